Context: an optimization exercise on an open-source flow, tuned for a short achievable clock period and few clock cycles per item. The choices shown serve that exercise and are no tape-out recipe.
RTL that was checked went through simulation tests only; none was proved equivalent to the original.
The runs stand in the order in which they began. Some may have run side by side, so a run need not build on the results above it, and the first need not be the original design.
Some runs may be left out. An edit can pass the tests and still lose a function that they never use.
For runs 4, 14 and 15, only the layout was checked, not whether the RTL still works.
No driver is modelled on the clock port, so clock power and skew are understated where the tree is cut down; a real chip needs a root buffer or a tree.
No activity file was given, so power comes from the tool's default toggle rates.

`run.sh`:
```
#!/bin/bash
# synth_recipe.tcl (not shown) runs the flow's synth.tcl, then flattens the netlist and writes it again
# the make line also repeats each setting of config.mk as NAME=value (left out here)
make -C /OpenROAD-flow-scripts/flow DESIGN_CONFIG=/design/flow/config.mk WORK_HOME=/design/flow/orfs CLKGATE_MAP_FILE= SYNTH_SCRIPT=/design/flow/synth_recipe.tcl finish
```
`config.mk`:
```
export PLATFORM = sky130hd
export DESIGN_NAME = wb_subsys
export DESIGN_NICKNAME = wb_subsys
export VERILOG_FILES = /design/flow/design.v
export SDC_FILE = /design/flow/constraint.sdc
export NUM_CORES = 4
export LEC_CHECK = 0
export CAP_MARGIN = 20
export CORE_MARGIN = 2
export CORE_UTILIZATION = 40
export SLEW_MARGIN = 20
```
`constraint.sdc`:
```
create_clock -name core_clock -period 5.5 [get_ports {clk}]
set_input_delay 1.1000 -clock core_clock [delete_from_list [all_inputs] [get_ports {clk}]]
set_output_delay 1.1000 -clock core_clock [all_outputs]
set_load 0.01 [all_outputs]
```
`design.v`:
```
`default_nettype none
package wb_pkg;
	localparam int ADDR_W = 32;
	localparam int DATA_W = 64;
	localparam int OFFSET_W = 3;
	localparam int ID_W = 4;
	localparam int LINE_W = ADDR_W + DATA_W;
	typedef logic [ADDR_W-1:0] addr_t;
	typedef logic [DATA_W-1:0] data_t;
	typedef logic [ID_W-1:0] axi_id_t;
	typedef enum logic {
		WBQ_IDLE,	 
		WBQ_READY	 
	} wbq_state_t;
endpackage
`default_nettype wire
`default_nettype none
module wb_fifo #(
	parameter int DEPTH = 4,
	parameter int WIDTH = 8
) (
	input  logic             clk,
	input  logic             rst_n,
	input  logic             push_i,
	input  logic [WIDTH-1:0] push_data_i,
	output logic             afull_o,
	output logic             empty_o,
	input  logic             pop_i,
	output logic [WIDTH-1:0] head_o
);
	localparam int PTR_W = (DEPTH > 1) ? $clog2(DEPTH) : 1;
	localparam int CNT_W = $clog2(DEPTH + 1);
	logic [WIDTH-1:0] mem [DEPTH];
	logic [PTR_W-1:0] wptr_q;
	logic [PTR_W-1:0] rptr_q;
	logic [CNT_W-1:0] count_q;
	logic             do_push;
	logic             do_pop;
	assign do_push = push_i && (count_q != CNT_W'(DEPTH));
	assign do_pop  = pop_i && (count_q != '0);
	always_ff @(posedge clk) begin
		if (!rst_n) begin
			wptr_q  <= '0;
			rptr_q  <= '0;
			count_q <= '0;
		end else begin
			if (do_push) begin
				wptr_q <= (wptr_q == PTR_W'(DEPTH - 1)) ? '0 : wptr_q + 1'b1;
			end
			if (do_pop) begin
				rptr_q <= (rptr_q == PTR_W'(DEPTH - 1)) ? '0 : rptr_q + 1'b1;
			end
			case ({do_push, do_pop})
				2'b10:   count_q <= count_q + 1'b1;
				2'b01:   count_q <= count_q - 1'b1;
				default: count_q <= count_q;
			endcase
		end
	end
	always_ff @(posedge clk) begin
		if (do_push) begin
			mem[wptr_q] <= push_data_i;
		end
	end
	assign head_o  = mem[rptr_q];	 
	assign empty_o = (count_q == '0);
	assign afull_o = (count_q >= CNT_W'(DEPTH - 1));
endmodule
`default_nettype wire
`default_nettype none
module wb_queue #(
	parameter int FIFO_DEPTH = 4
) (
	input  logic          clk,
	input  logic          rst_n,
	input  logic          push_i,
	input  wb_pkg::addr_t push_addr_i,
	input  wb_pkg::data_t push_data_i,
	output logic          afull_o,
	output logic          req_o,
	output wb_pkg::addr_t addr_o,
	output wb_pkg::data_t data_o,
	input  logic          gnt_ready_i
);
	wb_pkg::wbq_state_t state_q;
	wb_pkg::wbq_state_t state_d;
	logic [wb_pkg::LINE_W-1:0] fifo_head;
	logic                      fifo_empty;
	logic                      fifo_pop;
	logic                      load;
	wb_pkg::addr_t             head_addr;
	wb_pkg::addr_t             addr_q;
	wb_pkg::data_t             data_q;
	wb_fifo #(
		.DEPTH (FIFO_DEPTH),
		.WIDTH (wb_pkg::LINE_W)
	) u_fifo (
		.clk         (clk),
		.rst_n       (rst_n),
		.push_i      (push_i),
		.push_data_i ({push_addr_i, push_data_i}),
		.afull_o     (afull_o),
		.empty_o     (fifo_empty),
		.pop_i       (fifo_pop),
		.head_o      (fifo_head)
	);
	assign head_addr = fifo_head[wb_pkg::DATA_W +: wb_pkg::ADDR_W];
	always_comb begin
		state_d  = state_q;
		load     = 1'b0;
		fifo_pop = 1'b0;
		case (state_q)
			wb_pkg::WBQ_IDLE: begin
				if (!fifo_empty) begin
					load    = 1'b1;
					state_d = wb_pkg::WBQ_READY;
				end
			end
			wb_pkg::WBQ_READY: begin
				if (gnt_ready_i) begin
					fifo_pop = 1'b1;
					state_d  = wb_pkg::WBQ_IDLE;
				end
			end
			default: state_d = wb_pkg::WBQ_IDLE;
		endcase
	end
	always_ff @(posedge clk) begin
		if (!rst_n) begin
			state_q <= wb_pkg::WBQ_IDLE;
		end else begin
			state_q <= state_d;
		end
	end
	always_ff @(posedge clk) begin
		if (load) begin
			addr_q <= {head_addr[wb_pkg::ADDR_W-1:wb_pkg::OFFSET_W],
				{wb_pkg::OFFSET_W{1'b0}}};	 
			data_q <= fifo_head[wb_pkg::DATA_W-1:0];
		end
	end
	assign req_o  = (state_q == wb_pkg::WBQ_READY);	 
	assign addr_o = addr_q;
	assign data_o = data_q;
endmodule
`default_nettype wire
`default_nettype none
module evict_router #(
	parameter int NUM_BANKS = 4
) (
	input  logic                 evict_i,
	input  wb_pkg::addr_t        evict_addr_i,
	input  logic [NUM_BANKS-1:0] bank_afull_i,
	output logic [NUM_BANKS-1:0] push_o,
	output logic                 evict_afull_o
);
	localparam int BANK_W = (NUM_BANKS > 1) ? $clog2(NUM_BANKS) : 1;
	logic [BANK_W-1:0] bank_sel;
	generate
		if (NUM_BANKS > 1) begin : g_decode
			assign bank_sel = evict_addr_i[wb_pkg::OFFSET_W +: BANK_W];
		end else begin : g_single
			assign bank_sel = '0;
		end
	endgenerate
	always_comb begin
		push_o = '0;
		for (int k = 0; k < NUM_BANKS; k++) begin
			if (evict_i && (bank_sel == BANK_W'(k))) begin
				push_o[k] = 1'b1;
			end
		end
	end
	assign evict_afull_o = |bank_afull_i;
endmodule
`default_nettype wire
`default_nettype none
module axi_wr_arbiter #(
	parameter int NUM_BANKS = 4
) (
	input  logic                 clk,
	input  logic                 rst_n,
	input  logic [NUM_BANKS-1:0] req_i,
	input  logic [NUM_BANKS-1:0][wb_pkg::ADDR_W-1:0] addr_i,
	input  logic [NUM_BANKS-1:0][wb_pkg::DATA_W-1:0] data_i,
	output logic [NUM_BANKS-1:0] gnt_ready_o,
	output wb_pkg::axi_id_t      awid_o,
	output wb_pkg::addr_t        awaddr_o,
	output logic                 awvalid_o,
	input  logic                 awready_i,
	output wb_pkg::axi_id_t      wid_o,
	output wb_pkg::data_t        wdata_o,
	output logic                 wvalid_o,
	input  logic                 wready_i
);
	localparam int IDX_W = (NUM_BANKS > 1) ? $clog2(NUM_BANKS) : 1;
	logic [IDX_W-1:0] last_q;	 
	logic             locked_q;
	logic [IDX_W-1:0] lock_idx_q;
	logic [IDX_W-1:0] pick;
	logic             found;
	logic [IDX_W-1:0] sel;
	logic             valid;
	logic             handshake;
	always_comb begin
		pick  = last_q;
		found = 1'b0;
		for (int i = 1; i <= NUM_BANKS; i++) begin
			if (!found && req_i[(int'(last_q) + i) % NUM_BANKS]) begin
				pick  = IDX_W'((int'(last_q) + i) % NUM_BANKS);
				found = 1'b1;
			end
		end
	end
	assign sel       = locked_q ? lock_idx_q : pick;
	assign valid     = locked_q || found;
	assign handshake = valid && awready_i && wready_i;
	always_comb begin
		gnt_ready_o = '0;
		gnt_ready_o[sel] = handshake;
	end
	always_ff @(posedge clk) begin
		if (!rst_n) begin
			last_q     <= '0;
			locked_q   <= 1'b0;
			lock_idx_q <= '0;
		end else if (handshake) begin
			last_q   <= sel;
			locked_q <= 1'b0;
		end else if (valid) begin
			locked_q   <= 1'b1;
			lock_idx_q <= sel;
		end
	end
	assign awvalid_o = valid;
	assign wvalid_o  = valid;
	assign awid_o    = wb_pkg::axi_id_t'(sel);
	assign wid_o     = wb_pkg::axi_id_t'(sel);
	assign awaddr_o  = addr_i[sel];
	assign wdata_o   = data_i[sel];
endmodule
`default_nettype wire
`default_nettype none
module wb_subsys #(
	parameter int NUM_BANKS  = 4,
	parameter int FIFO_DEPTH = 4
) (
	input  logic            clk,
	input  logic            rst_n,
	input  logic            evict_i,
	input  wb_pkg::addr_t   evict_addr_i,
	input  wb_pkg::data_t   evict_data_i,
	output logic            evict_afull_o,
	output wb_pkg::axi_id_t awid_o,
	output wb_pkg::addr_t   awaddr_o,
	output logic            awvalid_o,
	input  logic            awready_i,
	output wb_pkg::axi_id_t wid_o,
	output wb_pkg::data_t   wdata_o,
	output logic            wvalid_o,
	input  logic            wready_i
);
	logic [NUM_BANKS-1:0] push;
	logic [NUM_BANKS-1:0] bank_afull;
	logic [NUM_BANKS-1:0] req;
	logic [NUM_BANKS-1:0] gnt_ready;
	logic [NUM_BANKS-1:0][wb_pkg::ADDR_W-1:0] q_addr;
	logic [NUM_BANKS-1:0][wb_pkg::DATA_W-1:0] q_data;
	evict_router #(
		.NUM_BANKS (NUM_BANKS)
	) u_router (
		.evict_i       (evict_i),
		.evict_addr_i  (evict_addr_i),
		.bank_afull_i  (bank_afull),
		.push_o        (push),
		.evict_afull_o (evict_afull_o)
	);
	generate
		for (genvar k = 0; k < NUM_BANKS; k++) begin : g_bank
			wb_queue #(
				.FIFO_DEPTH (FIFO_DEPTH)
			) u_queue (
				.clk         (clk),
				.rst_n       (rst_n),
				.push_i      (push[k]),
				.push_addr_i (evict_addr_i),
				.push_data_i (evict_data_i),
				.afull_o     (bank_afull[k]),
				.req_o       (req[k]),
				.addr_o      (q_addr[k]),
				.data_o      (q_data[k]),
				.gnt_ready_i (gnt_ready[k])
			);
		end
	endgenerate
	axi_wr_arbiter #(
		.NUM_BANKS (NUM_BANKS)
	) u_arbiter (
		.clk         (clk),
		.rst_n       (rst_n),
		.req_i       (req),
		.addr_i      (q_addr),
		.data_i      (q_data),
		.gnt_ready_o (gnt_ready),
		.awid_o      (awid_o),
		.awaddr_o    (awaddr_o),
		.awvalid_o   (awvalid_o),
		.awready_i   (awready_i),
		.wid_o       (wid_o),
		.wdata_o     (wdata_o),
		.wvalid_o    (wvalid_o),
		.wready_i    (wready_i)
	);
endmodule
`default_nettype wire
```
==> impl_metrics.env, run 1 <==
export IMPL_synth_most_common_cell="edfxtp_1"
export IMPL_gp_congestion=0.740
export IMPL_syn_cell_area_um2=72300
export IMPL_clock_latency_ps=830
export IMPL_ys_seq_elements=1897
export IMPL_synth_area_leaders="edfxtp_1, mux4_2, mux2_2, a222oi_1, mux2i_1"
export IMPL_wire_per_inst_um=29.6
export IMPL_clockBufferDepth=3
export IMPL_status="timing/DRC/antenna clean"
export IMPL_drive_gt1_share_pct=26.2
export IMPL_io_pins=208
export IMPL_hold_end="u_arbiter.lock_idx_q[0]"
export IMPL_reg2reg_to="g_bank[3].u_queue.u_fifo.count_q[2]"
export IMPL_ys_async_sr_fraction_pct=0
export IMPL_tightest_slew_ps=1140
export IMPL_h_tree_depth=4
export IMPL_swShare_pct=23.3
export IMPL_crit_type="flip-flop to output pin"
export IMPL_die_x_um=429
export IMPL_synth_distinct_cells=55
export IMPL_drc=0
export IMPL_drv_slew=0
export IMPL_vias=34289
export IMPL_startpoint_type="flip-flop"
export IMPL_comb_power_share_pct=10.7
export IMPL_clock_sinks=1897
export IMPL_die_h_um=429
export IMPL_fin_crit_sh_pct=96.6
export IMPL_start_util_pct=40.1
export IMPL_holdCritPathClass="flip-flop to flip-flop"
export IMPL_portBuffers=197
export IMPL_max_freq_mhz=188
export IMPL_reg2reg_slack_ps=850
export IMPL_place_ws_ps=856
export IMPL_globalRoute_totalOverflow=0
export IMPL_antenna_found_initial=17
export IMPL_grt_usage_pct=19.1
export IMPL_ant_nets=0
export IMPL_dp_hpwl_um=92400
export IMPL_timing_rr_start="u_arbiter.last_q[1]"
export IMPL_cp_required_ps=4400
export IMPL_cts_root_buf="clkbuf_16"
export IMPL_path_clk_slew_ps=60
export IMPL_peakVddDrop_v=0.000248
export IMPL_seqPwrFrac_pct=50.7
export IMPL_yosysSeqAreaShare_pct=78.3
export IMPL_fin_cells=5983
export IMPL_grt_max_degree=96
export IMPL_yosys_most_used_dff="edfxtp_1"
export IMPL_p_per_area_nw_per_um2=383
export IMPL_layout_setup_ws_ps=186
export IMPL_rows=156
export IMPL_maxCapViolCount=0
export IMPL_hold_path_depth=2
export IMPL_fin_crit_ps=5310
export IMPL_vias_per_cell=5.73
export IMPL_p_int_w=0.0246
export IMPL_yosysWarnings=4
export IMPL_grt_pass1_wl_um=253000
export IMPL_fin_total_pwr_w=0.0321
export IMPL_synthToLayoutAreaGrowth_pct=15.9
export IMPL_synth_edf_count=1860
export IMPL_cts_tree="done"
export IMPL_synth_top_area_share_pct=77.3
export IMPL_yosysTopAreaCell="edfxtp_1"
export IMPL_p_switching_w=0.00747
export IMPL_fin_skew_ps=32.4
export IMPL_reg2reg_depth=14
export IMPL_tns_ps=0
export IMPL_slew_headroom_pct=23.8
export IMPL_dp_cells=5635
export IMPL_netlist_instances=3156
export IMPL_crit_arrival_ps=4210
export IMPL_die_area_um2=184000
export IMPL_setup_viol=0
export IMPL_grt_pass1_vias=35398
export IMPL_rsz0062_at_grt="false"
export IMPL_fin_util_pct=46.5
export IMPL_drt_iter0_markers=3499
export IMPL_core_um2=180000
export IMPL_finalNetCount=3586
export IMPL_min_delay_start="u_arbiter.lock_idx_q[0]"
export IMPL_synth_area_per_cell_um2=22.9
export IMPL_endpoint_kind="output pin"
export IMPL_hold_violations=0
export IMPL_drt_first_pass_iters=9
export IMPL_routed_wl_um=177000
export IMPL_p_leak_nw=25.7
export IMPL_synth_common_cells="edfxtp_1, mux4_2, a222oi_1, mux2_2, clkbuf_1"
export IMPL_worst_path_max_fanout=15
export IMPL_clockPowerShare_pct=38.6
export IMPL_cts_buffers=186
-- repair_timing --
action,CTS,global route
setup endpoints to repair,0,1
setup buffers,0,2
hold buffers,0,0
gates resized for setup,0,1
-- power groups by stage --
stage	clock (W)	sequential [W]	combinational (W)
after floorplan	0	0.0165	0.00164
after global placement	0	0.0166	0.00343
after detailed placement	0	0.0166	0.00346
after CTS	0.0126	0.0163	0.00347
after global routing	0.0132	0.0163	0.00359
final	0.0124	0.0163	0.00342
-- cells in the final DEF (no fill, tap or decap), drive strengths merged, types with 3 or more instances in the layout --
cell type,instances
a21oi,17
a222oi,186
a22oi,3
a31oi,5
and2,16
buf,100
bufinv,16
clkbuf,231
clkdlybuf4s50,197
clkinv,81
clkinvlp,5
conb,7
dfxtp,37
diode,7
edfxtp,1860
fa,4
ha,25
inv,34
mux2,186
mux2i,101
mux4,372
nand2,17
nand3,5
nor2,32
nor2b,6
nor3,5
nor3b,4
o21ai,12
or3,7
or4,3
xor2,8
-- layer usage --
layer / vias up / part of all wire, % / global-route usage [%] / wire length, µm
li1: 14260 / - / - / -
met1: 18588 / 39 / 24.1 / 69700
met2: 1161 / 52 / 33.5 / 92900
met3: 272 / 5.7 / 3.23 / 10200
met4: 8 / 2.5 / 5.76 / 4400
met5: - / 0.029 / 0 / 52
-- worst max-delay path by stage --
stage          slack [ps]  cells after the start                           startpoint                                   to
5_1_grt                30                      8                  u_arbiter.last_q[1]                          wdata_o[24]
3_3_place_gp          880                      5                      evict_addr_i[4]  g_bank[0].u_queue.u_fifo.mem[1][12]
2_1_floorplan         320                      2  g_bank[0].u_queue.u_fifo.count_q[0]         g_bank[0].u_queue.addr_q[10]
3_5_place_dp          860                      5                      evict_addr_i[4]  g_bank[0].u_queue.u_fifo.mem[1][12]
4_1_cts                30                      8            g_bank[1].u_queue.state_q                         awaddr_o[26]
6_report              190                      8                  u_arbiter.last_q[1]                          wdata_o[24]
-- per-stage QoR --
stage,cell area [µm²],hold WS (ps)
finish,83800,508
global route,83800,535
CTS,83700,509
detailed placement,77800,501
global placement,77800,481
floorplan,72300,457
-- registers in the layout (all words and copies together), names as in the netlist, 4 cells and up --
signal and cells:
g_bank.u_queue.u_fifo.count_q 12, g_bank.u_queue.u_fifo.wptr_q 8, g_bank.u_queue.state_q 4, g_bank.u_queue.addr_q 116
g_bank.u_queue.u_fifo.rptr_q 8, g_bank.u_queue.data_q 256, g_bank.u_queue.u_fifo.mem 1488
-- kinds of logic (layout without fill, tap and decap cells) --
| kind of cell | after synthesis | after routing | share of synthesized area [%] |
|---|---|---|---|
| AOI/OAI and AO/OA | 237 | 237 | 3.05 |
| xor gates and xnor gates | 8 | 8 | 0.0969 |
| DFF | 1897 | 1897 | 78.3 |
| other | 1 | 14 | 0.00519 |
| buffers and inverters | 220 | 664 | 1.37 |
| and+or+nand+nor | 105 | 105 | 0.767 |
| adders and majority gates | 29 | 29 | 0.543 |
| muxes | 659 | 659 | 15.9 |
-- worst max-delay path, stage by stage, from the launching register on --
cell	delay, ps
dfxtp_1	470
and2b_1	220
or3b_1	430
a22oi_4	290
or2_4	380
buf_12	260
buf_4	360
mux2i_1	340
clkdlybuf4s50_1	600
-- final cells by class --
cell class	instances	area [µm²]
clock inverter	108	1030
timing repair buffer	298	3340
tap	2370	2970
clock buffer	230	4860
inverter	28	105
antenna	7	17.5
multi-input combinational	1045	14800
fill	14677	96400
sequential	1897	56600
==> inputs of run 2 (changes only) <==
==> design.v (replaced) <==
`default_nettype none
package wb_pkg;
	localparam int ADDR_W = 32;
	localparam int DATA_W = 64;
	localparam int OFFSET_W = 3;
	localparam int ID_W = 4;
	localparam int LINE_W = ADDR_W + DATA_W;
	typedef logic [ADDR_W-1:0] addr_t;
	typedef logic [DATA_W-1:0] data_t;
	typedef logic [ID_W-1:0] axi_id_t;
	typedef enum logic {
		WBQ_IDLE,	 
		WBQ_READY	 
	} wbq_state_t;
endpackage
`default_nettype wire
`default_nettype none
module wb_subsys #(
	parameter int FIFO_DEPTH = 4
) (
	input  logic            clk,
	input  logic            rst_n,
	input  logic            evict_i,
	input  wb_pkg::addr_t   evict_addr_i,
	input  wb_pkg::data_t   evict_data_i,
	output logic            evict_afull_o,
	output wb_pkg::axi_id_t awid_o,
	output wb_pkg::addr_t   awaddr_o,
	output logic            awvalid_o,
	input  logic            awready_i,
	output wb_pkg::axi_id_t wid_o,
	output wb_pkg::data_t   wdata_o,
	output logic            wvalid_o,
	input  logic            wready_i
);
	localparam int AW    = wb_pkg::ADDR_W - wb_pkg::OFFSET_W;	 
	localparam int LW    = AW + wb_pkg::DATA_W;
	localparam int PTR_W = $clog2(FIFO_DEPTH);
	localparam int CNT_W = $clog2(FIFO_DEPTH + 1);
	logic [LW-1:0]    mem [FIFO_DEPTH];
	logic [PTR_W-1:0] wptr_q;
	logic [PTR_W-1:0] rptr_q;
	logic [CNT_W-1:0] cnt_q;
	logic             afull_q;
	logic             ov_q;
	logic [LW-1:0]    o_q;
	logic [LW-1:0]    in_line;
	logic [LW-1:0]    src;
	logic             fifo_empty;
	logic             fifo_full;
	logic             load;
	logic             push;
	logic             pop;
	logic [CNT_W-1:0] cnt_d;
	assign in_line    = {evict_addr_i[wb_pkg::ADDR_W-1:wb_pkg::OFFSET_W], evict_data_i};
	assign fifo_empty = (cnt_q == '0);
	assign fifo_full  = (cnt_q == CNT_W'(FIFO_DEPTH));
	assign load = !ov_q || (awready_i && wready_i);
	assign src  = fifo_empty ? in_line : mem[rptr_q];
	assign pop  = load && !fifo_empty;
	assign push = evict_i && !(load && fifo_empty);
	always_comb begin
		cnt_d = cnt_q;
		if (push && !pop) cnt_d = cnt_q + 1'b1;
		if (pop && !push) cnt_d = cnt_q - 1'b1;
	end
	always_ff @(posedge clk) begin
		if (!rst_n) begin
			wptr_q  <= '0;
			rptr_q  <= '0;
			cnt_q   <= '0;
			afull_q <= 1'b0;
			ov_q    <= 1'b0;
		end else begin
			if (push) wptr_q <= (wptr_q == PTR_W'(FIFO_DEPTH - 1)) ? '0 : wptr_q + 1'b1;
			if (pop)  rptr_q <= (rptr_q == PTR_W'(FIFO_DEPTH - 1)) ? '0 : rptr_q + 1'b1;
			cnt_q <= cnt_d;
			afull_q <= (cnt_d >= CNT_W'(FIFO_DEPTH - 1));
			if (load) ov_q <= !fifo_empty || evict_i;
		end
	end
	always_ff @(posedge clk) begin
		for (int k = 0; k < FIFO_DEPTH; k++) begin
			if (!fifo_full && wptr_q == PTR_W'(k)) mem[k] <= in_line;
		end
	end
	always_ff @(posedge clk) begin
		if (load) o_q <= src;
	end
	assign evict_afull_o = afull_q;
	assign awvalid_o     = ov_q;
	assign wvalid_o      = ov_q;
	assign awid_o        = wb_pkg::axi_id_t'(o_q[wb_pkg::DATA_W +: 2]);
	assign wid_o         = wb_pkg::axi_id_t'(o_q[wb_pkg::DATA_W +: 2]);
	assign awaddr_o      = {o_q[wb_pkg::DATA_W +: AW], {wb_pkg::OFFSET_W{1'b0}}};
	assign wdata_o       = o_q[wb_pkg::DATA_W-1:0];
endmodule
`default_nettype wire
==> impl_metrics.env, run 2 <==
export IMPL_grt_usage_pct=16.3
export IMPL_cp_required_ps=5700
export IMPL_rsz0062_at_grt="false"
export IMPL_drc=0
export IMPL_vias_per_cell=5.42
export IMPL_num_antenna_cells=0
export IMPL_p_per_area_nw_per_um2=482
export IMPL_synth_area_per_cell_um2=18.1
export IMPL_p_leak_nw=8.25
export IMPL_crit_type="flip-flop to flip-flop"
export IMPL_vias=9775
export IMPL_ctsHoldBuffers=0
export IMPL_synth_distinct_cells=34
export IMPL_die_h_um=216
export IMPL_finalNetCount=1288
export IMPL_yosysTopAreaCell="edfxtp_1"
export IMPL_fin_total_pwr_w=0.0106
export IMPL_synth_most_common_cell="edfxtp_1"
export IMPL_synth_area_leaders="edfxtp_1, a222oi_1, o211a_1, a21o_1, nand2_1"
export IMPL_clockBufferDepth=3
export IMPL_routed_wl_um=38400
export IMPL_met3WireLength_um=2340
export IMPL_synth_edf_count=465
export IMPL_drt_met1_wl_um=16800
export IMPL_grt_pass1_vias=10054
export IMPL_ys_async_sr_fraction_pct=0
export IMPL_slew_headroom_pct=35.9
export IMPL_die_area_um2=46600
export IMPL_yosysWarnings=2
export IMPL_netlist_instances=994
export IMPL_portBuffers=197
export IMPL_fin_crit_sh_pct=50.1
export IMPL_rows=77
export IMPL_ant_nets=0
export IMPL_grt_pass1_wl_um=58600
export IMPL_globalRoute_totalOverflow=0
export IMPL_largest_register_ffs=372
export IMPL_clock_sinks=474
export IMPL_layout_common_cells="edfxtp_1, clkdlybuf4s50_1, nand2_1"
export IMPL_die_x_um=216
export IMPL_top_layer_used="met5"
export IMPL_peakVddDrop_v=0.000327
export IMPL_dp_hpwl_um=19300
export IMPL_synthToLayoutAreaGrowth_pct=22.2
export IMPL_synth_common_cells="edfxtp_1, nand2_1, a222oi_1"
export IMPL_worst_path_max_fanout=55
export IMPL_setup_viol=0
export IMPL_start_util_pct=40.6
export IMPL_drt_iter0_markers=931
export IMPL_wire_per_inst_um=21.2
export IMPL_cts_buffers=49
export IMPL_cts_resized=0
export IMPL_clock_latency_ps=580
export IMPL_hold_violations=0
export IMPL_io_pins=208
export IMPL_startpoint_type="flip-flop"
export IMPL_route_met2_wl_um=18600
export IMPL_holdWs_ps=517
export IMPL_reg_top3="mem x372, o_q x93, cnt_q x3"
export IMPL_drv_slew=0
export IMPL_final_area_um2=21900
export IMPL_ys_seq_elements=474
export IMPL_crit_arrival_ps=2950
export IMPL_post_cts_buffers=0
export IMPL_gp_congestion=0.675
export IMPL_syn_cell_area_um2=17900
export IMPL_yosysSeqAreaShare_pct=78.8
export IMPL_regMostFlops="mem"
export IMPL_fin_util_pct=49.6
export IMPL_drt_first_pass_iters=8
export IMPL_tns_ps=0
export IMPL_endpoint_kind="flip-flop"
export IMPL_cts_tree="done"
export IMPL_antenna_found_initial=3
export IMPL_fin_skew_ps=20.2
export IMPL_cts_root_buf="clkbuf_16"
export IMPL_h_tree_depth=2
export IMPL_nFillCells=3678
export IMPL_synth_top_area_share_pct=77.8
export IMPL_final_common_cell="edfxtp_1"
export IMPL_fin_crit_ps=2750
export IMPL_path_clk_slew_ps=60
export IMPL_core_um2=44200
export IMPL_status="timing/DRC/antenna clean"
export IMPL_maxCapViolCount=0
export IMPL_holdCritPathClass="flip-flop to flip-flop"
export IMPL_grt_max_degree=110
export IMPL_drive_gt1_share_pct=7.91
export IMPL_yosys_most_used_dff="edfxtp_1"
export IMPL_placed_cell_area_um2=20400
export IMPL_tightest_slew_ps=961
export IMPL_max_freq_mhz=363
run 2: worst paths after layout:
check / startpoint / end / slack, ps / cells past startpoint
hold reg to reg: wptr_q[0] / wptr_q[0] / 520 / 2
setup reg to reg: cnt_q[0] / mem[0][85] / 2750 / 5
hold / removal: wptr_q[0] / wptr_q[0] / 520 / 2
setup / recovery: cnt_q[0] / mem[0][85] / 2750 / 5
run 2: layer usage:
layer | track usage, % | vias to the layer above
met1 | 21.4 | 4977
met3 | 3.57 | 39
met5 | 0 | -
met4 | 4.53 | 2
li1 | - | 4467
met2 | 27.4 | 290
run 2: power breakdown:
group / total [W] / internal (W) / switching, W / leakage, nW
registers: 0.00494 / 0.00477 / 0.000178 / 4.52
logic: 0.00253 / 0.00112 / 0.00140 / 3.00
clock network: 0.00308 / 0.00178 / 0.00131 / 0.735
run 2: stage by stage:
step	std cells	worst slack [ps]
6_report	1805	2750
5_1_grt	1805	2510
4_1_cts	1805	2680
3_5_place_dp	1717	2460
3_3_place_gp	1717	2480
2_1_floorplan	1000	2150
run 2: critical path, stage by stage (launching register included):
cell and delay [ps]:
dfxtp_1 380, inv_1 80, ha_1 270, nand2_1 150, and2_4 760, buf_4 680
run 2: layout make-up:
class | instances | area (µm²) | share of cell area, %
Clock buffer | 59 | 1310 | 5.96
Timing Repair Buffer | 210 | 2080 | 9.50
Tap cell | 592 | 741 | 3.38
Inverter | 11 | 48.8 | 0.223
Multi-Input combinational cell | 430 | 3410 | 15.5
Clock inverter | 29 | 191 | 0.873
Sequential cell | 474 | 14100 | 64.5
run 2: logic make-up (layout without fill, tap and decap cells):
group,after synthesis,after routing,synth area share [%]
AO/OA/AOI/OAI,289,289,14.8
adder cells (fa/ha/maj),11,11,0.767
buffers and inverters,96,309,2.66
flip-flops,474,474,78.8
multiplexers,4,4,0.223
other,1,7,0.0209
AND/OR/NAND/NOR,119,119,2.75
Testbench counts for the RTL of run 2, summed over its fixed seeds: cycles 16,016, items 16,000.
==> inputs of run 3 (changes only) <==
--- a/config.mk
+++ b/config.mk
@@ -10,2 +10,3 @@
 export CORE_UTILIZATION = 40
+export SETUP_SLACK_MARGIN = 4
 export SLEW_MARGIN = 20
==> impl_metrics.env, run 3 <==
export IMPL_max_freq_mhz=414
export IMPL_cts_root_buf="clkbuf_16"
export IMPL_wire_per_inst_um=28.9
export IMPL_cts_buffers=50
export IMPL_endpoint_kind="output pin"
export IMPL_synth_common_cells="edfxtp_1, nand2_1, a222oi_1"
export IMPL_crit_arrival_ps=1320
export IMPL_die_h_um=216
export IMPL_regMostFlops="mem"
export IMPL_grt_usage_pct=23.1
export IMPL_largest_register_ffs=372
export IMPL_yosysSeqAreaShare_pct=78.8
export IMPL_yosysWarnings=2
export IMPL_reg2reg_slack_ps=3310
export IMPL_ctsHoldBuffers=0
export IMPL_drv_slew=0
export IMPL_clockBufferDepth=3
export IMPL_io_pins=208
export IMPL_worst_path_max_fanout=2
export IMPL_portBuffers=197
export IMPL_nFillCells=3367
export IMPL_ant_nets=0
export IMPL_crit_type="flip-flop to output pin"
export IMPL_fin_total_pwr_w=0.0119
export IMPL_clock_sinks=474
export IMPL_fin_crit_ps=2420
export IMPL_fin_util_pct=57.2
export IMPL_reg_top3="mem x372, o_q x93, cnt_q x3"
export IMPL_antenna_found_initial=4
export IMPL_peakVddDrop_v=0.000259
export IMPL_gp_congestion=0.680
export IMPL_cts_tree="done"
export IMPL_cp_required_ps=4400
export IMPL_rows=77
export IMPL_globalRoute_totalOverflow=0
export IMPL_netlist_instances=994
export IMPL_die_area_um2=46600
export IMPL_yosysTopAreaCell="edfxtp_1"
export IMPL_dp_hpwl_um=19500
export IMPL_finalNetCount=1482
export IMPL_drt_first_pass_iters=8
export IMPL_synth_area_leaders="edfxtp_1, a222oi_1, o211a_1, a21o_1, nand2_1"
export IMPL_final_common_cell="edfxtp_1"
export IMPL_synth_most_common_cell="edfxtp_1"
export IMPL_h_tree_depth=2
export IMPL_worst_path_most_repeated_cell="buf_6"
export IMPL_drive_gt1_share_pct=29.7
export IMPL_routed_wl_um=57900
export IMPL_synth_edf_count=465
export IMPL_tns_ps=0
export IMPL_holdCritPathClass="flip-flop to flip-flop"
export IMPL_slowest_stage="edfxtp_1"
export IMPL_tightest_slew_ps=570
export IMPL_synth_area_per_cell_um2=18.1
export IMPL_slowest_delay_ps=460
export IMPL_fin_skew_ps=16.3
export IMPL_grt_max_degree=65
export IMPL_vias=11479
export IMPL_drc=0
export IMPL_layout_common_cells="edfxtp_1, nand2_1, a222oi_1, clkdlybuf4s50_1"
export IMPL_maxCapViolCount=0
export IMPL_vias_per_cell=5.73
export IMPL_status="timing/DRC/antenna clean"
export IMPL_slew_headroom_pct=62.0
export IMPL_p_per_area_nw_per_um2=470
export IMPL_hold_violations=0
export IMPL_yosys_most_used_dff="edfxtp_1"
export IMPL_grt_pass1_vias=10942
export IMPL_syn_cell_area_um2=17900
export IMPL_critical_path_cell_chain="buf_6 -> buf_6"
export IMPL_p_leak_nw=9.97
export IMPL_path_clk_slew_ps=60
export IMPL_clock_latency_ps=590
export IMPL_fin_crit_sh_pct=43.9
export IMPL_ys_seq_elements=474
export IMPL_rsz0062_at_grt="true"
export IMPL_startpoint_type="flip-flop"
export IMPL_synthToLayoutAreaGrowth_pct=41.1
export IMPL_ys_async_sr_fraction_pct=0
export IMPL_setup_viol=0
export IMPL_start_util_pct=40.6
export IMPL_synth_distinct_cells=34
export IMPL_core_um2=44200
export IMPL_die_x_um=216
export IMPL_grt_pass1_wl_um=77300
export IMPL_synth_top_area_share_pct=77.8
export IMPL_drt_iter0_markers=1464
## run 3: cell count changes in the layout (fill, tap and decap cells not counted), sizes merged, moves of 2 or more
cell           delta
buf             +241
clkdlybuf4s50   -104
clkbuf           +28
and2             +17
inv              +13
clkinv            -6
diode             +2
nand2b            +2
## run 3: final timing paths
kind,depth (start not counted),from,to
min,2,wptr_q[0],wptr_q[0]
min reg2reg,2,wptr_q[0],wptr_q[0]
max,2,o_q[65],awaddr_o[4]
max reg2reg,10,rptr_q[0],o_q[64]
## run 3: critical path, delay by kind of cell (launching register included)
| family | cells | cell delay (ps) |
|---|---|---|
| buffers and inverters | 2 | 270 |
| flip-flops | 1 | 460 |
## run 3: per-layer routing
layer,wire (µm),up-vias,global-route usage (%)
met4,1380,4,6.69
met3,5130,87,6.47
met1,23500,5893,30.9
met5,23,-,0
li1,-,4924,-
met2,27900,571,37.1
## run 3: area by class of cell
cell class | count | area [µm²] | share of cell area [%]
Clock buffer | 70 | 1370 | 5.40
Multi-Input combinational cell | 452 | 3810 | 15.0
Timing Repair Buffer | 366 | 4750 | 18.8
Sequential cell | 474 | 14200 | 56.0
Clock inverter | 22 | 155 | 0.613
Inverter | 11 | 96.3 | 0.381
Antenna cell | 2 | 5.00 | 0.0198
Tap cell | 592 | 741 | 2.93
Timing Repair inverter | 15 | 226 | 0.895
## run 3: power by group
group	internal, W	total (W)	leakage, nW	switching [W]
registers	0.00476	0.00495	4.52	0.000189
logic	0.00176	0.00378	4.71	0.00202
clock network	0.00182	0.00318	0.737	0.00136
total	0.00834	0.0119	9.97	0.00357
## run 3: cell families (layout without fill, tap and decap cells)
family,Yosys count,count (layout),share of synthesized area [%]
muxes,4,4,0.223
adders and majority gates,11,11,0.767
AOI/OAI and AO/OA,289,290,14.8
buffers and inverters,96,484,2.66
other,1,9,0.0209
DFF,474,474,78.8
and+or+nand+nor,119,140,2.75
## run 3: stage by stage
step | hold WS, ps | cell area [µm²] | worst slack, ps | cells
floorplan | 468 | 18200 | 3410 | 1000
global placement | 503 | 20400 | 2530 | 1715
detailed placement | 517 | 20400 | 2510 | 1715
CTS | 524 | 23900 | 3090 | 1935
global route | 603 | 25300 | 3050 | 2002
finish | 577 | 25300 | 3080 | 2004
## run 3: what timing repair did
item,4_1_cts,5_1_grt
gates cloned,54,31
gates resized for setup,588,72
endpoints found under the setup margin,667,625
setup buffers,74,36
pin swaps,61,38
==> inputs of run 4 (changes only) <==
==> design.v (replaced) <==
`default_nettype none
package wb_pkg;
	localparam int ADDR_W = 32;
	localparam int DATA_W = 64;
	localparam int OFFSET_W = 3;
	localparam int ID_W = 4;
	localparam int LINE_W = ADDR_W + DATA_W;
	typedef logic [ADDR_W-1:0] addr_t;
	typedef logic [DATA_W-1:0] data_t;
	typedef logic [ID_W-1:0] axi_id_t;
	typedef enum logic {
		WBQ_IDLE,	 
		WBQ_READY	 
	} wbq_state_t;
endpackage
`default_nettype wire
`default_nettype none
module wb_subsys (
	input  logic            clk,
	input  logic            rst_n,
	input  logic            evict_i,
	input  wb_pkg::addr_t   evict_addr_i,
	input  wb_pkg::data_t   evict_data_i,
	output logic            evict_afull_o,
	output wb_pkg::axi_id_t awid_o,
	output wb_pkg::addr_t   awaddr_o,
	output logic            awvalid_o,
	input  logic            awready_i,
	output wb_pkg::axi_id_t wid_o,
	output wb_pkg::data_t   wdata_o,
	output logic            wvalid_o,
	input  logic            wready_i
);
	localparam int AW = wb_pkg::ADDR_W - wb_pkg::OFFSET_W;	 
	localparam int LW = AW + wb_pkg::DATA_W;
	logic [LW-1:0] slot0_q;
	logic [LW-1:0] slot1_q;
	logic          wptr_q;	 
	logic          rptr_q;	 
	logic [1:0]    cnt_q;
	logic          empty_q;	 
	logic [1:0]    wen_q;	 
	logic          afull_q;
	logic          ov_q;
	logic [LW-1:0] o_q;
	logic [LW-1:0] in_line;
	logic [LW-1:0] head;
	logic [LW-1:0] src;
	logic          load;
	logic          push;
	logic          pop;
	logic [1:0]    cnt_d;
	logic          wptr_d;
	assign in_line = {evict_addr_i[wb_pkg::ADDR_W-1:wb_pkg::OFFSET_W], evict_data_i};
	assign head    = rptr_q ? slot1_q : slot0_q;
	assign load = !ov_q || (awready_i && wready_i);
	assign src  = empty_q ? in_line : head;
	assign pop  = load && !empty_q;
	assign push = evict_i && !(load && empty_q);
	always_comb begin
		cnt_d = cnt_q;
		if (push && !pop) cnt_d = cnt_q + 1'b1;
		if (pop && !push) cnt_d = cnt_q - 1'b1;
	end
	assign wptr_d = wptr_q ^ push;
	always_ff @(posedge clk) begin
		if (!rst_n) begin
			wptr_q  <= 1'b0;
			rptr_q  <= 1'b0;
			cnt_q   <= '0;
			empty_q <= 1'b1;
			wen_q   <= 2'b01;
			afull_q <= 1'b0;
			ov_q    <= 1'b0;
		end else begin
			wptr_q  <= wptr_d;
			rptr_q  <= rptr_q ^ pop;
			cnt_q   <= cnt_d;
			empty_q <= (cnt_d == 2'd0);
			wen_q   <= (cnt_d == 2'd2) ? 2'b00 : (wptr_d ? 2'b10 : 2'b01);
			afull_q <= (cnt_d != 2'd0);
			if (load) ov_q <= !empty_q || evict_i;
		end
	end
	always_ff @(posedge clk) begin
		if (wen_q[0]) slot0_q <= in_line;
		if (wen_q[1]) slot1_q <= in_line;
	end
	always_ff @(posedge clk) begin
		o_q <= ({LW{load}} & src) | ({LW{!load}} & o_q);
	end
	assign evict_afull_o = afull_q;
	assign awvalid_o     = ov_q;
	assign wvalid_o      = ov_q;
	assign awid_o        = wb_pkg::axi_id_t'(o_q[wb_pkg::DATA_W +: 2]);
	assign wid_o         = wb_pkg::axi_id_t'(o_q[wb_pkg::DATA_W +: 2]);
	assign awaddr_o      = {o_q[wb_pkg::DATA_W +: AW], {wb_pkg::OFFSET_W{1'b0}}};
	assign wdata_o       = o_q[wb_pkg::DATA_W-1:0];
endmodule
`default_nettype wire
==> impl_metrics.env, run 4 <==
export IMPL_slowest_delay_ps=420
export IMPL_critPathBufInv=1
export IMPL_ys_seq_elements=288
export IMPL_drc=0
export IMPL_die_h_um=168
export IMPL_gp_congestion=0.696
export IMPL_min_delay_start="slot0_q[32]"
export IMPL_setup_viol=0
export IMPL_dp_hpwl_um=11900
export IMPL_fin_skew_ps=8.76
export IMPL_globalRoute_totalOverflow=0
export IMPL_ctsHoldBuffers=0
export IMPL_max_freq_mhz=449
export IMPL_synth_area_per_cell_um2=16.6
export IMPL_grt_usage_pct=16.7
export IMPL_hold_path_depth=2
export IMPL_nFillCells=2158
export IMPL_ant_nets=0
export IMPL_slowest_stage="edfxtp_1"
export IMPL_p_leak_nw=5.43
export IMPL_yosys_mux_area_fraction_pct=8.84
export IMPL_drt_iter0_markers=418
export IMPL_drive_gt1_share_pct=24.5
export IMPL_die_x_um=168
export IMPL_seq_area_um2=8580
export IMPL_yosys_area_share_simple_pct=4.09
export IMPL_status="timing/DRC/antenna clean"
export IMPL_peakVddDrop_v=0.000292
export IMPL_wire_per_inst_um=19.3
export IMPL_synth_adder_area_share_pct=0
export IMPL_yosysSeqAreaShare_pct=79.2
export IMPL_fin_util_pct=54.7
export IMPL_clockBufferDepth=3
export IMPL_synth_xor_area_share_pct=0.243
export IMPL_drt_first_pass_iters=5
export IMPL_core_um2=26700
export IMPL_synth_most_common_cell="edfxtp_1"
export IMPL_yosys_most_used_dff="edfxtp_1"
export IMPL_fin_cells=1259
export IMPL_layout_common_cells="edfxtp_1, buf_2, nand2_1"
export IMPL_dp_cells=1155
export IMPL_synth_comb_area_leader="multiplexers"
export IMPL_drv_slew=0
export IMPL_start_util_pct=40.4
export IMPL_critical_path_cell_chain="buf_2"
export IMPL_synth_area_leaders="edfxtp_1, mux2i_1, nand2_1, o21ai_0, o21ai_1"
export IMPL_final_common_cell="edfxtp_1"
export IMPL_maxCapViolCount=0
export IMPL_rows=60
export IMPL_multi_input_area_um2=2080
export IMPL_rsz0062_at_grt="true"
export IMPL_placed_cell_area_um2=13000
export IMPL_netlist_instances=649
export IMPL_hold_violations=0
export IMPL_synth_compound_area_share_pct=5.03
export IMPL_ys_async_sr_fraction_pct=0
export IMPL_io_pins=208
export IMPL_fin_crit_ps=2230
export IMPL_vias=6107
export IMPL_reg2reg_depth=9
export IMPL_cts_buffers=31
export IMPL_routed_wl_um=24400
export IMPL_timing_rr_start="ov_q"
export IMPL_synth_common_cells="edfxtp_1, mux2i_1, nand2_1"
export IMPL_portBuffers=197
export IMPL_clock_sinks=288
export IMPL_yosysWarnings=1
export IMPL_cp_required_ps=4400
export IMPL_vias_per_cell=4.85
export IMPL_synthToLayoutAreaGrowth_pct=35.3
export IMPL_finalNetCount=993
export IMPL_antenna_found_initial=2
export IMPL_h_tree_depth=1
export IMPL_synth_top_area_share_pct=77.5
export IMPL_grt_pass1_wl_um=36200
export IMPL_p_per_area_nw_per_um2=405
export IMPL_crit_arrival_ps=1130
export IMPL_grt_pass1_vias=6236
export IMPL_holdCritPathClass="flip-flop to flip-flop"
export IMPL_synth_distinct_cells=30
export IMPL_synth_edf_count=279
export IMPL_yosysTopAreaCell="edfxtp_1"
export IMPL_final_area_um2=14600
export IMPL_path_clk_slew_ps=60
export IMPL_endpoint_kind="output pin"
export IMPL_syn_cell_area_um2=10800
export IMPL_startpoint_type="flip-flop"
export IMPL_worst_path_max_fanout=1
export IMPL_holdWs_ps=580
export IMPL_fin_crit_sh_pct=40.5
export IMPL_crit_family="flip-flops"
export IMPL_grt_max_degree=72
export IMPL_die_area_um2=28300
export IMPL_tns_ps=0
export IMPL_cts_tree="done"
export IMPL_reg2reg_to="rptr_q"
export IMPL_clock_latency_ps=540
export IMPL_cts_root_buf="clkbuf_16"
export IMPL_reg2reg_slack_ps=3820
export IMPL_crit_type="flip-flop to output pin"
[run 4: cell count changes after synthesis, moves of 59 or more]
cell | previous run | this run
edfxtp_1 | 465 | 279
a222oi_1 | 93 | 0
a21o_1 | 92 | 0
o211a_1 | 92 | 0
mux2i_1 | 4 | 94
o21ai_0 | 0 | 59
[run 4: cells by family after synthesis]
logic type             after synthesis
flip-flops                         288
buffers and inverters               49
AND/OR/NAND/NOR                    109
AO/OA/AOI/OAI                      104
multiplexers                        95
XOR/XNOR                             3
other                                1
[run 4: power breakdown]
part	switching [W]	internal, W	total, W
Clock	0.000817	0.00125	0.00207
Combinational	0.000512	0.000428	0.000940
Sequential	0.000119	0.00280	0.00291
Total	0.00145	0.00447	0.00592
[run 4: through the flow]
step                      setup slack, ps  total power, W
after floorplan                      2370         0.00338
after global placement               2490         0.00383
after detailed placement             2490         0.00384
after CTS                            3250         0.00598
after global routing                 3230         0.00618
final                                3270         0.00592
[run 4: layout make-up]
cell class | count | share of cell area (%)
antenna | 2 | 0.0342
clock buffer | 40 | 5.68
clock inverter | 17 | 1.37
inverter | 3 | 0.103
multi-input combinational | 318 | 14.2
sequential | 288 | 58.7
tap | 341 | 2.92
timing repair buffer | 250 | 17.0
[run 4: worst min-delay path, cell delays in order, from the launching register on]
cell	delay [ps]
edfxtp_1	310
mux2i_1	60
o21ai_1	100
[run 4: layer usage]
metal	up-vias	share of wire, %	GRT usage (%)
met3	34	7.1	4.72
li1	2941	-	-
met2	177	49	29.0
met4	0	2.2	3.34
met5	-	0	0
met1	2955	41	21.2
[run 4: worst max path at each step]
stage / start / end / cells past startpoint
global route: flip-flop / wdata_o[2] / 1
finish: flip-flop / wdata_o[2] / 1
CTS: flip-flop / wdata_o[2] / 1
detailed placement: wready_i / flip-flop / 4
floorplan: awready_i / flip-flop / 3
global placement: wready_i / flip-flop / 4
[run 4: what timing repair did]
| item | 4_1_cts | 5_1_grt |
|---|---|---|
| pin swaps | 6 | 6 |
| cloned | 12 | 2 |
| gates resized for setup | 468 | 23 |
| setup buffers | 27 | 4 |
| setup endpoints to repair | 395 | 227 |
==> inputs of run 5 (changes only) <==
--- a/design.v
+++ b/design.v
@@ -89,3 +89,3 @@
 	always_ff @(posedge clk) begin
-		o_q <= ({LW{load}} & src) | ({LW{!load}} & o_q);
+		if (load) o_q <= src;
 	end
==> impl_metrics.env, run 5 <==
export IMPL_status="timing/DRC/antenna clean"
export IMPL_grt_max_degree=79
export IMPL_hold_violations=0
export IMPL_core_um2=26700
export IMPL_p_per_area_nw_per_um2=395
export IMPL_fin_cells=1251
export IMPL_final_common_cell="edfxtp_1"
export IMPL_yosysTopAreaCell="edfxtp_1"
export IMPL_synth_edf_count=279
export IMPL_wire_per_inst_um=19.3
export IMPL_h_tree_depth=1
export IMPL_setup_viol=0
export IMPL_die_x_um=168
export IMPL_antenna_found_initial=0
export IMPL_endpoint_kind="output pin"
export IMPL_worst_path_max_fanout=1
export IMPL_grt_usage_pct=16.4
export IMPL_num_antenna_cells=0
export IMPL_crit_arrival_ps=1140
export IMPL_synthToLayoutAreaGrowth_pct=33.4
export IMPL_seqPwrFrac_pct=51.2
export IMPL_clockPowerShare_pct=32.6
export IMPL_routed_wl_um=24100
export IMPL_drc=0
export IMPL_reg_top3="o_q x93, slot0_q x93, slot1_q x93"
export IMPL_io_pins=208
export IMPL_startpoint_type="flip-flop"
export IMPL_ys_seq_elements=288
export IMPL_reg2reg_slack_ps=3770
export IMPL_rsz0062_at_grt="true"
export IMPL_portBuffers=197
export IMPL_ant_nets=0
export IMPL_comb_power_share_pct=16.2
export IMPL_drt_first_pass_iters=4
export IMPL_cts_root_buf="clkbuf_16"
export IMPL_crit_family="flip-flops"
export IMPL_netlist_instances=648
export IMPL_clockBufferDepth=3
export IMPL_reg2reg_to="o_q[87]"
export IMPL_synth_common_cells="edfxtp_1, o21ai_0, mux2i_1, nand2_1, buf_4"
export IMPL_path_clk_slew_ps=60
export IMPL_p_switching_w=0.00141
export IMPL_swShare_pct=24.8
export IMPL_path_depth=1
export IMPL_dp_cells=1155
export IMPL_layout_common_cells="edfxtp_1, buf_2, mux2i_1, nand2_1, o21ai_0"
export IMPL_gp_congestion=0.730
export IMPL_rows=60
export IMPL_finalNetCount=988
export IMPL_cp_required_ps=4400
export IMPL_drt_iter0_markers=508
export IMPL_synth_top_area_share_pct=77.6
export IMPL_holdCritPathClass="flip-flop to flip-flop"
export IMPL_fin_crit_sh_pct=40.8
export IMPL_clock_sinks=288
export IMPL_synth_most_common_cell="edfxtp_1"
export IMPL_drv_slew=0
export IMPL_drive_gt1_share_pct=23.3
export IMPL_synth_area_per_cell_um2=16.7
export IMPL_grt_pass1_wl_um=35800
export IMPL_tns_ps=0
export IMPL_clock_latency_ps=540
export IMPL_nFillCells=2143
export IMPL_yosysSeqAreaShare_pct=79.3
export IMPL_worstSetupStartpoint="o_q[83]"
export IMPL_slowest_delay_ps=430
export IMPL_p_leak_nw=5.36
export IMPL_synth_area_leaders="edfxtp_1, mux2i_1, o21ai_0, nand2_1, dfxtp_1"
export IMPL_fin_skew_ps=10.0
export IMPL_die_area_um2=28300
export IMPL_dp_hpwl_um=12300
export IMPL_critPathBufInv=1
export IMPL_yosysWarnings=1
export IMPL_vias_per_cell=4.88
export IMPL_critical_path_cell_chain="buf_2"
export IMPL_grt_pass1_vias=6208
export IMPL_syn_cell_area_um2=10800
export IMPL_crit_type="flip-flop to output pin"
export IMPL_timing_rr_start="ov_q"
export IMPL_maxCapViolCount=0
export IMPL_globalRoute_totalOverflow=0
export IMPL_cts_tree="done"
export IMPL_synth_distinct_cells=29
export IMPL_die_h_um=168
export IMPL_reg2reg_depth=7
export IMPL_holdWs_ps=585
export IMPL_yosys_most_used_dff="edfxtp_1"
export IMPL_p_int_w=0.00428
export IMPL_peakVddDrop_v=0.000180
export IMPL_slowest_stage="edfxtp_1"
export IMPL_ctsHoldBuffers=0
export IMPL_cts_buffers=30
export IMPL_max_freq_mhz=446
export IMPL_ys_async_sr_fraction_pct=0
export IMPL_start_util_pct=40.4
export IMPL_endpoint="awaddr_o[22]"
export IMPL_fin_crit_ps=2240
export IMPL_vias=6108
-- run 5: logic make-up (layout without fill, tap and decap cells) --
family,Yosys count,count (layout),share of synthesized area (%)
buffers and inverters,49,305,2.53
muxes,95,95,8.84
DFF,288,288,79.3
other,1,7,0.0347
AOI/OAI and AO/OA,104,104,5.01
and+or+nand+nor,109,109,4.15
xor gates and xnor gates,2,2,0.162
-- run 5: per-stage QoR --
stage / total power (W) / utilization, % / cell area, µm² / setup WS [ps]
5_1_grt: 0.00593 / 53.9 / 14400 / 3230
3_5_place_dp: 0.00383 / 48.8 / 13000 / 1620
6_report: 0.00569 / 53.9 / 14400 / 3260
3_3_place_gp: 0.00381 / 48.8 / 13000 / 1670
4_1_cts: 0.00573 / 53.2 / 14200 / 3230
2_1_floorplan: 0.00337 / - / 10800 / 2370
-- run 5: repair_timing --
item                       CTS  global route
cloned                      10             1
setup endpoints to repair  393           224
gates resized for setup    471            27
pin swaps                    6             6
setup buffers               24             6
-- run 5: routing by layer --
| metal | track usage, % | part of all wire, % |
|---|---|---|
| met1 | 21.9 | 44 |
| met2 | 27.4 | 48 |
| met3 | 3.22 | 5.7 |
| met4 | 4.76 | 2.1 |
| met5 | 0 | 0 |
-- run 5: area by class of cell --
cell class                      count  area (µm²)  area share (%)
Inverter                            3        15.0           0.104
Sequential cell                   288        8580            59.5
Multi-Input combinational cell    317        2070            14.4
Tap cell                          341         427            2.96
Timing Repair Buffer              246        2410            16.7
Clock inverter                     16        95.1           0.660
Clock buffer                       39         806            5.59
Timing Repair inverter              1        7.51          0.0521
-- run 5: worst min-delay path by stage --
stage / cells after the start / slack, ps / startpoint / to
2_1_floorplan: 2 / 490 / cnt_q[1] / cnt_q[1]
3_3_place_gp: 2 / 520 / cnt_q[1] / cnt_q[1]
3_5_place_dp: 2 / 540 / cnt_q[1] / cnt_q[1]
4_1_cts: 2 / 560 / wptr_q / wen_q[0]
5_1_grt: 2 / 620 / wptr_q / wen_q[0]
6_report: 2 / 580 / wptr_q / wen_q[0]
-- run 5: worst min-delay path, delay by kind of cell (launching register included) --
family | cells | cell delay (ps)
flops | 1 | 350
compound gates | 1 | 60
xor+xnor | 1 | 130
-- run 5: power by group through the flow --
| stage | clock (W) | sequential [W] | combinational [W] |
|---|---|---|---|
| finish | 0.00186 | 0.00292 | 0.000921 |
| global route | 0.00198 | 0.00295 | 0.00100 |
| CTS | 0.00191 | 0.00292 | 0.000901 |
| detailed placement | 0 | 0.00301 | 0.000821 |
| global placement | 0 | 0.00300 | 0.000809 |
| floorplan | 0 | 0.00304 | 0.000324 |
Testbench counts for the RTL of run 5, summed over its fixed seeds: cycles 16,016, items 16,000.
==> inputs of run 6 (changes only) <==
--- a/design.v
+++ b/design.v
@@ -45,2 +45,3 @@
 	logic [LW-1:0] o_q;
+	logic          rst_q;	 
 	logic [LW-1:0] in_line;
@@ -89,3 +90,7 @@
 	always_ff @(posedge clk) begin
-		if (load) o_q <= src;
+		rst_q <= rst_n;
+	end
+	always_ff @(posedge clk) begin
+		if (!rst_q) o_q <= '0;
+		else if (load) o_q <= src;
 	end
==> impl_metrics.env, run 6 <==
export IMPL_holdCritPathClass="flip-flop to flip-flop"
export IMPL_endpoint_kind="output pin"
export IMPL_die_x_um=169
export IMPL_routed_wl_um=29300
export IMPL_ys_seq_elements=289
export IMPL_p_leak_nw=6.11
export IMPL_drt_first_pass_iters=4
export IMPL_yosysSeqAreaShare_pct=70.6
export IMPL_h_tree_depth=1
export IMPL_peakVddDrop_v=0.000273
export IMPL_p_switching_w=0.00152
export IMPL_fin_total_pwr_w=0.00589
export IMPL_tns_ps=0
export IMPL_vias=7542
export IMPL_critical_path_cell_chain="buf_2"
export IMPL_cp_required_ps=4400
export IMPL_gp_congestion=0.717
export IMPL_drv_slew=0
export IMPL_synth_edf_count=186
export IMPL_io_pins=208
export IMPL_synth_common_cells="edfxtp_1, dfxtp_1, nor2_1"
export IMPL_p_int_w=0.00437
export IMPL_grt_pass1_vias=7478
export IMPL_synth_most_common_cell="edfxtp_1"
export IMPL_hold_violations=0
export IMPL_seqPwrFrac_pct=47.0
export IMPL_cts_tree="done"
export IMPL_yosysWarnings=1
export IMPL_rsz0062_at_grt="true"
export IMPL_path_depth=1
export IMPL_critPathBufInv=1
export IMPL_fin_crit_sh_pct=39.0
export IMPL_antenna_found_initial=0
export IMPL_swShare_pct=25.8
export IMPL_grt_pass1_wl_um=43600
export IMPL_die_h_um=169
export IMPL_clockPowerShare_pct=33.2
export IMPL_endpoint="awaddr_o[4]"
export IMPL_status="timing/DRC/antenna clean"
export IMPL_p_per_area_nw_per_um2=365
export IMPL_netlist_instances=858
export IMPL_max_freq_mhz=466
export IMPL_core_um2=26800
export IMPL_cts_buffers=31
export IMPL_worst_path_max_fanout=4
export IMPL_vias_per_cell=5.03
export IMPL_synth_area_leaders="edfxtp_1, dfxtp_1, mux2i_1, a21oi_1, o21ai_0"
export IMPL_final_common_cell="edfxtp_1"
export IMPL_worstSetupStartpoint="o_q[65]"
export IMPL_clock_sinks=289
export IMPL_rows=60
export IMPL_placed_cell_area_um2=13000
export IMPL_reg2reg_depth=8
export IMPL_crit_type="flip-flop to output pin"
export IMPL_drive_gt1_share_pct=41.7
export IMPL_drt_iter0_markers=357
export IMPL_slew_headroom_pct=55.1
export IMPL_clockBufferDepth=3
export IMPL_reg2reg_slack_ps=3890
export IMPL_num_antenna_cells=0
export IMPL_ys_async_sr_fraction_pct=0
export IMPL_slowest_delay_ps=350
export IMPL_fin_crit_ps=2150
export IMPL_crit_arrival_ps=1050
export IMPL_yosys_most_used_dff="edfxtp_1"
export IMPL_ant_nets=0
export IMPL_crit_family="flip-flops"
export IMPL_synth_top_area_share_pct=51.5
export IMPL_synth_distinct_cells=30
export IMPL_final_area_um2=16100
export IMPL_synthToLayoutAreaGrowth_pct=48.8
export IMPL_syn_cell_area_um2=10800
export IMPL_startpoint_type="flip-flop"
export IMPL_grt_max_degree=69
export IMPL_fin_skew_ps=21.3
export IMPL_reg_top3="o_q x93, slot0_q x93, slot1_q x93"
export IMPL_tightest_slew_ps=672
export IMPL_grt_usage_pct=20.2
export IMPL_wire_per_inst_um=19.6
export IMPL_reg2reg_to="afull_q"
export IMPL_clock_latency_ps=560
export IMPL_timing_rr_start="ov_q"
export IMPL_start_util_pct=40.4
export IMPL_die_area_um2=28400
export IMPL_layout_common_cells="edfxtp_1, buf_6, nor2_1"
export IMPL_slowest_stage="dfxtp_4"
export IMPL_finalNetCount=1237
export IMPL_synth_area_per_cell_um2=12.6
export IMPL_globalRoute_totalOverflow=0
export IMPL_comb_power_share_pct=19.8
export IMPL_portBuffers=197
export IMPL_path_clk_slew_ps=60
export IMPL_cts_root_buf="clkbuf_16"
export IMPL_maxCapViolCount=0
export IMPL_dp_hpwl_um=13200
export IMPL_drc=0
export IMPL_yosysTopAreaCell="edfxtp_1"
export IMPL_hold_path_depth=2
export IMPL_setup_viol=0
-- run 6: cell types whose count changed after synthesis, moves of 2 or more --
cell,before,now
edfxtp_1,279,186
buf_2,11,18
and3_1,0,3
a21oi_1,2,97
nor2_1,5,98
dfxtp_1,9,103
nor3b_1,0,2
clkbuf_2,0,3
clkbuf_1,16,18
buf_6,1,7
o21ai_0,97,93
o21ai_1,1,6
-- run 6: how the worst min path moves through the flow --
stage	to	start	slack (ps)
finish	o_q[89]	o_q[89]	450
global route	o_q[0]	o_q[0]	470
CTS	o_q[59]	o_q[59]	450
detailed placement	o_q[4]	o_q[4]	440
global placement	o_q[2]	o_q[2]	430
floorplan	o_q[85]	o_q[85]	470
-- run 6: worst min-delay path, cell delays in order, from the launching register on --
cell and delay [ps]:
dfxtp_2 330, nand2_2 50, o21ai_2 40
-- run 6: stage by stage --
step	hold slack, ps	instances	utilization (%)	worst slack, ps
floorplan	471	864	-	3380
global placement	434	1344	48.4	2050
detailed placement	441	1344	48.4	2030
CTS	452	1486	58.5	3320
global route	468	1498	60.2	3320
finish	452	1498	60.2	3350
-- run 6: cells by family after synthesis --
kind of cell / count (synthesis) / synth area share, %
other: 1 / 0.0346
DFF: 289 / 70.6
xor gates and xnor gates: 2 / 0.162
buffers and inverters: 68 / 3.74
and+or+nand+nor: 206 / 7.53
AOI/OAI and AO/OA: 198 / 9.28
muxes: 94 / 8.68
-- run 6: routing by layer --
layer / part of all wire (%) / wire (µm) / track usage [%] / vias to the layer above
li1: - / - / - / 3620
met1: 43 / 12500 / 25.9 / 3728
met2: 51 / 14800 / 35.6 / 156
met3: 4.3 / 1250 / 3.60 / 38
met4: 2.4 / 697 / 4.95 / 0
met5: 0 / 0 / 0 / -
-- run 6: power by group through the flow --
| stage | Clock, W | Sequential (W) | Combinational [W] |
|---|---|---|---|
| floorplan | 0 | 0.00281 | 0.000400 |
| global placement | 0 | 0.00281 | 0.000763 |
| detailed placement | 0 | 0.00282 | 0.000770 |
| CTS | 0.00201 | 0.00276 | 0.00111 |
| global route | 0.00208 | 0.00279 | 0.00125 |
| finish | 0.00196 | 0.00277 | 0.00116 |
-- run 6: area by class of cell --
class                   count  area [µm²]
repair buffers            299        3570
clock inverters            12         114
inverters                   2        7.51
clock buffers              42         837
flip-flops and latches    289        7790
fillers                  2140       10700
well taps                 341         427
multi-input cells         513        3390
-- run 6: timing repair --
item / 4_1_cts / 5_1_grt
hold buffers: 0 / 0
setup endpoints to repair: 284 / 241
gates resized for setup: 798 / 115
gates cloned: 18 / 0
setup buffers: 70 / 12
pin swaps: 73 / 41
Testbench counts for the RTL of run 6, summed over its fixed seeds: cycles 16,016, items 16,000.
==> inputs of run 7 (changes only) <==
--- a/config.mk
+++ b/config.mk
@@ -10,3 +10,3 @@
 export CORE_UTILIZATION = 40
-export SETUP_SLACK_MARGIN = 4
+export SETUP_SLACK_MARGIN = 5
 export SLEW_MARGIN = 20
==> impl_metrics.env, run 7 <==
export IMPL_status="timing/DRC/antenna clean"
export IMPL_drive_gt1_share_pct=50.0
export IMPL_routed_wl_um=32400
export IMPL_synth_most_common_cell="edfxtp_1"
export IMPL_yosys_most_used_dff="edfxtp_1"
export IMPL_yosysSeqAreaShare_pct=70.6
export IMPL_setup_viol=0
export IMPL_cts_root_buf="clkbuf_16"
export IMPL_crit_arrival_ps=1040
export IMPL_cp_required_ps=4400
export IMPL_yosys_mux_area_fraction_pct=8.68
export IMPL_endpoint_kind="output pin"
export IMPL_die_x_um=169
export IMPL_grt_max_degree=85
export IMPL_final_common_cell="buf_6"
export IMPL_slowest_stage="dfxtp_2"
export IMPL_wire_per_inst_um=21.1
export IMPL_num_antenna_cells=0
export IMPL_synth_comb_area_leader="compound AO/OA/AOI/OAI gates"
export IMPL_cts_buffers=31
export IMPL_critPathBufInv=1
export IMPL_vias_per_cell=5.12
export IMPL_synth_area_per_cell_um2=12.6
export IMPL_rows=60
export IMPL_synth_distinct_cells=30
export IMPL_tns_ps=0
export IMPL_core_um2=26800
export IMPL_reg2reg_depth=5
export IMPL_synthToLayoutAreaGrowth_pct=59.5
export IMPL_syn_cell_area_um2=10800
export IMPL_synth_xor_area_share_pct=0.162
export IMPL_fin_skew_ps=10.8
export IMPL_start_util_pct=40.4
export IMPL_clock_sinks=289
export IMPL_ant_nets=0
export IMPL_netlist_instances=858
export IMPL_min_delay_start="o_q[75]"
export IMPL_worstSetupStartpoint="o_q[74]"
export IMPL_cts_tree="done"
export IMPL_grt_usage_pct=22.2
export IMPL_layout_setup_ws_ps=3360
export IMPL_synth_adder_area_share_pct=0
export IMPL_hold_path_depth=2
export IMPL_yosysWarnings=1
export IMPL_vias=7892
export IMPL_finalNetCount=1275
export IMPL_drv_slew=0
export IMPL_crit_type="flip-flop to output pin"
export IMPL_drt_first_pass_iters=5
export IMPL_p_per_area_nw_per_um2=374
export IMPL_critical_path_cell_chain="buf_6"
export IMPL_peakVddDrop_v=0.000227
export IMPL_die_h_um=169
export IMPL_layout_common_cells="buf_6, edfxtp_1, nor2_1"
export IMPL_yosysTopAreaCell="edfxtp_1"
export IMPL_gp_congestion=0.721
export IMPL_die_area_um2=28400
export IMPL_slowest_delay_ps=360
export IMPL_synth_compound_area_share_pct=9.28
export IMPL_worst_path_max_fanout=2
export IMPL_globalRoute_totalOverflow=0
export IMPL_timing_rr_start="empty_q"
export IMPL_hold_violations=0
export IMPL_fin_crit_sh_pct=38.8
export IMPL_io_pins=208
export IMPL_h_tree_depth=1
export IMPL_holdCritPathClass="flip-flop to flip-flop"
export IMPL_ys_seq_elements=289
export IMPL_fin_crit_ps=2140
export IMPL_p_leak_nw=6.74
export IMPL_clockBufferDepth=3
export IMPL_startpoint_type="flip-flop"
export IMPL_synth_edf_count=186
export IMPL_synth_common_cells="edfxtp_1, dfxtp_1, nor2_1"
export IMPL_drc=0
export IMPL_synth_area_leaders="edfxtp_1, dfxtp_1, mux2i_1, a21oi_1, o21ai_0"
export IMPL_place_ws_ps=2040
export IMPL_yosys_area_share_simple_pct=7.53
export IMPL_dp_hpwl_um=13000
export IMPL_grt_pass1_vias=7746
export IMPL_ctsHoldBuffers=0
export IMPL_antenna_found_initial=0
export IMPL_path_depth=1
export IMPL_path_clk_slew_ps=60
export IMPL_grt_pass1_wl_um=47600
export IMPL_maxCapViolCount=0
export IMPL_rsz0062_at_grt="true"
export IMPL_drt_iter0_markers=547
export IMPL_max_freq_mhz=468
export IMPL_reg_top3="o_q x93, slot0_q x93, slot1_q x93"
export IMPL_crit_family="flip-flops"
export IMPL_portBuffers=197
export IMPL_synth_top_area_share_pct=51.5
export IMPL_clock_latency_ps=550
export IMPL_ys_async_sr_fraction_pct=0
==> run 7: layer usage <==
layer / vias to the layer above / track usage [%] / wire [µm]
met3: 52 / 4.77 / 2090
met4: 0 / 6.41 / 790
met5: - / 0 / 0
li1: 3730 / - / -
met1: 3866 / 30.0 / 13900
met2: 244 / 36.5 / 15600
==> run 7: final timing paths <==
kind                                     end  slack, ps
worst max-delay path            awaddr_o[13]       3360
worst max register to register       afull_q       3710
worst min-delay path                 o_q[75]        450
worst min register to register       o_q[75]        450
==> run 7: per-stage QoR <==
step	hold slack (ps)	area [µm²]	cells	total power [W]	util (%)
6_report	450	17300	1540	0.00647	64.5
3_3_place_gp	424	13100	1343	0.00359	48.7
3_5_place_dp	431	13100	1343	0.00360	48.7
2_1_floorplan	453	11100	864	0.00323	-
4_1_cts	453	16800	1531	0.00643	62.7
5_1_grt	466	17300	1540	0.00671	64.5
==> run 7: area by class of cell <==
cell class | instances | area, µm²
clock buffer | 40 | 890
multi-input combinational | 522 | 3410
clock inverter | 18 | 246
fill | 2013 | 9510
tap | 341 | 427
sequential | 289 | 7790
timing repair buffer | 328 | 4510
inverter | 2 | 7.51
==> run 7: worst min-delay path, stage by stage, from the launching register on <==
cell and delay (ps):
dfxtp_2 320, nand2_1 40, o21ai_1 50
==> run 7: cell families (layout without fill, tap and decap cells) <==
kind of cell	after synthesis	count (layout)
simple gates	206	221
xor+xnor	2	2
flops	289	289
other cells	1	7
buf+inv	68	388
mux	94	94
compound gates	198	198
==> run 7: report_power, final <==
| group | internal, W | switching, W | leakage, nW |
|---|---|---|---|
| logic | 0.000805 | 0.000657 | 3.49 |
| clock network | 0.00142 | 0.000846 | 0.562 |
| registers | 0.00261 | 0.000132 | 2.69 |
==> run 7: timing repair <==
item,CTS,global route
gates cloned,42,1
setup endpoints to repair,575,575
resized for setup,1221,107
hold endpoints to repair,0,0
pin swaps,88,26
setup buffers,88,8
==> inputs of run 8 (changes only) <==
--- a/config.mk
+++ b/config.mk
@@ -10,3 +10,3 @@
 export CORE_UTILIZATION = 40
-export SETUP_SLACK_MARGIN = 5
+export SETUP_SLACK_MARGIN = 3.6
 export SLEW_MARGIN = 20
==> impl_metrics.env, run 8 <==
export IMPL_maxCapViolCount=0
export IMPL_gp_congestion=0.722
export IMPL_fin_crit_ps=2120
export IMPL_startpoint_type="flip-flop"
export IMPL_max_freq_mhz=472
export IMPL_critical_path_cell_chain="buf_6"
export IMPL_vias_per_cell=4.92
export IMPL_clockBufferDepth=3
export IMPL_wire_per_inst_um=18.0
export IMPL_netlist_instances=858
export IMPL_fin_skew_ps=10.6
export IMPL_synth_comb_area_leader="compound AO/OA/AOI/OAI gates"
export IMPL_status="timing/DRC/antenna clean"
export IMPL_clock_sinks=289
export IMPL_yosysSeqAreaShare_pct=70.6
export IMPL_globalRoute_totalOverflow=0
export IMPL_cp_required_ps=4400
export IMPL_drt_first_pass_iters=4
export IMPL_placed_cell_area_um2=12900
export IMPL_cts_buffers=31
export IMPL_reg_top3="o_q x93, slot0_q x93, slot1_q x93"
export IMPL_cts_tree="done"
export IMPL_drc=0
export IMPL_num_antenna_cells=0
export IMPL_ys_async_sr_fraction_pct=0
export IMPL_slowest_delay_ps=360
export IMPL_rsz0062_at_grt="true"
export IMPL_synth_distinct_cells=30
export IMPL_p_leak_nw=5.27
export IMPL_io_pins=208
export IMPL_endpoint_kind="output pin"
export IMPL_grt_max_degree=75
export IMPL_ys_seq_elements=289
export IMPL_h_tree_depth=1
export IMPL_synth_adder_area_share_pct=0
export IMPL_ant_nets=0
export IMPL_cts_root_buf="clkbuf_16"
export IMPL_synthToLayoutAreaGrowth_pct=34.9
export IMPL_synth_edf_count=186
export IMPL_place_ws_ps=2040
export IMPL_critPathBufInv=1
export IMPL_drv_slew=0
export IMPL_final_area_um2=14600
export IMPL_crit_type="flip-flop to output pin"
export IMPL_synth_xor_area_share_pct=0.162
export IMPL_grt_pass1_wl_um=40000
export IMPL_finalNetCount=1161
export IMPL_yosys_most_used_dff="edfxtp_1"
export IMPL_worst_path_max_fanout=4
export IMPL_synth_compound_area_share_pct=9.28
export IMPL_synth_area_leaders="edfxtp_1, dfxtp_1, mux2i_1, a21oi_1, o21ai_0"
export IMPL_vias=7009
export IMPL_yosys_area_share_simple_pct=7.53
export IMPL_dp_hpwl_um=13200
export IMPL_die_x_um=169
export IMPL_drt_iter0_markers=325
export IMPL_grt_usage_pct=18.0
export IMPL_drive_gt1_share_pct=26.5
export IMPL_fin_crit_sh_pct=38.5
export IMPL_crit_arrival_ps=1020
export IMPL_synth_most_common_cell="edfxtp_1"
export IMPL_start_util_pct=40.4
export IMPL_nFillCells=2301
export IMPL_synth_area_per_cell_um2=12.6
export IMPL_peakVddDrop_v=0.000220
export IMPL_portBuffers=197
export IMPL_slew_headroom_pct=50.3
export IMPL_antenna_found_initial=1
export IMPL_die_h_um=169
export IMPL_rows=60
export IMPL_layout_setup_ws_ps=3380
export IMPL_synth_common_cells="edfxtp_1, dfxtp_1, nor2_1"
export IMPL_p_per_area_nw_per_um2=394
export IMPL_die_area_um2=28400
export IMPL_tns_ps=0
export IMPL_crit_family="flip-flops"
export IMPL_fin_util_pct=54.5
export IMPL_yosys_mux_area_fraction_pct=8.68
export IMPL_clock_latency_ps=540
export IMPL_holdCritPathClass="flip-flop to flip-flop"
export IMPL_synth_top_area_share_pct=51.5
export IMPL_tightest_slew_ps=746
export IMPL_ctsHoldBuffers=0
export IMPL_reg2reg_slack_ps=3720
export IMPL_layout_common_cells="edfxtp_1, buf_6, nor2_1"
export IMPL_yosysTopAreaCell="edfxtp_1"
export IMPL_core_um2=26800
export IMPL_yosysWarnings=1
export IMPL_path_clk_slew_ps=60
export IMPL_grt_pass1_vias=7152
export IMPL_routed_wl_um=25700
export IMPL_setup_viol=0
export IMPL_hold_violations=0
export IMPL_slowest_stage="dfxtp_4"
export IMPL_syn_cell_area_um2=10800
export IMPL_final_common_cell="edfxtp_1"
-- run 8: timing repair --
| item | 4_1_cts | 5_1_grt |
|---|---|---|
| cloned | 8 | 0 |
| endpoints found under the setup margin | 301 | 134 |
| setup buffers | 12 | 3 |
| resized for setup | 627 | 18 |
| pin swaps | 2 | 2 |
-- run 8: power by group --
group / internal, W / switching (W)
registers: 0.00262 / 0.000169
clock network: 0.00129 / 0.000809
logic: 0.000442 / 0.000427
total: 0.00435 / 0.00140
-- run 8: metal layers --
metal,vias to the layer above,global-route usage (%),wire length (µm)
met5,-,0,13
met4,2,4.24,429
met3,35,3.88,1470
met2,174,31.5,12600
met1,3335,23.0,11100
li1,3463,-,-
-- run 8: final timing paths --
check | depth (start not counted) | from | end
max reg2reg | 5 | empty_q | afull_q
max | 1 | o_q[64] | awid_o[0]
min | 2 | o_q[88] | o_q[88]
min reg2reg | 2 | o_q[88] | o_q[88]
-- run 8: cells by family after synthesis --
group	Yosys count
flops	289
simple gates	206
compound gates	198
mux	94
buf+inv	68
xor+xnor	2
other cells	1
-- run 8: area by class of cell --
class / count / area [µm²] / area share, %
well taps: 341 / 427 / 2.92
clock buffers: 45 / 878 / 6.01
flip-flops and latches: 289 / 7790 / 53.3
clock inverters: 12 / 164 / 1.12
multi-input cells: 512 / 2880 / 19.7
repair buffers: 224 / 2470 / 16.9
inverters: 2 / 7.51 / 0.0514
-- run 8: worst min-delay path, stage by stage (launching register included) --
cell	delay [ps]
dfxtp_2	320
nand2_1	40
o21ai_1	50
-- run 8: stage by stage --
step	cells	power, W	hold slack [ps]
final	1425	0.00575	448
after global routing	1425	0.00601	476
after CTS	1422	0.00581	453
after detailed placement	1345	0.00358	439
after global placement	1345	0.00357	432
after floorplan	864	0.00321	471
==> inputs of run 9 (changes only) <==
==> flow/run.sh (new file) <==
#!/bin/bash
# The standard layout, except that the clock tree built by CTS loses its middle stage and its
# root buffer is split in three, all fed by the clock port (see post_cts.tcl).
set -euo pipefail
here=$(pwd)
export FLOW_NROOT=3
bash standard.sh SKIP_CTS_REPAIR_TIMING=1 POST_CTS_TCL="$here/flow/post_cts.tcl" finish > "$here/orfs_make.log" 2>&1 || {
  tail -40 "$here/orfs_make.log"
  exit 1
}
ls -l out/final.def
==> flow/flatten_ctree.tcl (new file) <==
# Take the buffers between the clock tree's root buffer and its leaf buffers out, so the
# root buffer drives the leaf buffers directly: one stage less of insertion delay.
proc flatten_clock_tree {} {
  set block [ord::get_db_block]
  set port_net [[$block findBTerm clk] getNet]
  set roots {}
  foreach it [$port_net getITerms] { lappend roots [$it getInst] }
  set removed 0
  foreach root $roots {
    set rnet [[$root findITerm X] getNet]
    set mids {}
    foreach it [$rnet getITerms] {
      if {[$it isInputSignal] || [$it getIoType] eq "INPUT"} {
        set inst [$it getInst]
        if {[string match "sky130_fd_sc_hd__clkbuf*" [[$inst getMaster] getName]]} { lappend mids $inst }
      }
    }
    foreach mid $mids {
      set mnet [[$mid findITerm X] getNet]
      set loads {}
      foreach it [$mnet getITerms] {
        if {[$it getInst] ne $mid} { lappend loads $it }
      }
      # only a buffer that drives other clock buffers is a middle stage
      set all_bufs 1
      foreach it $loads {
        if {![string match "sky130_fd_sc_hd__clkbuf*" [[[$it getInst] getMaster] getName]]} { set all_bufs 0 }
      }
      if {!$all_bufs} continue
      foreach it $loads { $it disconnect; $it connect $rnet }
      [$mid findITerm X] disconnect
      [$mid findITerm A] disconnect
      odb::dbInst_destroy $mid
      odb::dbNet_destroy $mnet
      incr removed
    }
  }
  puts "flatten_clock_tree: removed $removed middle clock buffers"
}
==> flow/post_cts.tcl (new file) <==
# Runs at the end of ORFS's CTS step (POST_CTS_TCL), with CTS's own timing repair skipped:
# make the clock tree one stage shallower, then repair timing as the CTS step would.
set here [file dirname [file normalize [info script]]]
source $here/flatten_ctree.tcl
source $here/split_root.tcl

flatten_clock_tree
split_clock_root $::env(FLOW_NROOT)
detailed_placement
estimate_parasitics -placement
report_clock_latency
repair_timing_helper
detailed_placement
check_placement -verbose
estimate_parasitics -placement
report_clock_latency
report_worst_slack
==> flow/split_root.tcl (new file) <==
# Split the clock root buffer into NROOT buffers, each driving the leaf buffers nearest to it,
# all driven by the clock port, so that each root buffer drives a lighter, shorter net.
proc split_clock_root {nroot} {
  set block [ord::get_db_block]
  set port_net [[$block findBTerm clk] getNet]
  set its [$port_net getITerms]
  if {[llength $its] != 1} { puts "split_clock_root: port drives [llength $its] pins, skipped"; return }
  set root [[lindex $its 0] getInst]
  set master [$root getMaster]
  set rnet [[$root findITerm X] getNet]
  set leaves {}
  foreach it [$rnet getITerms] {
    if {[$it getInst] ne $root} { lappend leaves $it }
  }
  # order the leaves by angle around their centre and cut the order into nroot runs
  set sx 0; set sy 0
  foreach it $leaves { set b [[$it getInst] getBBox]; set sx [expr {$sx + (([$b xMin]+[$b xMax])/2)}]; set sy [expr {$sy + (([$b yMin]+[$b yMax])/2)}] }
  set n [llength $leaves]
  set cx [expr {double($sx) / $n}]; set cy [expr {double($sy) / $n}]
  set keyed {}
  foreach it $leaves {
    set b [[$it getInst] getBBox]
    lappend keyed [list [expr {atan2((([$b yMin]+[$b yMax])/2) - $cy, (([$b xMin]+[$b xMax])/2) - $cx)}] $it]
  }
  set keyed [lsort -real -index 0 $keyed]
  for {set g 0} {$g < $nroot} {incr g} {
    set lo [expr {$g * $n / $nroot}]; set hi [expr {($g + 1) * $n / $nroot}]
    if {$hi <= $lo} continue
    set grp {}
    for {set i $lo} {$i < $hi} {incr i} { lappend grp [lindex [lindex $keyed $i] 1] }
    if {$g == 0} {
      set buf $root; set net $rnet
    } else {
      set buf [odb::dbInst_create $block $master "clkbuf_root_${g}_clk"]
      set net [odb::dbNet_create $block "clknet_root_${g}_clk"]
      $net setSigType CLOCK
      [$buf findITerm A] connect $port_net
      [$buf findITerm X] connect $net
      foreach it $grp { $it disconnect; $it connect $net }
    }
    set gx 0; set gy 0
    foreach it $grp { set b [[$it getInst] getBBox]; set gx [expr {$gx + (([$b xMin]+[$b xMax])/2)}]; set gy [expr {$gy + (([$b yMin]+[$b yMax])/2)}] }
    set gx [expr {int($gx / [llength $grp])}]; set gy [expr {int($gy / [llength $grp])}]
    $buf setLocation $gx $gy
    $buf setPlacementStatus PLACED
  }
  puts "split_clock_root: $n leaf buffers under $nroot root buffers"
}
==> standard.sh (new file) <==
#!/bin/bash
# synth_recipe.tcl (not shown) runs the flow's synth.tcl, then flattens the netlist and writes it again
# the make line also repeats each setting of config.mk as NAME=value (left out here)
make -C /OpenROAD-flow-scripts/flow DESIGN_CONFIG=/design/flow/config.mk WORK_HOME=/design/flow/orfs CLKGATE_MAP_FILE= SYNTH_SCRIPT=/design/flow/synth_recipe.tcl "${@:-finish}"
--- a/config.mk
+++ b/config.mk
@@ -10,2 +10,4 @@
 export CORE_UTILIZATION = 40
+export CTS_CLUSTER_DIAMETER = 80
+export CTS_CLUSTER_SIZE = 30
 export SETUP_SLACK_MARGIN = 3.6
removed: run.sh
==> impl_metrics.env, run 9 <==
export IMPL_reg2reg_depth=5
export IMPL_synth_area_per_cell_um2=12.6
export IMPL_ant_nets=0
export IMPL_reg_top3="o_q x93, slot0_q x93, slot1_q x93"
export IMPL_drive_gt1_share_pct=25.4
export IMPL_min_delay_start="o_q[58]"
export IMPL_slowest_stage="or3b_4"
export IMPL_p_per_area_nw_per_um2=350
export IMPL_slowest_delay_ps=390
export IMPL_syn_cell_area_um2=10800
export IMPL_die_x_um=169
export IMPL_peakVddDrop_v=0.000277
export IMPL_hold_end="o_q[58]"
export IMPL_fin_skew_ps=30.4
export IMPL_hold_violations=0
export IMPL_io_pins=208
export IMPL_tightest_slew_ps=740
export IMPL_clock_latency_ps=340
export IMPL_grt_pass1_vias=6825
export IMPL_hold_path_depth=2
export IMPL_die_area_um2=28400
export IMPL_maxCapViolCount=0
export IMPL_endpoint_kind="flip-flop"
export IMPL_synth_common_cells="edfxtp_1, dfxtp_1, nor2_1"
export IMPL_tns_ps=0
export IMPL_synth_edf_count=186
export IMPL_worst_path_max_fanout=5
export IMPL_drv_slew=0
export IMPL_netlist_instances=858
export IMPL_layout_common_cells="edfxtp_1, buf_6, nor2_1"
export IMPL_layout_setup_ws_ps=3460
export IMPL_vias_per_cell=4.94
export IMPL_critical_path_cell_chain="buf_6 -> a21boi_4 -> buf_12 -> mux2i_4 -> or3b_4 -> and3_1"
export IMPL_yosysTopAreaCell="edfxtp_1"
export IMPL_portBuffers=197
export IMPL_path_clk_slew_ps=100
export IMPL_yosysSeqAreaShare_pct=70.6
export IMPL_yosys_most_used_dff="edfxtp_1"
export IMPL_clock_sinks=289
export IMPL_wire_per_inst_um=18.3
export IMPL_vias=6885
export IMPL_num_antenna_cells=0
export IMPL_grt_pass1_wl_um=38200
export IMPL_gp_congestion=0.722
export IMPL_holdCritPathClass="flip-flop to flip-flop"
export IMPL_ys_async_sr_fraction_pct=0
export IMPL_rows=60
export IMPL_core_um2=26800
export IMPL_ys_seq_elements=289
export IMPL_synth_area_leaders="edfxtp_1, dfxtp_1, mux2i_1, a21oi_1, o21ai_0"
export IMPL_die_h_um=169
export IMPL_finalNetCount=1148
export IMPL_slew_headroom_pct=50.7
export IMPL_dp_hpwl_um=13200
export IMPL_cp_required_ps=5730
export IMPL_rsz0062_at_grt="true"
export IMPL_fin_crit_ps=2040
export IMPL_cts_tree="done"
export IMPL_max_freq_mhz=491
export IMPL_final_common_cell="edfxtp_1"
export IMPL_startpoint_type="primary input"
export IMPL_setup_viol=0
export IMPL_synth_distinct_cells=30
export IMPL_fin_cells=1395
export IMPL_routed_wl_um=25600
export IMPL_place_ws_ps=2040
export IMPL_fin_crit_sh_pct=37.1
export IMPL_grt_usage_pct=17.5
export IMPL_crit_arrival_ps=2270
export IMPL_status="timing/DRC/antenna clean"
export IMPL_grt_max_degree=75
export IMPL_worstSetupStartpoint="wready_i"
export IMPL_synth_most_common_cell="edfxtp_1"
export IMPL_dp_cells=1345
export IMPL_nFillCells=2336
export IMPL_reg2reg_to="afull_q"
export IMPL_drt_iter0_markers=272
export IMPL_yosysWarnings=1
export IMPL_crit_type="primary input to flip-flop"
export IMPL_synthToLayoutAreaGrowth_pct=30.3
export IMPL_start_util_pct=40.4
export IMPL_p_leak_nw=5.02
export IMPL_reg2reg_slack_ps=3610
export IMPL_drc=0
export IMPL_synth_top_area_share_pct=51.5
export IMPL_drt_first_pass_iters=4
export IMPL_antenna_found_initial=1
export IMPL_globalRoute_totalOverflow=0
export IMPL_timing_rr_start="empty_q"
==> run 9: changes by cell type in the layout (fill, tap and decap cells not counted), moves of 2 or more <==
cell	previous run	this run
clkbuf_16	31	18
clkbuf_1	9	1
clkinv_2	6	0
clkbuf_8	5	0
bufinv_16	4	0
and2_4	6	8
inv_6	0	2
==> run 9: area by class of cell, clock buffers not listed <==
class / instances / area, µm² / area share [%]
multi-input cells: 514 / 2910 / 20.6
flip-flops and latches: 289 / 7790 / 55.2
inverters: 2 / 7.51 / 0.0532
plain buffers: 2 / 50.0 / 0.355
clock inverters: 6 / 78.8 / 0.558
repair buffers: 225 / 2470 / 17.5
well taps: 341 / 427 / 3.02
==> run 9: worst max-delay path by stage <==
stage	depth (start not counted)	to
floorplan	4	afull_q
global placement	6	o_q[38]
detailed placement	6	o_q[48]
global route	6	afull_q
finish	6	afull_q
==> run 9: routing by layer <==
metal	vias up	track usage, %	part of all wire [%]
li1	3425	-	-
met1	3282	22.5	44
met2	155	29.9	49
met3	21	4.75	5.8
met4	2	3.56	1.3
met5	-	0	0.051
==> run 9: stage by stage <==
step | total power (W) | hold slack (ps) | instance area (µm²) | utilization (%)
2_1_floorplan | 0.00321 | 471 | 10900 | -
3_3_place_gp | 0.00357 | 432 | 12900 | 48.3
3_5_place_dp | 0.00358 | 439 | 12900 | 48.3
5_1_grt | 0.00518 | 483 | 14100 | 52.7
6_report | 0.00494 | 449 | 14100 | 52.7
==> run 9: cell families (layout without fill, tap and decap cells) <==
logic type             Yosys count  in the layout  synth area share [%]
AO/OA/AOI/OAI                  198            198                  9.28
XOR/XNOR                         2              2                 0.162
buffers and inverters           68            251                  3.74
flip-flops                     289            289                  70.6
multiplexers                    94             94                  8.68
other                            1              7                0.0346
AND/OR/NAND/NOR                206            213                  7.53
==> run 9: power by group <==
part / internal [W] / switching (W) / leakage [nW] / total [W]
Clock: 0.000593 / 0.000699 / 0.246 / 0.00129
Combinational: 0.000444 / 0.000428 / 2.08 / 0.000872
Sequential: 0.00261 / 0.000168 / 2.69 / 0.00278
==> run 9: worst max-delay path, delay by kind of cell <==
| family | cells | cell delay (ps) |
|---|---|---|
| simple gates | 2 | 530 |
| compound gates | 1 | 170 |
| mux | 1 | 210 |
| buf+inv | 2 | 240 |
==> inputs of run 10 (changes only) <==
--- a/config.mk
+++ b/config.mk
@@ -9,3 +9,3 @@
 export CORE_MARGIN = 2
-export CORE_UTILIZATION = 40
+export CORE_UTILIZATION = 60
 export CTS_CLUSTER_DIAMETER = 80
==> impl_metrics.env, run 10 <==
export IMPL_crit_type="primary input to flip-flop"
export IMPL_hold_path_depth=2
export IMPL_yosysSeqAreaShare_pct=70.6
export IMPL_clock_latency_ps=330
export IMPL_ys_async_sr_fraction_pct=0
export IMPL_die_area_um2=19200
export IMPL_core_um2=17800
export IMPL_slowest_delay_ps=380
export IMPL_cts_tree="done"
export IMPL_num_antenna_cells=0
export IMPL_startpoint_type="primary input"
export IMPL_drive_gt1_share_pct=33.3
export IMPL_vias_per_cell=5.82
export IMPL_grt_usage_pct=27.3
export IMPL_final_common_cell="edfxtp_1"
export IMPL_reg2reg_to="o_q[6]"
export IMPL_drc=0
export IMPL_status="timing/DRC/antenna clean"
export IMPL_die_h_um=138
export IMPL_ys_seq_elements=289
export IMPL_drt_first_pass_iters=5
export IMPL_grt_pass1_wl_um=40600
export IMPL_setup_viol=0
export IMPL_syn_cell_area_um2=10800
export IMPL_reg_top3="o_q x93, slot0_q x93, slot1_q x93"
export IMPL_p_per_area_nw_per_um2=340
export IMPL_fin_skew_ps=23.0
export IMPL_min_delay_start="o_q[82]"
export IMPL_clock_sinks=289
export IMPL_finalNetCount=1180
export IMPL_multi_input_area_um2=3230
export IMPL_portBuffers=197
export IMPL_yosys_most_used_dff="edfxtp_1"
export IMPL_seq_area_um2=7790
export IMPL_synth_most_common_cell="edfxtp_1"
export IMPL_fin_crit_ps=2060
export IMPL_wire_per_inst_um=22.4
export IMPL_layout_common_cells="edfxtp_1, nor2_1, buf_6"
export IMPL_rsz0062_at_grt="true"
export IMPL_die_x_um=138
export IMPL_placed_cell_area_um2=12800
export IMPL_io_pins=208
export IMPL_yosysWarnings=1
export IMPL_gp_congestion=0.763
export IMPL_fin_total_pwr_w=0.00495
export IMPL_synth_area_leaders="edfxtp_1, dfxtp_1, mux2i_1, a21oi_1, o21ai_0"
export IMPL_synth_top_area_share_pct=51.5
export IMPL_synth_distinct_cells=30
export IMPL_reg2reg_depth=4
export IMPL_netlist_instances=858
export IMPL_rows=49
export IMPL_reg2reg_slack_ps=3700
export IMPL_ant_nets=0
export IMPL_grt_max_degree=79
export IMPL_path_clk_slew_ps=110
export IMPL_final_area_um2=14600
export IMPL_drv_slew=0
export IMPL_nFillCells=1008
export IMPL_fin_crit_sh_pct=37.5
export IMPL_hold_end="o_q[82]"
export IMPL_fin_util_pct=81.6
export IMPL_start_util_pct=60.7
export IMPL_routed_wl_um=29400
export IMPL_globalRoute_totalOverflow=0
export IMPL_vias=7635
export IMPL_max_freq_mhz=485
export IMPL_dp_hpwl_um=13400
export IMPL_synth_common_cells="edfxtp_1, dfxtp_1, nor2_1"
export IMPL_p_leak_nw=5.39
export IMPL_hold_violations=0
export IMPL_cp_required_ps=5720
export IMPL_tns_ps=0
export IMPL_yosysTopAreaCell="edfxtp_1"
export IMPL_crit_family="simple AND/OR/NAND/NOR gates"
export IMPL_peakVddDrop_v=0.000231
export IMPL_tightest_slew_ps=867
export IMPL_slew_headroom_pct=42.1
export IMPL_synthToLayoutAreaGrowth_pct=34.3
export IMPL_antenna_found_initial=0
export IMPL_worst_path_max_fanout=4
export IMPL_critical_path_cell_chain="buf_6 -> a21boi_4 -> mux2i_2 -> or3b_1 -> and3_1"
export IMPL_timing_rr_start="empty_q"
export IMPL_grt_pass1_vias=7176
export IMPL_crit_arrival_ps=2280
export IMPL_synth_edf_count=186
export IMPL_holdCritPathClass="flip-flop to flip-flop"
export IMPL_critPathBufInv=1
export IMPL_endpoint_kind="flip-flop"
export IMPL_drt_iter0_markers=652
export IMPL_maxCapViolCount=0
export IMPL_slowest_stage="or3b_1"
export IMPL_synth_area_per_cell_um2=12.6
## run 10: layer usage
metal	share of wire (%)	routed length (µm)	up-vias	GRT usage (%)
met1	42	12200	3771	38.5
met4	2.3	673	0	6.55
li1	-	-	3496	-
met3	7.2	2120	48	4.92
met2	49	14400	320	44.9
met5	0	0	-	0
## run 10: tightest hold or removal path, delay by kind of cell (launching register included)
family          cells  cell delay (ps)
flops               1              340
compound gates      1               40
simple gates        1               50
## run 10: area by class of cell, clock buffers not listed
cell class	instances	share of cell area (%)
plain buffers	2	0.344
clock inverters	3	0.447
inverters	2	0.0516
multi-input cells	520	22.2
flip-flops and latches	289	53.6
well taps	229	1.97
repair buffers	253	19.5
## run 10: cells by family (layout without fill, tap and decap cells)
| group | after synthesis | in the layout | share of synthesized area, % |
|---|---|---|---|
| flip-flops | 289 | 289 | 70.6 |
| AND/OR/NAND/NOR | 206 | 219 | 7.53 |
| AO/OA/AOI/OAI | 198 | 198 | 9.28 |
| multiplexers | 94 | 94 | 8.68 |
| buffers and inverters | 68 | 274 | 3.74 |
| XOR/XNOR | 2 | 2 | 0.162 |
| other | 1 | 7 | 0.0346 |
## run 10: worst max path at each step
| stage | start | endpoint | cells after the start |
|---|---|---|---|
| floorplan | wready_i | afull_q | 4 |
| global placement | wready_i | o_q[57] | 5 |
| detailed placement | wready_i | o_q[14] | 5 |
| global route | wready_i | afull_q | 5 |
| finish | wready_i | afull_q | 5 |
## run 10: power breakdown
part / internal (W) / leakage [nW] / switching [W]
Clock: 0.000537 / 0.196 / 0.000609
Sequential: 0.00261 / 2.69 / 0.000181
Combinational: 0.000503 / 2.51 / 0.000512
Total: 0.00365 / 5.39 / 0.00130
## run 10: per-stage QoR
step	std cells	hold WS [ps]	setup slack, ps
floorplan	864	471	3380
global placement	1230	433	2360
detailed placement	1230	446	2210
global route	1312	464	3420
finish	1312	458	3440
==> inputs of run 11 (changes only) <==
--- a/design.v
+++ b/design.v
@@ -39,4 +39,5 @@
 	logic          rptr_q;	 
-	logic [1:0]    cnt_q;
-	logic          empty_q;	 
+	logic          c0_q;	 
+	logic          c1_q;	 
+	logic          c2_q;	 
 	logic [1:0]    wen_q;	 
@@ -50,6 +51,8 @@
 	logic          load;
-	logic          push;
-	logic          pop;
-	logic [1:0]    cnt_d;
+	logic          c0_l, c1_l, c2_l, c0_h, c1_h, c2_h;	 
+	logic          c0_ls, c1_ls, c2_ls, c0_hs, c1_hs, c2_hs;	 
+	logic          c0_d, c1_d, c2_d;
 	logic          wptr_d;
+	logic          rptr_d;
+	logic          ov_d;
 	assign in_line = {evict_addr_i[wb_pkg::ADDR_W-1:wb_pkg::OFFSET_W], evict_data_i};
@@ -57,11 +60,26 @@
 	assign load = !ov_q || (awready_i && wready_i);
-	assign src  = empty_q ? in_line : head;
-	assign pop  = load && !empty_q;
-	assign push = evict_i && !(load && empty_q);
+	assign src  = c0_q ? in_line : head;
+	assign c0_l  = c0_q || c1_q;
+	assign c1_l  = c2_q;
+	assign c2_l  = 1'b0;
+	assign c0_ls = c0_q;
+	assign c1_ls = c1_q || c2_q;
+	assign c2_ls = 1'b0;
+	assign c0_h  = c0_q;
+	assign c1_h  = c1_q;
+	assign c2_h  = c2_q;
+	assign c0_hs = 1'b0;
+	assign c1_hs = c0_q;
+	assign c2_hs = c1_q || c2_q;
 	always_comb begin
-		cnt_d = cnt_q;
-		if (push && !pop) cnt_d = cnt_q + 1'b1;
-		if (pop && !push) cnt_d = cnt_q - 1'b1;
+		case ({load, evict_i})
+			2'b11:   {c0_d, c1_d, c2_d} = {c0_ls, c1_ls, c2_ls};
+			2'b10:   {c0_d, c1_d, c2_d} = {c0_l, c1_l, c2_l};
+			2'b01:   {c0_d, c1_d, c2_d} = {c0_hs, c1_hs, c2_hs};
+			default: {c0_d, c1_d, c2_d} = {c0_h, c1_h, c2_h};
+		endcase
 	end
-	assign wptr_d = wptr_q ^ push;
+	assign wptr_d = wptr_q ^ (evict_i && !c2_q && !(load && c0_q));
+	assign rptr_d = rptr_q ^ (load && !c0_q);
+	assign ov_d   = load ? (!c0_q || evict_i) : 1'b1;
 	always_ff @(posedge clk) begin
@@ -70,4 +88,5 @@
 			rptr_q  <= 1'b0;
-			cnt_q   <= '0;
-			empty_q <= 1'b1;
+			c0_q    <= 1'b1;
+			c1_q    <= 1'b0;
+			c2_q    <= 1'b0;
 			wen_q   <= 2'b01;
@@ -77,8 +96,9 @@
 			wptr_q  <= wptr_d;
-			rptr_q  <= rptr_q ^ pop;
-			cnt_q   <= cnt_d;
-			empty_q <= (cnt_d == 2'd0);
-			wen_q   <= (cnt_d == 2'd2) ? 2'b00 : (wptr_d ? 2'b10 : 2'b01);
-			afull_q <= (cnt_d != 2'd0);
-			if (load) ov_q <= !empty_q || evict_i;
+			rptr_q  <= rptr_d;
+			c0_q    <= c0_d;
+			c1_q    <= c1_d;
+			c2_q    <= c2_d;
+			wen_q   <= c2_d ? 2'b00 : (wptr_d ? 2'b10 : 2'b01);
+			afull_q <= !c0_d;
+			ov_q    <= ov_d;
 		end
--- a/config.mk
+++ b/config.mk
@@ -9,3 +9,3 @@
 export CORE_MARGIN = 2
-export CORE_UTILIZATION = 60
+export CORE_UTILIZATION = 40
 export CTS_CLUSTER_DIAMETER = 80
==> impl_metrics.env, run 11 <==
export IMPL_final_common_cell="edfxtp_1"
export IMPL_synth_comb_area_leader="compound AO/OA/AOI/OAI gates"
export IMPL_die_area_um2=28500
export IMPL_wire_per_inst_um=19.4
export IMPL_start_util_pct=40.6
export IMPL_p_per_area_nw_per_um2=321
export IMPL_ys_seq_elements=289
export IMPL_p_int_w=0.00344
export IMPL_yosys_mux_area_fraction_pct=8.55
export IMPL_synth_most_common_cell="edfxtp_1"
export IMPL_synth_area_leaders="edfxtp_1, dfxtp_1, mux2i_1, a22o_1, o21ai_0"
export IMPL_ys_async_sr_fraction_pct=0
export IMPL_hold_violations=0
export IMPL_grt_pass1_vias=6639
export IMPL_clockPowerShare_pct=29.0
export IMPL_slowest_stage="dfxtp_4"
export IMPL_comb_power_share_pct=13.7
export IMPL_p_switching_w=0.00111
export IMPL_reg_top3="o_q x93, slot0_q x93, slot1_q x93"
export IMPL_grt_usage_pct=17.5
export IMPL_cts_tree="done"
export IMPL_netlist_instances=757
export IMPL_die_h_um=169
export IMPL_peakVddDrop_v=0.000227
export IMPL_nFillCells=2275
export IMPL_multi_input_area_um2=2860
export IMPL_yosysSeqAreaShare_pct=70.3
export IMPL_num_antenna_cells=0
export IMPL_dp_hpwl_um=13400
export IMPL_synth_top_area_share_pct=51.3
export IMPL_synth_common_cells="edfxtp_1, dfxtp_1, o21ai_0"
export IMPL_synth_edf_count=186
export IMPL_fin_crit_ps=2120
export IMPL_seqPwrFrac_pct=57.3
export IMPL_status="timing/DRC/antenna clean"
export IMPL_layout_common_cells="edfxtp_1, o21ai_0, nand2_1"
export IMPL_slowest_delay_ps=400
export IMPL_synth_area_per_cell_um2=14.4
export IMPL_holdCritPathClass="flip-flop to flip-flop"
export IMPL_rows=60
export IMPL_worst_path_max_fanout=4
export IMPL_crit_family="flip-flops"
export IMPL_tns_ps=0
export IMPL_rsz0062_at_grt="true"
export IMPL_globalRoute_totalOverflow=0
export IMPL_path_clk_slew_ps=100
export IMPL_synth_xor_area_share_pct=0.0805
export IMPL_holdWs_ps=471
export IMPL_grt_pass1_wl_um=38500
export IMPL_yosysTopAreaCell="edfxtp_1"
export IMPL_max_freq_mhz=473
export IMPL_maxCapViolCount=0
export IMPL_critical_path_cell_chain="buf_6"
export IMPL_endpoint_kind="output pin"
export IMPL_fin_skew_ps=206
export IMPL_yosys_most_used_dff="edfxtp_1"
export IMPL_synthToLayoutAreaGrowth_pct=30.0
export IMPL_slew_headroom_pct=59.1
export IMPL_synth_compound_area_share_pct=12.6
export IMPL_synth_distinct_cells=33
export IMPL_drt_first_pass_iters=5
export IMPL_fin_crit_sh_pct=38.5
export IMPL_tightest_slew_ps=613
export IMPL_finalNetCount=1072
export IMPL_vias_per_cell=5.10
export IMPL_setup_viol=0
export IMPL_clock_sinks=289
export IMPL_ant_nets=0
export IMPL_grt_max_degree=73
export IMPL_clock_latency_ps=510
export IMPL_synth_adder_area_share_pct=0
export IMPL_drive_gt1_share_pct=29.6
export IMPL_yosys_area_share_simple_pct=4.06
export IMPL_startpoint_type="flip-flop"
export IMPL_seq_area_um2=7780
export IMPL_drv_slew=0
export IMPL_crit_type="flip-flop to output pin"
export IMPL_cp_required_ps=4400
export IMPL_portBuffers=197
export IMPL_vias=6736
export IMPL_p_leak_nw=5.43
export IMPL_drt_iter0_markers=364
export IMPL_io_pins=208
export IMPL_critPathBufInv=1
export IMPL_routed_wl_um=25600
export IMPL_drc=0
export IMPL_fin_total_pwr_w=0.00454
export IMPL_core_um2=26800
export IMPL_yosysWarnings=1
export IMPL_die_x_um=169
export IMPL_antenna_found_initial=1
export IMPL_syn_cell_area_um2=10900
export IMPL_crit_arrival_ps=1020
export IMPL_gp_congestion=0.714
export IMPL_swShare_pct=24.3
## run 11: power groups by stage
stage | clock (W) | sequential (W) | combinational, W
after floorplan | 0 | 0.00266 | 0.000255
after global placement | 0 | 0.00264 | 0.000535
after detailed placement | 0 | 0.00265 | 0.000541
after global routing | 0.00143 | 0.00263 | 0.000675
final | 0.00132 | 0.00261 | 0.000621
## run 11: final cells by class, clock buffers not listed
| type | count | share of cell area (%) |
|---|---|---|
| inverter | 2 | 0.0530 |
| tap | 341 | 3.01 |
| buffer | 2 | 0.354 |
| multi-input combinational | 414 | 20.2 |
| clock inverter | 9 | 0.672 |
| sequential | 289 | 55.0 |
| timing repair buffer | 248 | 18.0 |
## run 11: per-layer routing
| metal | up-vias | global-route usage [%] | routed length (µm) |
|---|---|---|---|
| met5 | - | 0 | 0 |
| met4 | 0 | 3.90 | 432 |
| met3 | 30 | 3.04 | 1160 |
| met2 | 171 | 29.0 | 12200 |
| met1 | 3273 | 24.1 | 11900 |
| li1 | 3262 | - | - |
## run 11: worst paths after layout
path                                from          end  slack, ps  cells past startpoint
worst max-delay path             o_q[64]     wid_o[0]       3380                      1
worst min register to register   o_q[78]      o_q[78]        470                      1
worst min-delay path             o_q[78]      o_q[78]        470                      1
worst max register to register  wen_q[1]  slot1_q[86]       3740                      1
## run 11: cells by family after synthesis
kind of cell | count (synthesis)
mux | 93
xor+xnor | 1
compound gates | 198
buf+inv | 67
other cells | 1
simple gates | 108
flops | 289
## run 11: stage by stage
stage          setup WS (ps)  std cells  cell area [µm²]  util [%]
2_1_floorplan           3480        763            10900         -
3_3_place_gp            2100       1244            12900      48.2
3_5_place_dp            2080       1244            12900      48.2
5_1_grt                 3340       1321            14200      52.8
6_report                3380       1321            14200      52.8
Testbench counts for the RTL of run 11, summed over its fixed seeds: cycles 16,016, items 16,000.
==> inputs of run 12 (changes only) <==
==> flow/run.sh (replaced) <==
#!/bin/bash
# The standard layout, except that the clock tree built by CTS loses its middle stage and its
# root buffer is split in four, all fed by the clock port (see post_cts.tcl).
set -euo pipefail
here=$(pwd)
export FLOW_NROOT=4
bash standard.sh SKIP_CTS_REPAIR_TIMING=1 POST_CTS_TCL="$here/flow/post_cts.tcl" finish > "$here/orfs_make.log" 2>&1 || {
  tail -40 "$here/orfs_make.log"
  exit 1
}
ls -l out/final.def
--- a/flow/flatten_ctree.tcl
+++ b/flow/flatten_ctree.tcl
@@ -23,2 +23,19 @@
       }
+      # CTS's dummy loads (cells whose outputs drive nothing) only balance the tree: drop them
+      set kept {}
+      foreach it $loads {
+        set inst [$it getInst]
+        set drives 0
+        foreach o [$inst getITerms] {
+          if {[$o isOutputSignal] && [$o getNet] ne "NULL"} { set drives 1 }
+        }
+        if {$drives} {
+          lappend kept $it
+        } else {
+          foreach o [$inst getITerms] { if {[$o getNet] ne "NULL"} { $o disconnect } }
+          odb::dbInst_destroy $inst
+          puts "flatten_clock_tree: removed dummy load"
+        }
+      }
+      set loads $kept
       # only a buffer that drives other clock buffers is a middle stage
==> impl_metrics.env, run 12 <==
export IMPL_cts_tree="done"
export IMPL_synth_adder_area_share_pct=0
export IMPL_fin_util_pct=52.8
export IMPL_reg2reg_depth=1
export IMPL_drive_gt1_share_pct=29.1
export IMPL_ys_async_sr_fraction_pct=0
export IMPL_critical_path_cell_chain="buf_6"
export IMPL_hold_violations=0
export IMPL_synth_area_leaders="edfxtp_1, dfxtp_1, mux2i_1, a22o_1, o21ai_0"
export IMPL_startpoint_type="flip-flop"
export IMPL_maxCapViolCount=0
export IMPL_synth_most_common_cell="edfxtp_1"
export IMPL_slowest_delay_ps=380
export IMPL_tightest_slew_ps=628
export IMPL_finalNetCount=1066
export IMPL_routed_wl_um=27000
export IMPL_p_per_area_nw_per_um2=320
export IMPL_yosys_most_used_dff="edfxtp_1"
export IMPL_synthToLayoutAreaGrowth_pct=29.9
export IMPL_cp_required_ps=4400
export IMPL_die_area_um2=28500
export IMPL_hold_end="o_q[54]"
export IMPL_vias=6732
export IMPL_crit_arrival_ps=810
export IMPL_fin_crit_sh_pct=34.8
export IMPL_grt_pass1_wl_um=39700
export IMPL_final_common_cell="edfxtp_1"
export IMPL_slew_headroom_pct=58.1
export IMPL_fin_skew_ps=13.1
export IMPL_reg2reg_to="slot1_q[86]"
export IMPL_die_h_um=169
export IMPL_netlist_instances=757
export IMPL_yosys_mux_area_fraction_pct=8.55
export IMPL_grt_max_degree=73
export IMPL_crit_family="flip-flops"
export IMPL_fin_crit_ps=1910
export IMPL_hold_path_depth=1
export IMPL_ant_nets=0
export IMPL_start_util_pct=40.6
export IMPL_clock_sinks=289
export IMPL_synth_edf_count=186
export IMPL_synth_comb_area_leader="compound AO/OA/AOI/OAI gates"
export IMPL_yosys_area_share_simple_pct=4.06
export IMPL_synth_common_cells="edfxtp_1, dfxtp_1, o21ai_0"
export IMPL_timing_rr_start="wen_q[1]"
export IMPL_drt_iter0_markers=404
export IMPL_min_delay_start="o_q[54]"
export IMPL_vias_per_cell=5.12
export IMPL_crit_type="flip-flop to output pin"
export IMPL_yosysWarnings=1
export IMPL_synth_xor_area_share_pct=0.0805
export IMPL_gp_congestion=0.714
export IMPL_fin_total_pwr_w=0.00453
export IMPL_peakVddDrop_v=0.000225
export IMPL_yosysTopAreaCell="edfxtp_1"
export IMPL_reg2reg_slack_ps=3770
export IMPL_syn_cell_area_um2=10900
export IMPL_globalRoute_totalOverflow=0
export IMPL_status="timing/DRC/antenna clean"
export IMPL_critPathBufInv=1
export IMPL_worst_path_max_fanout=3
export IMPL_io_pins=208
export IMPL_ys_seq_elements=289
export IMPL_grt_usage_pct=18.5
export IMPL_seq_area_um2=7780
export IMPL_drv_slew=0
export IMPL_synth_top_area_share_pct=51.3
export IMPL_core_um2=26800
export IMPL_grt_pass1_vias=6689
export IMPL_synth_compound_area_share_pct=12.6
export IMPL_synth_distinct_cells=33
export IMPL_reg_top3="o_q x93, slot0_q x93, slot1_q x93"
export IMPL_clock_latency_ps=320
export IMPL_slowest_stage="dfxtp_4"
export IMPL_wire_per_inst_um=20.6
export IMPL_layout_common_cells="edfxtp_1, nand2_1, o21ai_0, clkdlybuf4s50_1"
export IMPL_nFillCells=2287
export IMPL_rows=60
export IMPL_rsz0062_at_grt="true"
export IMPL_drt_first_pass_iters=4
export IMPL_tns_ps=0
export IMPL_num_antenna_cells=0
export IMPL_setup_viol=0
export IMPL_p_leak_nw=5.40
export IMPL_drc=0
export IMPL_portBuffers=197
export IMPL_die_x_um=169
export IMPL_max_freq_mhz=523
export IMPL_synth_area_per_cell_um2=14.4
export IMPL_dp_hpwl_um=13400
export IMPL_path_clk_slew_ps=110
export IMPL_endpoint_kind="output pin"
export IMPL_holdCritPathClass="flip-flop to flip-flop"
export IMPL_multi_input_area_um2=2860
export IMPL_yosysSeqAreaShare_pct=70.3
export IMPL_antenna_found_initial=1
[run 12: how the worst max path moves through the flow]
stage                     cells after the start         to  startpoint  slack [ps]
after global routing                          1  awid_o[0]     o_q[64]        3550
after detailed placement                      5    o_q[79]   awready_i        2080
after floorplan                               5     o_q[0]   awready_i        3480
final                                         1   wvalid_o        ov_q        3590
after global placement                        5    o_q[53]   awready_i        2100
[run 12: metrics by stage]
| stage | cells | hold WS, ps | worst slack [ps] | instance area, µm² |
|---|---|---|---|---|
| after floorplan | 763 | 471 | 3480 | 10900 |
| after global placement | 1244 | 461 | 2100 | 12900 |
| after detailed placement | 1244 | 459 | 2080 | 12900 |
| after global routing | 1314 | 490 | 3550 | 14100 |
| final | 1314 | 475 | 3590 | 14100 |
[run 12: final cells by class, clock buffers not listed]
cell class,count,area share (%)
repair buffers,243,18.1
plain buffers,3,0.531
inverters,2,0.0531
clock inverters,8,0.610
well taps,341,3.02
multi-input cells,413,20.2
flip-flops and latches,289,55.0
[run 12: kinds of logic (layout without fill, tap and decap cells)]
kind of cell | after synthesis | after routing
other | 1 | 7
XOR/XNOR | 1 | 1
multiplexers | 93 | 93
AO/OA/AOI/OAI | 198 | 198
AND/OR/NAND/NOR | 108 | 114
flip-flops | 289 | 289
buffers and inverters | 67 | 271
[run 12: layer usage]
metal | up-vias | part of all wire (%) | global-route usage (%)
met2 | 159 | 49 | 31.3
met1 | 3315 | 45 | 24.8
li1 | 3238 | - | -
met4 | 0 | 1.6 | 5.36
met5 | - | 0 | 0
met3 | 20 | 4.3 | 2.76
[run 12: power breakdown]
| part | switching (W) | internal, W | leakage (nW) |
|---|---|---|---|
| Sequential | 0.000102 | 0.00251 | 2.70 |
| Clock | 0.000696 | 0.000595 | 0.248 |
| Combinational | 0.000293 | 0.000336 | 2.45 |
==> inputs of run 13 (changes only) <==
--- a/config.mk
+++ b/config.mk
@@ -12,3 +12,3 @@
 export CTS_CLUSTER_SIZE = 30
-export SETUP_SLACK_MARGIN = 3.6
+export SETUP_SLACK_MARGIN = 4.2
 export SLEW_MARGIN = 20
==> impl_metrics.env, run 13 <==
export IMPL_p_leak_nw=5.93
export IMPL_hold_violations=0
export IMPL_cp_required_ps=4400
export IMPL_critical_path_cell_chain="buf_6"
export IMPL_seqPwrFrac_pct=56.7
export IMPL_path_clk_slew_ps=120
export IMPL_synth_most_common_cell="edfxtp_1"
export IMPL_setup_viol=0
export IMPL_start_util_pct=40.6
export IMPL_comb_power_share_pct=16.1
export IMPL_portBuffers=197
export IMPL_place_ws_ps=2070
export IMPL_dp_hpwl_um=13400
export IMPL_critPathBufInv=1
export IMPL_vias=7084
export IMPL_yosysSeqAreaShare_pct=70.3
export IMPL_rows=60
export IMPL_fin_crit_ps=1960
export IMPL_endpoint_kind="output pin"
export IMPL_die_area_um2=28500
export IMPL_clockPowerShare_pct=27.1
export IMPL_slowest_delay_ps=410
export IMPL_gp_congestion=0.731
export IMPL_antenna_found_initial=2
export IMPL_wire_per_inst_um=21.7
export IMPL_crit_family="flip-flops"
export IMPL_maxCapViolCount=0
export IMPL_ant_nets=0
export IMPL_swShare_pct=24.1
export IMPL_layout_common_cells="edfxtp_1, buf_6, nand2_1, o21ai_0"
export IMPL_holdCritPathClass="flip-flop to flip-flop"
export IMPL_fin_skew_ps=27.0
export IMPL_vias_per_cell=5.20
export IMPL_crit_type="flip-flop to output pin"
export IMPL_fin_crit_sh_pct=35.7
export IMPL_max_freq_mhz=510
export IMPL_synth_area_leaders="edfxtp_1, dfxtp_1, mux2i_1, a22o_1, o21ai_0"
export IMPL_final_common_cell="edfxtp_1"
export IMPL_reg_top3="o_q x93, slot0_q x93, slot1_q x93"
export IMPL_ys_async_sr_fraction_pct=0
export IMPL_synth_edf_count=186
export IMPL_clock_latency_ps=330
export IMPL_drv_slew=0
export IMPL_globalRoute_totalOverflow=0
export IMPL_grt_pass1_wl_um=42900
export IMPL_synth_common_cells="edfxtp_1, dfxtp_1, o21ai_0"
export IMPL_synthToLayoutAreaGrowth_pct=38.0
export IMPL_drive_gt1_share_pct=33.2
export IMPL_die_h_um=169
export IMPL_crit_arrival_ps=860
export IMPL_status="timing/DRC/antenna clean"
export IMPL_synth_area_per_cell_um2=14.4
export IMPL_clock_sinks=289
export IMPL_synth_top_area_share_pct=51.3
export IMPL_p_per_area_nw_per_um2=305
export IMPL_die_x_um=169
export IMPL_core_um2=26800
export IMPL_ys_seq_elements=289
export IMPL_io_pins=208
export IMPL_synth_distinct_cells=33
export IMPL_nFillCells=2206
export IMPL_p_switching_w=0.00110
export IMPL_drt_iter0_markers=410
export IMPL_drc=0
export IMPL_p_int_w=0.00348
export IMPL_finalNetCount=1115
export IMPL_syn_cell_area_um2=10900
export IMPL_slowest_stage="dfxtp_4"
export IMPL_yosysTopAreaCell="edfxtp_1"
export IMPL_peakVddDrop_v=0.000204
export IMPL_drt_first_pass_iters=5
export IMPL_grt_usage_pct=20.0
export IMPL_netlist_instances=757
export IMPL_layout_setup_ws_ps=3540
export IMPL_tns_ps=0
export IMPL_grt_max_degree=79
export IMPL_grt_pass1_vias=7006
export IMPL_yosys_most_used_dff="edfxtp_1"
export IMPL_rsz0062_at_grt="true"
export IMPL_routed_wl_um=29500
export IMPL_tightest_slew_ps=700
export IMPL_yosysWarnings=1
export IMPL_cts_tree="done"
export IMPL_worst_path_max_fanout=4
export IMPL_slew_headroom_pct=53.3
export IMPL_startpoint_type="flip-flop"
run 13: cell counts after synthesis:
No cell type changed its count.
run 13: cells by family after synthesis:
family	Yosys count	synth area share [%]
compound gates	198	12.6
xor+xnor	1	0.0805
buf+inv	67	4.44
flops	289	70.3
mux	93	8.55
other cells	1	0.0344
simple gates	108	4.06
run 13: worst paths after layout:
| path | from | to | slack (ps) | cells past startpoint |
|---|---|---|---|---|
| setup reg to reg | rst_q | o_q[20] | 3790 | 6 |
| setup / recovery | o_q[64] | awaddr_o[3] | 3540 | 1 |
| hold / removal | o_q[4] | o_q[4] | 490 | 1 |
| hold reg to reg | o_q[4] | o_q[4] | 490 | 1 |
run 13: worst reg2reg max path, delay by kind of cell, from the launching register on:
| family | cells | cell delay (ps) |
|---|---|---|
| and+or+nand+nor | 1 | 300 |
| DFF | 1 | 790 |
| AOI/OAI and AO/OA | 1 | 140 |
| buffers and inverters | 4 | 430 |
run 13: final cells by class, clock buffers not listed:
type                       instances  area (µm²)  share of cell area (%)
timing repair buffer             288        3380                    22.5
multi-input combinational        418        2950                    19.6
clock inverter                     6        73.8                   0.492
sequential                       289        7790                    51.9
inverter                           2        7.51                  0.0500
tap                              341         427                    2.84
buffer                             3        75.1                   0.500
antenna                            1        2.50                  0.0167
run 13: through the flow:
step / hold WS, ps / area, µm² / total power, W / utilization [%] / instances
finish: 488 / 15000 / 0.00458 / 56.0 / 1363
global route: 502 / 15000 / 0.00475 / 56.0 / 1362
detailed placement: 451 / 13000 / 0.00320 / 48.4 / 1244
global placement: 448 / 13000 / 0.00318 / 48.4 / 1244
floorplan: 474 / 11000 / 0.00292 / - / 763
run 13: layer usage:
metal,routed length (µm),vias to the layer above,part of all wire (%),track usage [%]
li1,-,3353,-,-
met3,1220,28,4.1,3.53
met5,11,-,0.037,0
met4,404,2,1.4,4.09
met2,14800,173,50,34.5
met1,13100,3528,44,26.7
run 13: power by group through the flow:
stage	logic [W]	registers (W)	clock network, W
3_3_place_gp	0.000531	0.00265	0
3_5_place_dp	0.000536	0.00266	0
6_report	0.000739	0.00260	0.00124
5_1_grt	0.000796	0.00262	0.00134
2_1_floorplan	0.000259	0.00266	0
==> inputs of run 14 (changes only) <==
==> design.v (replaced) <==
`default_nettype none
package wb_pkg;
	localparam int ADDR_W = 32;
	localparam int DATA_W = 64;
	localparam int OFFSET_W = 3;
	localparam int ID_W = 4;
	localparam int LINE_W = ADDR_W + DATA_W;
	typedef logic [ADDR_W-1:0] addr_t;
	typedef logic [DATA_W-1:0] data_t;
	typedef logic [ID_W-1:0] axi_id_t;
	typedef enum logic {
		WBQ_IDLE,	 
		WBQ_READY	 
	} wbq_state_t;
endpackage
`default_nettype wire
`default_nettype none
module wb_subsys (
	input  logic            clk,
	input  logic            rst_n,
	input  logic            evict_i,
	input  wb_pkg::addr_t   evict_addr_i,
	input  wb_pkg::data_t   evict_data_i,
	output logic            evict_afull_o,
	output wb_pkg::axi_id_t awid_o,
	output wb_pkg::addr_t   awaddr_o,
	output logic            awvalid_o,
	input  logic            awready_i,
	output wb_pkg::axi_id_t wid_o,
	output wb_pkg::data_t   wdata_o,
	output logic            wvalid_o,
	input  logic            wready_i
);
	localparam int AW = wb_pkg::ADDR_W - wb_pkg::OFFSET_W;	 
	localparam int LW = AW + wb_pkg::DATA_W;
	localparam int NS = 3;	 
	logic [LW-1:0] slot_q [NS];
	logic [NS-1:0] rptr_q;	 
	logic [NS-1:0] wptr_q;	 
	logic [NS-1:0] wen_q;	 
	logic [NS:0]   cnt_q;	 
	logic          ov_q;	 
	logic          afull_q;	 
	logic [LW-1:0] o_q;	 
	logic [LW-1:0] in_line;
	logic [LW-1:0] head0;	 
	logic [LW-1:0] head1;	 
	logic [LW-1:0] next_if_hs;
	logic [LW-1:0] next_if_stall;
	logic          hs;
	logic          pop;
	logic          push;
	logic [NS:0]   cnt_d;
	logic [NS-1:0] rptr_d;
	logic [NS-1:0] wptr_d;
	assign in_line = {evict_addr_i[wb_pkg::ADDR_W-1:wb_pkg::OFFSET_W], evict_data_i};
	always_comb begin
		head0 = '0;
		head1 = '0;
		for (int k = 0; k < NS; k++) begin
			head0 = head0 | ({LW{rptr_q[k]}} & slot_q[k]);
			head1 = head1 | ({LW{rptr_q[k]}} & slot_q[(k + 1) % NS]);
		end
	end
	assign hs   = awready_i && wready_i;	 
	assign pop  = hs && ov_q;
	assign push = evict_i && !cnt_q[NS];
	assign next_if_hs    = (cnt_q[2] || cnt_q[3]) ? head1 : in_line;
	assign next_if_stall = ov_q ? head0 : in_line;
	always_comb begin
		case ({push, pop})
			2'b10:   cnt_d = {cnt_q[NS-1:0], 1'b0};
			2'b01:   cnt_d = {1'b0, cnt_q[NS:1]};
			default: cnt_d = cnt_q;
		endcase
	end
	assign rptr_d = pop  ? {rptr_q[NS-2:0], rptr_q[NS-1]} : rptr_q;
	assign wptr_d = push ? {wptr_q[NS-2:0], wptr_q[NS-1]} : wptr_q;
	always_ff @(posedge clk) begin
		if (!rst_n) begin
			rptr_q  <= NS'(1);
			wptr_q  <= NS'(1);
			wen_q   <= NS'(1);
			cnt_q   <= (NS+1)'(1);
			ov_q    <= 1'b0;
			afull_q <= 1'b0;
		end else begin
			rptr_q  <= rptr_d;
			wptr_q  <= wptr_d;
			wen_q   <= cnt_d[NS] ? '0 : wptr_d;
			cnt_q   <= cnt_d;
			ov_q    <= !cnt_d[0];
			afull_q <= cnt_d[2] || cnt_d[3];
		end
	end
	always_ff @(posedge clk) begin
		for (int k = 0; k < NS; k++) begin
			if (wen_q[k]) slot_q[k] <= in_line;
		end
	end
	always_ff @(posedge clk) begin
		o_q <= hs ? next_if_hs : next_if_stall;
	end
	assign evict_afull_o = afull_q;
	assign awvalid_o     = ov_q;
	assign wvalid_o      = ov_q;
	assign awid_o        = wb_pkg::axi_id_t'(o_q[wb_pkg::DATA_W +: 2]);
	assign wid_o         = wb_pkg::axi_id_t'(o_q[wb_pkg::DATA_W +: 2]);
	assign awaddr_o      = {o_q[wb_pkg::DATA_W +: AW], {wb_pkg::OFFSET_W{1'b0}}};
	assign wdata_o       = o_q[wb_pkg::DATA_W-1:0];
endmodule
`default_nettype wire
--- a/flow/run.sh
+++ b/flow/run.sh
@@ -6,2 +6,3 @@
 export FLOW_NROOT=4
+export FLOW_INV="sky130_fd_sc_hd__clkinv_16 sky130_fd_sc_hd__clkinv_16"
 bash standard.sh SKIP_CTS_REPAIR_TIMING=1 POST_CTS_TCL="$here/flow/post_cts.tcl" finish > "$here/orfs_make.log" 2>&1 || {
==> flow/inv_tree.tcl (new file) <==
# Replace the clock tree's root and leaf buffers with inverters: every clock path then has
# two single-stage inverters in place of two two-stage buffers, and the same polarity.
proc invert_clock_tree {rootm leafm} {
  set block [ord::get_db_block]
  set db [ord::get_db]
  set port_net [[$block findBTerm clk] getNet]
  set roots {}
  set leaves {}
  foreach it [$port_net getITerms] {
    set r [$it getInst]
    lappend roots $r
    foreach it2 [[[$r findITerm X] getNet] getITerms] {
      set l [$it2 getInst]
      if {$l ne $r} { lappend leaves $l }
    }
  }
  foreach inst [concat $roots $leaves] {
    set m [expr {[lsearch -exact $roots $inst] >= 0 ? $rootm : $leafm}]
    set a [[$inst findITerm A] getNet]
    set x [[$inst findITerm X] getNet]
    set name [$inst getName]
    set loc [$inst getLocation]
    odb::dbInst_destroy $inst
    set n [odb::dbInst_create $block [$db findMaster $m] $name]
    [$n findITerm A] connect $a
    [$n findITerm Y] connect $x
    $n setLocation [lindex $loc 0] [lindex $loc 1]
    $n setPlacementStatus PLACED
  }
  puts "invert_clock_tree: [llength $roots] roots, [llength $leaves] leaves"
}
--- a/flow/post_cts.tcl
+++ b/flow/post_cts.tcl
@@ -5,2 +5,3 @@
 source $here/split_root.tcl
+source $here/inv_tree.tcl
 
@@ -8,2 +9,3 @@
 split_clock_root $::env(FLOW_NROOT)
+if {$::env(FLOW_INV) ne ""} { invert_clock_tree {*}$::env(FLOW_INV) }
 detailed_placement
--- a/config.mk
+++ b/config.mk
@@ -12,3 +12,3 @@
 export CTS_CLUSTER_SIZE = 30
-export SETUP_SLACK_MARGIN = 4.2
+export SETUP_SLACK_MARGIN = 3.6
 export SLEW_MARGIN = 20
==> impl_metrics.env, run 14 <==
export IMPL_status="timing/DRC/antenna clean"
export IMPL_io_pins=208
export IMPL_synthToLayoutAreaGrowth_pct=20.3
export IMPL_synth_top_area_share_pct=50.8
export IMPL_worstSetupStartpoint="wready_i"
export IMPL_gp_congestion=0.706
export IMPL_fin_skew_ps=35.1
export IMPL_nFillCells=3575
export IMPL_reg_top3="slot_q x279, o_q x93, cnt_q x4"
export IMPL_worst_path_most_repeated_cell="buf_12"
export IMPL_multi_input_area_um2=5210
export IMPL_yosysTopAreaCell="edfxtp_1"
export IMPL_drc=0
export IMPL_fin_util_pct=48.7
export IMPL_slew_headroom_pct=45.9
export IMPL_timing_rr_start="rptr_q[0]"
export IMPL_die_h_um=207
export IMPL_hold_path_depth=2
export IMPL_grt_pass1_vias=11719
export IMPL_yosysSeqAreaShare_pct=63.9
export IMPL_rows=74
export IMPL_synth_distinct_cells=29
export IMPL_portBuffers=197
export IMPL_hold_end="wptr_q[0]"
export IMPL_synth_area_per_cell_um2=12.6
export IMPL_crit_arrival_ps=2200
export IMPL_routed_wl_um=47600
export IMPL_critPathBufInv=4
export IMPL_reg2reg_slack_ps=3600
export IMPL_fin_crit_sh_pct=37.0
export IMPL_slowest_stage="a311o_1"
export IMPL_crit_type="primary input to flip-flop"
export IMPL_synth_area_leaders="edfxtp_1, dfxtp_1, a311o_1, a22o_1, a22oi_1"
export IMPL_core_um2=40700
export IMPL_tightest_slew_ps=811
export IMPL_worst_path_max_fanout=8
export IMPL_p_leak_nw=6.98
export IMPL_die_area_um2=42900
export IMPL_grt_usage_pct=21.3
export IMPL_crit_family="buffers and inverters"
export IMPL_ys_async_sr_fraction_pct=0
export IMPL_setup_viol=0
export IMPL_start_util_pct=40.5
export IMPL_final_common_cell="edfxtp_1"
export IMPL_maxCapViolCount=0
export IMPL_synth_most_common_cell="edfxtp_1"
export IMPL_layout_common_cells="edfxtp_1, nand2_1, o21ai_1"
export IMPL_drive_gt1_share_pct=16.9
export IMPL_yosys_most_used_dff="edfxtp_1"
export IMPL_tns_ps=0
export IMPL_rsz0062_at_grt="true"
export IMPL_dp_cells=1923
export IMPL_seq_area_um2=10600
export IMPL_clock_latency_ps=260
export IMPL_fin_crit_ps=2030
export IMPL_vias_per_cell=5.99
export IMPL_min_delay_start="wptr_q[0]"
export IMPL_regMostFlops="slot_q"
export IMPL_endpoint_kind="flip-flop"
export IMPL_yosysWarnings=2
export IMPL_peakVddDrop_v=0.000243
export IMPL_p_per_area_nw_per_um2=322
export IMPL_synth_common_cells="edfxtp_1, dfxtp_1, nand2_1"
export IMPL_path_clk_slew_ps=70
export IMPL_reg2reg_depth=4
export IMPL_slowest_delay_ps=270
export IMPL_drt_first_pass_iters=5
export IMPL_synth_edf_count=279
export IMPL_netlist_instances=1313
export IMPL_holdCritPathClass="flip-flop to flip-flop"
export IMPL_drv_slew=0
export IMPL_grt_pass1_wl_um=70400
export IMPL_reg2reg_to="o_q[88]"
export IMPL_critical_path_cell_chain="buf_12 -> and2_4 -> buf_12 -> buf_12 -> clkbuf_16 -> a311o_1 -> o21ai_1"
export IMPL_cp_required_ps=5670
export IMPL_wire_per_inst_um=23.7
export IMPL_antenna_found_initial=10
export IMPL_hold_violations=0
export IMPL_ant_nets=0
export IMPL_vias=12048
export IMPL_die_x_um=207
export IMPL_syn_cell_area_um2=16500
export IMPL_ys_seq_elements=387
export IMPL_grt_max_degree=109
export IMPL_fin_cells=2010
export IMPL_finalNetCount=1558
export IMPL_globalRoute_totalOverflow=0
export IMPL_drt_iter0_markers=1114
export IMPL_largest_register_ffs=279
export IMPL_startpoint_type="primary input"
export IMPL_fin_total_pwr_w=0.00639
export IMPL_max_freq_mhz=492
export IMPL_clock_sinks=387
export IMPL_dp_hpwl_um=21800
[run 14: cell families after synthesis]
family                   synth area share, %
AO/OA/AOI/OAI                           25.1
flip-flops                              63.9
AND/OR/NAND/NOR                         4.96
adder cells (fa/ha/maj)                0.152
other                                 0.0227
buffers and inverters                   5.54
multiplexers                           0.364
[run 14: per-stage QoR]
step	setup slack, ps	area [µm²]	hold slack [ps]
after detailed placement	2140	18500	490
after global routing	3450	19800	533
final	3470	19900	510
after floorplan	3490	16600	457
after global placement	2180	18500	483
[run 14: metal layers]
| metal | routed length (µm) | share of wire (%) | vias to the layer above | track usage, % |
|---|---|---|---|---|
| met5 | 34 | 0.071 | - | 0 |
| met4 | 936 | 2.0 | 6 | 6.33 |
| met3 | 2880 | 6.1 | 66 | 3.85 |
| met2 | 22900 | 48 | 424 | 35.2 |
| met1 | 20900 | 44 | 6083 | 28.6 |
| li1 | - | - | 5469 | - |
[run 14: power breakdown]
group	total, W	internal (W)	switching [W]
sequential	0.00352	0.00339	0.000137
clock	0.00198	0.000467	0.00151
combinational	0.000884	0.000355	0.000529
total	0.00639	0.00421	0.00218
[run 14: final cells by class, clock buffers not listed]
cell class	count	share of cell area, %
Inverter	28	3.85
Clock inverter	18	1.47
Timing Repair Buffer	244	11.6
Antenna cell	6	0.0756
Tap cell	532	3.35
Sequential cell	387	53.4
Multi-Input combinational cell	794	26.2
[run 14: worst max-delay path by stage]
stage,endpoint,slack [ps],cells after the start
2_1_floorplan,cnt_q[1],3490,6
3_3_place_gp,o_q[46],2180,5
3_5_place_dp,o_q[27],2140,5
5_1_grt,o_q[42],3450,7
6_report,o_q[64],3470,7
[run 14: worst min-delay path, stage by stage (launching register included)]
cell	delay (ps)
dfxtp_1	330
mux2i_1	90
nand2_1	60
==> inputs of run 15 (changes only) <==
--- a/flow/run.sh
+++ b/flow/run.sh
@@ -6,3 +6,3 @@
 export FLOW_NROOT=4
-export FLOW_INV="sky130_fd_sc_hd__clkinv_16 sky130_fd_sc_hd__clkinv_16"
+export FLOW_INV=""
 bash standard.sh SKIP_CTS_REPAIR_TIMING=1 POST_CTS_TCL="$here/flow/post_cts.tcl" finish > "$here/orfs_make.log" 2>&1 || {
==> impl_metrics.env, run 15 <==
export IMPL_path_clk_slew_ps=100
export IMPL_peakVddDrop_v=0.000238
export IMPL_die_area_um2=42900
export IMPL_p_int_w=0.00481
export IMPL_vias_per_cell=6.08
export IMPL_top_layer_used="met5"
export IMPL_swShare_pct=27.5
export IMPL_crit_arrival_ps=840
export IMPL_cts_tree="done"
export IMPL_wire_per_inst_um=25.0
export IMPL_clock_latency_ps=360
export IMPL_fin_cells=2010
export IMPL_drive_gt1_share_pct=19.6
export IMPL_yosysWarnings=2
export IMPL_netlist_instances=1313
export IMPL_status="timing/DRC/antenna clean"
export IMPL_final_area_um2=20400
export IMPL_endpoint_kind="output pin"
export IMPL_drc=0
export IMPL_gp_congestion=0.706
export IMPL_tns_ps=0
export IMPL_synth_area_per_cell_um2=12.6
export IMPL_clock_sinks=387
export IMPL_ys_seq_elements=387
export IMPL_fin_crit_sh_pct=35.3
export IMPL_routed_wl_um=50300
export IMPL_drt_met1_wl_um=21800
export IMPL_cp_required_ps=4400
export IMPL_rows=74
export IMPL_grt_usage_pct=20.8
export IMPL_critPathBufInv=1
export IMPL_finalNetCount=1563
export IMPL_layout_common_cells="edfxtp_1, nand2_1, a22oi_1, nor2_1"
export IMPL_drt_iter0_markers=1124
export IMPL_synth_area_leaders="edfxtp_1, dfxtp_1, a311o_1, a22o_1, a22oi_1"
export IMPL_grt_max_degree=109
export IMPL_place_ws_ps=2140
export IMPL_globalRoute_totalOverflow=0
export IMPL_tightest_slew_ps=810
export IMPL_die_h_um=207
export IMPL_synth_edf_count=279
export IMPL_synth_common_cells="edfxtp_1, dfxtp_1, nand2_1"
export IMPL_setup_viol=0
export IMPL_synthToLayoutAreaGrowth_pct=23.7
export IMPL_dp_cells=1923
export IMPL_synth_top_area_share_pct=50.8
export IMPL_yosys_most_used_dff="edfxtp_1"
export IMPL_placed_cell_area_um2=18500
export IMPL_ant_nets=0
export IMPL_dp_hpwl_um=21800
export IMPL_maxCapViolCount=0
export IMPL_final_common_cell="edfxtp_1"
export IMPL_grt_pass1_wl_um=69200
export IMPL_worst_path_max_fanout=4
export IMPL_route_met2_wl_um=24300
export IMPL_clockPowerShare_pct=31.4
export IMPL_max_freq_mhz=515
export IMPL_largest_register_ffs=279
export IMPL_met3WireLength_um=3420
export IMPL_p_per_area_nw_per_um2=325
export IMPL_synth_most_common_cell="edfxtp_1"
export IMPL_regMostFlops="slot_q"
export IMPL_hold_violations=0
export IMPL_slowest_stage="dfxtp_4"
export IMPL_antenna_found_initial=4
export IMPL_slew_headroom_pct=46.0
export IMPL_yosysTopAreaCell="edfxtp_1"
export IMPL_fin_crit_ps=1940
export IMPL_syn_cell_area_um2=16500
export IMPL_drt_first_pass_iters=5
export IMPL_io_pins=208
export IMPL_vias=12213
export IMPL_portBuffers=197
export IMPL_slowest_delay_ps=400
export IMPL_comb_power_share_pct=15.1
export IMPL_yosysSeqAreaShare_pct=63.9
export IMPL_start_util_pct=40.5
export IMPL_grt_pass1_vias=11617
export IMPL_holdCritPathClass="flip-flop to flip-flop"
export IMPL_critical_path_cell_chain="buf_6"
export IMPL_layout_setup_ws_ps=3560
export IMPL_fin_skew_ps=33.2
export IMPL_drv_slew=0
export IMPL_p_switching_w=0.00182
export IMPL_crit_family="flip-flops"
export IMPL_core_um2=40700
export IMPL_crit_type="flip-flop to output pin"
export IMPL_p_leak_nw=7.21
export IMPL_reg_top3="slot_q x279, o_q x93, cnt_q x4"
export IMPL_seqPwrFrac_pct=53.5
export IMPL_rsz0062_at_grt="true"
export IMPL_ys_async_sr_fraction_pct=0
export IMPL_die_x_um=207
export IMPL_synth_distinct_cells=29
export IMPL_holdWs_ps=514
export IMPL_startpoint_type="flip-flop"
[run 15: cell counts after synthesis]
No cell type changed its count.
[run 15: cells by family (layout without fill, tap and decap cells)]
family | after synthesis | in the layout | synth area share, %
simple gates | 208 | 212 | 4.96
other cells | 1 | 8 | 0.0227
fa+ha+maj | 2 | 2 | 0.152
flops | 387 | 387 | 63.9
compound gates | 567 | 567 | 25.1
mux | 6 | 6 | 0.364
buf+inv | 142 | 296 | 5.54
[run 15: final timing paths]
check / slack [ps] / startpoint / depth (start not counted) / end
max: 3560 / ov_q / 1 / wvalid_o
min: 510 / cnt_q[0] / 2 / cnt_q[0]
max reg2reg: 3660 / rptr_q[2] / 4 / o_q[39]
min reg2reg: 510 / cnt_q[0] / 2 / cnt_q[0]
[run 15: area by class of cell, clock buffers not listed]
class | instances | area [µm²]
Clock inverter | 18 | 293
Inverter | 3 | 13.8
Tap cell | 532 | 666
Multi-Input combinational cell | 794 | 5190
Antenna cell | 1 | 2.50
Fill cell | 3490 | 20300
Buffer | 3 | 75.1
Timing Repair Buffer | 249 | 2960
Sequential cell | 387 | 10700
[run 15: routing by layer]
metal  vias up  GRT usage [%]
met3        62           3.88
met5         -              0
met1      6157           27.8
li1       5492              -
met4         4           5.52
met2       498           34.8
[run 15: per-stage QoR]
stage	power, W	util (%)
after detailed placement	0.00449	45.4
after global routing	0.00690	50.1
after global placement	0.00447	45.4
final	0.00664	50.1
after floorplan	0.00404	-
[run 15: power by group through the flow]
stage          Sequential (W)  Combinational [W]  Clock [W]
6_report              0.00355            0.00100    0.00208
5_1_grt               0.00357            0.00108    0.00225
3_5_place_dp          0.00361           0.000874          0
3_3_place_gp          0.00361           0.000861          0
2_1_floorplan         0.00362           0.000420          0
[run 15: worst min-delay path, cell delays in order (launching register included)]
cell and delay [ps]:
dfxtp_1 330, nand2_1 80, nand3_1 70
==> inputs of run 16 (changes only) <==
==> design.v: back to that of run 11 <==
--- a/flow/run.sh
+++ b/flow/run.sh
@@ -6,3 +6,3 @@
 export FLOW_NROOT=4
-export FLOW_INV=""
+export FLOW_INV="sky130_fd_sc_hd__clkinv_4 sky130_fd_sc_hd__clkinv_16"
 bash standard.sh SKIP_CTS_REPAIR_TIMING=1 POST_CTS_TCL="$here/flow/post_cts.tcl" finish > "$here/orfs_make.log" 2>&1 || {
==> impl_metrics.env, run 16 <==
export IMPL_synth_distinct_cells=33
export IMPL_drv_slew=0
export IMPL_routed_wl_um=27600
export IMPL_yosysTopAreaCell="edfxtp_1"
export IMPL_rows=60
export IMPL_worst_path_most_repeated_cell="buf_6"
export IMPL_dp_hpwl_um=13400
export IMPL_vias=6856
export IMPL_ant_nets=0
export IMPL_synth_most_common_cell="edfxtp_1"
export IMPL_clock_latency_ps=340
export IMPL_syn_cell_area_um2=10900
export IMPL_synth_area_leaders="edfxtp_1, dfxtp_1, mux2i_1, a22o_1, o21ai_0"
export IMPL_die_x_um=169
export IMPL_multi_input_area_um2=2860
export IMPL_p_per_area_nw_per_um2=307
export IMPL_slowest_delay_ps=380
export IMPL_crit_arrival_ps=930
export IMPL_vias_per_cell=5.16
export IMPL_fin_crit_ps=2030
export IMPL_nFillCells=2267
export IMPL_path_clk_slew_ps=90
export IMPL_drt_first_pass_iters=5
export IMPL_ys_seq_elements=289
export IMPL_tightest_slew_ps=607
export IMPL_synth_common_cells="edfxtp_1, dfxtp_1, o21ai_0"
export IMPL_grt_max_degree=73
export IMPL_tns_ps=0
export IMPL_endpoint_kind="output pin"
export IMPL_clock_sinks=289
export IMPL_synth_top_area_share_pct=51.3
export IMPL_gp_congestion=0.714
export IMPL_p_leak_nw=5.47
export IMPL_netlist_instances=757
export IMPL_worst_path_max_fanout=4
export IMPL_seqPwrFrac_pct=58.9
export IMPL_synth_edf_count=186
export IMPL_start_util_pct=40.6
export IMPL_cp_required_ps=4400
export IMPL_layout_common_cells="edfxtp_1, buf_6, nand2_1, o21ai_0, clkdlybuf4s50_1"
export IMPL_seq_area_um2=7790
export IMPL_grt_pass1_wl_um=40400
export IMPL_fin_crit_sh_pct=36.9
export IMPL_comb_power_share_pct=15.0
export IMPL_placed_cell_area_um2=12900
export IMPL_maxCapViolCount=0
export IMPL_final_area_um2=14400
export IMPL_yosys_most_used_dff="edfxtp_1"
export IMPL_setup_viol=0
export IMPL_wire_per_inst_um=20.8
export IMPL_grt_usage_pct=18.8
export IMPL_globalRoute_totalOverflow=0
export IMPL_max_freq_mhz=492
export IMPL_reg_top3="o_q x93, slot0_q x93, slot1_q x93"
export IMPL_num_antenna_cells=0
export IMPL_holdWs_ps=484
export IMPL_core_um2=26800
export IMPL_hold_violations=0
export IMPL_swShare_pct=30.0
export IMPL_io_pins=208
export IMPL_slew_headroom_pct=59.5
export IMPL_fin_util_pct=53.8
export IMPL_yosysWarnings=1
export IMPL_p_switching_w=0.00133
export IMPL_die_area_um2=28500
export IMPL_ys_async_sr_fraction_pct=0
export IMPL_place_ws_ps=2080
export IMPL_drive_gt1_share_pct=30.2
export IMPL_portBuffers=197
export IMPL_peakVddDrop_v=0.000216
export IMPL_antenna_found_initial=1
export IMPL_clockPowerShare_pct=26.1
export IMPL_p_int_w=0.00310
export IMPL_slowest_stage="dfxtp_4"
export IMPL_die_h_um=169
export IMPL_startpoint_type="flip-flop"
export IMPL_fin_skew_ps=13.3
export IMPL_crit_type="flip-flop to output pin"
export IMPL_finalNetCount=1081
export IMPL_critical_path_cell_chain="buf_6 -> buf_6"
export IMPL_status="timing/DRC/antenna clean"
export IMPL_critPathBufInv=2
export IMPL_layout_setup_ws_ps=3470
export IMPL_holdCritPathClass="flip-flop to flip-flop"
export IMPL_drt_iter0_markers=379
export IMPL_drc=0
export IMPL_rsz0062_at_grt="true"
export IMPL_final_common_cell="edfxtp_1"
export IMPL_synthToLayoutAreaGrowth_pct=32.5
export IMPL_crit_family="flip-flops"
export IMPL_synth_area_per_cell_um2=14.4
export IMPL_grt_pass1_vias=6802
export IMPL_yosysSeqAreaShare_pct=70.3
run 16: path summary, 6_finish.rpt:
kind                  from     endpoint  slack, ps  cells past startpoint
hold / removal     o_q[22]      o_q[22]        480                      1
hold reg to reg    o_q[22]      o_q[22]        480                      1
setup reg to reg  wen_q[1]  slot1_q[60]       3770                      1
setup / recovery   o_q[64]    awid_o[0]       3470                      2
run 16: layout make-up, clock buffers not listed:
class | instances | area share [%]
sequential | 289 | 54.0
multi-input combinational | 414 | 19.9
timing repair buffer | 257 | 19.6
tap | 341 | 2.96
inverter | 18 | 2.79
clock inverter | 8 | 0.599
run 16: stage by stage:
stage	power [W]	std cells
6_report	0.00443	1329
3_3_place_gp	0.00318	1244
3_5_place_dp	0.00319	1244
2_1_floorplan	0.00291	763
5_1_grt	0.00463	1329
run 16: cells by family after synthesis:
group / share of synthesized area [%]
XOR/XNOR: 0.0805
other: 0.0344
flip-flops: 70.3
AO/OA/AOI/OAI: 12.6
buffers and inverters: 4.44
multiplexers: 8.55
AND/OR/NAND/NOR: 4.06
run 16: power by group through the flow:
stage	clock network, W	registers (W)	logic (W)
2_1_floorplan	0	0.00266	0.000255
3_3_place_gp	0	0.00264	0.000535
3_5_place_dp	0	0.00265	0.000541
5_1_grt	0.00128	0.00263	0.000718
6_report	0.00116	0.00261	0.000663
run 16: per-layer routing:
layer | track usage, % | vias to the layer above | wire [µm]
met3 | 2.83 | 31 | 1090
met1 | 25.1 | 3378 | 12400
met2 | 31.6 | 177 | 13500
met4 | 6.00 | 0 | 577
met5 | 0 | - | 0
li1 | - | 3270 | -
Testbench counts for the RTL of run 16, summed over its fixed seeds: cycles 16,016, items 16,000.
==> inputs of run 17 (changes only) <==
--- a/design.v
+++ b/design.v
@@ -109,2 +109,3 @@
 	end
+	localparam int BK = wb_pkg::DATA_W + 2;	 
 	always_ff @(posedge clk) begin
@@ -113,4 +114,10 @@
 	always_ff @(posedge clk) begin
-		if (!rst_q) o_q <= '0;
-		else if (load) o_q <= src;
+		if (!rst_q) o_q[BK-1 -: 2] <= '0;
+		else if (load) o_q[BK-1 -: 2] <= src[BK-1 -: 2];
+	end
+	always_ff @(posedge clk) begin
+		if (load) begin
+			o_q[LW-1:BK]             <= src[LW-1:BK];
+			o_q[wb_pkg::DATA_W-1:0]  <= src[wb_pkg::DATA_W-1:0];
+		end
 	end
--- a/flow/run.sh
+++ b/flow/run.sh
@@ -6,3 +6,3 @@
 export FLOW_NROOT=4
-export FLOW_INV="sky130_fd_sc_hd__clkinv_4 sky130_fd_sc_hd__clkinv_16"
+export FLOW_INV=""
 bash standard.sh SKIP_CTS_REPAIR_TIMING=1 POST_CTS_TCL="$here/flow/post_cts.tcl" finish > "$here/orfs_make.log" 2>&1 || {
==> impl_metrics.env, run 17 <==
export IMPL_status="timing/DRC/antenna clean"
export IMPL_yosysTopAreaCell="edfxtp_1"
export IMPL_path_depth=1
export IMPL_max_freq_mhz=502
export IMPL_seqPwrFrac_pct=60.7
export IMPL_synth_common_cells="edfxtp_1, mux2i_1, nand2_1"
export IMPL_synth_distinct_cells=33
export IMPL_slew_headroom_pct=42.0
export IMPL_grt_usage_pct=15.9
export IMPL_reg_top3="o_q x93, slot0_q x93, slot1_q x93"
export IMPL_wire_per_inst_um=19.0
export IMPL_syn_cell_area_um2=10800
export IMPL_die_h_um=168
export IMPL_die_x_um=168
export IMPL_endpoint_kind="output pin"
export IMPL_crit_family="flip-flops"
export IMPL_holdCritPathClass="flip-flop to flip-flop"
export IMPL_grt_pass1_wl_um=34200
export IMPL_cts_tree="done"
export IMPL_die_area_um2=28300
export IMPL_dp_hpwl_um=12300
export IMPL_ant_nets=0
export IMPL_fin_skew_ps=21.7
export IMPL_startpoint_type="flip-flop"
export IMPL_crit_arrival_ps=890
export IMPL_swShare_pct=22.6
export IMPL_rows=60
export IMPL_synthToLayoutAreaGrowth_pct=23.2
export IMPL_grt_max_degree=84
export IMPL_critical_path_cell_chain="buf_2"
export IMPL_setup_viol=0
export IMPL_drive_gt1_share_pct=18.9
export IMPL_comb_power_share_pct=10.2
export IMPL_netlist_instances=643
export IMPL_p_leak_nw=4.80
export IMPL_antenna_found_initial=0
export IMPL_reg2reg_depth=1
export IMPL_grt_pass1_vias=6047
export IMPL_fin_crit_sh_pct=36.2
export IMPL_clock_sinks=289
export IMPL_nFillCells=2300
export IMPL_cp_required_ps=4400
export IMPL_reg2reg_to="slot1_q[71]"
export IMPL_vias_per_cell=5.02
export IMPL_drt_first_pass_iters=5
export IMPL_synth_area_per_cell_um2=16.8
export IMPL_maxCapViolCount=0
export IMPL_clock_latency_ps=320
export IMPL_rsz0062_at_grt="true"
export IMPL_final_common_cell="edfxtp_1"
export IMPL_start_util_pct=40.4
export IMPL_slowest_stage="edfxtp_1"
export IMPL_yosysWarnings=1
export IMPL_p_per_area_nw_per_um2=334
export IMPL_hold_violations=0
export IMPL_vias=5953
export IMPL_synth_top_area_share_pct=77.1
export IMPL_crit_type="flip-flop to output pin"
export IMPL_min_delay_start="rst_q"
export IMPL_gp_congestion=0.733
export IMPL_finalNetCount=938
export IMPL_peakVddDrop_v=0.000210
export IMPL_hold_path_depth=2
export IMPL_drt_iter0_markers=504
export IMPL_synth_area_leaders="edfxtp_1, mux2i_1, nand2_1, o21ai_0, dfxtp_1"
export IMPL_core_um2=26700
export IMPL_portBuffers=197
export IMPL_tns_ps=0
export IMPL_yosys_most_used_dff="edfxtp_1"
export IMPL_drv_slew=0
export IMPL_routed_wl_um=22500
export IMPL_clockPowerShare_pct=29.1
export IMPL_io_pins=208
export IMPL_reg2reg_slack_ps=3750
export IMPL_globalRoute_totalOverflow=0
export IMPL_p_switching_w=0.00100
export IMPL_p_int_w=0.00343
export IMPL_synth_most_common_cell="edfxtp_1"
export IMPL_timing_rr_start="wen_q[1]"
export IMPL_ys_async_sr_fraction_pct=0
export IMPL_drc=0
export IMPL_yosysSeqAreaShare_pct=79.3
export IMPL_final_area_um2=13300
export IMPL_tightest_slew_ps=870
export IMPL_worst_path_max_fanout=1
export IMPL_path_clk_slew_ps=100
export IMPL_layout_common_cells="edfxtp_1, mux2i_1, clkdlybuf4s50_1"
export IMPL_slowest_delay_ps=420
export IMPL_placed_cell_area_um2=13000
export IMPL_critPathBufInv=1
export IMPL_fin_crit_ps=1990
export IMPL_num_antenna_cells=0
export IMPL_ys_seq_elements=289
export IMPL_synth_edf_count=277
export IMPL_hold_end="o_q[65]"
-- run 17: cell types whose count changed after synthesis, sizes merged, moves of 2 or more --
cell / delta
a22o: -93
dfxtp: -91
edfxtp: +91
buf: -19
and2: -2
clkbuf: -2
mux2: +2
-- run 17: worst max-delay path by stage --
stage / startpoint / endpoint / slack [ps]
floorplan: awready_i / wen_q[1] / 3480
global placement: awready_i / afull_q / 2740
detailed placement: awready_i / afull_q / 2700
global route: o_q[89] / awaddr_o[28] / 3490
finish: o_q[89] / awaddr_o[28] / 3510
-- run 17: kinds of logic after synthesis --
group | count (synthesis) | synth area share (%)
AND/OR/NAND/NOR | 105 | 3.99
other | 1 | 0.0348
flip-flops | 289 | 79.3
multiplexers | 96 | 8.93
AO/OA/AOI/OAI | 106 | 5.22
buffers and inverters | 46 | 2.52
-- run 17: area by class of cell, clock buffers not listed --
class | count | area (µm²) | share of cell area [%]
Buffer | 3 | 75.1 | 0.565
Multi-Input combinational cell | 314 | 2020 | 15.2
Tap cell | 341 | 427 | 3.21
Clock inverter | 9 | 109 | 0.819
Sequential cell | 289 | 8580 | 64.6
Timing Repair inverter | 4 | 50.0 | 0.377
Inverter | 2 | 33.8 | 0.254
Timing Repair Buffer | 210 | 1660 | 12.5
-- run 17: per-stage QoR --
step | cells | power, W | setup WS (ps) | hold slack, ps | utilization (%)
after detailed placement | 1148 | 0.00325 | 2700 | 509 | 48.8
after floorplan | 649 | 0.00295 | 3480 | 467 | -
final | 1186 | 0.00444 | 3510 | 511 | 49.7
after global placement | 1148 | 0.00323 | 2740 | 509 | 48.8
after global routing | 1186 | 0.00460 | 3490 | 568 | 49.7
-- run 17: power by group through the flow --
stage	Clock, W	Sequential, W	Combinational, W
after floorplan	0	0.00278	0.000167
after global placement	0	0.00275	0.000482
after detailed placement	0	0.00276	0.000494
after global routing	0.00139	0.00272	0.000494
final	0.00129	0.00270	0.000452
-- run 17: layer usage --
metal  track usage (%)  share of wire (%)  vias to the layer above
li1                  -                  -                     2789
met1              20.3                 43                     2958
met2              26.9                 49                      183
met3              3.88                6.1                       23
met4              4.72                1.6                        0
met5                 0                  0                        -
Testbench counts for the RTL of run 17, summed over its fixed seeds: cycles 16,016, items 16,000.
==> inputs of run 18 (changes only) <==
--- a/flow/run.sh
+++ b/flow/run.sh
@@ -6,3 +6,3 @@
 export FLOW_NROOT=4
-export FLOW_INV=""
+export FLOW_INV="sky130_fd_sc_hd__clkinv_16 sky130_fd_sc_hd__clkinv_16"
 bash standard.sh SKIP_CTS_REPAIR_TIMING=1 POST_CTS_TCL="$here/flow/post_cts.tcl" finish > "$here/orfs_make.log" 2>&1 || {
==> impl_metrics.env, run 18 <==
export IMPL_drv_slew=0
export IMPL_status="timing/DRC/antenna clean"
export IMPL_grt_usage_pct=15.4
export IMPL_clockPowerShare_pct=27.8
export IMPL_synthToLayoutAreaGrowth_pct=23.6
export IMPL_gp_congestion=0.733
export IMPL_peakVddDrop_v=0.000188
export IMPL_synth_common_cells="edfxtp_1, mux2i_1, nand2_1"
export IMPL_worst_path_max_fanout=4
export IMPL_yosysTopAreaCell="edfxtp_1"
export IMPL_syn_cell_area_um2=10800
export IMPL_clock_latency_ps=180
export IMPL_fin_crit_sh_pct=34.3
export IMPL_grt_pass1_wl_um=33400
export IMPL_grt_pass1_vias=6031
export IMPL_reg_top3="o_q x93, slot0_q x93, slot1_q x93"
export IMPL_yosysSeqAreaShare_pct=79.3
export IMPL_multi_input_area_um2=2020
export IMPL_met3WireLength_um=1330
export IMPL_critical_path_cell_chain="clkdlybuf4s15_2"
export IMPL_synth_distinct_cells=33
export IMPL_route_met2_wl_um=10800
export IMPL_fin_util_pct=49.9
export IMPL_slowest_stage="dfxtp_2"
export IMPL_synth_area_per_cell_um2=16.8
export IMPL_seqPwrFrac_pct=62.0
export IMPL_setup_viol=0
export IMPL_drt_first_pass_iters=4
export IMPL_tightest_slew_ps=868
export IMPL_crit_type="flip-flop to output pin"
export IMPL_synth_most_common_cell="edfxtp_1"
export IMPL_synth_top_area_share_pct=77.1
export IMPL_rows=60
export IMPL_portBuffers=197
export IMPL_nFillCells=2279
export IMPL_drive_gt1_share_pct=18.6
export IMPL_p_int_w=0.00313
export IMPL_ys_seq_elements=289
export IMPL_grt_max_degree=84
export IMPL_max_freq_mhz=529
export IMPL_fin_crit_ps=1890
export IMPL_die_x_um=168
export IMPL_netlist_instances=643
export IMPL_drt_met1_wl_um=9440
export IMPL_comb_power_share_pct=10.2
export IMPL_path_clk_slew_ps=70
export IMPL_antenna_found_initial=2
export IMPL_globalRoute_totalOverflow=0
export IMPL_dp_hpwl_um=12300
export IMPL_p_leak_nw=4.77
export IMPL_yosys_most_used_dff="edfxtp_1"
export IMPL_core_um2=26700
export IMPL_hold_violations=0
export IMPL_slowest_delay_ps=370
export IMPL_p_per_area_nw_per_um2=326
export IMPL_rsz0062_at_grt="true"
export IMPL_drc=0
export IMPL_ant_nets=0
export IMPL_swShare_pct=27.9
export IMPL_io_pins=208
export IMPL_cp_required_ps=4400
export IMPL_die_h_um=168
export IMPL_routed_wl_um=21900
export IMPL_yosysWarnings=1
export IMPL_holdCritPathClass="flip-flop to flip-flop"
export IMPL_synth_edf_count=277
export IMPL_placed_cell_area_um2=13000
export IMPL_finalNetCount=937
export IMPL_critPathBufInv=1
export IMPL_vias_per_cell=4.98
export IMPL_final_area_um2=13300
export IMPL_tns_ps=0
export IMPL_ys_async_sr_fraction_pct=0
export IMPL_fin_skew_ps=15.4
export IMPL_drt_iter0_markers=446
export IMPL_crit_arrival_ps=790
export IMPL_top_layer_used="met5"
export IMPL_seq_area_um2=8580
export IMPL_slew_headroom_pct=42.2
export IMPL_die_area_um2=28300
export IMPL_p_switching_w=0.00121
export IMPL_synth_area_leaders="edfxtp_1, mux2i_1, nand2_1, o21ai_0, dfxtp_1"
export IMPL_clock_sinks=289
export IMPL_maxCapViolCount=0
export IMPL_final_common_cell="edfxtp_1"
export IMPL_start_util_pct=40.4
export IMPL_startpoint_type="flip-flop"
export IMPL_layout_common_cells="edfxtp_1, mux2i_1, clkdlybuf4s50_1"
export IMPL_endpoint_kind="output pin"
export IMPL_crit_family="flip-flops"
export IMPL_wire_per_inst_um=18.5
export IMPL_vias=5903
run 18: cell counts after synthesis:
Identical to the previous run, type by type.
run 18: worst paths after layout:
path	from	cells past startpoint	slack, ps	endpoint
worst max-delay path	o_q[65]	1	3610	awaddr_o[4]
worst min-delay path	rst_q	2	500	o_q[65]
worst max register to register	rptr_q	4	3740	o_q[64]
worst min register to register	rst_q	2	500	o_q[65]
run 18: worst register-to-register path: stages, from the launching register on:
cell	delay (ps)
dfxtp_4	340
buf_4	640
mux2_2	430
mux2i_1	110
o21ai_0	110
run 18: power by group through the flow:
stage          registers [W]  logic (W)  clock network, W
5_1_grt              0.00272   0.000485           0.00134
3_3_place_gp         0.00275   0.000482                 0
2_1_floorplan        0.00278   0.000167                 0
3_5_place_dp         0.00276   0.000494                 0
6_report             0.00270   0.000443           0.00121
run 18: final cells by class, clock buffers not listed:
cell class | count | share of cell area [%]
Tap cell | 341 | 3.20
Inverter | 18 | 3.78
Sequential cell | 289 | 64.3
Timing Repair Buffer | 210 | 12.4
Clock inverter | 9 | 0.816
Timing Repair inverter | 3 | 0.253
Antenna cell | 1 | 0.0188
Multi-Input combinational cell | 314 | 15.1
run 18: cells by family (layout without fill, tap and decap cells):
| logic type | after synthesis | count (layout) | share of synthesized area [%] |
|---|---|---|---|
| flip-flops | 289 | 289 | 79.3 |
| AO/OA/AOI/OAI | 106 | 106 | 5.22 |
| AND/OR/NAND/NOR | 105 | 105 | 3.99 |
| multiplexers | 96 | 96 | 8.93 |
| buffers and inverters | 46 | 241 | 2.52 |
| other | 1 | 8 | 0.0348 |
run 18: layer usage:
metal	GRT usage (%)	vias to the layer above
li1	-	2779
met1	19.6	2910
met2	26.3	191
met3	3.86	21
met4	4.12	2
met5	0	-
run 18: stage by stage:
step                      setup WS, ps  hold slack (ps)  total power, W  cells
after floorplan                   3480              467         0.00295    649
final                             3610              502         0.00435   1186
after detailed placement          2700              509         0.00325   1148
after global routing              3570              558         0.00454   1186
after global placement            2740              509         0.00323   1148
==> inputs of run 19 (changes only) <==
--- a/config.mk
+++ b/config.mk
@@ -12,3 +12,3 @@
 export CTS_CLUSTER_SIZE = 30
-export SETUP_SLACK_MARGIN = 3.6
+export SETUP_SLACK_MARGIN = 4.0
 export SLEW_MARGIN = 20
==> impl_metrics.env, run 19 <==
export IMPL_hold_violations=0
export IMPL_gp_congestion=0.716
export IMPL_synth_top_area_share_pct=77.1
export IMPL_vias_per_cell=4.91
export IMPL_clock_latency_ps=180
export IMPL_synth_distinct_cells=33
export IMPL_swShare_pct=27.7
export IMPL_yosys_mux_area_fraction_pct=8.93
export IMPL_placed_cell_area_um2=13100
export IMPL_slowest_delay_ps=180
export IMPL_yosys_area_share_simple_pct=3.99
export IMPL_p_per_area_nw_per_um2=319
export IMPL_fin_skew_ps=38.1
export IMPL_grt_pass1_wl_um=34400
export IMPL_p_switching_w=0.00118
export IMPL_worst_path_max_fanout=25
export IMPL_portBuffers=197
export IMPL_final_area_um2=13300
export IMPL_syn_cell_area_um2=10800
export IMPL_cp_required_ps=5430
export IMPL_yosysTopAreaCell="edfxtp_1"
export IMPL_crit_arrival_ps=1830
export IMPL_hold_path_depth=2
export IMPL_core_um2=26700
export IMPL_holdCritPathClass="flip-flop to flip-flop"
export IMPL_drt_iter0_markers=363
export IMPL_fin_crit_sh_pct=34.6
export IMPL_synth_comb_area_leader="multiplexers"
export IMPL_drv_slew=0
export IMPL_io_pins=208
export IMPL_vias=5865
export IMPL_peakVddDrop_v=0.000165
export IMPL_globalRoute_totalOverflow=0
export IMPL_crit_family="buffers and inverters"
export IMPL_grt_max_degree=75
export IMPL_antenna_found_initial=2
export IMPL_synth_edf_count=277
export IMPL_synth_area_per_cell_um2=16.8
export IMPL_endpoint_kind="flip-flop"
export IMPL_layout_common_cells="edfxtp_1, buf_2, mux2i_1"
export IMPL_crit_type="primary input to flip-flop"
export IMPL_yosys_most_used_dff="edfxtp_1"
export IMPL_drc=0
export IMPL_maxCapViolCount=0
export IMPL_synth_compound_area_share_pct=5.22
export IMPL_grt_usage_pct=16.0
export IMPL_rows=60
export IMPL_finalNetCount=948
export IMPL_synth_area_leaders="edfxtp_1, mux2i_1, nand2_1, o21ai_0, dfxtp_1"
export IMPL_synth_xor_area_share_pct=0
export IMPL_start_util_pct=40.4
export IMPL_die_h_um=168
export IMPL_ys_seq_elements=289
export IMPL_synth_most_common_cell="edfxtp_1"
export IMPL_synthToLayoutAreaGrowth_pct=23.3
export IMPL_netlist_instances=643
export IMPL_ant_nets=0
export IMPL_dp_hpwl_um=12400
export IMPL_routed_wl_um=22600
export IMPL_seqPwrFrac_pct=63.4
export IMPL_rsz0062_at_grt="true"
export IMPL_comb_power_share_pct=11.1
export IMPL_status="timing/DRC/antenna clean"
export IMPL_p_int_w=0.00307
export IMPL_path_depth=6
export IMPL_path_clk_slew_ps=70
export IMPL_critPathBufInv=5
export IMPL_synth_common_cells="edfxtp_1, mux2i_1, nand2_1"
export IMPL_yosysSeqAreaShare_pct=79.3
export IMPL_reg2reg_slack_ps=3780
export IMPL_slowest_stage="a21boi_4"
export IMPL_synth_adder_area_share_pct=0
export IMPL_max_freq_mhz=526
export IMPL_grt_pass1_vias=5865
export IMPL_p_leak_nw=4.92
export IMPL_yosysWarnings=1
export IMPL_fin_crit_ps=1900
export IMPL_critical_path_cell_chain="buf_8 -> a21boi_4 -> buf_12 -> buf_4 -> buf_6 -> inv_16"
export IMPL_die_area_um2=28300
export IMPL_drt_first_pass_iters=5
export IMPL_tns_ps=0
export IMPL_drive_gt1_share_pct=30.5
export IMPL_startpoint_type="primary input"
export IMPL_ys_async_sr_fraction_pct=0
export IMPL_reg2reg_depth=4
export IMPL_clockPowerShare_pct=25.5
export IMPL_clock_sinks=289
export IMPL_die_x_um=168
export IMPL_reg_top3="o_q x93, slot0_q x93, slot1_q x93"
export IMPL_final_common_cell="edfxtp_1"
export IMPL_wire_per_inst_um=19.0
export IMPL_setup_viol=0
-- run 19: cell counts after synthesis --
Identical to the previous run, type by type.
-- run 19: area by class of cell, clock buffers not listed --
| class | count | area, µm² |
|---|---|---|
| fill | 2307 | 13400 |
| sequential | 289 | 8590 |
| multi-input combinational | 314 | 2050 |
| timing repair buffer | 220 | 1630 |
| inverter | 17 | 474 |
| tap | 341 | 427 |
| timing repair inverter | 5 | 88.8 |
| clock inverter | 6 | 51.3 |
| antenna | 1 | 2.50 |
-- run 19: worst paths after layout --
check        startpoint  endpoint
max            wready_i   o_q[78]
min               rst_q   o_q[65]
max reg2reg   flip-flop  wen_q[1]
min reg2reg       rst_q   o_q[65]
-- run 19: stage by stage --
stage	total power (W)	hold slack (ps)	utilization [%]	setup WS, ps	std cells
after global routing	0.00444	511	49.8	3580	1193
after global placement	0.00323	489	48.8	2720	1147
after floorplan	0.00295	455	-	3480	649
final	0.00424	490	49.8	3600	1194
after detailed placement	0.00325	480	48.9	2690	1148
-- run 19: worst register-to-register path, stage by stage, from the launching register on --
cell and delay [ps]:
dfxtp_4 620, buf_16 310, nor2b_1 320, o31a_1 210, o221a_1 190
-- run 19: power groups by stage --
stage          clock network, W  logic [W]  registers, W
2_1_floorplan                 0   0.000168       0.00278
3_3_place_gp                  0   0.000471       0.00276
3_5_place_dp                  0   0.000489       0.00276
5_1_grt                 0.00122   0.000517       0.00271
6_report                0.00108   0.000472       0.00269
-- run 19: metal layers --
layer  global-route usage (%)  vias up  wire length (µm)
met5                        0        -                13
li1                         -     2801                 -
met3                     4.44       16              1440
met1                     21.2     2878              9810
met4                     2.85        2               202
met2                     26.9      168             11200
-- run 19: logic make-up after synthesis --
kind of cell           Yosys count
and+or+nand+nor                105
muxes                           96
other                            1
AOI/OAI and AO/OA              106
buffers and inverters           46
DFF                            289
==> inputs of run 20 (changes only) <==
--- a/config.mk
+++ b/config.mk
@@ -12,3 +12,3 @@
 export CTS_CLUSTER_SIZE = 30
-export SETUP_SLACK_MARGIN = 4.0
+export SETUP_SLACK_MARGIN = 3.8
 export SLEW_MARGIN = 20
==> impl_metrics.env, run 20 <==
export IMPL_p_per_area_nw_per_um2=323
export IMPL_final_common_cell="edfxtp_1"
export IMPL_placed_cell_area_um2=13000
export IMPL_crit_type="primary input to flip-flop"
export IMPL_reg2reg_depth=1
export IMPL_maxCapViolCount=0
export IMPL_tns_ps=0
export IMPL_die_area_um2=28300
export IMPL_startpoint_type="primary input"
export IMPL_io_pins=208
export IMPL_holdCritPathClass="flip-flop to flip-flop"
export IMPL_reg_top3="o_q x93, slot0_q x93, slot1_q x93"
export IMPL_final_area_um2=13500
export IMPL_yosys_mux_area_fraction_pct=8.93
export IMPL_synth_distinct_cells=33
export IMPL_grt_pass1_wl_um=35700
export IMPL_yosysSeqAreaShare_pct=79.3
export IMPL_synth_common_cells="edfxtp_1, mux2i_1, nand2_1"
export IMPL_clock_latency_ps=180
export IMPL_path_clk_slew_ps=70
export IMPL_vias_per_cell=4.97
export IMPL_synth_most_common_cell="edfxtp_1"
export IMPL_synth_comb_area_leader="multiplexers"
export IMPL_wire_per_inst_um=19.8
export IMPL_drt_first_pass_iters=4
export IMPL_ys_async_sr_fraction_pct=0
export IMPL_synth_edf_count=277
export IMPL_antenna_found_initial=4
export IMPL_start_util_pct=40.4
export IMPL_drive_gt1_share_pct=20.7
export IMPL_fin_crit_ps=1880
export IMPL_worst_path_most_repeated_cell="buf_8"
export IMPL_hold_violations=0
export IMPL_place_ws_ps=2670
export IMPL_routed_wl_um=23700
export IMPL_hold_path_depth=2
export IMPL_grt_pass1_vias=6062
export IMPL_seq_area_um2=8590
export IMPL_slowest_stage="buf_12"
export IMPL_die_x_um=168
export IMPL_slew_headroom_pct=63.1
export IMPL_crit_family="buffers and inverters"
export IMPL_fin_crit_sh_pct=34.2
export IMPL_dp_hpwl_um=12600
export IMPL_yosysTopAreaCell="edfxtp_1"
export IMPL_finalNetCount=949
export IMPL_fin_skew_ps=18.3
export IMPL_synth_top_area_share_pct=77.1
export IMPL_peakVddDrop_v=0.000244
export IMPL_worst_path_max_fanout=12
export IMPL_layout_setup_ws_ps=3620
export IMPL_synth_adder_area_share_pct=0
export IMPL_synth_area_leaders="edfxtp_1, mux2i_1, nand2_1, o21ai_0, dfxtp_1"
export IMPL_rsz0062_at_grt="true"
export IMPL_globalRoute_totalOverflow=0
export IMPL_endpoint_kind="flip-flop"
export IMPL_reg2reg_to="slot0_q[90]"
export IMPL_synth_compound_area_share_pct=5.22
export IMPL_p_leak_nw=5.02
export IMPL_tightest_slew_ps=553
export IMPL_multi_input_area_um2=2040
export IMPL_ys_seq_elements=289
export IMPL_reg2reg_slack_ps=3960
export IMPL_yosys_most_used_dff="edfxtp_1"
export IMPL_syn_cell_area_um2=10800
export IMPL_netlist_instances=643
export IMPL_die_h_um=168
export IMPL_synth_area_per_cell_um2=16.8
export IMPL_setup_viol=0
export IMPL_hold_end="o_q[65]"
export IMPL_synthToLayoutAreaGrowth_pct=25.2
export IMPL_synth_xor_area_share_pct=0
export IMPL_holdWs_ps=505
export IMPL_crit_arrival_ps=1820
export IMPL_rows=60
export IMPL_max_freq_mhz=532
export IMPL_layout_common_cells="edfxtp_1, mux2i_1, dlygate4sd2_1"
export IMPL_yosys_area_share_simple_pct=3.99
export IMPL_critical_path_cell_chain="buf_8 -> a21boi_4 -> buf_12 -> buf_4 -> buf_8 -> inv_8"
export IMPL_status="timing/DRC/antenna clean"
export IMPL_clock_sinks=289
export IMPL_slowest_delay_ps=170
export IMPL_critPathBufInv=5
export IMPL_timing_rr_start="wen_q[0]"
export IMPL_nFillCells=2289
export IMPL_ant_nets=0
export IMPL_gp_congestion=0.701
export IMPL_yosysWarnings=1
export IMPL_drv_slew=0
export IMPL_min_delay_start="rst_q"
export IMPL_drc=0
export IMPL_grt_usage_pct=16.8
export IMPL_portBuffers=197
export IMPL_grt_max_degree=92
export IMPL_core_um2=26700
export IMPL_drt_iter0_markers=480
export IMPL_vias=5965
export IMPL_cp_required_ps=5440
run 20: power by group:
part           internal [W]  switching, W  leakage (nW)
combinational      0.000197      0.000271          1.94
sequential          0.00262     0.0000685          2.85
clock              0.000288      0.000913         0.230
total               0.00311       0.00125          5.02
run 20: worst max-delay path by stage:
stage               from       end  slack (ps)  cells past startpoint
6_report       awready_i   o_q[62]        3620                      6
5_1_grt        awready_i      c1_q        3570                      6
3_5_place_dp    wready_i      ov_q        2670                      5
3_3_place_gp    wready_i      ov_q        2700                      5
2_1_floorplan   wready_i  wen_q[1]        3480                      3
run 20: logic make-up after synthesis:
kind of cell | after synthesis
multiplexers | 96
other | 1
flip-flops | 289
buffers and inverters | 46
AND/OR/NAND/NOR | 105
AO/OA/AOI/OAI | 106
run 20: routing by layer:
metal	global-route usage (%)	wire length (µm)	vias up
met5	0	0	-
met4	5.21	439	0
met3	3.39	1150	23
met2	28.3	11700	160
met1	22.1	10400	2974
li1	-	-	2808
run 20: layout make-up, clock buffers not listed:
type	instances	area share, %
well taps	341	3.16
repair inverters	5	0.583
inverters	18	3.73
diodes	4	0.0741
repair buffers	220	13.1
multi-input cells	314	15.1
flip-flops and latches	289	63.5
clock inverters	7	0.593
run 20: stage by stage:
stage / instances / utilization, % / total power (W)
6_report: 1200 / 50.6 / 0.00436
3_5_place_dp: 1147 / 48.8 / 0.00325
3_3_place_gp: 1147 / 48.8 / 0.00323
5_1_grt: 1199 / 50.5 / 0.00455
2_1_floorplan: 649 / - / 0.00295
==> inputs of run 21 (changes only) <==
--- a/flow/run.sh
+++ b/flow/run.sh
@@ -1,4 +1,7 @@
 #!/bin/bash
-# The standard layout, except that the clock tree built by CTS loses its middle stage and its
-# root buffer is split in four, all fed by the clock port (see post_cts.tcl).
+# The standard layout, except for the clock tree (see post_cts.tcl): the tree CTS builds loses
+# its middle stage, its root buffer is split in four, all fed by the clock port, and its root
+# and leaf buffers become inverters (two inversions on every clock path, as before, but two
+# single-stage cells in place of two two-stage buffers). The whole flow's output goes to
+# orfs_make.log; each step's own log is under orfs/logs/.
 set -euo pipefail
--- a/flow/post_cts.tcl
+++ b/flow/post_cts.tcl
@@ -1,3 +1,4 @@
 # Runs at the end of ORFS's CTS step (POST_CTS_TCL), with CTS's own timing repair skipped:
-# make the clock tree one stage shallower, then repair timing as the CTS step would.
+# make the clock tree one stage shallower (and, with FLOW_INV, of inverters), then repair
+# timing as the CTS step would.
 set here [file dirname [file normalize [info script]]]
==> impl_metrics.env, run 21 <==
export IMPL_die_x_um=168
export IMPL_drc=0
export IMPL_fin_crit_sh_pct=34.2
export IMPL_synth_area_leaders="edfxtp_1, mux2i_1, nand2_1, o21ai_0, dfxtp_1"
export IMPL_clock_latency_ps=180
export IMPL_die_h_um=168
export IMPL_cp_required_ps=5440
export IMPL_clock_sinks=289
export IMPL_drt_first_pass_iters=4
export IMPL_die_area_um2=28300
export IMPL_grt_pass1_vias=6062
export IMPL_hold_violations=0
export IMPL_syn_cell_area_um2=10800
export IMPL_final_area_um2=13500
export IMPL_placed_cell_area_um2=13000
export IMPL_path_clk_slew_ps=70
export IMPL_max_freq_mhz=532
export IMPL_routed_wl_um=23700
export IMPL_gp_congestion=0.701
export IMPL_drv_slew=0
export IMPL_synthToLayoutAreaGrowth_pct=25.2
export IMPL_startpoint_type="primary input"
export IMPL_final_common_cell="edfxtp_1"
export IMPL_synth_common_cells="edfxtp_1, mux2i_1, nand2_1"
export IMPL_ys_async_sr_fraction_pct=0
export IMPL_tightest_slew_ps=553
export IMPL_layout_common_cells="edfxtp_1, mux2i_1, dlygate4sd2_1"
export IMPL_wire_per_inst_um=19.8
export IMPL_maxCapViolCount=0
export IMPL_multi_input_area_um2=2040
export IMPL_yosys_most_used_dff="edfxtp_1"
export IMPL_grt_max_degree=92
export IMPL_grt_pass1_wl_um=35700
export IMPL_vias_per_cell=4.97
export IMPL_finalNetCount=949
export IMPL_dp_hpwl_um=12600
export IMPL_synth_top_area_share_pct=77.1
export IMPL_setup_viol=0
export IMPL_peakVddDrop_v=0.000244
export IMPL_io_pins=208
export IMPL_drt_iter0_markers=480
export IMPL_synth_edf_count=277
export IMPL_p_per_area_nw_per_um2=323
export IMPL_synth_most_common_cell="edfxtp_1"
export IMPL_rsz0062_at_grt="true"
export IMPL_synth_area_per_cell_um2=16.8
export IMPL_reg_top3="o_q x93, slot0_q x93, slot1_q x93"
export IMPL_fin_skew_ps=18.3
export IMPL_rows=60
export IMPL_start_util_pct=40.4
export IMPL_core_um2=26700
export IMPL_fin_crit_ps=1880
export IMPL_globalRoute_totalOverflow=0
export IMPL_endpoint_kind="flip-flop"
export IMPL_p_leak_nw=5.02
export IMPL_tns_ps=0
export IMPL_crit_arrival_ps=1820
export IMPL_holdCritPathClass="flip-flop to flip-flop"
export IMPL_antenna_found_initial=4
export IMPL_status="timing/DRC/antenna clean"
export IMPL_ant_nets=0
export IMPL_crit_type="primary input to flip-flop"
export IMPL_yosysSeqAreaShare_pct=79.3
export IMPL_drive_gt1_share_pct=20.7
export IMPL_seq_area_um2=8590
export IMPL_nFillCells=2289
export IMPL_yosysTopAreaCell="edfxtp_1"
export IMPL_vias=5965
export IMPL_ys_seq_elements=289
export IMPL_worst_path_max_fanout=12
export IMPL_slew_headroom_pct=63.1
export IMPL_yosysWarnings=1
export IMPL_netlist_instances=643
export IMPL_synth_distinct_cells=33
export IMPL_portBuffers=197
export IMPL_grt_usage_pct=16.8
==> run 21: area by class of cell, clock buffers not listed <==
class	instances	share of cell area [%]
flip-flops and latches	289	63.5
multi-input cells	314	15.1
repair buffers	220	13.1
inverters	18	3.73
well taps	341	3.16
clock inverters	7	0.593
repair inverters	5	0.583
diodes	4	0.0741
==> run 21: final timing paths <==
path,cells after the start,to,from,slack (ps)
worst min register to register,2,o_q[65],rst_q,510
worst min-delay path,2,o_q[65],rst_q,510
worst max register to register,1,slot0_q[90],wen_q[0],3960
worst max-delay path,6,o_q[62],awready_i,3620
==> run 21: cells by family after synthesis <==
| group | synth area share, % |
|---|---|
| flip-flops | 79.3 |
| AND/OR/NAND/NOR | 3.99 |
| buffers and inverters | 2.52 |
| AO/OA/AOI/OAI | 5.22 |
| other | 0.0348 |
| multiplexers | 8.93 |
==> run 21: per-stage QoR <==
| step | utilization (%) | std cells | hold WS (ps) | setup WS (ps) | total power (W) |
|---|---|---|---|---|---|
| 6_report | 50.6 | 1200 | 505 | 3620 | 0.00436 |
| 5_1_grt | 50.5 | 1199 | 520 | 3570 | 0.00455 |
| 3_5_place_dp | 48.8 | 1147 | 506 | 2670 | 0.00325 |
| 3_3_place_gp | 48.8 | 1147 | 502 | 2700 | 0.00323 |
| 2_1_floorplan | - | 649 | 467 | 3480 | 0.00295 |
==> run 21: power breakdown <==
part	leakage [nW]	total (W)	internal [W]	switching, W
registers	2.85	0.00269	0.00262	0.0000685
clock network	0.230	0.00120	0.000288	0.000913
logic	1.94	0.000467	0.000197	0.000271
total	5.02	0.00436	0.00311	0.00125
==> run 21: routing by layer <==
metal,share of wire [%],track usage [%],vias up
li1,-,-,2808
met1,44,22.1,2974
met2,49,28.3,160
met3,4.8,3.39,23
met4,1.9,5.21,0
met5,0,0,-
==> run 21: worst max-delay path, stage by stage <==
cell      delay (ps)
buf_8            100
a21boi_4         160
buf_12           170
buf_4            120
buf_8            110
inv_8             60

[afterwards: timing with drivers on the ports]
Ports are ideal in the flow. The routed layouts listed here were re-timed in OpenROAD. Step 1 assumes that a clkbuf_16 drives the clock port and a buf_2 every other input. Step 2 times the ports against the registers' clock, not the clock port: input delays grow and output delays shrink by t, the midpoint of the rising clock arrivals with the driver on. Slacks: ideal ports / drivers / drivers and shift; pairs: ideal ports / drivers.
run	t (ns)	setup slack, ns	pins driven straight from the clock port
run 1	0.892	0.186 / 0.103 / 0.852	1
run 2	0.623	2.747 / 2.747 / 2.522	1
run 3	0.630	3.083 / 3.031 / 3.206	1
run 4	0.575	3.273 / 3.232 / 3.157	1
run 5	0.590	3.256 / 3.206 / 3.103	1
run 6	0.597	3.353 / 3.305 / 3.079	1
run 7	0.595	3.365 / 3.316 / 2.995	1
run 8	0.581	3.382 / 3.335 / 3.074	1
run 9	0.403	3.461 / 3.482 / 3.104	3
run 10	0.399	3.437 / 3.479 / 3.079	3
run 11	0.472	3.385 / 3.312 / 3.218	3
run 12	0.409	3.586 / 3.487 / 3.274	4
run 13	0.405	3.538 / 3.439 / 3.207	4
run 14	0.484	3.466 / 3.375 / 3.178	4
run 15	0.458	3.557 / 3.441 / 3.193	4
run 16	0.442	3.468 / 3.357 / 3.266	4
run 17	0.408	3.507 / 3.409 / 3.337	4
run 18	0.402	3.611 / 3.383 / 3.380	4
run 19	0.385	3.599 / 3.421 / 3.365	4
run 20	0.406	3.620 / 3.428 / 3.365	4
run 21	0.406	3.620 / 3.428 / 3.365	4
After both steps setup and hold are still met in every run listed. The setup slack of run 7, which loses most, moves by -0.049 ns with the drivers and by -0.370 ns with both steps.
